This design comes from an exercise in tuning for small area, a short achievable clock period and few clock cycles on the open sky130 flow, not from production work. At most, simulation tests tie the RTL to the original design; equivalence was not proved. The runs stand in the order in which they began. Some may have run side by side, so a run need not build on the results above it, and the first need not be the original design. Some runs may be left out. An edit can pass the tests and still lose a function that they never use. The RTL of runs 1 to 3, 9 to 16, 19, 21 and 22 was laid out without a check of its function. No activity file was given, so power comes from the tool's default toggle rates.

==> flow/design.v <==
package ex_pkg;
  localparam int WIDTH_DEFAULT = 32;
  localparam logic [4:0] OP_SLL   = 5'b00000;
  localparam logic [4:0] OP_SRL   = 5'b00001;
  localparam logic [4:0] OP_SRA   = 5'b00010;
  localparam logic [4:0] OP_ROR   = 5'b00011;
  localparam logic [4:0] OP_SLLV  = 5'b00100;
  localparam logic [4:0] OP_SRLV  = 5'b00101;
  localparam logic [4:0] OP_SRAV  = 5'b00110;
  localparam logic [4:0] OP_RORV  = 5'b00111;
  localparam logic [4:0] OP_MUL   = 5'b10000;
  localparam logic [4:0] OP_DIVU  = 5'b10001;
  localparam logic [4:0] OP_MULHU = 5'b10010;
  localparam logic [4:0] OP_REMU  = 5'b10011;
  localparam logic [4:0] OP_ADD   = 5'b10110;
  localparam logic [4:0] OP_SUB   = 5'b10111;
  localparam logic [4:0] OP_AND   = 5'b11000;
  localparam logic [4:0] OP_OR    = 5'b11001;
  localparam logic [4:0] OP_XOR   = 5'b11010;
  localparam logic [4:0] OP_NOR   = 5'b11011;
  localparam logic [4:0] OP_SLT   = 5'b11111;
  typedef enum logic [0:0] {
    ST_IDLE   = 1'b0,
    ST_MULDIV = 1'b1
  } state_e;
  function automatic logic is_muldiv(input logic [4:0] op);
    is_muldiv = (op[4:2] == 3'b100);
  endfunction
endpackage
module ex_stage_lzc (
  input  logic [31:0] x,
  output logic [5:0]  n       
);
  always_comb begin
    n = 6'd32;
    for (int i = 0; i < 32; i++) begin
      if (x[i]) n = 6'(31 - i);
    end
  end
endmodule
module ex_stage_funnel (
  input  logic [31:0] hi,
  input  logic [31:0] lo,
  input  logic [4:0]  amt,
  output logic [31:0] y
);
  logic [62:0] s0;
  logic [46:0] s1;
  logic [38:0] s2;
  logic [34:0] s3;
  logic [32:0] s4;
  always_comb begin
    s0 = {hi[30:0], lo};
    s1 = amt[4] ? s0[62:16] : s0[46:0];
    s2 = amt[3] ? s1[46:8]  : s1[38:0];
    s3 = amt[2] ? s2[38:4]  : s2[34:0];
    s4 = amt[1] ? s3[34:2]  : s3[32:0];
    y  = amt[0] ? s4[32:1]  : s4[31:0];
  end
endmodule
module ex_stage
#(
  parameter int WIDTH      = ex_pkg::WIDTH_DEFAULT,
  parameter int MULDIV_LAT = 4
) (
  input  logic             clk,
  input  logic             rst,
  input  logic             flush,
  input  logic             in_valid,
  output logic             in_ready,
  input  logic [4:0]       in_op,
  input  logic [4:0]       in_shamt,
  input  logic [4:0]       in_rd,
  input  logic [4:0]       in_rs_a,
  input  logic [4:0]       in_rs_b,
  input  logic [WIDTH-1:0] in_a,
  input  logic [WIDTH-1:0] in_b,
  input  logic             in_wen,
  output logic             out_valid,
  input  logic             out_ready,
  output logic [WIDTH-1:0] out_result,
  output logic [4:0]       out_rd,
  output logic             out_wen,
  output logic             out_zf,
  output logic             out_of,
  output logic             out_illegal
);
  localparam int M  = 4;           
  localparam int NM = 32 / M;      
  logic        iready_q;
  logic        xvalid_q;
  logic [31:0] xa_q, xb_q;
  logic [4:0]  xop_q, xsh_q, xrd_q;
  logic        xwen_q, fa_q, fb_q, ploc_q;
  logic        ovalid_q;
  logic [31:0] ores_q;
  logic [4:0]  ord_q;
  logic        owen_q, ozf_q, oof_q, oill_q;
  logic        rvalid_q;
  logic [31:0] r2_q;
  logic [4:0]  rrd_q;
  logic        rwen_q, rof_q, rill_q;
  logic        mdrun_q;
  logic [4:0]  cnt_q;
  logic [4:0]  mamt_q;
  logic x_md, x_div, x_mul, x_shift, x_addsub, x_logic, x_slt, x_ill;
  always_comb begin
    x_md     = (xop_q[4:2] == 3'b100);
    x_div    = x_md & xop_q[0];
    x_mul    = x_md & ~xop_q[0];
    x_shift  = (xop_q[4:3] == 2'b00);
    x_addsub = (xop_q[4:1] == 4'b1011);
    x_logic  = (xop_q[4:2] == 3'b110);
    x_slt    = (xop_q == 5'b11111);
    x_ill    = ~(x_shift | x_md | x_addsub | x_logic | x_slt);
  end
  logic [31:0] prev_v, a_r, b_r;
  always_comb begin
    prev_v = ploc_q ? r2_q : ores_q;
    a_r    = fa_q ? prev_v : xa_q;
    b_r    = fb_q ? prev_v : xb_q;
  end
  logic ofree, room, md_start, md_active, md_fin, xfire;
  always_comb begin
    ofree     = ~ovalid_q | out_ready;
    room      = ~rvalid_q | ofree;
    md_start  = xvalid_q & x_md & ~mdrun_q & ~rvalid_q;
    md_active = md_start | mdrun_q;
  end
  logic [5:0] clza, clzb;
  ex_stage_lzc u_lza (.x(a_r), .n(clza));
  ex_stage_lzc u_lzb (.x(b_r), .n(clzb));
  logic       bzero, dpos;
  logic [6:0] sdiff;
  logic [4:0] dshift;
  logic [5:0] blen;
  logic [3:0] mdig;             
  logic [4:0] mamt_c;
  always_comb begin
    bzero  = clzb[5];
    sdiff  = {1'b0, clzb} - {1'b0, clza};
    dpos   = ~sdiff[6] & (sdiff[5:0] != 6'd0);
    dshift = dpos ? sdiff[4:0] : 5'd0;
    blen   = 6'd32 - clzb;
    mdig   = 4'((blen + 6'(M - 1)) / M);
    if (mdig == 4'd0) mdig = 4'd1;
    mamt_c = 5'(32 - M * int'(mdig));
  end
  logic [31:0] f_hi, f_lo, f_y;
  logic [4:0]  f_amt, sh_s;
  ex_stage_funnel u_fun (.hi(f_hi), .lo(f_lo), .amt(f_amt), .y(f_y));
  logic [31+M:0] mpp, msum;
  logic [31:0]   mhi, mhi_n, mlo_n;
  always_comb begin
    mhi   = md_start ? 32'd0 : r2_q;
    mpp   = a_r * b_r[M-1:0];
    msum  = mpp + {{M{1'b0}}, mhi};
    mhi_n = msum[31+M:M];
    mlo_n = {msum[M-1:0], b_r[31:M]};
  end
  logic [31:0] add_b, add_bx, sum;
  logic        sub, cout, ovf, slt;
  always_comb begin
    sub    = x_div | xop_q[0];
    add_b  = x_div ? (md_start ? f_y : xb_q) : b_r;
    add_bx = add_b ^ {32{sub}};
    {cout, sum} = {1'b0, a_r} + {1'b0, add_bx} + {32'd0, sub};
    ovf    = (a_r[31] == add_bx[31]) & (sum[31] != a_r[31]);
    slt    = (a_r[31] != b_r[31]) ? a_r[31] : sum[31];
  end
  logic [31:0] dd, dr_n, dq_n;
  always_comb begin
    dd   = md_start ? f_y : xb_q;
    dr_n = cout ? sum : a_r;
    dq_n = {(md_start ? 31'd0 : r2_q[30:0]), cout};
  end
  always_comb begin
    sh_s = xop_q[2] ? a_r[4:0] : xsh_q;
    if (x_mul) begin
      f_hi  = xop_q[1] ? 32'd0 : mhi_n;
      f_lo  = xop_q[1] ? mhi_n : mlo_n;
      f_amt = md_start ? mamt_c : mamt_q;
    end else if (x_div | (xop_q[1:0] == 2'b00)) begin
      f_hi  = {1'b0, b_r[31:1]};
      f_lo  = {b_r[0], 31'd0};
      f_amt = ~(x_div ? dshift : sh_s);
    end else begin
      f_amt = sh_s;
      f_lo  = b_r;
      case (xop_q[1:0])
        2'b01:   f_hi = 32'd0;
        2'b10:   f_hi = {32{b_r[31]}};
        default: f_hi = b_r;
      endcase
    end
  end
  logic [31:0] xres;
  logic        xres_of;
  always_comb begin
    xres    = 32'd0;
    xres_of = 1'b0;
    if (x_shift | x_mul) xres = f_y;
    else if (x_div) begin
      if (xop_q[1]) xres = dr_n;
      else          xres = bzero ? 32'hFFFF_FFFF : dq_n;
    end else if (x_addsub) begin
      xres    = sum;
      xres_of = ovf;
    end else if (x_logic) begin
      case (xop_q[1:0])
        2'b00:   xres = a_r & b_r;
        2'b01:   xres = a_r | b_r;
        2'b10:   xres = a_r ^ b_r;
        default: xres = ~(a_r | b_r);
      endcase
    end else if (x_slt) xres = {31'd0, slt};
  end
  always_comb begin
    if (md_start) md_fin = x_div ? (bzero | ~dpos) : (mdig == 4'd1);
    else          md_fin = (cnt_q == 5'd1);
    xfire = xvalid_q & (x_md ? (md_active & md_fin) : room);
  end
  logic x_byp, r_byp, o_byp;
  logic ma_x, ma_r, ma_o, mb_x, mb_r, mb_o;
  logic [31:0] cap_a, cap_b;
  always_comb begin
    x_byp = xvalid_q & xwen_q & ~x_ill & (xrd_q != 5'd0);
    r_byp = rvalid_q & rwen_q & (rrd_q != 5'd0);
    o_byp = ovalid_q & owen_q & (ord_q != 5'd0);
    ma_x  = x_byp & (in_rs_a == xrd_q);
    ma_r  = r_byp & (in_rs_a == rrd_q);
    ma_o  = o_byp & (in_rs_a == ord_q);
    mb_x  = x_byp & (in_rs_b == xrd_q);
    mb_r  = r_byp & (in_rs_b == rrd_q);
    mb_o  = o_byp & (in_rs_b == ord_q);
    cap_a = ma_r ? r2_q : (ma_o ? ores_q : in_a);
    cap_b = mb_r ? r2_q : (mb_o ? ores_q : in_b);
  end
  logic        acc, x_to_r2, o_take;
  logic        xvalid_n, xmd_n, mdrun_n, rvalid_n, ovalid_n;
  logic [4:0]  cnt_n;
  logic [31:0] o_val;
  always_comb begin
    acc     = iready_q & in_valid;
    o_take  = ofree;
    x_to_r2 = xfire & (rvalid_q ? ofree : ~ofree);
    if (acc)        xvalid_n = 1'b1;
    else if (xfire) xvalid_n = 1'b0;
    else            xvalid_n = xvalid_q;
    xmd_n = acc ? (in_op[4:2] == 3'b100) : x_md;
    if (md_active & ~md_fin) mdrun_n = 1'b1;
    else if (md_fin)         mdrun_n = 1'b0;
    else                     mdrun_n = mdrun_q;
    if (md_start) cnt_n = x_div ? dshift : 5'(mdig - 4'd1);
    else if (mdrun_q) cnt_n = cnt_q - 5'd1;
    else cnt_n = cnt_q;
    if (rvalid_q) rvalid_n = ofree ? xfire : 1'b1;
    else          rvalid_n = ~ofree & xfire;
    if (ofree)    ovalid_n = rvalid_q | xfire;
    else          ovalid_n = 1'b1;
    o_val = rvalid_q ? r2_q : xres;
    if (flush | rst) begin
      xvalid_n = 1'b0;
      mdrun_n  = 1'b0;
      rvalid_n = 1'b0;
      ovalid_n = 1'b0;
    end
  end
  always_ff @(posedge clk) begin
    xvalid_q <= xvalid_n;
    mdrun_q  <= mdrun_n;
    rvalid_q <= rvalid_n;
    ovalid_q <= ovalid_n;
    cnt_q    <= cnt_n;
    if (flush | rst)
      iready_q <= 1'b1;
    else
      iready_q <= ~xvalid_n |
                  (xmd_n ? (mdrun_n & (cnt_n == 5'd1)) : (~rvalid_n | ~ovalid_n));
    if (md_start) mamt_q <= mamt_c;
    if (iready_q) begin
      xa_q   <= cap_a;
      xb_q   <= cap_b;
      xop_q  <= in_op;
      xsh_q  <= in_shamt;
      xrd_q  <= in_rd;
      xwen_q <= in_wen;
      fa_q   <= ma_x;
      fb_q   <= mb_x;
      ploc_q <= x_to_r2;
    end else begin
      if (md_active) begin
        xa_q <= x_div ? dr_n : a_r;
        xb_q <= x_div ? {1'b0, dd[31:1]} : mlo_n;
        fa_q <= 1'b0;
        fb_q <= 1'b0;
      end
      if (rvalid_q & ofree) ploc_q <= 1'b0;
    end
    if (~rvalid_q | ofree) begin
      if (md_active & ~md_fin) begin
        r2_q <= x_div ? dq_n : mhi_n;
      end else begin
        r2_q   <= xres;
        rrd_q  <= xrd_q;
        rwen_q <= xwen_q & ~x_ill;
        rof_q  <= xres_of;
        rill_q <= x_ill;
      end
    end
    if (o_take) begin
      ores_q <= o_val;
      ozf_q  <= (o_val == 32'd0);
      if (rvalid_q) begin
        ord_q  <= rrd_q;
        owen_q <= rwen_q;
        oof_q  <= rof_q;
        oill_q <= rill_q;
      end else begin
        ord_q  <= xrd_q;
        owen_q <= xwen_q & ~x_ill;
        oof_q  <= xres_of;
        oill_q <= x_ill;
      end
    end
  end
  assign in_ready    = iready_q;
  assign out_valid   = ovalid_q;
  assign out_result  = ores_q;
  assign out_rd      = ord_q;
  assign out_wen     = owen_q;
  assign out_zf      = ozf_q;
  assign out_of      = oof_q;
  assign out_illegal = oill_q;
endmodule
==> flow/run.sh <==
#!/bin/bash
# synth_recipe.tcl (not shown) runs the flow's synth.tcl, then flattens the netlist and writes it again
# the make line also repeats each setting of config.mk as NAME=value (left out here)
make -C /OpenROAD-flow-scripts/flow DESIGN_CONFIG=/design/flow/config.mk WORK_HOME=/design/flow/orfs CLKGATE_MAP_FILE= SYNTH_SCRIPT=/design/flow/synth_recipe.tcl finish
==> flow/config.mk <==
export PLATFORM = sky130hd
export DESIGN_NAME = ex_stage
export DESIGN_NICKNAME = ex_stage
export VERILOG_FILES = /design/flow/design.v
export SDC_FILE = /design/flow/constraint.sdc
export NUM_CORES = 4
export LEC_CHECK = 0
export CAP_MARGIN = 20
export CORE_MARGIN = 2
export CORE_UTILIZATION = 40
export SLEW_MARGIN = 20
==> flow/constraint.sdc <==
create_clock -name core_clock -period 95.0 [get_ports {clk}]
set_input_delay 19.0000 -clock core_clock [delete_from_list [all_inputs] [get_ports {clk}]]
set_output_delay 19.0000 -clock core_clock [all_outputs]
set_load 0.01 [all_outputs]
==> flow_summary.ini, run 1 <==
[outcome]
status = finished clean

[synth]
ys_warn_count = 3
synthDistinctLibCells = 112
synthCells = 3976
ys_dominant_reg_cell = edfxtp_1
ys_seq_area_frac = 0.1763
syn_area_per_cell_sq_um = 7.454
syn_nets = 4321
synth_edf_count = 164
ys_ff_latch = 179
synth_area_sq_um = 29640
synthArstFlopShare = 0

[global_routing]
grt_pass1_wl_mm = 231.5
grt_usage = 0.4172
globalRouteOverflowTotal = 0
grt_max_degree = 71
grt_pass1_vias = 30970
grt_antenna_before_repair = 11

[final_layout]
final-instance-count-excl-fill = 4910
layout.nets = 4275
areaGrowthSynthToFinish_pct = 9.461
final_layout_size_suffix_gt1_frac = 0.07076
n_fill_cell = 7542

[timing]
slew_violations = 0
setup_ws_ps = 73370
rsz0062_at_grt = no
fin_crit_sh = 0.2277
period_minus_slack_ps = 21630
hold_viol = 0
relSlewSlack = 0.1898
setup_viol = 0
fin_worst_skew_ps = 23.60
max_freq_ghz = 0.04623
worstMarginPinSlew_ps = 1207
setup_tns_ps = 0

[routing]
drt_iter0_markers = 6753
drt_first_pass_iters = 9
route.antenna.remaining_nets = 0
vias = 34570
remaining_drc_errors = 0
via_per_inst = 7.041
routed_wl_mm = 165.0
wire_per_inst_microns = 33.60

[placed_design]
dp_slack_ps = 72850
gp_congestion = 1.066
dp.final_hpwl_mm = 127.4
dp_cells = 4869
portBuffers = 137

[power]
peakVddDrop_uv = 17.22
power_density_nw_per_um2 = 22.06
p_leak_nw = 13.59

[clock_network]
clk_pin_slew_worst_paths_ps = 90
cts_resized = 0
numCtsBuffers = 17
cts.sinks = 179
ctsRootBufferMaster = clkbuf_16
post_cts_buffers = 0
cts_buffer_depth = 2
htreeDepth = 4
cts_tree = built
postCtsHoldBufs = 0
clock_latency_ps = 520

[worst_setup_path]
crit_start = out_ready
r2r_slack_ps = 78620
crit_arrival_ps = 22030
crit_path_max_fanout = 45
critPathCaptureType = flip-flop
required_ps = 95400
r2r_start = ploc_q
crit_path_start_kind = input pin
reg2reg_depth = 54
reg2reg_to = ozf_q
crit_type = in2reg

[floorplan]
rows = 99
dieHeight_microns = 276.2
io_pins = 138
coreArea_sq_um = 73210
die-area_sq_um = 76290
die_x_microns = 276.2
initial_core_util = 0.4048

[run]
drv_cap = 0

[hold_path]
hold_path_end = mamt_q[1]
hp-start = mamt_q[1]
hold_path.class = reg2reg
holdPathStages = 1
==> flip-flops by register name, indices dropped and copies added, names as in the netlist, 5 cells and up <==
signal and flops:
cnt_q 5, mamt_q 5, ord_q 5, ores_q 32, r2_q 32, rrd_q 5, xa_q 32, xb_q 32
xop_q 5, xrd_q 5, xsh_q 5
==> metrics by stage <==
stage | area [sq um] | util | hold slack (ps) | total power [mW]
2_1_floorplan | 29640 | - | 420.1 | 0.4034
3_3_place_gp | 31790 | 0.4343 | 431.7 | 0.5962
3_5_place_dp | 31800 | 0.4344 | 445.3 | 0.5955
4_1_cts | 32410 | 0.4428 | 465.7 | 0.6783
5_1_grt | 32430 | 0.4430 | 491.1 | 0.7356
6_report | 32440 | 0.4431 | 460.2 | 0.7157
==> how the worst max path moves through the flow <==
stage | to | slack [ps] | depth (start not counted)
detailed placement | iready_q | 72850 | 14
floorplan | iready_q | 72770 | 11
finish | iready_q | 73370 | 14
global route | iready_q | 73120 | 14
global placement | iready_q | 72840 | 14
CTS | iready_q | 73400 | 14
==> worst max-delay path: stages <==
cell and delay (ps):
clkdlybuf4s50_1 450, nand2b_2 100, buf_4 550, inv_1 110
ha_1 200, inv_1 50, buf_4 450, nand2_1 90
o31ai_1 120, nand2_1 150, maj3_1 360, nor3_1 190
nand2b_1 140, nand3_1 70
==> cells by family after synthesis <==
family / share of synthesized area
flip-flops: 0.1763
buffers and inverters: 0.07240
AND/OR/NAND/NOR: 0.2001
multiplexers: 0.07405
AO/OA/AOI/OAI: 0.3211
XOR/XNOR: 0.02660
adder cells (fa/ha/maj): 0.1294
==> layout by cell type (no fill, tap or decap), types with 37 or more instances in the layout <==
master           count
a31oi_1             37
o21ai_0            271
clkdlybuf4s50_1    137
o211ai_1           100
xor2_1              40
edfxtp_1           164
mux2i_1            168
a21oi_1            339
a211oi_1           118
xnor2_1             50
fa_1                93
nor2_1             478
nand3_1             56
a21o_1             104
inv_1              214
ha_1               156
nor3_1              74
buf_4               96
nand2_1            425
o22ai_1             58
==> synth_stat cells, types with 35 or more instances <==
| cell type | count | area (sq um) |
|---|---|---|
| fa_1 | 93 | 1862 |
| mux2_2 | 35 | 394.1 |
| xor2_1 | 40 | 350.3 |
| nand2_1 | 427 | 1603 |
| nor3_1 | 76 | 380.4 |
| a21o_1 | 104 | 780.8 |
| xnor2_1 | 50 | 437.9 |
| a31oi_1 | 37 | 231.5 |
| a222oi_1 | 35 | 350.3 |
| clkbuf_1 | 202 | 758.2 |
| edfxtp_1 | 164 | 4925 |
| a211oi_1 | 118 | 885.9 |
| a21oi_1 | 340 | 1702 |
| mux2i_1 | 168 | 1682 |
| o21ai_0 | 273 | 1366 |
| ha_1 | 157 | 1964 |
| nand3_1 | 56 | 280.3 |
| inv_1 | 214 | 803.3 |
| nor2_1 | 481 | 1805 |
| buf_2 | 35 | 175.2 |
| o211ai_1 | 100 | 750.7 |
| o22ai_1 | 58 | 362.9 |
| buf_1 | 47 | 176.4 |
| and2_1 | 35 | 219.0 |
==> final cells by class <==
| type | count | area, sq um | share of cell area |
|---|---|---|---|
| repair buffers | 234 | 2097 | 0.06464 |
| clock inverters | 8 | 112.6 | 0.003471 |
| diodes | 8 | 20.02 | 0.0006171 |
| clock buffers | 24 | 503.0 | 0.01550 |
| multi-input cells | 3266 | 22410 | 0.6907 |
| inverters | 232 | 870.8 | 0.02684 |
| well taps | 959 | 1200 | 0.03699 |
| flip-flops and latches | 179 | 5230 | 0.1612 |
==> where the power goes <==
group	switching, mW	internal, mW
Clock	0.0381	0.0430
Combinational	0.361	0.154
Sequential	0.0206	0.0993
==> per-layer routing <==
metal  global-route usage  vias up  routed length [microns]
met5                    0        -                       16
met4               0.2320        2                    10940
met3               0.1497      487                    25360
met2               0.5720     2984                    64370
met1               0.5631    16510                    64270
li1                     -    14590                        -
==> run 2, diff against run 1 <==
==> flow/design.v (replaced) <==
package ex_pkg;
  localparam int WIDTH_DEFAULT = 32;
  localparam logic [4:0] OP_SLL   = 5'b00000;
  localparam logic [4:0] OP_SRL   = 5'b00001;
  localparam logic [4:0] OP_SRA   = 5'b00010;
  localparam logic [4:0] OP_ROR   = 5'b00011;
  localparam logic [4:0] OP_SLLV  = 5'b00100;
  localparam logic [4:0] OP_SRLV  = 5'b00101;
  localparam logic [4:0] OP_SRAV  = 5'b00110;
  localparam logic [4:0] OP_RORV  = 5'b00111;
  localparam logic [4:0] OP_MUL   = 5'b10000;
  localparam logic [4:0] OP_DIVU  = 5'b10001;
  localparam logic [4:0] OP_MULHU = 5'b10010;
  localparam logic [4:0] OP_REMU  = 5'b10011;
  localparam logic [4:0] OP_ADD   = 5'b10110;
  localparam logic [4:0] OP_SUB   = 5'b10111;
  localparam logic [4:0] OP_AND   = 5'b11000;
  localparam logic [4:0] OP_OR    = 5'b11001;
  localparam logic [4:0] OP_XOR   = 5'b11010;
  localparam logic [4:0] OP_NOR   = 5'b11011;
  localparam logic [4:0] OP_SLT   = 5'b11111;
  typedef enum logic [0:0] {
    ST_IDLE   = 1'b0,
    ST_MULDIV = 1'b1
  } state_e;
  function automatic logic is_muldiv(input logic [4:0] op);
    is_muldiv = (op[4:2] == 3'b100);
  endfunction
endpackage
module ex_stage_rca #(
  parameter int N = 32
) (
  input  logic [N-1:0] a,
  input  logic [N-1:0] b,
  input  logic         ci,
  output logic [N-1:0] s,
  output logic         co
);
  logic [N:0] c;
  always_comb begin
    c[0] = ci;
    for (int i = 0; i < N; i++) begin
      s[i]   = a[i] ^ b[i] ^ c[i];
      c[i+1] = (a[i] & b[i]) | (c[i] & (a[i] ^ b[i]));
    end
    co = c[N];
  end
endmodule
module ex_stage_lzc (
  input  logic [31:0] x,
  output logic [5:0]  n       
);
  always_comb begin
    n = 6'd32;
    for (int i = 0; i < 32; i++) begin
      if (x[i]) n = 6'(31 - i);
    end
  end
endmodule
module ex_stage_therm (
  input  logic [4:0]  s,
  output logic [31:0] t
);
  always_comb begin
    for (int i = 0; i < 32; i++) t[i] = (5'(i) < s);
  end
endmodule
module ex_stage_shift (
  input  logic [31:0] src,
  input  logic [4:0]  s,
  input  logic [31:0] t,        
  input  logic        left,
  input  logic        kill,     
  input  logic        fill,
  output logic [31:0] y
);
  logic [4:0]  amt;
  logic [31:0] r0, r1, r2, r3, r4, r5;
  always_comb begin
    amt = left ? 5'(-s) : s;
    r0  = src;
    r1  = amt[0] ? {r0[0],    r0[31:1]}  : r0;
    r2  = amt[1] ? {r1[1:0],  r1[31:2]}  : r1;
    r3  = amt[2] ? {r2[3:0],  r2[31:4]}  : r2;
    r4  = amt[3] ? {r3[7:0],  r3[31:8]}  : r3;
    r5  = amt[4] ? {r4[15:0], r4[31:16]} : r4;
    for (int i = 0; i < 32; i++) begin
      if ((left & t[i]) | (kill & t[31-i])) y[i] = fill;
      else                                   y[i] = r5[i];
    end
  end
endmodule
module ex_stage
#(
  parameter int WIDTH      = ex_pkg::WIDTH_DEFAULT,
  parameter int MULDIV_LAT = 4
) (
  input  logic             clk,
  input  logic             rst,
  input  logic             flush,
  input  logic             in_valid,
  output logic             in_ready,
  input  logic [4:0]       in_op,
  input  logic [4:0]       in_shamt,
  input  logic [4:0]       in_rd,
  input  logic [4:0]       in_rs_a,
  input  logic [4:0]       in_rs_b,
  input  logic [WIDTH-1:0] in_a,
  input  logic [WIDTH-1:0] in_b,
  input  logic             in_wen,
  output logic             out_valid,
  input  logic             out_ready,
  output logic [WIDTH-1:0] out_result,
  output logic [4:0]       out_rd,
  output logic             out_wen,
  output logic             out_zf,
  output logic             out_of,
  output logic             out_illegal
);
  localparam int M  = 4;           
  localparam int NM = 32 / M;      
  logic        iready_q;
  logic        xvalid_q;
  logic [31:0] xa_q, xb_q;
  logic [4:0]  xop_q, xrd_q;
  logic        xwen_q;
  logic        ovalid_q;
  logic [31:0] ores_q;
  logic [4:0]  ord_q;
  logic        owen_q, ozf_q, oof_q, oill_q;
  logic        rvalid_q;
  logic [31:0] r2_q;
  logic [4:0]  rrd_q;
  logic        rwen_q, rof_q, rill_q;
  logic        mdrun_q, align_q, nal_q;
  logic [4:0]  cnt_q;
  logic [2:0]  mamt_q;            
  logic x_md, x_div, x_mul, x_hi, x_shift, x_addsub, x_logic, x_slt, x_ill;
  always_comb begin
    x_md     = (xop_q[4:2] == 3'b100);
    x_div    = x_md & xop_q[0];
    x_mul    = x_md & ~xop_q[0];
    x_hi     = xop_q[1];               
    x_shift  = (xop_q[4:3] == 2'b00);
    x_addsub = (xop_q[4:1] == 4'b1011);
    x_logic  = (xop_q[4:2] == 3'b110);
    x_slt    = (xop_q == 5'b11111);
    x_ill    = ~(x_shift | x_md | x_addsub | x_logic | x_slt);
  end
  logic ofree, md_start, md_iter, md_fin, xfire;
  always_comb begin
    ofree    = ~ovalid_q | out_ready;
    md_start = xvalid_q & x_md & ~mdrun_q & ~rvalid_q;
    md_iter  = mdrun_q & ~align_q;
  end
  logic [5:0] clza, clzb;
  ex_stage_lzc u_lza (.x(xa_q), .n(clza));
  ex_stage_lzc u_lzb (.x(xb_q), .n(clzb));
  logic       bzero, dneg;
  logic [6:0] sdiff;
  logic [5:0] blen;
  logic [3:0] mdig;             
  always_comb begin
    bzero = clzb[5];
    sdiff = {1'b0, clzb} - {1'b0, clza};
    dneg  = sdiff[6];
    blen  = 6'd32 - clzb;
    mdig  = 4'((blen + 6'(M - 1)) / M);
    if (mdig == 4'd0) mdig = 4'd1;
  end
  logic [4:0]  sh_s;
  logic [31:0] sh_t, sh_src, sh_y;
  logic        sh_left, sh_kill, sh_fill;
  ex_stage_therm u_th (.s(sh_s), .t(sh_t));
  ex_stage_shift u_sh (.src(sh_src), .s(sh_s), .t(sh_t), .left(sh_left),
                       .kill(sh_kill), .fill(sh_fill), .y(sh_y));
  always_comb begin
    if (align_q) begin
      sh_s    = {mamt_q, 2'b00};
      sh_src  = x_hi ? r2_q : (xb_q | (r2_q & sh_t));
      sh_left = 1'b0;
      sh_kill = x_hi;
    end else if (x_md) begin
      sh_s    = sdiff[4:0];
      sh_src  = xb_q;
      sh_left = 1'b1;
      sh_kill = 1'b0;
    end else begin
      sh_s    = xa_q[4:0];
      sh_src  = xb_q;
      sh_left = (xop_q[1:0] == 2'b00);
      sh_kill = (xop_q[1:0] == 2'b01) | (xop_q[1:0] == 2'b10);
    end
    sh_fill = ~align_q & ~x_md & (xop_q[1:0] == 2'b10) & xb_q[31];
  end
  logic [31:0]   mhi;
  logic [31:0]   mrow_in [M];
  logic [31:0]   mrow_s  [M];
  logic [M-1:0]  mrow_c;
  logic [31+M:0] msum;
  logic [31:0]   mhi_n, mlo_n;
  always_comb begin
    mhi = md_start ? 32'd0 : r2_q;
    mrow_in[0] = mhi;
    for (int j = 1; j < M; j++) mrow_in[j] = {mrow_c[j-1], mrow_s[j-1][31:1]};
  end
  for (genvar j = 0; j < M; j++) begin : g_mrow
    ex_stage_rca #(.N(32)) u_row (
      .a(mrow_in[j]), .b(xa_q & {32{xb_q[j]}}), .ci(1'b0),
      .s(mrow_s[j]), .co(mrow_c[j]));
  end
  always_comb begin
    msum[31+M:M-1] = {mrow_c[M-1], mrow_s[M-1]};
    for (int j = 0; j < M - 1; j++) msum[j] = mrow_s[j][0];
    mhi_n = msum[31+M:M];
    mlo_n = {msum[M-1:0], xb_q[31:M]};
  end
  logic [31:0] add_bx, sum;
  logic        sub, cout, ovf, slt;
  always_comb begin
    sub    = x_div | xop_q[0];
    add_bx = xb_q ^ {32{sub}};
  end
  ex_stage_rca #(.N(32)) u_add (.a(xa_q), .b(add_bx), .ci(sub), .s(sum), .co(cout));
  always_comb begin
    ovf = (xa_q[31] == add_bx[31]) & (sum[31] != xa_q[31]);
    slt = (xa_q[31] != xb_q[31]) ? xa_q[31] : sum[31];
  end
  logic [31:0] dr_n, dq_n;
  always_comb begin
    dr_n = cout ? sum : xa_q;
    dq_n = {r2_q[30:0], cout};
  end
  logic [31:0] xres, mdres;
  logic        xres_of;
  always_comb begin
    if (align_q)       mdres = sh_y;
    else if (x_div) begin
      if (md_start)    mdres = x_hi ? xa_q : {32{bzero}};
      else             mdres = x_hi ? dr_n : dq_n;
    end else begin
      if (md_start)    mdres = x_hi ? {{(32-M){1'b0}}, msum[31+M:32]} : msum[31:0];
      else             mdres = x_hi ? mhi_n : mlo_n;
    end
    xres    = 32'd0;
    xres_of = 1'b0;
    if (x_md) xres = mdres;
    else if (x_shift) xres = sh_y;
    else if (x_addsub) begin
      xres    = sum;
      xres_of = ovf;
    end else if (x_logic) begin
      case (xop_q[1:0])
        2'b00:   xres = xa_q & xb_q;
        2'b01:   xres = xa_q | xb_q;
        2'b10:   xres = xa_q ^ xb_q;
        default: xres = ~(xa_q | xb_q);
      endcase
    end else if (x_slt) xres = {31'd0, slt};
  end
  logic md_next_al, nal_n;
  always_comb begin
    nal_n      = md_start ? (mdig != 4'(NM)) : nal_q;
    md_next_al = 1'b0;
    if (md_start) begin
      md_fin = x_div ? (bzero | dneg) : (mdig == 4'd1);
    end else if (align_q) begin
      md_fin = 1'b1;
    end else begin
      md_fin     = (cnt_q == 5'd1) & (x_div | ~nal_q);
      md_next_al = (cnt_q == 5'd1) & ~x_div & nal_q;
    end
    xfire = xvalid_q & (x_md ? ((md_start | mdrun_q) & md_fin) : ~rvalid_q);
  end
  logic x_byp, r_byp, o_byp, in_imsh;
  logic ma_x, ma_r, ma_o, mb_x, mb_r, mb_o;
  logic [31:0] cap_a, cap_b;
  always_comb begin
    in_imsh = (in_op[4:2] == 3'b000);
    x_byp = xvalid_q & xwen_q & ~x_ill & (xrd_q != 5'd0);
    r_byp = rvalid_q & rwen_q & (rrd_q != 5'd0);
    o_byp = ovalid_q & owen_q & (ord_q != 5'd0);
    ma_x  = x_byp & (in_rs_a == xrd_q);
    ma_r  = r_byp & (in_rs_a == rrd_q);
    ma_o  = o_byp & (in_rs_a == ord_q);
    mb_x  = x_byp & (in_rs_b == xrd_q);
    mb_r  = r_byp & (in_rs_b == rrd_q);
    mb_o  = o_byp & (in_rs_b == ord_q);
    cap_a = ma_x ? xres : (ma_r ? r2_q : (ma_o ? ores_q : in_a));
    if (in_imsh) cap_a[4:0] = in_shamt;
    cap_b = mb_x ? xres : (mb_r ? r2_q : (mb_o ? ores_q : in_b));
  end
  logic        acc, held, mdrun_n, align_n, rvalid_n, ovalid_n, iready_n;
  logic [4:0]  cnt_n;
  logic [31:0] o_val;
  always_comb begin
    acc  = iready_q & in_valid;
    held = xvalid_q & ~xfire;            
    mdrun_n = mdrun_q;
    align_n = 1'b0;
    cnt_n   = cnt_q;
    if (md_start) begin
      mdrun_n = ~md_fin;
      cnt_n   = x_div ? 5'(sdiff[4:0] + 5'd1) : 5'(mdig - 4'd1);
    end else if (mdrun_q) begin
      mdrun_n = ~md_fin;
      align_n = md_next_al;
      cnt_n   = cnt_q - 5'd1;
    end
    rvalid_n = ~ofree & (rvalid_q | xfire);
    ovalid_n = ~ofree | rvalid_q | xfire;
    if (acc)
      iready_n = (in_op[4:2] != 3'b100) & ~rvalid_n;
    else if (held)
      iready_n = x_md ? (align_n | (mdrun_n & (cnt_n == 5'd1) & (x_div | ~nal_n)))
                      : ~rvalid_n;
    else
      iready_n = 1'b1;
    o_val = rvalid_q ? r2_q : xres;
    if (flush | rst) begin
      mdrun_n  = 1'b0;
      align_n  = 1'b0;
      rvalid_n = 1'b0;
      ovalid_n = 1'b0;
      iready_n = 1'b1;
    end
  end
  always_ff @(posedge clk) begin
    xvalid_q <= ~(flush | rst) & (acc | held);
    mdrun_q  <= mdrun_n;
    align_q  <= align_n;
    rvalid_q <= rvalid_n;
    ovalid_q <= ovalid_n;
    iready_q <= iready_n;
    cnt_q    <= cnt_n;
    if (md_start) begin
      mamt_q <= 3'(NM - int'(mdig));
      nal_q  <= nal_n;
    end
    if (iready_q) begin
      xa_q   <= cap_a;
      xb_q   <= cap_b;
      xop_q  <= in_op;
      xrd_q  <= in_rd;
      xwen_q <= in_wen;
    end else if (x_div & (md_start | md_iter)) begin
      if (cout & md_iter) xa_q <= sum;
      xb_q <= md_start ? sh_y : {1'b0, xb_q[31:1]};
    end else if (x_mul & (md_start | md_iter)) begin
      xb_q <= mlo_n;
    end
    if (~rvalid_q) begin
      if ((md_start | md_iter) & ~md_fin) begin
        r2_q <= x_div ? (md_start ? 32'd0 : dq_n) : mhi_n;
      end else begin
        r2_q   <= xres;
        rrd_q  <= xrd_q;
        rwen_q <= xwen_q & ~x_ill;
        rof_q  <= xres_of;
        rill_q <= x_ill;
      end
    end
    if (ofree) begin
      ores_q <= o_val;
      ozf_q  <= (o_val == 32'd0);
      if (rvalid_q) begin
        ord_q  <= rrd_q;
        owen_q <= rwen_q;
        oof_q  <= rof_q;
        oill_q <= rill_q;
      end else begin
        ord_q  <= xrd_q;
        owen_q <= xwen_q & ~x_ill;
        oof_q  <= xres_of;
        oill_q <= x_ill;
      end
    end
  end
  assign in_ready    = iready_q;
  assign out_valid   = ovalid_q;
  assign out_result  = ores_q;
  assign out_rd      = ord_q;
  assign out_wen     = owen_q;
  assign out_zf      = ozf_q;
  assign out_of      = oof_q;
  assign out_illegal = oill_q;
endmodule
==> run 2 against run 1 <==
Area after synthesis decreased by 15%. Die area shrank 15%. Wire length fell by 4.1%. Still clean on timing, DRC and antenna. Worst setup slack worse by 1300 ps. Clock skew shrank 1.1 ps.
==> flow_summary.ini, run 2 <==
[global_routing]
met2_usage = 0.6808
grt_max_degree = 65
grt_usage = 0.4811
groute.layer.met3.usage = 0.1612
grt_pass1_wl_mm = 217.2
globalRouteOverflowTotal = 0
grt_antenna_before_repair = 5
grt_pass1_vias = 27560
busiest_layer = met2
grtUsageMet1 = 0.6035

[worst_setup_path]
cp_slowest_stage_delay_ps = 940
crit_start = xop_q[4]
setup.worst_path.end = ozf_q
required_ps = 95250
slowest_stage = edfxtp_1
reg2reg_depth = 53
crit_path_start_kind = flip-flop
crit_type = reg2reg
r2r_slack_ps = 72040
reg2reg_to = ozf_q
critPathCaptureType = flip-flop
path_buf_inv = 3
crit_arrival_ps = 23210
r2r_start = xop_q[4]
path_delay_family = adder cells
crit_path_max_fanout = 15
crit_top_cell = fa_1
cp.depth = 53

[timing]
setup_viol = 0
slew_violations = 0
hold_viol = 0
rsz0062_at_grt = no
fin_worst_skew_ps = 22.51
period_minus_slack_ps = 22960
fin_crit_sh = 0.2417
worstMarginPinSlew_ps = 1389
setup_tns_ps = 0
max_freq_ghz = 0.04356
setup_ws_ps = 72040
relSlewSlack = 0.07027

[power]
comb_power_share = 0.705
p_clk_frac = 0.112
internal-power_mw = 0.3084
p_leak_nw = 10.85
power.total_mw = 0.7035
power.net_switching_mw = 0.3951
p_sw_frac = 0.5617
power_density_nw_per_um2 = 25.21
power_frac_seq = 0.183
peakVddDrop_uv = 35.05

[run]
drv_cap = 0

[synth]
synth_area_leaders = edfxtp_1, fa_1, a21oi_1
synthTopCellsByCount = a21oi_1, nor2_1, nand2_1
ys_warn_count = 8
syn_nets = 3503
ys_ff_latch = 171
yosysTopAreaCell = edfxtp_1
synth_top_area_frac = 0.1918
ys_dominant_reg_cell = edfxtp_1
synthDistinctLibCells = 114
ys_seq_area_frac = 0.2006
yosysMostFrequentCell = a21oi_1
synth_edf_count = 160
synthCells = 3165
syn_area_per_cell_sq_um = 7.913
synth_area_sq_um = 25040
synthArstFlopShare = 0

[floorplan]
initial_core_util = 0.4051
dieHeight_microns = 254.2
die_x_microns = 254.2
rows = 91
die-area_sq_um = 64630
io_pins = 138
coreArea_sq_um = 61830

[placed_design]
dp.final_hpwl_mm = 117.9
dp_slack_ps = 72350
portBuffers = 137
dp_cells = 3978
gp_congestion = 1.082

[final_layout]
multi_input_area_sq_um = 18360
areaGrowthSynthToFinish_pct = 11.44
final_cell_mix = a21oi_1, nor2_1, nand2_1
final_layout_size_suffix_gt1_frac = 0.08068
utilization = 0.4514
n_fill_cell = 6227
regArea_sq_um = 5031
final-instance-count-excl-fill = 4012
final_common_cell = a21oi_1
layout.nets = 3498

[routing]
vias = 29360
via_per_inst = 7.318
drt_first_pass_iters = 11
route.antenna.remaining_nets = 0
drt_iter0_markers = 5212
remaining_drc_errors = 0
routed_wl_mm = 158.2
wire_per_inst_microns = 39.43

[clock_network]
clock_latency_ps = 510
htreeDepth = 4
post_cts_buffers = 0
cts_buffer_depth = 2
cts.sinks = 171
numCtsBuffers = 17
clk_pin_slew_worst_paths_ps = 80
cts_resized = 0
postCtsHoldBufs = 0
cts_tree = built
ctsRootBufferMaster = clkbuf_16

[hold_path]
hold_path.class = reg2reg

[outcome]
status = finished clean
-- run 2: cell types whose count changed after synthesis, moves of 46 or more --
cell      previous run  this run
mux2i_1            168       114
o211ai_1           100        54
ha_1               157        87
a21o_1             104        19
nor2_1             481       353
fa_1                93       156
nand2_1            427       319
-- run 2: how the worst min path moves through the flow --
stage          depth (start not counted)    from      to
2_1_floorplan                          2  rwen_q  owen_q
3_3_place_gp                           2  rwen_q  owen_q
3_5_place_dp                           2  rwen_q  owen_q
4_1_cts                                2  rwen_q  owen_q
5_1_grt                                1   rof_q   oof_q
6_report                               2  rwen_q  owen_q
-- run 2: cell type report --
type | count | area share
well taps | 837 | 0.03753
inverters | 178 | 0.02394
diodes | 2 | 0.0001793
clock buffers | 17 | 0.01524
flip-flops and latches | 171 | 0.1803
clock inverters | 15 | 0.006859
multi-input cells | 2549 | 0.6579
repair buffers | 243 | 0.07810
-- run 2: logic make-up (layout without fill, tap and decap cells) --
kind of cell               Yosys count  count (layout)  share of synthesized area
AOI/OAI and AO/OA                 1145            1145                     0.2984
xor gates and xnor gates            77              77                    0.02858
adders and majority gates          243             243                     0.1682
buffers and inverters              445             453                    0.07169
DFF                                171             171                     0.2006
muxes                              154             154                    0.06800
other                                0               2                          0
and+or+nand+nor                    930             930                     0.1646
-- run 2: stage by stage --
| stage | hold WS, ps | cell area [sq um] |
|---|---|---|
| 2_1_floorplan | 509.4 | 25040 |
| 4_1_cts | 561.8 | 27890 |
| 3_3_place_gp | 529.4 | 27270 |
| 6_report | 565.3 | 27910 |
| 3_5_place_dp | 541.4 | 27270 |
| 5_1_grt | 585.1 | 27900 |
-- run 2: routing by layer --
layer	up-vias	share of wire	routed length, microns
met5	-	0.00028	45
met3	709	0.14	22210
met4	6	0.095	14980
li1	11640	-	-
met2	2740	0.41	64100
met1	14270	0.36	56850
-- run 2: power groups by stage --
stage | clock network, mW | registers [mW] | logic [mW]
floorplan | 0 | 0.110 | 0.266
global placement | 0 | 0.127 | 0.468
detailed placement | 0 | 0.127 | 0.468
CTS | 0.0779 | 0.125 | 0.469
global route | 0.0800 | 0.127 | 0.514
finish | 0.0788 | 0.128 | 0.496
-- run 2: worst register-to-register path: cells and delay by family (launching register included) --
family                     cells  cell delay, ps
buffers and inverters          3             310
and+or+nand+nor                7            2340
adders and majority gates     38           17610
DFF                            1             940
muxes                          1             470
AOI/OAI and AO/OA              4            1040
==> run 3, diff against run 2 <==
--- a/flow/design.v
+++ b/flow/design.v
@@ -149,6 +149,6 @@
   end
-  logic ofree, md_start, md_iter, md_fin, xfire;
+  logic ofree, md_go, md_start, md_sw, md_iter, md_fin, xfire;
   always_comb begin
     ofree    = ~ovalid_q | out_ready;
-    md_start = xvalid_q & x_md & ~mdrun_q & ~rvalid_q;
+    md_go    = xvalid_q & x_md & ~mdrun_q & ~rvalid_q;
     md_iter  = mdrun_q & ~align_q;
@@ -160,4 +160,5 @@
   logic [6:0] sdiff;
-  logic [5:0] blen;
-  logic [3:0] mdig;             
+  logic [5:0] blen, alen;
+  logic [3:0] mdig, adig;       
+  logic       mswap;
   always_comb begin
@@ -169,2 +170,8 @@
     if (mdig == 4'd0) mdig = 4'd1;
+    alen  = 6'd32 - clza;
+    adig  = 4'((alen + 6'(M - 1)) / M);
+    if (adig == 4'd0) adig = 4'd1;
+    mswap = x_mul & (5'(adig) + 5'd2 <= 5'(mdig));
+    md_sw    = md_go & mswap;
+    md_start = md_go & ~mswap;
   end
@@ -348,2 +355,5 @@
       xb_q <= md_start ? sh_y : {1'b0, xb_q[31:1]};
+    end else if (md_sw) begin
+      xa_q <= xb_q;
+      xb_q <= xa_q;
     end else if (x_mul & (md_start | md_iter)) begin
==> flow/flow/run.sh (new file) <==
#!/bin/bash
# Layout: the standard ORFS flow (standard.sh) with two changes:
#  - technology mapping uses an area-oriented ABC script (flow/abc.script)
#    in place of ORFS's abc_speed/abc_area scripts; everything else in
#    synthesis is ORFS's and the standard flow's own script, so the registers are the
#    standard synthesis's;
#  - ports are buffered with buf_2 cells.
# Each step's full output goes to a log file of its own in this folder.
set -euo pipefail
here=$(pwd)
rm -rf "$here/orfs_scripts"
cp -r "$FLOW_HOME/scripts" "$here/orfs_scripts"
cp "$here/flow/abc.script" "$here/orfs_scripts/abc_speed.script"
cp "$here/flow/abc.script" "$here/orfs_scripts/abc_area.script"
export SCRIPTS_DIR="$here/orfs_scripts"
export BUFFER_PORTS_ARGS="-buffer_cell sky130_fd_sc_hd__buf_2"
bash standard.sh synth > "$here/synth.log" 2>&1
bash standard.sh > "$here/layout.log" 2>&1
==> flow/flow/abc.script (new file) <==
strash
&get -n
&st
&deepsyn -T 30
&dch
&nf
&put
buffer -c
topo
stime -c
upsize -c
dnsize -c
==> flow/standard.sh (new file) <==
#!/bin/bash
# synth_recipe.tcl (not shown) runs the flow's synth.tcl, then flattens the netlist and writes it again
# the make line also repeats each setting of config.mk as NAME=value (left out here)
make -C /OpenROAD-flow-scripts/flow DESIGN_CONFIG=/design/flow/config.mk WORK_HOME=/design/flow/orfs CLKGATE_MAP_FILE= SYNTH_SCRIPT=/design/flow/synth_recipe.tcl "${@:-finish}"
--- a/flow/config.mk
+++ b/flow/config.mk
@@ -7,2 +7,3 @@
 export LEC_CHECK = 0
+export ABC_AREA = 1
 export CAP_MARGIN = 20
removed: flow/run.sh
==> run 3 against run 2 <==
Area after synthesis is 15% lower. Register-to-register slack lost 940 ps. Critical path depth rose by 9. Clock-buffer cell count stayed put. Synthesized cell count down 20%.
==> flow_summary.ini, run 3 <==
[outcome]
status = finished clean

[synth]
yosysTopAreaCell = edfxtp_1
synthArstFlopShare = 0
synth_edf_count = 160
synthCells = 2530
syn_nets = 2874
synth_area_sq_um = 21400
yosysMostFrequentCell = nor2_1
synthDistinctLibCells = 89
ys_dominant_reg_cell = edfxtp_1
synth_top_area_frac = 0.2245
ys_seq_area_frac = 0.2348
synth_area_leaders = edfxtp_1, fa_1, nor2_1
synthTopCellsByCount = nor2_1, nand2_1, o21ai_0
ys_warn_count = 8
syn_area_per_cell_sq_um = 8.458
ys_ff_latch = 171

[timing]
worstMarginPinSlew_ps = 1231
setup_tns_ps = 0
rsz0062_at_grt = no
max_freq_ghz = 0.04185
hold_viol = 0
fin_crit_sh = 0.2515
relSlewSlack = 0.1793
fin_worst_skew_ps = 35.87
worst_hold_slack_ps = 492.4
slew_violations = 0
period_minus_slack_ps = 23900
setup_ws_ps = 71100
setup_viol = 0

[worst_setup_path]
cp_slowest_stage_delay_ps = 920
r2r_slack_ps = 71100
reg2reg_depth = 62
crit_top_cell = fa_1
crit_path_start_kind = flip-flop
crit_type = reg2reg
crit_arrival_ps = 24250
required_ps = 95350
crit_path_max_fanout = 13
critPathCaptureType = flip-flop
slowest_stage = nor4_1

[clock_network]
cts_resized = 0
numCtsBuffers = 17
cts.sinks = 171
htreeDepth = 4
postCtsHoldBufs = 0
clock_latency_ps = 530
post_cts_buffers = 0
ctsRootBufferMaster = clkbuf_16
cts_buffer_depth = 2
cts_tree = built
clk_pin_slew_worst_paths_ps = 90

[global_routing]
grt_antenna_before_repair = 3
grt_pass1_wl_mm = 176.3
grt_pass1_vias = 22900
grt_usage = 0.4491
grt_max_degree = 42
globalRouteOverflowTotal = 0

[floorplan]
initial_core_util = 0.4056
io_pins = 138
rows = 84
die-area_sq_um = 55360
coreArea_sq_um = 52760
die_x_microns = 235.3
dieHeight_microns = 235.3

[final_layout]
final_layout_size_suffix_gt1_frac = 0.1439
n_fill_cell = 5322
final_common_cell = nor2_1
layout.nets = 2937
areaGrowthSynthToFinish_pct = 10.50
final_cell_mix = nor2_1, nand2_1, o21ai_0
regArea_sq_um = 5026
multi_input_area_sq_um = 15190
utilization = 0.4482

[hold_path]
holdPathStages = 1
hold_path.class = reg2reg

[routing]
routed_wl_mm = 127.2
via_per_inst = 7.372
route.antenna.remaining_nets = 0
remaining_drc_errors = 0
drt_first_pass_iters = 9
vias = 24290
wire_per_inst_microns = 38.59
drt_iter0_markers = 4655

[power]
peakVddDrop_uv = 34.63
p_leak_nw = 9.350
power_density_nw_per_um2 = 29.15
power.total_mw = 0.6892

[placed_design]
gp_congestion = 1.107
dp.final_hpwl_mm = 93.76
portBuffers = 137
dp_slack_ps = 71090

[run]
drv_cap = 0
## run 3: cell count changes after synthesis, sizes merged, moves of 37 or more
cell / before / now
a211oi: 108 / 52
a221o: 2 / 39
o21ai: 242 / 194
mux2i: 116 / 21
a21oi: 371 / 118
o22ai: 37 / 77
a221oi: 15 / 75
nor2: 358 / 320
clkbuf: 188 / 150
## run 3: cell type report
| type | instances | share of cell area |
|---|---|---|
| antenna | 1 | 0.0001058 |
| clock buffer | 17 | 0.01799 |
| clock inverter | 15 | 0.007302 |
| inverter | 142 | 0.02254 |
| multi-input combinational | 2024 | 0.6423 |
| sequential | 171 | 0.2126 |
| tap | 688 | 0.03641 |
| timing repair buffer | 237 | 0.06075 |
## run 3: final timing paths
check / startpoint / endpoint
max reg2reg: xa_q[11] / ozf_q
max: xa_q[11] / ozf_q
min reg2reg: cnt_q[0] / cnt_q[0]
min: cnt_q[0] / cnt_q[0]
## run 3: routing by layer
layer	up-vias	share of wire	global-route usage
met5	-	0.0012	0.01385
met1	11950	0.38	0.5997
li1	9553	-	-
met2	2261	0.38	0.5997
met4	8	0.066	0.2322
met3	523	0.17	0.2065
## run 3: worst max-delay path, delay by kind of cell (launching register included)
family,cells,cell delay (ps)
fa+ha+maj,40,17990
buf+inv,3,190
xor+xnor,1,130
compound gates,7,1500
simple gates,11,3300
flops,1,580
## run 3: cell families (layout without fill, tap and decap cells)
group	after synthesis	in the layout	synth area share
compound gates	835	835	0.2743
xor+xnor	80	80	0.03380
fa+ha+maj	249	249	0.2003
buf+inv	335	411	0.06151
flops	171	171	0.2348
mux	69	69	0.03561
other cells	0	1	0
simple gates	791	791	0.1596
## run 3: stage by stage
| step | instance area [sq um] | cells |
|---|---|---|
| floorplan | 21400 | 2530 |
| global placement | 23020 | 3262 |
| detailed placement | 23020 | 3262 |
| CTS | 23620 | 3294 |
| global route | 23640 | 3294 |
| finish | 23650 | 3295 |
## run 3: power by group
part | leakage (nW) | internal (mW) | total [mW] | switching, mW
combinational | 7.22 | 0.156 | 0.480 | 0.323
clock | 0.289 | 0.0355 | 0.0774 | 0.0419
sequential | 1.84 | 0.0995 | 0.132 | 0.0325
total | 9.35 | 0.291 | 0.689 | 0.398
==> run 4, diff against run 3 <==
--- a/flow/design.v
+++ b/flow/design.v
@@ -134,3 +134,3 @@
   logic        rwen_q, rof_q, rill_q;
-  logic        mdrun_q, align_q, nal_q;
+  logic        mdrun_q, align_q;
   logic [4:0]  cnt_q;
@@ -209,3 +209,3 @@
   always_comb begin
-    mhi = md_start ? 32'd0 : r2_q;
+    mhi = md_go ? 32'd0 : r2_q;
     mrow_in[0] = mhi;
@@ -238,3 +238,3 @@
     dr_n = cout ? sum : xa_q;
-    dq_n = {r2_q[30:0], cout};
+    dq_n = {(md_start ? {31{bzero}} : r2_q[30:0]), cout};
   end
@@ -243,9 +243,6 @@
   always_comb begin
-    if (align_q)       mdres = sh_y;
-    else if (x_div) begin
-      if (md_start)    mdres = x_hi ? xa_q : {32{bzero}};
-      else             mdres = x_hi ? dr_n : dq_n;
+    if (x_div) begin
+      mdres = x_hi ? dr_n : dq_n;
     end else begin
-      if (md_start)    mdres = x_hi ? {{(32-M){1'b0}}, msum[31+M:32]} : msum[31:0];
-      else             mdres = x_hi ? mhi_n : mlo_n;
+      mdres = sh_y;
     end
@@ -267,8 +264,8 @@
   end
-  logic md_next_al, nal_n;
+  logic md_next_al;
   always_comb begin
-    nal_n      = md_start ? (mdig != 4'(NM)) : nal_q;
     md_next_al = 1'b0;
     if (md_start) begin
-      md_fin = x_div ? (bzero | dneg) : (mdig == 4'd1);
+      md_fin     = x_div & (bzero | dneg);
+      md_next_al = x_mul & (mdig == 4'd1);
     end else if (align_q) begin
@@ -276,4 +273,4 @@
     end else begin
-      md_fin     = (cnt_q == 5'd1) & (x_div | ~nal_q);
-      md_next_al = (cnt_q == 5'd1) & ~x_div & nal_q;
+      md_fin     = (cnt_q == 5'd1) & x_div;
+      md_next_al = (cnt_q == 5'd1) & x_mul;
     end
@@ -281,4 +278,4 @@
   end
-  logic x_byp, r_byp, o_byp, in_imsh;
-  logic ma_x, ma_r, ma_o, mb_x, mb_r, mb_o;
+  logic x_byp, o_byp, in_imsh;
+  logic ma_x, ma_o, mb_x, mb_o;
   logic [31:0] cap_a, cap_b;
@@ -287,13 +284,10 @@
     x_byp = xvalid_q & xwen_q & ~x_ill & (xrd_q != 5'd0);
-    r_byp = rvalid_q & rwen_q & (rrd_q != 5'd0);
     o_byp = ovalid_q & owen_q & (ord_q != 5'd0);
     ma_x  = x_byp & (in_rs_a == xrd_q);
-    ma_r  = r_byp & (in_rs_a == rrd_q);
     ma_o  = o_byp & (in_rs_a == ord_q);
     mb_x  = x_byp & (in_rs_b == xrd_q);
-    mb_r  = r_byp & (in_rs_b == rrd_q);
     mb_o  = o_byp & (in_rs_b == ord_q);
-    cap_a = ma_x ? xres : (ma_r ? r2_q : (ma_o ? ores_q : in_a));
+    cap_a = ma_x ? xres : (ma_o ? ores_q : in_a);
     if (in_imsh) cap_a[4:0] = in_shamt;
-    cap_b = mb_x ? xres : (mb_r ? r2_q : (mb_o ? ores_q : in_b));
+    cap_b = mb_x ? xres : (mb_o ? ores_q : in_b);
   end
@@ -310,2 +304,3 @@
       mdrun_n = ~md_fin;
+      align_n = md_next_al;
       cnt_n   = x_div ? 5'(sdiff[4:0] + 5'd1) : 5'(mdig - 4'd1);
@@ -321,6 +316,6 @@
     else if (held)
-      iready_n = x_md ? (align_n | (mdrun_n & (cnt_n == 5'd1) & (x_div | ~nal_n)))
+      iready_n = x_md ? (align_n | (mdrun_n & (cnt_n == 5'd1) & x_div))
                       : ~rvalid_n;
     else
-      iready_n = 1'b1;
+      iready_n = ~rvalid_n;
     o_val = rvalid_q ? r2_q : xres;
@@ -344,3 +339,2 @@
       mamt_q <= 3'(NM - int'(mdig));
-      nal_q  <= nal_n;
     end
==> run 4 against run 3 <==
Via count shrank 13%. Sequential share of layout area grew 1.3 points. Wire length shrank 23%. Sequential power shrank 3%. Global-route usage shrank 8.0 points. Synthesized cell count shrank 5.5%. Flip-flop and latch count shrank 1. Core utilization shrank 0.63 points. Worst setup slack gained 2900 ps. Clock skew shrank 15 ps. Register-to-register slack gained 5600 ps. Largest cell class unchanged.
==> flow_summary.ini, run 4 <==
[outcome]
status = finished clean

[synth]
synthTopCellsByCount = nand2_1, nor2_1, inv_1
synth_comb_area_leader = compound AO/OA/AOI/OAI gates
yosysMostFrequentCell = nand2_1
ys_warn_count = 8
synth-simple-area-share = 0.1595
synthDistinctLibCells = 100
synth_compound_area_frac = 0.2542
synth_edf_count = 159
synth_area_leaders = edfxtp_1, fa_1, ha_1
synth_top_area_frac = 0.2344
syn_area_per_cell_sq_um = 8.523
synthMuxAreaShare = 0.03102
syn_nets = 2734
synth_fa_ha_area_frac = 0.2104
yosysTopAreaCell = edfxtp_1
ys_seq_area_frac = 0.2452
ys_dominant_reg_cell = edfxtp_1
synth_area_sq_um = 20370
yosys.area_share.xor_xnor = 0.03028
ys_ff_latch = 170
synthCells = 2390
synthArstFlopShare = 0

[floorplan]
dieHeight_microns = 229.7
die_x_microns = 229.7
io_pins = 138
rows = 82
die-area_sq_um = 52750
initial_core_util = 0.4060
coreArea_sq_um = 50170

[timing]
worst_hold_slack_ps = 539.5
slew_violations = 0
period_minus_slack_ps = 21000
rsz0062_at_grt = no
relSlewSlack = 0.1696
max_freq_ghz = 0.04762
setup_viol = 0
worstMarginPinSlew_ps = 1243
fin_crit_sh = 0.2210
setup_tns_ps = 0
fin_worst_skew_ps = 20.88
hold_viol = 0

[hold_path]
holdPathStages = 2
hold_path_end = owen_q
hp-start = rwen_q
hold_path.class = reg2reg

[final_layout]
layout.nets = 2747
antenna_cells = 0
n_fill_cell = 5006
final_common_cell = nand2_1
final_layout_size_suffix_gt1_frac = 0.1238
final-instance-count-excl-fill = 3088
final_cell_mix = nand2_1, nor2_1, inv_1
areaGrowthSynthToFinish_pct = 8.827

[clock_network]
htreeDepth = 4
clock_latency_ps = 520
clk_pin_slew_worst_paths_ps = 80
cts_resized = 0
post_cts_buffers = 0
cts_tree = built
ctsRootBufferMaster = clkbuf_16
cts.sinks = 170
postCtsHoldBufs = 0
numCtsBuffers = 17
cts_buffer_depth = 2

[placed_design]
gp_congestion = 1.056
dp.final_hpwl_mm = 71.75
dp_cells = 3056
portBuffers = 137

[routing]
vias = 21130
drt_first_pass_iters = 10
routed_wl_mm = 98.38
wire_per_inst_microns = 31.86
via_per_inst = 6.841
route.antenna.remaining_nets = 0
drt_iter0_markers = 3361
remaining_drc_errors = 0

[global_routing]
grt_antenna_before_repair = 2
grt_max_degree = 52
grt_usage = 0.3686
grt_pass1_vias = 20450
grt_pass1_wl_mm = 141.5
globalRouteOverflowTotal = 0

[worst_setup_path]
required_ps = 95260
crit_path_start_kind = input pin
slowest_stage = nor2_4
critPathCaptureType = flip-flop
path_buf_inv = 1
crit_type = in2reg
cp_slowest_stage_delay_ps = 790
worstPathCellList = buf_2 -> xor2_1 -> nor3_1 -> nand4_1 -> nand2_1 -> nor2_4 -> nand2_1 -> o22ai_1 -> a21oi_1 -> o21ai_0 -> a221oi_1
r2r_slack_ps = 76690
reg2reg_to = ozf_q
crit_start = in_rs_a[3]
crit_top_cell = nand2_1
crit_path_max_fanout = 29
reg2reg_depth = 46
path_delay_family = simple AND/OR/NAND/NOR gates
r2r_start = xa_q[1]
crit_arrival_ps = 21260

[power]
peakVddDrop_uv = 22.11
power_density_nw_per_um2 = 23.05
p_leak_nw = 8.892
power.total_mw = 0.5110

[run]
drv_cap = 0
==> run 4: changes by cell type in the layout (fill, tap and decap cells not counted), moves of 25 or more <==
cell      before  now
a221oi_1      74   47
inv_1        138  164
o21ai_0      188  163
nor2_1       310  251
mux2_2        47   22
a221o_1       39   10
nand2_1      279  305
buf_4        100   49
==> run 4: report_power, final <==
part | internal (mW) | leakage, nW | switching [mW]
Combinational | 0.115 | 6.77 | 0.192
Clock | 0.0372 | 0.285 | 0.0391
Sequential | 0.0990 | 1.84 | 0.0292
==> run 4: layout make-up <==
| type | count | area [sq um] | share of cell area |
|---|---|---|---|
| inverter | 167 | 626.9 | 0.02828 |
| clock buffer | 18 | 429.2 | 0.01936 |
| sequential | 170 | 4997 | 0.2254 |
| timing repair buffer | 186 | 1054 | 0.04752 |
| tap | 672 | 840.8 | 0.03793 |
| clock inverter | 14 | 153.9 | 0.006943 |
| multi-input combinational | 1861 | 14070 | 0.6345 |
==> run 4: layer usage <==
metal / routed length, microns / share of wire / track usage / vias up
met1: 36880 / 0.37 / 0.4662 / 10330
met3: 12340 / 0.13 / 0.1183 / 372
met2: 41950 / 0.43 / 0.5445 / 1625
met4: 7200 / 0.073 / 0.2311 / 2
li1: - / - / - / 8798
met5: 11 / 0.00011 / 0 / -
==> run 4: worst max path at each step <==
| stage | endpoint | slack, ps | depth (start not counted) |
|---|---|---|---|
| 2_1_floorplan | xa_q[22] | 74260 | 8 |
| 3_3_place_gp | xb_q[31] | 73490 | 9 |
| 3_5_place_dp | xa_q[3] | 73520 | 11 |
| 4_1_cts | xa_q[3] | 74080 | 11 |
| 5_1_grt | xa_q[3] | 73880 | 11 |
| 6_report | xa_q[3] | 74000 | 11 |
==> run 4: worst min-delay path, delay by kind of cell (launching register included) <==
kind	cells	cell delay, ps
compound gates	1	60
flops	1	320
simple gates	1	50
==> run 4: metrics by stage <==
| step | setup slack (ps) | util | instance area, sq um |
|---|---|---|---|
| global placement | 73490 | 0.4300 | 21570 |
| detailed placement | 73520 | 0.4302 | 21580 |
| global route | 73880 | 0.4418 | 22170 |
| CTS | 74080 | 0.4418 | 22170 |
| floorplan | 74260 | - | 20370 |
| finish | 74000 | 0.4418 | 22170 |
==> run 4: cells by family (layout without fill, tap and decap cells) <==
kind of cell               after synthesis  count (layout)
adders and majority gates              249             249
DFF                                    170             170
xor gates and xnor gates                67              67
muxes                                   60              60
buffers and inverters                  359             385
and+or+nand+nor                        745             745
AOI/OAI and AO/OA                      740             740
Testbench counts for the RTL of run 4, summed over its fixed seeds: cycles 32,591.
==> run 5, diff against run 4 <==
--- a/flow/config.mk
+++ b/flow/config.mk
@@ -11,2 +11,2 @@
 export CORE_UTILIZATION = 40
-export SLEW_MARGIN = 20
+export SLEW_MARGIN = 60
==> run 5 against run 4 <==
Register-to-register slack improved by 250 ps. Global-route usage up 0.24 points. Critical endpoint is now xa_q[1]. Sequential share of layout area decreased by 0.53 points. Via count increased by 0.66%. Highest routed layer is now met4. Sequential power about the same. Synthesized cell count did not move. Hold slack lost 3.2 ps. Final cell count is 0.84% higher. Worst setup slack better by 160 ps. Largest cell class unchanged. Critical path depth is the same. Area after synthesis did not move. Flip-flop and latch count unchanged.
==> flow_summary.ini, run 5 <==
[worst_setup_path]
r2r_start = xop_q[3]
reg2reg_depth = 46
critPathCaptureType = flip-flop
crit_path_start_kind = input pin
path_buf_inv = 2
crit_arrival_ps = 21090
crit_path_max_fanout = 29
r2r_slack_ps = 76940
crit_type = in2reg
cp.depth = 11
slowest_stage = and4_1
required_ps = 95250
worstPathCellList = buf_2 -> xor2_1 -> nor3_1 -> and4_1 -> and3_1 -> buf_4 -> nand2_1 -> o22ai_1 -> a211oi_1 -> o21ai_0 -> a21oi_1
reg2reg_to = r2_q[30]
cp_slowest_stage_delay_ps = 370
path_delay_family = simple AND/OR/NAND/NOR gates

[synth]
ys_warn_count = 8
ys_ff_latch = 170
synthArstFlopShare = 0
yosysMostFrequentCell = nand2_1
synthCells = 2390
synth_top_area_frac = 0.2344
yosysTopAreaCell = edfxtp_1
synthDistinctLibCells = 100
synth_area_leaders = edfxtp_1, fa_1, ha_1
syn_nets = 2734
ys_dominant_reg_cell = edfxtp_1
synth_area_sq_um = 20370
synthTopCellsByCount = nand2_1, nor2_1, inv_1
syn_area_per_cell_sq_um = 8.523
synth_edf_count = 159
ys_seq_area_frac = 0.2452

[clock_network]
cts.sinks = 170
htreeDepth = 4
cts_tree = built
numCtsBuffers = 17
cts_resized = 0
ctsRootBufferMaster = clkbuf_16
postCtsHoldBufs = 0
clk_pin_slew_worst_paths_ps = 80
cts_buffer_depth = 2
clock_latency_ps = 510
post_cts_buffers = 0

[power]
internal-power_mw = 0.2516
power.total_mw = 0.5148
p_clk_frac = 0.143
comb_power_share = 0.608
peakVddDrop_uv = 16.66
power_density_nw_per_um2 = 22.66
power_frac_seq = 0.249
power.net_switching_mw = 0.2632
p_leak_nw = 9.094
p_sw_frac = 0.5113

[timing]
fin_crit_sh = 0.2194
rsz0062_at_grt = no
fin_worst_skew_ps = 15.05
worstMarginPinSlew_ps = 664.0
period_minus_slack_ps = 20840
setup_viol = 0
hold_viol = 0
max_freq_ghz = 0.04799
slew_violations = 0
setup_tns_ps = 0
relSlewSlack = 0.5563

[routing]
routed_wl_mm = 98.67
via_per_inst = 6.829
drt_first_pass_iters = 10
wire_per_inst_microns = 31.69
route.antenna.remaining_nets = 0
remaining_drc_errors = 0
drt_iter0_markers = 3296
vias = 21270

[floorplan]
initial_core_util = 0.4060
coreArea_sq_um = 50170
io_pins = 138
dieHeight_microns = 229.7
rows = 82
die_x_microns = 229.7
die-area_sq_um = 52750

[global_routing]
globalRouteOverflowTotal = 0
grt_antenna_before_repair = 1
grt_pass1_vias = 20580
grt_max_degree = 52
grt_usage = 0.3710
grt_pass1_wl_mm = 142.7

[final_layout]
final_common_cell = nand2_1
final_layout_size_suffix_gt1_frac = 0.1549
layout.nets = 2772
final_cell_mix = nand2_1, nor2_1, inv_1
areaGrowthSynthToFinish_pct = 11.54

[placed_design]
portBuffers = 137
gp_congestion = 1.056
dp.final_hpwl_mm = 72.89

[hold_path]
holdPathStages = 2
hold_path.class = reg2reg
hp-start = rill_q
hold_path_end = oill_q

[run]
drv_cap = 0

[outcome]
status = finished clean
-- run 5: cell counts after synthesis --
No cell type changed its count.
-- run 5: metrics by stage --
step / instance area, sq um / cells / setup slack [ps] / hold WS [ps] / utilization
floorplan: 20370 / 2390 / 74260 / 465.0 / -
global placement: 21570 / 3056 / 73490 / 508.6 / 0.4300
detailed placement: 22020 / 3077 / 73750 / 516.8 / 0.4390
CTS: 22590 / 3109 / 74300 / 534.1 / 0.4502
global route: 22720 / 3113 / 74100 / 560.2 / 0.4528
finish: 22720 / 3114 / 74160 / 536.3 / 0.4528
-- run 5: tightest hold or removal path, delay by kind of cell (launching register included) --
kind,cells,cell delay (ps)
and+or+nand+nor,1,50
DFF,1,330
AOI/OAI and AO/OA,1,60
-- run 5: power groups by stage --
stage                     registers [mW]  clock network [mW]  logic, mW
after floorplan                    0.112                   0      0.204
after global placement             0.127                   0      0.297
after detailed placement           0.127                   0      0.306
after CTS                          0.126              0.0741      0.307
after global routing               0.128              0.0768      0.344
final                              0.128              0.0738      0.313
-- run 5: cell type report --
type / instances / area, sq um
Fill cell: 4911 / 27450
Inverter: 167 / 626.9
Tap cell: 672 / 840.8
Clock inverter: 15 / 136.4
Sequential cell: 170 / 5002
Timing Repair Buffer: 211 / 1314
Antenna cell: 1 / 2.502
Clock buffer: 17 / 425.4
Multi-Input combinational cell: 1861 / 14370
-- run 5: routing by layer --
layer / up-vias / part of all wire / wire length (microns) / GRT usage
met1: 10390 / 0.38 / 37270 / 0.4713
met3: 348 / 0.12 / 12320 / 0.1186
met4: 0 / 0.065 / 6418 / 0.2151
met5: - / 0 / 0 / 0
met2: 1681 / 0.43 / 42660 / 0.5541
li1: 8847 / - / - / -
-- run 5: cells by family after synthesis --
kind of cell	count (synthesis)	synth area share
muxes	60	0.03102
and+or+nand+nor	745	0.1595
buffers and inverters	359	0.06935
DFF	170	0.2452
xor gates and xnor gates	67	0.03028
AOI/OAI and AO/OA	740	0.2542
adders and majority gates	249	0.2104
-- run 5: how the worst max path moves through the flow --
| stage | startpoint | endpoint |
|---|---|---|
| floorplan | in_rs_a[1] | xa_q[22] |
| global placement | in_rs_b[2] | xb_q[31] |
| detailed placement | in_rs_a[2] | xa_q[1] |
| CTS | in_rs_a[2] | xa_q[1] |
| global route | in_rs_a[2] | xa_q[1] |
| finish | in_rs_a[2] | xa_q[1] |
==> run 6, diff against run 5 <==
--- a/flow/design.v
+++ b/flow/design.v
@@ -59,33 +59,20 @@
 endmodule
-module ex_stage_therm (
-  input  logic [4:0]  s,
-  output logic [31:0] t
-);
-  always_comb begin
-    for (int i = 0; i < 32; i++) t[i] = (5'(i) < s);
-  end
-endmodule
-module ex_stage_shift (
-  input  logic [31:0] src,
-  input  logic [4:0]  s,
-  input  logic [31:0] t,        
-  input  logic        left,
-  input  logic        kill,     
-  input  logic        fill,
+module ex_stage_funnel (
+  input  logic [31:0] hi,
+  input  logic [31:0] lo,
+  input  logic [4:0]  amt,
   output logic [31:0] y
 );
-  logic [4:0]  amt;
-  logic [31:0] r0, r1, r2, r3, r4, r5;
-  always_comb begin
-    amt = left ? 5'(-s) : s;
-    r0  = src;
-    r1  = amt[0] ? {r0[0],    r0[31:1]}  : r0;
-    r2  = amt[1] ? {r1[1:0],  r1[31:2]}  : r1;
-    r3  = amt[2] ? {r2[3:0],  r2[31:4]}  : r2;
-    r4  = amt[3] ? {r3[7:0],  r3[31:8]}  : r3;
-    r5  = amt[4] ? {r4[15:0], r4[31:16]} : r4;
-    for (int i = 0; i < 32; i++) begin
-      if ((left & t[i]) | (kill & t[31-i])) y[i] = fill;
-      else                                   y[i] = r5[i];
-    end
+  logic [62:0] s0;
+  logic [46:0] s1;
+  logic [38:0] s2;
+  logic [34:0] s3;
+  logic [32:0] s4;
+  always_comb begin
+    s0 = {hi[30:0], lo};
+    s1 = amt[4] ? s0[62:16] : s0[46:0];
+    s2 = amt[3] ? s1[46:8]  : s1[38:0];
+    s3 = amt[2] ? s2[38:4]  : s2[34:0];
+    s4 = amt[1] ? s3[34:2]  : s3[32:0];
+    y  = amt[0] ? s4[32:1]  : s4[31:0];
   end
@@ -177,26 +164,23 @@
   end
-  logic [4:0]  sh_s;
-  logic [31:0] sh_t, sh_src, sh_y;
-  logic        sh_left, sh_kill, sh_fill;
-  ex_stage_therm u_th (.s(sh_s), .t(sh_t));
-  ex_stage_shift u_sh (.src(sh_src), .s(sh_s), .t(sh_t), .left(sh_left),
-                       .kill(sh_kill), .fill(sh_fill), .y(sh_y));
+  logic [31:0] f_hi, f_lo, sh_y;
+  logic [4:0]  f_amt;
+  ex_stage_funnel u_fun (.hi(f_hi), .lo(f_lo), .amt(f_amt), .y(sh_y));
   always_comb begin
     if (align_q) begin
-      sh_s    = {mamt_q, 2'b00};
-      sh_src  = x_hi ? r2_q : (xb_q | (r2_q & sh_t));
-      sh_left = 1'b0;
-      sh_kill = x_hi;
-    end else if (x_md) begin
-      sh_s    = sdiff[4:0];
-      sh_src  = xb_q;
-      sh_left = 1'b1;
-      sh_kill = 1'b0;
+      f_hi  = x_hi ? 32'd0 : r2_q;
+      f_lo  = x_hi ? r2_q  : xb_q;
+      f_amt = {mamt_q, 2'b00};
+    end else if (x_md | (xop_q[1:0] == 2'b00)) begin
+      f_hi  = {1'b0, xb_q[31:1]};
+      f_lo  = {xb_q[0], 31'd0};
+      f_amt = ~(x_md ? sdiff[4:0] : xa_q[4:0]);
     end else begin
-      sh_s    = xa_q[4:0];
-      sh_src  = xb_q;
-      sh_left = (xop_q[1:0] == 2'b00);
-      sh_kill = (xop_q[1:0] == 2'b01) | (xop_q[1:0] == 2'b10);
+      f_amt = xa_q[4:0];
+      f_lo  = xb_q;
+      case (xop_q[1:0])
+        2'b01:   f_hi = 32'd0;
+        2'b10:   f_hi = {32{xb_q[31]}};
+        default: f_hi = xb_q;
+      endcase
     end
-    sh_fill = ~align_q & ~x_md & (xop_q[1:0] == 2'b10) & xb_q[31];
   end
--- a/flow/flow/run.sh
+++ b/flow/flow/run.sh
@@ -6,3 +6,5 @@
 #    standard synthesis's;
-#  - ports are buffered with buf_2 cells.
+#  - ports are buffered with buf_2 cells;
+#  - before the post-placement repair_design, nets are limited to a fanout
+#    of 10 (flow/pre_resize.tcl).
 # Each step's full output goes to a log file of its own in this folder.
@@ -16,2 +18,3 @@
 export BUFFER_PORTS_ARGS="-buffer_cell sky130_fd_sc_hd__buf_2"
+export PRE_RESIZE_TCL="$here/flow/pre_resize.tcl"
 bash standard.sh synth > "$here/synth.log" 2>&1
==> flow/flow/abc.script (replaced) <==
strash
&get -n
&st
&deepsyn -T 30
&dch
&nf
&put
==> flow/flow/pre_resize.tcl (new file) <==
# Limit the fanout that repair_design leaves on a net, so that high-fanout
# select lines get buffer trees.
set_max_fanout 10 [current_design]
--- a/flow/config.mk
+++ b/flow/config.mk
@@ -11,2 +11,2 @@
 export CORE_UTILIZATION = 40
-export SLEW_MARGIN = 60
+export SLEW_MARGIN = 20
==> run 6 against run 5 <==
Worst setup slack worse by 1800 ps. Combinational power down 22%. Final cell count down 0.87%. First-iteration DRC count up 4.6%. Still clean. Critical path type is now reg2reg. Fmax down 8.1%.
==> flow_summary.ini, run 6 <==
[timing]
worstMarginPinSlew_ps = 1265
max_freq_ghz = 0.04411
relSlewSlack = 0.1499
setup_tns_ps = 0
rsz0062_at_grt = no
slew_violations = 0
setup_viol = 0
fin_crit_sh = 0.2386
period_minus_slack_ps = 22670
hold_viol = 0
fin_worst_skew_ps = 18.54

[floorplan]
die-area_sq_um = 48990
coreArea_sq_um = 46560
io_pins = 138
dieHeight_microns = 221.3
rows = 79
die_x_microns = 221.3
initial_core_util = 0.4059

[routing]
wire_per_inst_microns = 31.89
drt_first_pass_iters = 12
via_per_inst = 6.858
remaining_drc_errors = 0
routed_wl_mm = 98.44
drt_iter0_markers = 3447
vias = 21170
route.antenna.remaining_nets = 0

[final_layout]
final-instance-count-excl-fill = 3087
final_common_cell = nand2_1
areaGrowthSynthToFinish_pct = 24.35
final_layout_size_suffix_gt1_frac = 0.1001
layout.nets = 2807
final_cell_mix = nand2_1, nor2_1, clkdlybuf4s50_1
fin_area_sq_um = 23500

[synth]
ys_dominant_reg_cell = edfxtp_1
ys_seq_area_frac = 0.2643
synth_edf_count = 159
synthArstFlopShare = 0
synthCells = 2048
syn_nets = 2391
synthDistinctLibCells = 59
yosysTopAreaCell = edfxtp_1
synth_area_leaders = edfxtp_1, fa_1, ha_1
syn_area_per_cell_sq_um = 9.226
synthTopCellsByCount = nand2_1, nor2_1, clkinv_1
synth_top_area_frac = 0.2527
ys_ff_latch = 170
synth_area_sq_um = 18900
ys_warn_count = 7
yosysMostFrequentCell = nand2_1

[worst_setup_path]
crit_arrival_ps = 22910
crit_type = reg2reg
cp_slowest_stage_delay_ps = 830
reg2reg_depth = 51
r2r_slack_ps = 72330
path_delay_family = adder cells
crit_path_start_kind = flip-flop
crit_top_cell = fa_1
r2r_start = rvalid_q
slowest_stage = clkdlybuf4s50_1
reg2reg_to = r2_q[30]
required_ps = 95240
critPathCaptureType = flip-flop
crit_path_max_fanout = 10
path_buf_inv = 10

[placed_design]
dpl_cell_area_sq_um = 22910
dp.final_hpwl_mm = 79.60
gp_congestion = 0.9608
dp_cells = 3052
portBuffers = 137

[clock_network]
cts_buffer_depth = 2
clock_latency_ps = 510
clk_pin_slew_worst_paths_ps = 80
cts_tree = built
cts_resized = 0
post_cts_buffers = 0
ctsRootBufferMaster = clkbuf_16
numCtsBuffers = 17
cts.sinks = 170
htreeDepth = 4
postCtsHoldBufs = 0

[power]
power_frac_seq = 0.273
peakVddDrop_uv = 13.97
power_density_nw_per_um2 = 18.57
p_clk_frac = 0.167
p_leak_nw = 8.789
internal-power_mw = 0.2323
comb_power_share = 0.560
p_sw_frac = 0.4678
power.net_switching_mw = 0.2041

[hold_path]
hp-start = cnt_q[2]
hold_path_end = cnt_q[2]
holdPathStages = 1
hold_path.class = reg2reg

[outcome]
status = finished clean

[global_routing]
grt_pass1_vias = 21170
grt_pass1_wl_mm = 143.3
grt_max_degree = 19
grt_usage = 0.3982
grt_antenna_before_repair = 3
globalRouteOverflowTotal = 0

[run]
drv_cap = 0
[run 6: worst max-delay path by stage]
stage,startpoint,endpoint,slack [ps],depth (start not counted)
floorplan,in_rs_b[2],xb_q[31],73220,8
global placement,in_rs_a[3],xa_q[4],73810,11
detailed placement,in_rs_a[2],xa_q[21],72270,10
CTS,rvalid_q,r2_q[30],72290,51
global route,rvalid_q,r2_q[30],71780,51
finish,rvalid_q,r2_q[30],72330,51
[run 6: cells by family (layout without fill, tap and decap cells)]
kind of cell	after synthesis	after routing	share of synthesized area
adders and majority gates	248	248	0.2262
and+or+nand+nor	613	613	0.1372
buffers and inverters	170	599	0.03377
AOI/OAI and AO/OA	699	699	0.2621
muxes	86	86	0.04768
xor gates and xnor gates	62	62	0.02874
DFF	170	170	0.2643
other	0	3	0
[run 6: final cells by class]
| cell class | count | area (sq um) |
|---|---|---|
| clock inverter | 15 | 157.7 |
| inverter | 170 | 638.1 |
| sequential | 170 | 4997 |
| tap | 607 | 759.5 |
| multi-input combinational | 1708 | 13370 |
| antenna | 3 | 7.507 |
| clock buffer | 17 | 425.4 |
| timing repair buffer | 397 | 3143 |
| fill | 4431 | 23060 |
[run 6: power groups by stage]
stage / clock network (mW) / registers, mW / logic (mW)
after floorplan: 0 / 0.111 / 0.157
after global placement: 0 / 0.120 / 0.227
after CTS: 0.0739 / 0.117 / 0.242
after global routing: 0.0761 / 0.119 / 0.272
after detailed placement: 0 / 0.119 / 0.240
final: 0.0729 / 0.119 / 0.244
[run 6: through the flow]
stage / utilization / worst slack, ps / hold slack [ps] / power (mW)
final: 0.5047 / 72330 / 529.3 / 0.4364
after global routing: 0.5045 / 71780 / 555.6 / 0.4668
after CTS: 0.5045 / 72290 / 532.1 / 0.4330
after detailed placement: 0.4920 / 72270 / 514.1 / 0.3589
after global placement: 0.4486 / 73810 / 512.4 / 0.3466
after floorplan: - / 73220 / 472.7 / 0.2676
[run 6: per-layer routing]
layer	wire [microns]	vias to the layer above	GRT usage	part of all wire
li1	-	8778	-	-
met1	36420	10340	0.5068	0.37
met2	41570	1662	0.5834	0.42
met3	12970	393	0.1194	0.13
met4	7467	2	0.2667	0.076
met5	12	-	0	0.00012
Testbench counts for the RTL of run 6, summed over its fixed seeds: cycles 32,591.
==> run 7, diff against run 6 <==
--- a/flow/flow/run.sh
+++ b/flow/flow/run.sh
@@ -6,5 +6,3 @@
 #    standard synthesis's;
-#  - ports are buffered with buf_2 cells;
-#  - before the post-placement repair_design, nets are limited to a fanout
-#    of 10 (flow/pre_resize.tcl).
+#  - ports are buffered with buf_2 cells.
 # Each step's full output goes to a log file of its own in this folder.
@@ -18,3 +16,2 @@
 export BUFFER_PORTS_ARGS="-buffer_cell sky130_fd_sc_hd__buf_2"
-export PRE_RESIZE_TCL="$here/flow/pre_resize.tcl"
 bash standard.sh synth > "$here/synth.log" 2>&1
--- a/flow/config.mk
+++ b/flow/config.mk
@@ -11,2 +11,3 @@
 export CORE_UTILIZATION = 40
+export CTS_BUF_LIST = sky130_fd_sc_hd__clkbuf_8
 export SLEW_MARGIN = 20
removed: flow/flow/pre_resize.tcl
==> run 7 against run 6 <==
Area after synthesis is the same. Final cell count shrank 6.5%. Critical endpoint is now xa_q[1]. Still clean on timing, DRC and antenna. Die area unchanged. Clock skew hardly changed. Clock power shrank 16%. Non-clock buffer count decreased by 198. Hold slack improved by 13 ps. Core utilization is 4.5 points lower.
==> flow_summary.ini, run 7 <==
[global_routing]
grt_pass1_wl_mm = 128.1
grt_max_degree = 46
grt_usage = 0.3493
grt_antenna_before_repair = 0
grt_pass1_vias = 19630
globalRouteOverflowTotal = 0

[timing]
fin_crit_sh = 0.2182
relSlewSlack = 0.2641
period_minus_slack_ps = 20730
setup_viol = 0
max_freq_ghz = 0.04824
slew_violations = 0
worstMarginPinSlew_ps = 1101
setup_tns_ps = 0
hold_viol = 0
fin_worst_skew_ps = 18.06
rsz0062_at_grt = no

[synth]
syn_nets = 2391
synth_top_area_frac = 0.2527
synthDistinctLibCells = 59
syn_area_per_cell_sq_um = 9.226
ys_warn_count = 7
synthCells = 2048
synthArstFlopShare = 0
synth_area_sq_um = 18900
synth_edf_count = 159
ys_dominant_reg_cell = edfxtp_1
synthTopCellsByCount = nand2_1, nor2_1, clkinv_1
yosysTopAreaCell = edfxtp_1
ys_ff_latch = 170
yosysMostFrequentCell = nand2_1
synth_area_leaders = edfxtp_1, fa_1, ha_1
ys_seq_area_frac = 0.2643

[routing]
route.antenna.remaining_nets = 0
routed_wl_mm = 86.67
remaining_drc_errors = 0
drt_iter0_markers = 2902
wire_per_inst_microns = 30.02
via_per_inst = 6.878
drt_first_pass_iters = 7
vias = 19860

[clock_network]
cts.sinks = 170
clock_latency_ps = 600
clk_pin_slew_worst_paths_ps = 100
cts_buffer_depth = 2
cts_tree = built
numCtsBuffers = 17
cts_resized = 0
post_cts_buffers = 0
ctsRootBufferMaster = clkbuf_8
postCtsHoldBufs = 0
htreeDepth = 4

[final_layout]
layout.nets = 2609
final_layout_size_suffix_gt1_frac = 0.1106
utilization = 0.4595
final_cell_mix = nand2_1, nor2_1, clkinv_1
areaGrowthSynthToFinish_pct = 13.20
final_common_cell = nand2_1

[placed_design]
dp.final_hpwl_mm = 62.34
gp_congestion = 0.9608
portBuffers = 137

[floorplan]
io_pins = 138
die-area_sq_um = 48990
dieHeight_microns = 221.3
die_x_microns = 221.3
rows = 79
coreArea_sq_um = 46560
initial_core_util = 0.4059

[outcome]
status = finished clean

[run]
drv_cap = 0

[power]
peakVddDrop_uv = 12.87
p_leak_nw = 7.970
power_density_nw_per_um2 = 19.33

[worst_setup_path]
crit_type = in2reg
required_ps = 95330
critPathCaptureType = flip-flop
crit_path_max_fanout = 29
crit_path_start_kind = input pin
crit_arrival_ps = 21060

[hold_path]
hold_path.class = reg2reg
-- run 7: cell counts after synthesis --
No cell type changed its count.
-- run 7: final cells by class --
class	count	area [sq um]
clock buffers	17	234.0
multi-input cells	1708	13370
flip-flops and latches	170	4997
diodes	1	2.502
well taps	607	759.5
inverters	170	638.1
fillers	4572	25170
clock inverters	15	202.7
repair buffers	199	1189
-- run 7: through the flow --
stage                     hold slack (ps)  cells  total power [mW]  instance area [sq um]  worst slack (ps)
after global routing                555.7   2886            0.4440                  21390             73940
final                               542.0   2887            0.4135                  21390             74270
after global placement              512.4   2850            0.3466                  20880             73810
after CTS                           543.9   2883            0.4119                  21340             74400
after detailed placement            518.1   2851            0.3497                  20900             73770
after floorplan                     472.7   2048            0.2676                  18900             73220
-- run 7: worst max-delay path, stage by stage --
cell	delay (ps)
buf_2	120
xor2_1	140
nor4_1	460
and3_1	220
buf_4	450
nand2_1	210
o22ai_1	210
a211oi_1	60
o21ai_0	110
a21oi_1	70
-- run 7: final timing paths --
path                                  to       start  slack (ps)  cells past startpoint
worst max-delay path             xa_q[1]  in_rs_a[1]       74270                     10
worst max register to register  r2_q[30]    rvalid_q       74490                     47
worst min-delay path            ord_q[3]    rrd_q[3]         540                      1
worst min register to register  ord_q[3]    rrd_q[3]         540                      1
-- run 7: kinds of logic after synthesis --
| logic type | Yosys count | share of synthesized area |
|---|---|---|
| AOI/OAI and AO/OA | 699 | 0.2621 |
| xor gates and xnor gates | 62 | 0.02874 |
| adders and majority gates | 248 | 0.2262 |
| buffers and inverters | 170 | 0.03377 |
| DFF | 170 | 0.2643 |
| muxes | 86 | 0.04768 |
| and+or+nand+nor | 613 | 0.1372 |
-- run 7: routing by layer --
metal / vias up / GRT usage / wire [microns]
met3: 259 / 0.07290 / 9262
met5: - / 0 / 0
met2: 1399 / 0.5396 / 38640
met1: 9825 / 0.4682 / 34740
li1: 8374 / - / -
met4: 0 / 0.1654 / 4029
-- run 7: where the power goes --
| group | total [mW] | switching [mW] | internal [mW] | leakage (nW) |
|---|---|---|---|---|
| combinational | 0.233 | 0.137 | 0.0954 | 5.91 |
| clock | 0.0615 | 0.0365 | 0.0250 | 0.222 |
| sequential | 0.119 | 0.0238 | 0.0955 | 1.84 |
==> run 8, diff against run 7 <==
--- a/flow/config.mk
+++ b/flow/config.mk
@@ -11,3 +11,2 @@
 export CORE_UTILIZATION = 40
-export CTS_BUF_LIST = sky130_fd_sc_hd__clkbuf_8
 export SLEW_MARGIN = 20
==> run 8 against run 7 <==
Register-to-register slack hardly changed. Final cell count is essentially flat. Final area is 0.88% higher. Clock skew about the same. Area after synthesis unchanged. Wire length is essentially flat. Core utilization increased by 0.41 points. Sequential share of layout area down 0.20 points. Via count is 0.16% lower.
==> flow_summary.ini, run 8 <==
[outcome]
status = finished clean

[final_layout]
multi_input_area_sq_um = 13370
layout.nets = 2609
final_cell_mix = nand2_1, nor2_1, clkinv_1
regArea_sq_um = 4997
final_common_cell = nand2_1
final_layout_size_suffix_gt1_frac = 0.1106
antenna_cells = 0
n_fill_cell = 4542
fin_area_sq_um = 21580
areaGrowthSynthToFinish_pct = 14.20

[timing]
relSlewSlack = 0.2627
slew_violations = 0
rsz0062_at_grt = no
fin_worst_skew_ps = 18.05
hold_viol = 0
setup_tns_ps = 0
max_freq_ghz = 0.04808
setup_viol = 0
period_minus_slack_ps = 20800
worstMarginPinSlew_ps = 1103
fin_crit_sh = 0.2189

[routing]
route.antenna.remaining_nets = 0
drt_iter0_markers = 2919
vias = 19830
remaining_drc_errors = 0
wire_per_inst_microns = 30.06
routed_wl_mm = 86.76
via_per_inst = 6.870
drt_first_pass_iters = 8

[power]
power_density_nw_per_um2 = 20.02
peakVddDrop_uv = 12.92
p_leak_nw = 8.058

[worst_setup_path]
r2r_start = rvalid_q
crit_type = in2reg
required_ps = 95260
crit_path_max_fanout = 29
critPathCaptureType = flip-flop
crit_start = in_rs_a[1]
crit_path_start_kind = input pin
crit_arrival_ps = 21060

[floorplan]
die-area_sq_um = 48990
die_x_microns = 221.3
dieHeight_microns = 221.3
rows = 79
initial_core_util = 0.4059
coreArea_sq_um = 46560
io_pins = 138

[global_routing]
grt_pass1_vias = 19630
grt_antenna_before_repair = 0
grt_pass1_wl_mm = 128.2
globalRouteOverflowTotal = 0
grt_usage = 0.3499
grt_max_degree = 46

[clock_network]
cts_resized = 0
clock_latency_ps = 530
cts_tree = built
numCtsBuffers = 17
htreeDepth = 4
cts.sinks = 170
ctsRootBufferMaster = clkbuf_16
post_cts_buffers = 0
cts_buffer_depth = 2
postCtsHoldBufs = 0
clk_pin_slew_worst_paths_ps = 80

[synth]
syn_area_per_cell_sq_um = 9.226
ys_dominant_reg_cell = edfxtp_1
synth_area_leaders = edfxtp_1, fa_1, ha_1
synth_top_area_frac = 0.2527
synth_area_sq_um = 18900
ys_ff_latch = 170
yosysTopAreaCell = edfxtp_1
synthCells = 2048
synth_edf_count = 159
synthTopCellsByCount = nand2_1, nor2_1, clkinv_1
ys_seq_area_frac = 0.2643
synthArstFlopShare = 0
yosysMostFrequentCell = nand2_1
syn_nets = 2391
ys_warn_count = 7
synthDistinctLibCells = 59

[run]
drv_cap = 0

[placed_design]
dpl_cell_area_sq_um = 20900
portBuffers = 137
gp_congestion = 0.9608
dp.final_hpwl_mm = 62.34

[hold_path]
hold_path.class = reg2reg
hp-start = rrd_q[1]
==> run 8: area by class of cell <==
type	instances	share of cell area
multi-input combinational	1708	0.6195
sequential	170	0.2316
timing repair buffer	199	0.05508
tap	607	0.03519
inverter	170	0.02957
clock buffer	17	0.01971
clock inverter	15	0.009393
==> run 8: power by group <==
part / switching [mW] / internal [mW] / leakage (nW)
Clock: 0.0394 / 0.0403 / 0.309
Combinational: 0.138 / 0.0954 / 5.91
Sequential: 0.0238 / 0.0956 / 1.84
Total: 0.201 / 0.231 / 8.06
==> run 8: through the flow <==
step | utilization | setup slack (ps) | power, mW | cells | hold slack [ps]
2_1_floorplan | - | 73220 | 0.2676 | 2048 | 472.7
3_3_place_gp | 0.4486 | 73810 | 0.3466 | 2850 | 512.4
3_5_place_dp | 0.4490 | 73770 | 0.3497 | 2851 | 518.1
4_1_cts | 0.4625 | 74310 | 0.4294 | 2883 | 536.3
5_1_grt | 0.4635 | 73950 | 0.4618 | 2886 | 548.0
6_report | 0.4635 | 74200 | 0.4321 | 2886 | 534.7
==> run 8: critical path, cell delays in order <==
cell and delay, ps:
buf_2 120, xor2_1 140, nor4_1 450, and3_1 220
buf_4 450, nand2_1 210, o22ai_1 210, a211oi_1 60
o21ai_0 110, a21oi_1 70
==> run 8: cell families (layout without fill, tap and decap cells) <==
| group | after synthesis | count (layout) | synth area share |
|---|---|---|---|
| xor+xnor | 62 | 62 | 0.02874 |
| mux | 86 | 86 | 0.04768 |
| simple gates | 613 | 613 | 0.1372 |
| fa+ha+maj | 248 | 248 | 0.2262 |
| flops | 170 | 170 | 0.2643 |
| buf+inv | 170 | 401 | 0.03377 |
| compound gates | 699 | 699 | 0.2621 |
==> run 8: worst paths after layout <==
path | end | slack (ps) | depth (start not counted)
hold / removal | ord_q[1] | 530 | 1
setup reg to reg | r2_q[30] | 74490 | 47
hold reg to reg | ord_q[1] | 530 | 1
setup / recovery | xa_q[1] | 74200 | 10
==> run 8: layer usage <==
| layer | global-route usage | share of wire | vias up |
|---|---|---|---|
| li1 | - | - | 8375 |
| met1 | 0.4698 | 0.40 | 9847 |
| met2 | 0.5428 | 0.45 | 1358 |
| met3 | 0.07370 | 0.10 | 246 |
| met4 | 0.1578 | 0.043 | 0 |
| met5 | 0 | 0 | - |
==> run 9, diff against run 8 <==
--- a/flow/design.v
+++ b/flow/design.v
@@ -193,3 +193,3 @@
   always_comb begin
-    mhi = md_go ? 32'd0 : r2_q;
+    mhi = r2_q;                  
     mrow_in[0] = mhi;
@@ -339,6 +339,6 @@
     end
-    if (~rvalid_q) begin
+    if (~rvalid_q | ofree) begin
       if ((md_start | md_iter) & ~md_fin) begin
-        r2_q <= x_div ? (md_start ? 32'd0 : dq_n) : mhi_n;
-      end else begin
+        r2_q <= x_div ? (md_start ? r2_q : dq_n) : mhi_n;
+      end else if (xfire & ~ofree) begin
         r2_q   <= xres;
@@ -348,2 +348,4 @@
         rill_q <= x_ill;
+      end else begin
+        r2_q <= 32'd0;
       end
==> flow/flow/abc.script (replaced) <==
strash
&get -n
&st
&deepsyn -T 30
&dch
&nf
&put
buffer -c
topo
stime -c
upsize -c
dnsize -c
==> run 9 against run 8 <==
Die area up 6.0%. Clock skew up 3.7 ps. Hold slack improved by 19 ps. Critical path depth unchanged. Clock-buffer cell count did not move. Register-to-register slack gained 800 ps. Clock power is 8.4% lower. Total power shrank 15%. Synthesized cell count is 12% higher. Wire length grew 12%.
==> flow_summary.ini, run 9 <==
[routing]
remaining_drc_errors = 0
via_per_inst = 6.883
routed-wl-met3_mm = 12.47
wire_per_inst_microns = 32.47
routed_wl_mm = 97.50
route.antenna.remaining_nets = 0
wl_met2_mm = 41.83
drt_first_pass_iters = 7
drt_iter0_markers = 3500
dr.max_layer_used = met5
wl_met1_mm = 37.78
vias = 20670

[global_routing]
grt_max_degree = 53
globalRouteOverflowTotal = 0
grt_usage = 0.3716
grt_antenna_before_repair = 3
grt_pass1_wl_mm = 141.4
grt_pass1_vias = 20580

[synth]
synthDistinctLibCells = 79
synth_top_area_frac = 0.2382
syn_area_per_cell_sq_um = 8.764
yosysMostFrequentCell = nand2_1
ys_warn_count = 7
yosysTopAreaCell = edfxtp_1
ys_seq_area_frac = 0.2492
synthCells = 2287
synth_edf_count = 159
ys_ff_latch = 170
synth_area_leaders = edfxtp_1, fa_1, ha_1
ys_dominant_reg_cell = edfxtp_1
synth_area_sq_um = 20040
syn_nets = 2630
synthTopCellsByCount = nand2_1, nor2_1, inv_1
synthArstFlopShare = 0

[timing]
setup_tns_ps = 0
period_minus_slack_ps = 20810
relSlewSlack = 0.2114
setup_viol = 0
max_freq_ghz = 0.04807
fin_worst_skew_ps = 21.75
worstMarginPinSlew_ps = 1180
slew_violations = 0
hold_viol = 0
fin_crit_sh = 0.2190
rsz0062_at_grt = no

[outcome]
status = finished clean

[final_layout]
multi_input_area_sq_um = 13670
fin_area_sq_um = 21980
final_cell_mix = nand2_1, nor2_1, inv_1
regArea_sq_um = 4997
layout.nets = 2659
final_common_cell = nand2_1
final_layout_size_suffix_gt1_frac = 0.1344
areaGrowthSynthToFinish_pct = 9.663
n_fill_cell = 4868

[floorplan]
rows = 82
coreArea_sq_um = 49760
dieHeight_microns = 227.9
io_pins = 138
die-area_sq_um = 51920
die_x_microns = 227.9
initial_core_util = 0.4028

[placed_design]
dp.final_hpwl_mm = 70.12
gp_congestion = 1.020
dpl_cell_area_sq_um = 21400
portBuffers = 137

[power]
peakVddDrop_uv = 12.36
p_leak_nw = 8.887
power_density_nw_per_um2 = 16.68

[clock_network]
cts_resized = 0
postCtsHoldBufs = 0
clk_pin_slew_worst_paths_ps = 80
clock_latency_ps = 520
post_cts_buffers = 0
cts.sinks = 170
cts_tree = built
numCtsBuffers = 17
ctsRootBufferMaster = clkbuf_16
cts_buffer_depth = 2
htreeDepth = 4

[run]
drv_cap = 0

[worst_setup_path]
crit_path_start_kind = input pin
crit_path_max_fanout = 28
required_ps = 95240
crit_arrival_ps = 21050
crit_type = in2reg
critPathCaptureType = flip-flop

[hold_path]
hold_path.class = reg2reg
-- run 9: cell types whose count changed in the layout (fill, tap and decap cells not counted), moves of 17 or more --
cell,before,now
a2111oi_0,2,22
a21oi_1,121,98
a221oi_1,59,34
a22oi_1,43,61
clkinv_1,170,2
inv_1,0,195
mux2_1,32,0
mux2_2,0,40
nand2_1,256,238
o2111ai_1,30,1
o211ai_1,22,39
o221ai_1,62,36
-- run 9: report_power, final --
part | leakage (nW) | switching, mW | internal, mW
Clock | 0.286 | 0.0381 | 0.0349
Sequential | 1.84 | 0.0163 | 0.0919
Combinational | 6.76 | 0.117 | 0.0681
-- run 9: per-stage QoR --
stage | std cells | utilization | hold WS [ps] | power, mW | setup slack [ps]
3_3_place_gp | 2968 | 0.4297 | 527.7 | 0.2867 | 73820
6_report | 3003 | 0.4417 | 553.3 | 0.3667 | 74190
3_5_place_dp | 2969 | 0.4300 | 536.2 | 0.2868 | 73780
5_1_grt | 3001 | 0.4416 | 570.3 | 0.3854 | 74100
4_1_cts | 3001 | 0.4415 | 556.3 | 0.3618 | 74300
2_1_floorplan | 2287 | - | 500.5 | 0.2189 | 74240
-- run 9: worst paths after layout --
path	cells after the start	from	slack [ps]	endpoint
max	10	in_rs_a[3]	74190	xa_q[1]
max reg2reg	46	xa_q[0]	75290	r2_q[30]
min reg2reg	1	rrd_q[1]	550	ord_q[1]
min	1	rrd_q[1]	550	ord_q[1]
-- run 9: critical path, cell delays in order --
cell     delay [ps]
buf_2           120
xnor2_1         140
nand3_1         100
nor4_1          310
and3_1          220
buf_4           460
nand2_1         260
o22ai_1         260
a211o_1         130
a31oi_1          40
-- run 9: layout make-up --
class                           instances  share of cell area
Antenna cell                            2           0.0002277
Tap cell                              672             0.03825
Clock buffer                           17             0.01935
Clock inverter                         15            0.006717
Sequential cell                       170              0.2273
Timing Repair Buffer                  198             0.05237
Inverter                              199             0.03398
Multi-Input combinational cell       1730              0.6218
-- run 9: per-layer routing --
metal | track usage | vias up
met5 | 0 | -
met4 | 0.1914 | 2
met3 | 0.1236 | 321
met2 | 0.5499 | 1582
met1 | 0.4834 | 10280
li1 | - | 8486
-- run 9: kinds of logic after synthesis --
| kind of cell | share of synthesized area |
|---|---|
| AO/OA/AOI/OAI | 0.2473 |
| XOR/XNOR | 0.02753 |
| adder cells (fa/ha/maj) | 0.2132 |
| buffers and inverters | 0.07541 |
| flip-flops | 0.2492 |
| multiplexers | 0.05368 |
| AND/OR/NAND/NOR | 0.1336 |
==> run 10, diff against run 9 <==
--- a/flow/design.v
+++ b/flow/design.v
@@ -29,51 +29,11 @@
 endpackage
-module ex_stage_rca #(
-  parameter int N = 32
-) (
-  input  logic [N-1:0] a,
-  input  logic [N-1:0] b,
-  input  logic         ci,
-  output logic [N-1:0] s,
-  output logic         co
-);
-  logic [N:0] c;
-  always_comb begin
-    c[0] = ci;
-    for (int i = 0; i < N; i++) begin
-      s[i]   = a[i] ^ b[i] ^ c[i];
-      c[i+1] = (a[i] & b[i]) | (c[i] & (a[i] ^ b[i]));
-    end
-    co = c[N];
-  end
-endmodule
-module ex_stage_lzc (
-  input  logic [31:0] x,
-  output logic [5:0]  n       
-);
-  always_comb begin
-    n = 6'd32;
-    for (int i = 0; i < 32; i++) begin
-      if (x[i]) n = 6'(31 - i);
-    end
-  end
-endmodule
-module ex_stage_funnel (
-  input  logic [31:0] hi,
-  input  logic [31:0] lo,
-  input  logic [4:0]  amt,
+module ex_stage_cmux (
+  input  logic        mx,
+  input  logic        mo,
+  input  logic [31:0] x_v,
+  input  logic [31:0] o_v,
+  input  logic [31:0] base,
   output logic [31:0] y
 );
-  logic [62:0] s0;
-  logic [46:0] s1;
-  logic [38:0] s2;
-  logic [34:0] s3;
-  logic [32:0] s4;
-  always_comb begin
-    s0 = {hi[30:0], lo};
-    s1 = amt[4] ? s0[62:16] : s0[46:0];
-    s2 = amt[3] ? s1[46:8]  : s1[38:0];
-    s3 = amt[2] ? s2[38:4]  : s2[34:0];
-    s4 = amt[1] ? s3[34:2]  : s3[32:0];
-    y  = amt[0] ? s4[32:1]  : s4[31:0];
-  end
+  always_comb y = mx ? x_v : (mo ? o_v : base);
 endmodule
@@ -108,3 +68,3 @@
   localparam int NM = 32 / M;      
-  logic        iready_q;
+  logic        iready_q, xload_q;
   logic        xvalid_q;
@@ -124,2 +84,32 @@
   logic [2:0]  mamt_q;            
+  function automatic logic [32:0] rca32(input logic [31:0] a, input logic [31:0] b,
+                                        input logic ci);
+    logic [32:0] c;
+    c[0] = ci;
+    for (int i = 0; i < 32; i++) begin
+      rca32[i] = a[i] ^ b[i] ^ c[i];
+      c[i+1]   = (a[i] & b[i]) | (c[i] & (a[i] ^ b[i]));
+    end
+    rca32[32] = c[32];
+  endfunction
+  function automatic logic [5:0] lzc32(input logic [31:0] x);
+    lzc32 = 6'd32;
+    for (int i = 0; i < 32; i++) begin
+      if (x[i]) lzc32 = 6'(31 - i);
+    end
+  endfunction
+  function automatic logic [31:0] funnel(input logic [31:0] hi, input logic [31:0] lo,
+                                         input logic [4:0] amt);
+    logic [62:0] s0;
+    logic [46:0] s1;
+    logic [38:0] s2;
+    logic [34:0] s3;
+    logic [32:0] s4;
+    s0 = {hi[30:0], lo};
+    s1 = amt[4] ? s0[62:16] : s0[46:0];
+    s2 = amt[3] ? s1[46:8]  : s1[38:0];
+    s3 = amt[2] ? s2[38:4]  : s2[34:0];
+    s4 = amt[1] ? s3[34:2]  : s3[32:0];
+    funnel = amt[0] ? s4[32:1] : s4[31:0];
+  endfunction
   logic x_md, x_div, x_mul, x_hi, x_shift, x_addsub, x_logic, x_slt, x_ill;
@@ -143,4 +133,6 @@
   logic [5:0] clza, clzb;
-  ex_stage_lzc u_lza (.x(xa_q), .n(clza));
-  ex_stage_lzc u_lzb (.x(xb_q), .n(clzb));
+  always_comb begin
+    clza = lzc32(xa_q);
+    clzb = lzc32(xb_q);
+  end
   logic       bzero, dneg;
@@ -166,3 +158,3 @@
   logic [4:0]  f_amt;
-  ex_stage_funnel u_fun (.hi(f_hi), .lo(f_lo), .amt(f_amt), .y(sh_y));
+  always_comb sh_y = funnel(f_hi, f_lo, f_amt);
   always_comb begin
@@ -197,6 +189,4 @@
   end
-  for (genvar j = 0; j < M; j++) begin : g_mrow
-    ex_stage_rca #(.N(32)) u_row (
-      .a(mrow_in[j]), .b(xa_q & {32{xb_q[j]}}), .ci(1'b0),
-      .s(mrow_s[j]), .co(mrow_c[j]));
+  always_comb begin
+    for (int j = 0; j < M; j++) {mrow_c[j], mrow_s[j]} = rca32(mrow_in[j], xa_q & {32{xb_q[j]}}, 1'b0);
   end
@@ -214,3 +204,3 @@
   end
-  ex_stage_rca #(.N(32)) u_add (.a(xa_q), .b(add_bx), .ci(sub), .s(sum), .co(cout));
+  always_comb {cout, sum} = rca32(xa_q, add_bx, sub);
   always_comb begin
@@ -264,15 +254,35 @@
   logic ma_x, ma_o, mb_x, mb_o;
-  logic [31:0] cap_a, cap_b;
+  logic [31:0] base_a, base_b, md_a, md_b, cap_a, cap_b;
+  logic        en_a, en_b;
   always_comb begin
     in_imsh = (in_op[4:2] == 3'b000);
-    x_byp = xvalid_q & xwen_q & ~x_ill & (xrd_q != 5'd0);
-    o_byp = ovalid_q & owen_q & (ord_q != 5'd0);
-    ma_x  = x_byp & (in_rs_a == xrd_q);
-    ma_o  = o_byp & (in_rs_a == ord_q);
+    x_byp = xload_q & xvalid_q & xwen_q & ~x_ill & (xrd_q != 5'd0);
+    o_byp = xload_q & ovalid_q & owen_q & (ord_q != 5'd0);
+    ma_x  = x_byp & (in_rs_a == xrd_q) & ~in_imsh;
+    ma_o  = o_byp & (in_rs_a == ord_q) & ~in_imsh;
     mb_x  = x_byp & (in_rs_b == xrd_q);
     mb_o  = o_byp & (in_rs_b == ord_q);
-    cap_a = ma_x ? xres : (ma_o ? ores_q : in_a);
-    if (in_imsh) cap_a[4:0] = in_shamt;
-    cap_b = mb_x ? xres : (mb_o ? ores_q : in_b);
+    md_a = xa_q;
+    md_b = xb_q;
+    en_a = 1'b0;
+    en_b = 1'b0;
+    if (x_div & (md_start | md_iter)) begin
+      md_a = sum;
+      en_a = cout & md_iter;
+      md_b = md_start ? sh_y : {1'b0, xb_q[31:1]};
+      en_b = 1'b1;
+    end else if (md_sw) begin
+      md_a = xb_q;
+      md_b = xa_q;
+      en_a = 1'b1;
+      en_b = 1'b1;
+    end else if (x_mul & (md_start | md_iter)) begin
+      md_b = mlo_n;
+      en_b = 1'b1;
+    end
+    base_a = xload_q ? {in_a[31:5], (in_imsh ? in_shamt : in_a[4:0])} : md_a;
+    base_b = xload_q ? in_b : md_b;
   end
+  ex_stage_cmux u_cap_a (.mx(ma_x), .mo(ma_o), .x_v(xres), .o_v(ores_q), .base(base_a), .y(cap_a));
+  ex_stage_cmux u_cap_b (.mx(mb_x), .mo(mb_o), .x_v(xres), .o_v(ores_q), .base(base_b), .y(cap_b));
   logic        acc, held, mdrun_n, align_n, rvalid_n, ovalid_n, iready_n;
@@ -320,2 +330,3 @@
     iready_q <= iready_n;
+    xload_q  <= iready_n | ~(~(flush | rst) & (acc | held));
     cnt_q    <= cnt_n;
@@ -324,5 +335,5 @@
     end
-    if (iready_q) begin
-      xa_q   <= cap_a;
-      xb_q   <= cap_b;
+    if (xload_q | en_a) xa_q <= cap_a;
+    if (xload_q | en_b) xb_q <= cap_b;
+    if (xload_q) begin
       xop_q  <= in_op;
@@ -330,10 +341,2 @@
       xwen_q <= in_wen;
-    end else if (x_div & (md_start | md_iter)) begin
-      if (cout & md_iter) xa_q <= sum;
-      xb_q <= md_start ? sh_y : {1'b0, xb_q[31:1]};
-    end else if (md_sw) begin
-      xa_q <= xb_q;
-      xb_q <= xa_q;
-    end else if (x_mul & (md_start | md_iter)) begin
-      xb_q <= mlo_n;
     end
==> run 10 against run 9 <==
Final cell count increased by 1.8%. Via count is 2.3% higher. Combinational power shrank 5%. Clock-buffer cell count is 6 higher. Total power down 0.90%. Wire length grew 5.7%. Still clean. Critical path type unchanged. Critical endpoint is now xa_q[21]. Fmax fell by 4.1%. Area after synthesis grew 1.1%. Synthesized cell count rose by 2.5%. Critical path depth unchanged. Core utilization rose by 0.25 points.
==> flow_summary.ini, run 10 <==
[synth]
synth_comb_area_leader = compound AO/OA/AOI/OAI gates
ys_ff_latch = 171
ys_dominant_reg_cell = edfxtp_1
yosys.area_share.xor_xnor = 0.02767
synth_area_sq_um = 20260
synthMuxAreaShare = 0.05343
synth-simple-area-share = 0.1392
ys_warn_count = 4
synth_edf_count = 159
syn_area_per_cell_sq_um = 8.638
synth_area_leaders = edfxtp_1, fa_1, ha_1
synthArstFlopShare = 0
synth_top_area_frac = 0.2357
synth_compound_area_frac = 0.2483
ys_seq_area_frac = 0.2476
synth_fa_ha_area_frac = 0.2110
yosysTopAreaCell = edfxtp_1
synthCells = 2345
yosysMostFrequentCell = nor2_1
synthTopCellsByCount = nor2_1, nand2_1, inv_1
synthDistinctLibCells = 78
syn_nets = 2688

[clock_network]
numCtsBuffers = 17
cts.sinks = 171
ctsRootBufferMaster = clkbuf_16
clk_pin_slew_worst_paths_ps = 80
clock_latency_ps = 510
cts_buffer_depth = 2
cts_tree = built
cts_resized = 0
htreeDepth = 4
postCtsHoldBufs = 0
post_cts_buffers = 0

[floorplan]
dieHeight_microns = 229.0
rows = 82
coreArea_sq_um = 50070
io_pins = 138
die-area_sq_um = 52450
initial_core_util = 0.4046
die_x_microns = 229.0

[power]
comb_power_share = 0.481
p_sw_frac = 0.4541
peakVddDrop_uv = 14.15
power.net_switching_mw = 0.1650
p_leak_nw = 9.091
p_clk_frac = 0.220
power_frac_seq = 0.299
internal-power_mw = 0.1984
power_density_nw_per_um2 = 16.34

[timing]
slew_violations = 0
worstMarginPinSlew_ps = 1263
max_freq_ghz = 0.04611
fin_crit_sh = 0.2283
relSlewSlack = 0.1557
worst_hold_slack_ps = 531.0
rsz0062_at_grt = no
setup_viol = 0
setup_tns_ps = 0
fin_worst_skew_ps = 27.51
period_minus_slack_ps = 21690
hold_viol = 0

[final_layout]
layout.nets = 2714
final_common_cell = nor2_1
final_layout_size_suffix_gt1_frac = 0.1284
regArea_sq_um = 5017
final_cell_mix = nor2_1, nand2_1, inv_1
areaGrowthSynthToFinish_pct = 9.797
n_fill_cell = 5101
multi_input_area_sq_um = 13880
final-instance-count-excl-fill = 3058

[global_routing]
grt_usage = 0.3892
grt_antenna_before_repair = 6
grt_pass1_wl_mm = 147.8
grt_pass1_vias = 20740
globalRouteOverflowTotal = 0
grt_max_degree = 51

[worst_setup_path]
crit_type = in2reg
reg2reg_to = r2_q[30]
reg2reg_depth = 46
crit_arrival_ps = 21920
r2r_start = xb_q[0]
crit_path_max_fanout = 15
r2r_slack_ps = 75320
setup.worst_path.end = xa_q[21]
crit_path_start_kind = input pin
critPathCaptureType = flip-flop
crit_start = in_op[3]
required_ps = 95230

[routing]
drt_first_pass_iters = 10
route.antenna.remaining_nets = 0
wire_per_inst_microns = 33.69
drt_iter0_markers = 3180
routed_wl_mm = 103.0
via_per_inst = 6.913
remaining_drc_errors = 0
vias = 21140

[hold_path]
hold_path.class = reg2reg

[placed_design]
gp_congestion = 1.013
dp.final_hpwl_mm = 72.71
portBuffers = 137
dp_cells = 3024

[run]
drv_cap = 0

[outcome]
status = finished clean
[run 10: cell types whose count changed after synthesis, sizes merged, moves of 26 or more]
cell | before | now
a221oi | 37 | 71
nor2 | 216 | 275
o211ai | 39 | 13
a21oi | 106 | 132
a222oi | 55 | 4
o22ai | 59 | 89
[run 10: critical path: stages]
cell      delay, ps
buf_2           110
nor3_1          840
nand2b_1        240
or3_1           130
buf_4           300
nand2_1         600
o221ai_1        420
a21oi_1          60
o21ai_0          80
o21ai_0         120
[run 10: cells by family (layout without fill, tap and decap cells)]
family	Yosys count	after routing
simple gates	654	654
other cells	0	2
xor+xnor	64	64
fa+ha+maj	248	248
buf+inv	384	423
mux	102	102
flops	171	171
compound gates	722	722
[run 10: routing by layer]
metal / GRT usage / wire (microns)
met1: 0.5058 / 38340
met2: 0.5755 / 43470
met3: 0.1318 / 14780
met4: 0.1978 / 6408
met5: 0 / 26
[run 10: power by group through the flow]
| stage | logic (mW) | registers [mW] | clock network, mW |
|---|---|---|---|
| floorplan | 0.111 | 0.101 | 0 |
| global placement | 0.168 | 0.109 | 0 |
| detailed placement | 0.169 | 0.109 | 0 |
| CTS | 0.171 | 0.107 | 0.0793 |
| global route | 0.189 | 0.109 | 0.0824 |
| finish | 0.175 | 0.109 | 0.0798 |
[run 10: worst min path at each step]
stage,from,endpoint,slack (ps),cells after the start
after floorplan,cnt_q[2],cnt_q[2],490,1
after global placement,rwen_q,owen_q,510,2
after detailed placement,rill_q,oill_q,530,2
after CTS,rill_q,oill_q,530,2
after global routing,rill_q,oill_q,570,2
final,rill_q,oill_q,530,2
[run 10: metrics by stage]
step | util | cell area (sq um) | power, mW | worst slack, ps
finish | 0.4442 | 22240 | 0.3634 | 73310
detailed placement | 0.4315 | 21610 | 0.2779 | 72900
CTS | 0.4441 | 22240 | 0.3573 | 73410
floorplan | - | 20260 | 0.2115 | 71760
global placement | 0.4315 | 21610 | 0.2765 | 72950
global route | 0.4441 | 22240 | 0.3800 | 73240
[run 10: final cells by class]
cell class	count	share of cell area
Multi-Input combinational cell	1790	0.6242
Sequential cell	171	0.2256
Timing Repair Buffer	197	0.05108
Tap cell	672	0.03781
Inverter	194	0.03274
Clock buffer	23	0.02487
Clock inverter	9	0.003432
Antenna cell	2	0.0002250
==> run 11, diff against run 10 <==
==> flow/design.v: back to that of run 9 <==
--- a/flow/config.mk
+++ b/flow/config.mk
@@ -8,5 +8,5 @@
 export ABC_AREA = 1
-export CAP_MARGIN = 20
+export CAP_MARGIN = 0
 export CORE_MARGIN = 2
 export CORE_UTILIZATION = 40
-export SLEW_MARGIN = 20
+export SLEW_MARGIN = 0
==> run 11 against run 10 <==
Combinational power rose by 6%. Sequential power barely moved. Die area is 1.0% lower. Wire length decreased by 5.7%. Worst setup slack improved by 940 ps. Clock skew decreased by 9.8 ps. Core utilization fell by 0.25 points. Flip-flop and latch count fell by 1. Total power grew 1.7%. Synthesized cell count shrank 2.5%. Via count decreased by 2.6%. Critical path type unchanged. Critical endpoint is now xb_q[31]. Largest power group unchanged.
==> flow_summary.ini, run 11 <==
[worst_setup_path]
r2r_start = xa_q[0]
setup.worst_path.end = xb_q[31]
critPathCaptureType = flip-flop
path_buf_inv = 3
reg2reg_to = r2_q[30]
crit_type = in2reg
path_delay_family = buffers and inverters
crit_arrival_ps = 21120
crit_start = in_rs_b[2]
worstPathCellList = buf_2 -> xor2_1 -> nor3_1 -> nand4_1 -> nor2_2 -> buf_4 -> inv_1 -> o21ai_0 -> o21bai_1
cp.depth = 9
crit_path_max_fanout = 18
slowest_stage = inv_1
cp_slowest_stage_delay_ps = 530
crit_path_start_kind = input pin
required_ps = 95370
reg2reg_depth = 46
r2r_slack_ps = 75360

[final_layout]
utilization = 0.4417
antenna_cells = 0
final_common_cell = nand2_1
areaGrowthSynthToFinish_pct = 9.663
final_layout_size_suffix_gt1_frac = 0.1340
n_fill_cell = 4927
final_cell_mix = nand2_1, nor2_1, inv_1
regArea_sq_um = 4997
multi_input_area_sq_um = 13660
layout.nets = 2658

[power]
power.net_switching_mw = 0.1719
internal-power_mw = 0.1978
p_sw_frac = 0.4650
power_frac_seq = 0.292
peakVddDrop_uv = 12.16
p_leak_nw = 8.889
p_clk_frac = 0.206
comb_power_share = 0.502
power_density_nw_per_um2 = 16.82

[clock_network]
postCtsHoldBufs = 0
clk_pin_slew_worst_paths_ps = 90
post_cts_buffers = 0
cts_resized = 0
cts_buffer_depth = 2
clock_latency_ps = 520
cts.sinks = 170
ctsRootBufferMaster = clkbuf_16
numCtsBuffers = 17
htreeDepth = 4
cts_tree = built

[floorplan]
dieHeight_microns = 227.9
die-area_sq_um = 51920
die_x_microns = 227.9
io_pins = 138
coreArea_sq_um = 49760
rows = 82
initial_core_util = 0.4028

[synth]
yosys.area_share.xor_xnor = 0.02753
synthTopCellsByCount = nand2_1, nor2_1, inv_1
synthCells = 2287
ys_warn_count = 7
ys_seq_area_frac = 0.2492
synth_area_leaders = edfxtp_1, fa_1, ha_1
synth_fa_ha_area_frac = 0.2132
synth_top_area_frac = 0.2382
synth_edf_count = 159
yosysTopAreaCell = edfxtp_1
synth-simple-area-share = 0.1336
synth_comb_area_leader = compound AO/OA/AOI/OAI gates
ys_dominant_reg_cell = edfxtp_1
yosysMostFrequentCell = nand2_1
synthArstFlopShare = 0
synthDistinctLibCells = 79
syn_nets = 2630
synth_compound_area_frac = 0.2473
synth_area_sq_um = 20040
ys_ff_latch = 170
synthMuxAreaShare = 0.05368
syn_area_per_cell_sq_um = 8.764

[timing]
relSlewSlack = 0.1362
fin_worst_skew_ps = 17.74
rsz0062_at_grt = no
period_minus_slack_ps = 20750
hold_viol = 0
worstMarginPinSlew_ps = 1294
max_freq_ghz = 0.04819
fin_crit_sh = 0.2184
setup_viol = 0
setup_tns_ps = 0
slew_violations = 0

[global_routing]
grt_max_degree = 53
globalRouteOverflowTotal = 0
grt_antenna_before_repair = 6
grt_pass1_vias = 20550
grt_usage = 0.3700
grt_pass1_wl_mm = 140.7

[routing]
remaining_drc_errors = 0
vias = 20600
drt_iter0_markers = 3472
routed_wl_mm = 97.15
wire_per_inst_microns = 32.38
via_per_inst = 6.865
route.antenna.remaining_nets = 0
drt_first_pass_iters = 10

[hold_path]
holdPathStages = 1
hold_path.class = reg2reg

[placed_design]
portBuffers = 137
dp.final_hpwl_mm = 69.91
gp_congestion = 1.020

[outcome]
status = finished clean

[run]
drv_cap = 0
==> run 11: cell types whose count changed in the layout (fill, tap and decap cells not counted), moves of 14 or more <==
| cell | change |
|---|---|
| a21oi_1 | -29 |
| a221oi_1 | -36 |
| a222oi_1 | +51 |
| a22oi_1 | +24 |
| nand2_1 | +24 |
| nand3_1 | +14 |
| nor2_1 | -58 |
| o211ai_1 | +28 |
| o21ai_0 | +28 |
| o221ai_1 | -15 |
| o22ai_1 | -30 |
==> run 11: kinds of logic (layout without fill, tap and decap cells) <==
| group | Yosys count | count (layout) |
|---|---|---|
| compound gates | 700 | 700 |
| simple gates | 617 | 617 |
| buf+inv | 387 | 428 |
| fa+ha+maj | 248 | 248 |
| flops | 170 | 170 |
| mux | 102 | 102 |
| xor+xnor | 63 | 63 |
==> run 11: cell type report <==
type	count	share of cell area
clock buffers	17	0.01935
clock inverters	15	0.007855
inverters	199	0.03398
multi-input cells	1730	0.6215
flip-flops and latches	170	0.2273
well taps	672	0.03825
repair buffers	197	0.05168
==> run 11: worst min-delay path by stage <==
stage,start,to,slack (ps)
5_1_grt,rrd_q[0],ord_q[0],570
6_report,rrd_q[0],ord_q[0],550
4_1_cts,rrd_q[1],ord_q[1],560
2_1_floorplan,xvalid_q,xvalid_q,500
3_3_place_gp,rrd_q[3],ord_q[3],530
3_5_place_dp,rrd_q[2],ord_q[2],540
==> run 11: per-stage QoR <==
step           power [mW]  hold WS, ps  cell area (sq um)  std cells  worst slack (ps)
2_1_floorplan      0.2189        500.5              20040       2287             74240
3_3_place_gp       0.2867        527.7              21380       2968             73820
3_5_place_dp       0.2870        538.0              21380       2968             73780
4_1_cts            0.3647        556.3              21980       3000             74300
5_1_grt            0.3878        575.0              21980       3000             74160
6_report           0.3697        553.9              21980       3000             74250
==> run 11: power groups by stage <==
stage          clock network (mW)  registers (mW)  logic, mW
5_1_grt                    0.0791           0.109      0.200
6_report                   0.0760           0.108      0.186
4_1_cts                    0.0771           0.107      0.180
3_5_place_dp                    0           0.109      0.178
2_1_floorplan                   0           0.101      0.118
3_3_place_gp                    0           0.109      0.178
==> run 11: metal layers <==
layer / up-vias / global-route usage / wire (microns)
met2: 1598 / 0.5388 / 40830
met4: 6 / 0.2104 / 6001
li1: 8478 / - / -
met1: 10190 / 0.4777 / 37170
met3: 323 / 0.1265 / 13050
met5: - / 0.01103 / 87
==> run 12, diff against run 11 <==
--- a/flow/design.v
+++ b/flow/design.v
@@ -29,52 +29,2 @@
 endpackage
-module ex_stage_rca #(
-  parameter int N = 32
-) (
-  input  logic [N-1:0] a,
-  input  logic [N-1:0] b,
-  input  logic         ci,
-  output logic [N-1:0] s,
-  output logic         co
-);
-  logic [N:0] c;
-  always_comb begin
-    c[0] = ci;
-    for (int i = 0; i < N; i++) begin
-      s[i]   = a[i] ^ b[i] ^ c[i];
-      c[i+1] = (a[i] & b[i]) | (c[i] & (a[i] ^ b[i]));
-    end
-    co = c[N];
-  end
-endmodule
-module ex_stage_lzc (
-  input  logic [31:0] x,
-  output logic [5:0]  n       
-);
-  always_comb begin
-    n = 6'd32;
-    for (int i = 0; i < 32; i++) begin
-      if (x[i]) n = 6'(31 - i);
-    end
-  end
-endmodule
-module ex_stage_funnel (
-  input  logic [31:0] hi,
-  input  logic [31:0] lo,
-  input  logic [4:0]  amt,
-  output logic [31:0] y
-);
-  logic [62:0] s0;
-  logic [46:0] s1;
-  logic [38:0] s2;
-  logic [34:0] s3;
-  logic [32:0] s4;
-  always_comb begin
-    s0 = {hi[30:0], lo};
-    s1 = amt[4] ? s0[62:16] : s0[46:0];
-    s2 = amt[3] ? s1[46:8]  : s1[38:0];
-    s3 = amt[2] ? s2[38:4]  : s2[34:0];
-    s4 = amt[1] ? s3[34:2]  : s3[32:0];
-    y  = amt[0] ? s4[32:1]  : s4[31:0];
-  end
-endmodule
 module ex_stage
@@ -108,6 +58,6 @@
   localparam int NM = 32 / M;      
-  logic        iready_q;
+  logic        iready_q, xload_q;
   logic        xvalid_q;
   logic [31:0] xa_q, xb_q;
-  logic [4:0]  xop_q, xrd_q;
+  logic [4:0]  xop_q, xrd_q, xsh_q;
   logic        xwen_q;
@@ -124,2 +74,32 @@
   logic [2:0]  mamt_q;            
+  function automatic logic [32:0] rca32(input logic [31:0] a, input logic [31:0] b,
+                                        input logic ci);
+    logic [32:0] c;
+    c[0] = ci;
+    for (int i = 0; i < 32; i++) begin
+      rca32[i] = a[i] ^ b[i] ^ c[i];
+      c[i+1]   = (a[i] & b[i]) | (c[i] & (a[i] ^ b[i]));
+    end
+    rca32[32] = c[32];
+  endfunction
+  function automatic logic [5:0] lzc32(input logic [31:0] x);
+    lzc32 = 6'd32;
+    for (int i = 0; i < 32; i++) begin
+      if (x[i]) lzc32 = 6'(31 - i);
+    end
+  endfunction
+  function automatic logic [31:0] funnel(input logic [31:0] hi, input logic [31:0] lo,
+                                         input logic [4:0] amt);
+    logic [62:0] s0;
+    logic [46:0] s1;
+    logic [38:0] s2;
+    logic [34:0] s3;
+    logic [32:0] s4;
+    s0 = {hi[30:0], lo};
+    s1 = amt[4] ? s0[62:16] : s0[46:0];
+    s2 = amt[3] ? s1[46:8]  : s1[38:0];
+    s3 = amt[2] ? s2[38:4]  : s2[34:0];
+    s4 = amt[1] ? s3[34:2]  : s3[32:0];
+    funnel = amt[0] ? s4[32:1] : s4[31:0];
+  endfunction
   logic x_md, x_div, x_mul, x_hi, x_shift, x_addsub, x_logic, x_slt, x_ill;
@@ -143,4 +123,6 @@
   logic [5:0] clza, clzb;
-  ex_stage_lzc u_lza (.x(xa_q), .n(clza));
-  ex_stage_lzc u_lzb (.x(xb_q), .n(clzb));
+  always_comb begin
+    clza = lzc32(xa_q);
+    clzb = lzc32(xb_q);
+  end
   logic       bzero, dneg;
@@ -165,4 +147,5 @@
   logic [31:0] f_hi, f_lo, sh_y;
-  logic [4:0]  f_amt;
-  ex_stage_funnel u_fun (.hi(f_hi), .lo(f_lo), .amt(f_amt), .y(sh_y));
+  logic [4:0]  f_amt, sh_s;
+  always_comb sh_s = xop_q[2] ? xa_q[4:0] : xsh_q;    
+  always_comb sh_y = funnel(f_hi, f_lo, f_amt);
   always_comb begin
@@ -175,5 +158,5 @@
       f_lo  = {xb_q[0], 31'd0};
-      f_amt = ~(x_md ? sdiff[4:0] : xa_q[4:0]);
+      f_amt = ~(x_md ? sdiff[4:0] : sh_s);
     end else begin
-      f_amt = xa_q[4:0];
+      f_amt = sh_s;
       f_lo  = xb_q;
@@ -197,6 +180,4 @@
   end
-  for (genvar j = 0; j < M; j++) begin : g_mrow
-    ex_stage_rca #(.N(32)) u_row (
-      .a(mrow_in[j]), .b(xa_q & {32{xb_q[j]}}), .ci(1'b0),
-      .s(mrow_s[j]), .co(mrow_c[j]));
+  always_comb begin
+    for (int j = 0; j < M; j++) {mrow_c[j], mrow_s[j]} = rca32(mrow_in[j], xa_q & {32{xb_q[j]}}, 1'b0);
   end
@@ -214,3 +195,3 @@
   end
-  ex_stage_rca #(.N(32)) u_add (.a(xa_q), .b(add_bx), .ci(sub), .s(sum), .co(cout));
+  always_comb {cout, sum} = rca32(xa_q, add_bx, sub);
   always_comb begin
@@ -262,9 +243,9 @@
   end
-  logic x_byp, o_byp, in_imsh;
+  logic x_byp, o_byp;
   logic ma_x, ma_o, mb_x, mb_o;
-  logic [31:0] cap_a, cap_b;
+  logic [31:0] base_a, base_b, md_a, md_b, cap_a, cap_b;
+  logic        en_a, en_b;
   always_comb begin
-    in_imsh = (in_op[4:2] == 3'b000);
-    x_byp = xvalid_q & xwen_q & ~x_ill & (xrd_q != 5'd0);
-    o_byp = ovalid_q & owen_q & (ord_q != 5'd0);
+    x_byp = xload_q & xvalid_q & xwen_q & ~x_ill & (xrd_q != 5'd0);
+    o_byp = xload_q & ovalid_q & owen_q & (ord_q != 5'd0) & ~(x_byp & (xrd_q == ord_q));
     ma_x  = x_byp & (in_rs_a == xrd_q);
@@ -273,5 +254,26 @@
     mb_o  = o_byp & (in_rs_b == ord_q);
-    cap_a = ma_x ? xres : (ma_o ? ores_q : in_a);
-    if (in_imsh) cap_a[4:0] = in_shamt;
-    cap_b = mb_x ? xres : (mb_o ? ores_q : in_b);
+    md_a = xa_q;
+    md_b = xb_q;
+    en_a = 1'b0;
+    en_b = 1'b0;
+    if (x_div & (md_start | md_iter)) begin
+      md_a = sum;
+      en_a = cout & md_iter;
+      md_b = md_start ? sh_y : {1'b0, xb_q[31:1]};
+      en_b = 1'b1;
+    end else if (md_sw) begin
+      md_a = xb_q;
+      md_b = xa_q;
+      en_a = 1'b1;
+      en_b = 1'b1;
+    end else if (x_mul & (md_start | md_iter)) begin
+      md_b = mlo_n;
+      en_b = 1'b1;
+    end
+    base_a = xload_q ? in_a : md_a;
+    base_b = xload_q ? in_b : md_b;
+  end
+  always_comb begin
+    cap_a = ({32{ma_x}} & xres) | ({32{ma_o}} & ores_q) | ({32{~(ma_x | ma_o)}} & base_a);
+    cap_b = ({32{mb_x}} & xres) | ({32{mb_o}} & ores_q) | ({32{~(mb_x | mb_o)}} & base_b);
   end
@@ -320,2 +322,3 @@
     iready_q <= iready_n;
+    xload_q  <= iready_n | ~(~(flush | rst) & (acc | held));
     cnt_q    <= cnt_n;
@@ -324,5 +327,6 @@
     end
-    if (iready_q) begin
-      xa_q   <= cap_a;
-      xb_q   <= cap_b;
+    if (xload_q | en_a) xa_q <= cap_a;
+    if (xload_q | en_b) xb_q <= cap_b;
+    if (xload_q) begin
+      xsh_q  <= in_shamt;
       xop_q  <= in_op;
@@ -330,10 +334,2 @@
       xwen_q <= in_wen;
-    end else if (x_div & (md_start | md_iter)) begin
-      if (cout & md_iter) xa_q <= sum;
-      xb_q <= md_start ? sh_y : {1'b0, xb_q[31:1]};
-    end else if (md_sw) begin
-      xa_q <= xb_q;
-      xb_q <= xa_q;
-    end else if (x_mul & (md_start | md_iter)) begin
-      xb_q <= mlo_n;
     end
--- a/flow/config.mk
+++ b/flow/config.mk
@@ -8,5 +8,5 @@
 export ABC_AREA = 1
-export CAP_MARGIN = 0
+export CAP_MARGIN = 20
 export CORE_MARGIN = 2
 export CORE_UTILIZATION = 40
-export SLEW_MARGIN = 0
+export SLEW_MARGIN = 20
==> run 12 against run 11 <==
Still clean on timing, DRC and antenna. Via count rose by 4.5%. Final cell count rose by 3.1%. First-iteration DRC count rose by 14%. Non-clock buffer count rose by 22. Flip-flop and latch count rose by 6. Sequential power barely moved. Critical endpoint is now xb_q[15]. Largest cell class unchanged. Largest power group unchanged.
==> flow_summary.ini, run 12 <==
[worst_setup_path]
critPathCaptureType = flip-flop
r2r_slack_ps = 75880
required_ps = 95240
crit_arrival_ps = 21920
crit_type = in2reg
crit_path_max_fanout = 30
reg2reg_depth = 44
crit_path_start_kind = input pin
setup.worst_path.end = xb_q[15]
reg2reg_to = r2_q[30]
crit_start = in_rs_b[0]
r2r_start = xb_q[0]

[clock_network]
postCtsHoldBufs = 0
ctsRootBufferMaster = clkbuf_16
cts_buffer_depth = 2
clock_latency_ps = 510
numCtsBuffers = 17
cts.sinks = 176
post_cts_buffers = 0
cts_resized = 0
clk_pin_slew_worst_paths_ps = 80
htreeDepth = 4
cts_tree = built

[routing]
wire_per_inst_microns = 31.84
drt_first_pass_iters = 11
route.antenna.remaining_nets = 0
routed_wl_mm = 98.52
remaining_drc_errors = 0
via_per_inst = 6.953
drt_iter0_markers = 3952
vias = 21510

[placed_design]
portBuffers = 137
gp_congestion = 1.009
dp_cells = 3058
dp_slack_ps = 72850
dp.final_hpwl_mm = 69.85
dpl_cell_area_sq_um = 22280

[global_routing]
globalRouteOverflowTotal = 0
grt_usage = 0.3644
grt_pass1_vias = 21100
grt_pass1_wl_mm = 142.6
grt_max_degree = 60
grt_antenna_before_repair = 2

[final_layout]
layout.nets = 2743
areaGrowthSynthToFinish_pct = 10.20
final_layout_size_suffix_gt1_frac = 0.1430
fin_area_sq_um = 22930
utilization = 0.4460
final-instance-count-excl-fill = 3094
final_cell_mix = nand2_1, inv_1, nor2_1
final_common_cell = nand2_1

[synth]
synthArstFlopShare = 0
yosysMostFrequentCell = nand2_1
ys_ff_latch = 176
ys_warn_count = 3
syn_area_per_cell_sq_um = 8.764
synth_top_area_frac = 0.2367
ys_seq_area_frac = 0.2482
ys_dominant_reg_cell = edfxtp_1
synthTopCellsByCount = nand2_1, inv_1, nor2_1
synth_edf_count = 164
synthDistinctLibCells = 83
synthCells = 2374
synth_area_leaders = edfxtp_1, fa_1, nand2_1
synth_area_sq_um = 20810
yosysTopAreaCell = edfxtp_1
syn_nets = 2717

[floorplan]
die-area_sq_um = 53860
dieHeight_microns = 232.1
io_pins = 138
coreArea_sq_um = 51410
die_x_microns = 232.1
rows = 83
initial_core_util = 0.4047

[timing]
setup_viol = 0
setup_ws_ps = 73320
setup_tns_ps = 0
fin_crit_sh = 0.2282
worst_hold_slack_ps = 509.6
worstMarginPinSlew_ps = 1136
fin_worst_skew_ps = 17.09
hold_viol = 0
period_minus_slack_ps = 21680
rsz0062_at_grt = no
max_freq_ghz = 0.04613
slew_violations = 0
relSlewSlack = 0.2354

[power]
power.total_mw = 0.3465
power_density_nw_per_um2 = 15.11
peakVddDrop_uv = 14.95
p_leak_nw = 9.166

[run]
drv_cap = 0

[hold_path]
hold_path.class = reg2reg

[outcome]
status = finished clean
-- run 12: cell types whose count changed in the layout (fill, tap and decap cells not counted), moves of 25 or more --
| cell | delta |
|---|---|
| nand2_1 | +73 |
| a222oi_1 | +54 |
| o22ai_1 | -51 |
| o21ai_0 | -50 |
| o2111ai_1 | +38 |
| xor2_1 | +28 |
| xnor2_1 | -25 |
-- run 12: report_power, final --
group	leakage (nW)	switching (mW)	internal, mW
clock	0.286	0.0369	0.0369
sequential	1.91	0.0159	0.0940
combinational	6.97	0.101	0.0616
total	9.17	0.154	0.193
-- run 12: cells by family after synthesis --
kind of cell | synth area share
xor+xnor | 0.02778
flops | 0.2482
fa+ha+maj | 0.2054
simple gates | 0.1458
buf+inv | 0.07715
compound gates | 0.2497
mux | 0.04588
-- run 12: final cells by class --
cell class,count,area [sq um]
multi-input cells,1781,14230
diodes,1,2.502
clock buffers,21,481.7
clock inverters,11,86.33
well taps,680,850.8
flip-flops and latches,176,5167
inverters,205,769.5
fillers,5096,28480
repair buffers,219,1339
-- run 12: worst min-delay path by stage --
stage | slack, ps | from | cells after the start | end
after floorplan | 470 | cnt_q[2] | 2 | cnt_q[2]
after global placement | 490 | cnt_q[2] | 2 | cnt_q[2]
after detailed placement | 500 | cnt_q[0] | 2 | cnt_q[0]
after CTS | 510 | cnt_q[0] | 2 | cnt_q[0]
after global routing | 540 | cnt_q[0] | 2 | cnt_q[0]
final | 510 | cnt_q[0] | 2 | cnt_q[0]
-- run 12: routing by layer --
layer | vias to the layer above | track usage | wire length (microns)
met5 | - | 0 | 0
met4 | 0 | 0.1823 | 5222
met3 | 331 | 0.1018 | 12200
met2 | 1726 | 0.5524 | 43270
met1 | 10580 | 0.4759 | 37820
li1 | 8877 | - | -
-- run 12: critical path, stage by stage --
cell and delay (ps):
buf_2 120, xor2_1 130, or4_1 550, buf_4 280, inv_1 190, nor2_1 200, and2_1 310, buf_4 270
a222oi_1 330, nand2_1 100, a221oi_1 270, o211ai_1 130
==> run 13, diff against run 12 <==
--- a/flow/design.v
+++ b/flow/design.v
@@ -29,2 +29,52 @@
 endpackage
+module ex_stage_rca #(
+  parameter int N = 32
+) (
+  input  logic [N-1:0] a,
+  input  logic [N-1:0] b,
+  input  logic         ci,
+  output logic [N-1:0] s,
+  output logic         co
+);
+  logic [N:0] c;
+  always_comb begin
+    c[0] = ci;
+    for (int i = 0; i < N; i++) begin
+      s[i]   = a[i] ^ b[i] ^ c[i];
+      c[i+1] = (a[i] & b[i]) | (c[i] & (a[i] ^ b[i]));
+    end
+    co = c[N];
+  end
+endmodule
+module ex_stage_lzc (
+  input  logic [31:0] x,
+  output logic [5:0]  n       
+);
+  always_comb begin
+    n = 6'd32;
+    for (int i = 0; i < 32; i++) begin
+      if (x[i]) n = 6'(31 - i);
+    end
+  end
+endmodule
+module ex_stage_funnel (
+  input  logic [31:0] hi,
+  input  logic [31:0] lo,
+  input  logic [4:0]  amt,
+  output logic [31:0] y
+);
+  logic [62:0] s0;
+  logic [46:0] s1;
+  logic [38:0] s2;
+  logic [34:0] s3;
+  logic [32:0] s4;
+  always_comb begin
+    s0 = {hi[30:0], lo};
+    s1 = amt[4] ? s0[62:16] : s0[46:0];
+    s2 = amt[3] ? s1[46:8]  : s1[38:0];
+    s3 = amt[2] ? s2[38:4]  : s2[34:0];
+    s4 = amt[1] ? s3[34:2]  : s3[32:0];
+    y  = amt[0] ? s4[32:1]  : s4[31:0];
+  end
+endmodule
 module ex_stage
@@ -58,6 +108,6 @@
   localparam int NM = 32 / M;      
-  logic        iready_q, xload_q;
+  logic        iready_q;
   logic        xvalid_q;
   logic [31:0] xa_q, xb_q;
-  logic [4:0]  xop_q, xrd_q, xsh_q;
+  logic [4:0]  xop_q, xrd_q;
   logic        xwen_q;
@@ -74,32 +124,2 @@
   logic [2:0]  mamt_q;            
-  function automatic logic [32:0] rca32(input logic [31:0] a, input logic [31:0] b,
-                                        input logic ci);
-    logic [32:0] c;
-    c[0] = ci;
-    for (int i = 0; i < 32; i++) begin
-      rca32[i] = a[i] ^ b[i] ^ c[i];
-      c[i+1]   = (a[i] & b[i]) | (c[i] & (a[i] ^ b[i]));
-    end
-    rca32[32] = c[32];
-  endfunction
-  function automatic logic [5:0] lzc32(input logic [31:0] x);
-    lzc32 = 6'd32;
-    for (int i = 0; i < 32; i++) begin
-      if (x[i]) lzc32 = 6'(31 - i);
-    end
-  endfunction
-  function automatic logic [31:0] funnel(input logic [31:0] hi, input logic [31:0] lo,
-                                         input logic [4:0] amt);
-    logic [62:0] s0;
-    logic [46:0] s1;
-    logic [38:0] s2;
-    logic [34:0] s3;
-    logic [32:0] s4;
-    s0 = {hi[30:0], lo};
-    s1 = amt[4] ? s0[62:16] : s0[46:0];
-    s2 = amt[3] ? s1[46:8]  : s1[38:0];
-    s3 = amt[2] ? s2[38:4]  : s2[34:0];
-    s4 = amt[1] ? s3[34:2]  : s3[32:0];
-    funnel = amt[0] ? s4[32:1] : s4[31:0];
-  endfunction
   logic x_md, x_div, x_mul, x_hi, x_shift, x_addsub, x_logic, x_slt, x_ill;
@@ -123,6 +143,4 @@
   logic [5:0] clza, clzb;
-  always_comb begin
-    clza = lzc32(xa_q);
-    clzb = lzc32(xb_q);
-  end
+  ex_stage_lzc u_lza (.x(xa_q), .n(clza));
+  ex_stage_lzc u_lzb (.x(xb_q), .n(clzb));
   logic       bzero, dneg;
@@ -147,5 +165,4 @@
   logic [31:0] f_hi, f_lo, sh_y;
-  logic [4:0]  f_amt, sh_s;
-  always_comb sh_s = xop_q[2] ? xa_q[4:0] : xsh_q;    
-  always_comb sh_y = funnel(f_hi, f_lo, f_amt);
+  logic [4:0]  f_amt;
+  ex_stage_funnel u_fun (.hi(f_hi), .lo(f_lo), .amt(f_amt), .y(sh_y));
   always_comb begin
@@ -158,5 +175,5 @@
       f_lo  = {xb_q[0], 31'd0};
-      f_amt = ~(x_md ? sdiff[4:0] : sh_s);
+      f_amt = ~(x_md ? sdiff[4:0] : xa_q[4:0]);
     end else begin
-      f_amt = sh_s;
+      f_amt = xa_q[4:0];
       f_lo  = xb_q;
@@ -180,4 +197,6 @@
   end
-  always_comb begin
-    for (int j = 0; j < M; j++) {mrow_c[j], mrow_s[j]} = rca32(mrow_in[j], xa_q & {32{xb_q[j]}}, 1'b0);
+  for (genvar j = 0; j < M; j++) begin : g_mrow
+    ex_stage_rca #(.N(32)) u_row (
+      .a(mrow_in[j]), .b(xa_q & {32{xb_q[j]}}), .ci(1'b0),
+      .s(mrow_s[j]), .co(mrow_c[j]));
   end
@@ -195,3 +214,3 @@
   end
-  always_comb {cout, sum} = rca32(xa_q, add_bx, sub);
+  ex_stage_rca #(.N(32)) u_add (.a(xa_q), .b(add_bx), .ci(sub), .s(sum), .co(cout));
   always_comb begin
@@ -210,4 +229,6 @@
       mdres = x_hi ? dr_n : dq_n;
-    end else begin
+    end else if (align_q) begin
       mdres = sh_y;
+    end else begin
+      mdres = mlo_n;
     end
@@ -229,5 +250,6 @@
   end
-  logic md_next_al;
+  logic md_next_al, mul_direct;
   always_comb begin
     md_next_al = 1'b0;
+    mul_direct = x_mul & ~x_hi & (mamt_q == 3'd0);
     if (md_start) begin
@@ -238,4 +260,4 @@
     end else begin
-      md_fin     = (cnt_q == 5'd1) & x_div;
-      md_next_al = (cnt_q == 5'd1) & x_mul;
+      md_fin     = (cnt_q == 5'd1) & (x_div | mul_direct);
+      md_next_al = (cnt_q == 5'd1) & x_mul & ~mul_direct;
     end
@@ -243,9 +265,9 @@
   end
-  logic x_byp, o_byp;
+  logic x_byp, o_byp, in_imsh;
   logic ma_x, ma_o, mb_x, mb_o;
-  logic [31:0] base_a, base_b, md_a, md_b, cap_a, cap_b;
-  logic        en_a, en_b;
+  logic [31:0] cap_a, cap_b;
   always_comb begin
-    x_byp = xload_q & xvalid_q & xwen_q & ~x_ill & (xrd_q != 5'd0);
-    o_byp = xload_q & ovalid_q & owen_q & (ord_q != 5'd0) & ~(x_byp & (xrd_q == ord_q));
+    in_imsh = (in_op[4:2] == 3'b000);
+    x_byp = xvalid_q & xwen_q & ~x_ill & (xrd_q != 5'd0);
+    o_byp = ovalid_q & owen_q & (ord_q != 5'd0);
     ma_x  = x_byp & (in_rs_a == xrd_q);
@@ -254,28 +276,7 @@
     mb_o  = o_byp & (in_rs_b == ord_q);
-    md_a = xa_q;
-    md_b = xb_q;
-    en_a = 1'b0;
-    en_b = 1'b0;
-    if (x_div & (md_start | md_iter)) begin
-      md_a = sum;
-      en_a = cout & md_iter;
-      md_b = md_start ? sh_y : {1'b0, xb_q[31:1]};
-      en_b = 1'b1;
-    end else if (md_sw) begin
-      md_a = xb_q;
-      md_b = xa_q;
-      en_a = 1'b1;
-      en_b = 1'b1;
-    end else if (x_mul & (md_start | md_iter)) begin
-      md_b = mlo_n;
-      en_b = 1'b1;
-    end
-    base_a = xload_q ? in_a : md_a;
-    base_b = xload_q ? in_b : md_b;
-  end
-  always_comb begin
-    cap_a = ({32{ma_x}} & xres) | ({32{ma_o}} & ores_q) | ({32{~(ma_x | ma_o)}} & base_a);
-    cap_b = ({32{mb_x}} & xres) | ({32{mb_o}} & ores_q) | ({32{~(mb_x | mb_o)}} & base_b);
+    cap_a = ma_x ? xres : (ma_o ? ores_q : in_a);
+    if (in_imsh) cap_a[4:0] = in_shamt;
+    cap_b = mb_x ? xres : (mb_o ? ores_q : in_b);
   end
-  logic        acc, held, mdrun_n, align_n, rvalid_n, ovalid_n, iready_n;
+  logic        acc, held, mdrun_n, align_n, rvalid_n, ovalid_n, iready_n, mul_direct_n;
   logic [4:0]  cnt_n;
@@ -297,2 +298,3 @@
     end
+    mul_direct_n = x_mul & ~x_hi & ((md_start ? 3'(NM - int'(mdig)) : mamt_q) == 3'd0);
     rvalid_n = ~ofree & (rvalid_q | xfire);
@@ -302,3 +304,3 @@
     else if (held)
-      iready_n = x_md ? (align_n | (mdrun_n & (cnt_n == 5'd1) & x_div))
+      iready_n = x_md ? (align_n | (mdrun_n & (cnt_n == 5'd1) & (x_div | mul_direct_n)))
                       : ~rvalid_n;
@@ -322,3 +324,2 @@
     iready_q <= iready_n;
-    xload_q  <= iready_n | ~(~(flush | rst) & (acc | held));
     cnt_q    <= cnt_n;
@@ -327,6 +328,5 @@
     end
-    if (xload_q | en_a) xa_q <= cap_a;
-    if (xload_q | en_b) xb_q <= cap_b;
-    if (xload_q) begin
-      xsh_q  <= in_shamt;
+    if (iready_q) begin
+      xa_q   <= cap_a;
+      xb_q   <= cap_b;
       xop_q  <= in_op;
@@ -334,2 +334,10 @@
       xwen_q <= in_wen;
+    end else if (x_div & (md_start | md_iter)) begin
+      if (cout & md_iter) xa_q <= sum;
+      xb_q <= md_start ? sh_y : {1'b0, xb_q[31:1]};
+    end else if (md_sw) begin
+      xa_q <= xb_q;
+      xb_q <= xa_q;
+    end else if (x_mul & (md_start | md_iter)) begin
+      xb_q <= mlo_n;
     end
==> run 13 against run 12 <==
Fmax increased by 1.8%. Die area is 3.1% lower. Largest power group unchanged. Wire length decreased by 1.8%. Highest routed layer unchanged. Hold slack worse by 28 ps. Register-to-register slack worse by 60 ps. Worst setup slack gained 380 ps. Sequential share of layout area hardly changed. Synthesized cell count decreased by 2.8%. Non-clock buffer count is 20 lower. First-iteration DRC count down 15%. Clock power is 6.2% higher.
==> flow_summary.ini, run 13 <==
[synth]
ys_seq_area_frac = 0.2465
synth_edf_count = 156
synthArstFlopShare = 0
ys_ff_latch = 170
synth_area_leaders = edfxtp_1, fa_1, ha_1
ys_warn_count = 7
synth_top_area_frac = 0.2326
syn_area_per_cell_sq_um = 8.730
syn_nets = 2650
yosysTopAreaCell = edfxtp_1
ys_dominant_reg_cell = edfxtp_1
synthTopCellsByCount = nand2_1, nor2_1, inv_1
synthCells = 2307
synth_area_sq_um = 20140
yosysMostFrequentCell = nand2_1
synthDistinctLibCells = 81

[placed_design]
gp_congestion = 1.012
dp_slack_ps = 73280
dpl_cell_area_sq_um = 21410
portBuffers = 137
dp_cells = 2987
dp.final_hpwl_mm = 69.40

[clock_network]
clk_pin_slew_worst_paths_ps = 80
htreeDepth = 4
numCtsBuffers = 17
cts_resized = 0
postCtsHoldBufs = 0
clock_latency_ps = 520
cts.sinks = 170
post_cts_buffers = 0
cts_tree = built
ctsRootBufferMaster = clkbuf_16
cts_buffer_depth = 2

[final_layout]
multi_input_area_sq_um = 13760
fin_area_sq_um = 22070
regArea_sq_um = 4966
final_common_cell = nand2_1
utilization = 0.4417
final_cell_mix = nand2_1, nor2_1, inv_1
n_fill_cell = 4994
layout.nets = 2678
areaGrowthSynthToFinish_pct = 9.567
final_layout_size_suffix_gt1_frac = 0.1350
final-instance-count-excl-fill = 3024

[timing]
setup_viol = 0
period_minus_slack_ps = 21290
fin_crit_sh = 0.2241
hold_viol = 0
setup_tns_ps = 0
slew_violations = 0
fin_worst_skew_ps = 13.08
worst_hold_slack_ps = 481.9
max_freq_ghz = 0.04696
setup_ws_ps = 73710
relSlewSlack = 0.1942
worstMarginPinSlew_ps = 1206
rsz0062_at_grt = no

[worst_setup_path]
worstPathCellList = buf_2 -> xor2_1 -> nor4_1 -> or2_2 -> o22ai_1 -> a221o_1 -> a2111oi_0
cp_slowest_stage_delay_ps = 750
path_delay_family = simple AND/OR/NAND/NOR gates
critPathCaptureType = flip-flop
crit_arrival_ps = 21590
crit_path_max_fanout = 20
crit_path_start_kind = input pin
required_ps = 95300
path_buf_inv = 1
crit_type = in2reg
slowest_stage = or2_2

[routing]
routed_wl_mm = 96.76
drt_iter0_markers = 3345
remaining_drc_errors = 0
vias = 21000
drt_first_pass_iters = 10
wire_per_inst_microns = 32.00
route.antenna.remaining_nets = 0
via_per_inst = 6.943

[power]
power_frac_seq = 0.321
peakVddDrop_uv = 15.69
p_leak_nw = 8.802
power_density_nw_per_um2 = 14.64
power.net_switching_mw = 0.1438
comb_power_share = 0.436
power.total_mw = 0.3231
internal-power_mw = 0.1793
p_clk_frac = 0.243
p_sw_frac = 0.4450

[floorplan]
io_pins = 138
die_x_microns = 228.4
coreArea_sq_um = 49970
rows = 82
die-area_sq_um = 52160
dieHeight_microns = 228.4
initial_core_util = 0.4031

[global_routing]
grt_pass1_wl_mm = 140.2
grt_pass1_vias = 21000
grt_max_degree = 41
globalRouteOverflowTotal = 0
grt_antenna_before_repair = 4
grt_usage = 0.3663

[run]
drv_cap = 0

[hold_path]
hold_path.class = reg2reg

[outcome]
status = finished clean
## run 13: path summary, 6_finish.rpt
| kind | startpoint | endpoint | slack, ps | cells after the start |
|---|---|---|---|---|
| worst max-delay path | in_rs_b[1] | xb_q[14] | 73710 | 7 |
| worst min register to register | mamt_q[1] | mamt_q[1] | 480 | 2 |
| worst max register to register | xa_q[0] | r2_q[30] | 75820 | 45 |
| worst min-delay path | mamt_q[1] | mamt_q[1] | 480 | 2 |
## run 13: kinds of logic (layout without fill, tap and decap cells)
group	count (synthesis)	after routing	synth area share
adder cells (fa/ha/maj)	248	248	0.2122
buffers and inverters	381	422	0.07517
flip-flops	170	170	0.2465
multiplexers	77	77	0.04038
AND/OR/NAND/NOR	645	645	0.1395
other	0	4	0
AO/OA/AOI/OAI	725	725	0.2597
XOR/XNOR	61	61	0.02653
## run 13: final cells by class
| cell class | count | share of cell area |
|---|---|---|
| Clock buffer | 17 | 0.01928 |
| Timing Repair Buffer | 199 | 0.05216 |
| Inverter | 191 | 0.03249 |
| Multi-Input combinational cell | 1756 | 0.6234 |
| Clock inverter | 15 | 0.009072 |
| Antenna cell | 4 | 0.0004536 |
| Sequential cell | 170 | 0.2250 |
| Tap cell | 672 | 0.03810 |
## run 13: per-layer routing
metal / GRT usage / share of wire / vias to the layer above
li1: - / - / 8621
met1: 0.4637 / 0.38 / 10250
met2: 0.5456 / 0.43 / 1741
met3: 0.1316 / 0.14 / 379
met4: 0.1973 / 0.058 / 0
met5: 0 / 0 / -
## run 13: worst reg2reg max path, delay by kind of cell, from the launching register on
family	cells	cell delay, ps
buffers and inverters	5	320
AO/OA/AOI/OAI	1	90
adder cells (fa/ha/maj)	39	17830
flip-flops	1	630
## run 13: power by group through the flow
stage / Combinational (mW) / Clock, mW / Sequential [mW]
after floorplan: 0.0925 / 0 / 0.0971
after global placement: 0.135 / 0 / 0.104
after detailed placement: 0.137 / 0 / 0.104
after CTS: 0.138 / 0.0796 / 0.103
final: 0.141 / 0.0784 / 0.104
after global routing: 0.154 / 0.0811 / 0.104
==> run 14, diff against run 13 <==
--- a/flow/config.mk
+++ b/flow/config.mk
@@ -11,2 +11,3 @@
 export CORE_UTILIZATION = 40
+export GPL_TIMING_DRIVEN = 0
 export SLEW_MARGIN = 20
==> run 14 against run 13 <==
The layout now fails its checks (capacitance limit, slew limit). Register-to-register slack worse by 2100 ps. Clock power is 2% higher. Largest cell class unchanged. Clock skew is 3.8 ps higher. Combinational power grew 19%. First-iteration DRC count up 37%. Sequential share of layout area fell by 0.67 points.
==> flow_summary.ini, run 14 <==
[outcome]
status = finished with violations
so_faults = capacitance limit, slew limit

[final_layout]
areaGrowthSynthToFinish_pct = 12.92
layout.nets = 2826
final_common_cell = nand2_1
final_layout_size_suffix_gt1_frac = 0.1358
final_cell_mix = nand2_1, nor2_1, inv_1

[worst_setup_path]
reg2reg_to = ozf_q
crit_start = in_rs_b[3]
crit_path_start_kind = input pin
path_delay_family = buffers and inverters
crit_arrival_ps = 22730
required_ps = 95390
worstPathCellList = buf_2 -> xor2_1 -> nor3_1 -> nand4_1 -> nand3_1 -> clkbuf_1 -> clkbuf_1 -> o22ai_1 -> nor3_1 -> o221ai_1 -> a21oi_1
critPathCaptureType = flip-flop
path_buf_inv = 3
crit_type = in2reg
reg2reg_depth = 49
slowest_stage = clkbuf_1
cp_slowest_stage_delay_ps = 950
r2r_slack_ps = 73760
r2r_start = xop_q[0]
crit_path_max_fanout = 10

[global_routing]
grt_pass1_wl_mm = 183.6
met2_usage = 0.7141
grt_usage = 0.5169
grt_antenna_before_repair = 12
grt_max_degree = 42
grt_pass1_vias = 22460
globalRouteOverflowTotal = 0
grtUsageMet1 = 0.6116
busiest_layer = met2
groute.layer.met3.usage = 0.2655

[floorplan]
die_x_microns = 228.4
coreArea_sq_um = 49970
die-area_sq_um = 52160
dieHeight_microns = 228.4
initial_core_util = 0.4031
rows = 82
io_pins = 138

[timing]
setup_ws_ps = 72660
relSlewSlack = -0.06231
worst_hold_slack_ps = 515.4
setup_viol = 0
slew_violations = 2
hold_viol = 0
period_minus_slack_ps = 22340
setup_tns_ps = 0
rsz0062_at_grt = no
fin_crit_sh = 0.2352
worstMarginPinSlew_ps = 1573
max_freq_ghz = 0.04476
fin_worst_skew_ps = 16.91

[synth]
ys_ff_latch = 170
ys_seq_area_frac = 0.2465
synthArstFlopShare = 0
synth_area_sq_um = 20140
synth_area_leaders = edfxtp_1, fa_1, ha_1
ys_warn_count = 7
syn_area_per_cell_sq_um = 8.730
synthCells = 2307
synthDistinctLibCells = 81
synth_edf_count = 156
yosysTopAreaCell = edfxtp_1
synthTopCellsByCount = nand2_1, nor2_1, inv_1
ys_dominant_reg_cell = edfxtp_1
yosysMostFrequentCell = nand2_1
syn_nets = 2650
synth_top_area_frac = 0.2326

[placed_design]
dp_slack_ps = 72180
gp_congestion = 1.113
portBuffers = 137
dp.final_hpwl_mm = 103.3

[routing]
remaining_drc_errors = 0
via_per_inst = 7.397
vias = 23510
drt_iter0_markers = 4574
wire_per_inst_microns = 43.12
route.antenna.remaining_nets = 0
routed_wl_mm = 137.0
drt_first_pass_iters = 8

[clock_network]
numCtsBuffers = 17
clock_latency_ps = 550
cts_buffer_depth = 2
cts_resized = 0
htreeDepth = 4
cts.sinks = 170
post_cts_buffers = 0
ctsRootBufferMaster = clkbuf_16
clk_pin_slew_worst_paths_ps = 90
postCtsHoldBufs = 0
cts_tree = built

[hold_path]
hp-start = mamt_q[1]
holdPathStages = 2
hold_path_end = mamt_q[1]
hold_path.class = reg2reg

[power]
power_density_nw_per_um2 = 15.27
peakVddDrop_uv = 15.59
power.total_mw = 0.3474
p_leak_nw = 9.057

[run]
drv_cap = 1
[run 14: cell types whose count changed in the layout (fill, tap and decap cells not counted), moves of 5 or more]
| cell | before | now |
|---|---|---|
| clkbuf_1 | 0 | 112 |
| clkbuf_2 | 0 | 33 |
| buf_1 | 0 | 15 |
| nor4_2 | 4 | 9 |
| buf_4 | 61 | 13 |
| nor4_1 | 12 | 7 |
| clkinv_8 | 5 | 10 |
| buf_2 | 137 | 159 |
| diode_2 | 4 | 10 |
| buf_6 | 0 | 9 |
[run 14: cell type report]
class | instances | area (sq um)
Fill cell | 5026 | 27220
Multi-Input combinational cell | 1756 | 13770
Sequential cell | 170 | 4965
Timing Repair Buffer | 157 | 933.4
Buffer | 190 | 843.3
Tap cell | 672 | 840.8
Inverter | 191 | 719.4
Clock buffer | 17 | 425.4
Clock inverter | 15 | 220.2
Antenna cell | 10 | 25.02
[run 14: worst max path at each step]
stage               cells after the start       end
global placement                        3  r2_q[14]
detailed placement                     11  xb_q[17]
global route                           11  xb_q[17]
finish                                 11  xb_q[17]
CTS                                    11  xb_q[17]
floorplan                               2   r2_q[0]
[run 14: routing by layer]
metal  share of wire  wire length [microns]
met2            0.40                  54470
met4           0.090                  12370
met3            0.16                  21480
met5          0.0019                    266
met1            0.35                  48460
[run 14: kinds of logic after synthesis]
| kind of cell | count (synthesis) | synth area share |
|---|---|---|
| muxes | 77 | 0.04038 |
| and+or+nand+nor | 645 | 0.1395 |
| adders and majority gates | 248 | 0.2122 |
| DFF | 170 | 0.2465 |
| buffers and inverters | 381 | 0.07517 |
| AOI/OAI and AO/OA | 725 | 0.2597 |
| xor gates and xnor gates | 61 | 0.02653 |
[run 14: worst reg2reg max path: cells and delay by family (launching register included)]
kind            cells  cell delay (ps)
fa+ha+maj          31            13720
buf+inv             7             3320
simple gates        7             2460
compound gates      3              830
flops               1              440
mux                 1              300
[run 14: through the flow]
step	std cells	cell area [sq um]	util
2_1_floorplan	2307	20140	-
3_3_place_gp	3116	21670	0.4336
3_5_place_dp	3134	22020	0.4407
4_1_cts	3166	22670	0.4536
5_1_grt	3168	22720	0.4547
6_report	3178	22740	0.4552
[run 14: where the power goes]
group / leakage (nW) / switching [mW] / internal (mW)
Clock: 0.302 / 0.0441 / 0.0363
Sequential: 1.85 / 0.00940 / 0.0892
Combinational: 6.91 / 0.114 / 0.0546
==> run 15, diff against run 14 <==
==> flow/flow/abc.script (replaced) <==
strash
&get -n
&st
&deepsyn -T 30
&dch
&nf
&put
--- a/flow/config.mk
+++ b/flow/config.mk
@@ -11,3 +11,2 @@
 export CORE_UTILIZATION = 40
-export GPL_TIMING_DRIVEN = 0
 export SLEW_MARGIN = 20
==> run 15 against run 14 <==
The run now finishes clean. Register-to-register slack gained 1600 ps. Synthesized cell count down 8.2%. Sequential share of layout area rose by 0.86 points. Clock-buffer cell count unchanged. Hold slack got worse by 26 ps. Via count is 10% lower.
==> flow_summary.ini, run 15 <==
[floorplan]
io_pins = 138
die-area_sq_um = 49810
rows = 80
die_x_microns = 223.2
coreArea_sq_um = 47550
initial_core_util = 0.4042
dieHeight_microns = 223.2

[worst_setup_path]
required_ps = 95260
crit_arrival_ps = 21780
crit_path_start_kind = input pin
crit_top_cell = o21ai_0
slowest_stage = nand3_2
crit_path_max_fanout = 20
critPathCaptureType = flip-flop
cp_slowest_stage_delay_ps = 850
crit_type = in2reg
worstPathCellList = buf_2 -> xnor2_1 -> nand3_1 -> nor4_1 -> nand3_2 -> o22ai_1 -> nor2_1 -> o21ai_0 -> a31oi_1 -> o21ai_0 -> a21oi_1

[timing]
hold_viol = 0
max_freq_ghz = 0.04646
worstMarginPinSlew_ps = 1320
relSlewSlack = 0.1165
slew_violations = 0
setup_ws_ps = 73480
worst_hold_slack_ps = 489.6
fin_crit_sh = 0.2266
period_minus_slack_ps = 21520
setup_tns_ps = 0
rsz0062_at_grt = no
setup_viol = 0
fin_worst_skew_ps = 16.18

[power]
internal-power_mw = 0.1814
comb_power_share = 0.438
power.net_switching_mw = 0.1434
power_frac_seq = 0.317
p_clk_frac = 0.245
p_sw_frac = 0.4414
power_density_nw_per_um2 = 14.84
p_leak_nw = 8.125
peakVddDrop_uv = 10.86

[clock_network]
post_cts_buffers = 0
cts_buffer_depth = 2
ctsRootBufferMaster = clkbuf_16
cts_tree = built
htreeDepth = 4
numCtsBuffers = 17
cts_resized = 0
clock_latency_ps = 530
clk_pin_slew_worst_paths_ps = 80
cts.sinks = 170
postCtsHoldBufs = 0

[global_routing]
globalRouteOverflowTotal = 0
grt_pass1_wl_mm = 141.0
grt_max_degree = 41
grt_usage = 0.3899
grt_antenna_before_repair = 3
grt_pass1_vias = 20630

[synth]
synth_fa_ha_area_frac = 0.2224
yosysTopAreaCell = edfxtp_1
synth_compound_area_frac = 0.2674
synthDistinctLibCells = 59
synthArstFlopShare = 0
synthTopCellsByCount = nand2_1, nor2_1, clkinv_1
synth_area_leaders = edfxtp_1, fa_1, ha_1
synth_top_area_frac = 0.2438
yosys.area_share.xor_xnor = 0.02780
ys_warn_count = 7
ys_dominant_reg_cell = edfxtp_1
synth_edf_count = 156
synth_area_sq_um = 19220
synthCells = 2117
ys_seq_area_frac = 0.2584
ys_ff_latch = 170
syn_area_per_cell_sq_um = 9.077
synthMuxAreaShare = 0.04232
synth-simple-area-share = 0.1444
yosysMostFrequentCell = nand2_1
synth_comb_area_leader = compound AO/OA/AOI/OAI gates
syn_nets = 2460

[routing]
wl_met2_mm = 42.08
route.antenna.remaining_nets = 0
vias = 21100
remaining_drc_errors = 0
drt_first_pass_iters = 9
wire_per_inst_microns = 32.98
drt_iter0_markers = 3459
via_per_inst = 7.124
dr.max_layer_used = met5
routed_wl_mm = 97.67
routed-wl-met3_mm = 12.50
wl_met1_mm = 36.38

[final_layout]
areaGrowthSynthToFinish_pct = 13.90
final_common_cell = nand2_1
fin_area_sq_um = 21890
n_fill_cell = 4651
layout.nets = 2675
utilization = 0.4603
final_layout_size_suffix_gt1_frac = 0.1092
final_cell_mix = nand2_1, nor2_1, clkinv_1

[placed_design]
dpl_cell_area_sq_um = 21250
portBuffers = 137
dp_slack_ps = 73260
gp_congestion = 1.065
dp.final_hpwl_mm = 70.65

[run]
drv_cap = 0

[outcome]
status = finished clean

[hold_path]
hold_path.class = reg2reg
## run 15: cell count changes in the layout (fill, tap and decap cells not counted), sizes merged
cell    before  now
clkinv      12  192
clkbuf     162   17
inv        193   11
buf        202  196
diode       10    1
bufinv       0    2
## run 15: final timing paths
check,from,end,slack (ps),depth (start not counted)
worst max-delay path,in_rs_b[2],xb_q[4],73480,11
worst min-delay path,mamt_q[1],mamt_q[1],490,2
worst max register to register,xb_q[0],ozf_q,75370,46
worst min register to register,mamt_q[1],mamt_q[1],490,2
## run 15: cells by family (layout without fill, tap and decap cells)
kind of cell,Yosys count,count (layout)
AO/OA/AOI/OAI,725,725
XOR/XNOR,61,61
adder cells (fa/ha/maj),248,248
buffers and inverters,191,419
flip-flops,170,170
multiplexers,77,77
other,0,1
AND/OR/NAND/NOR,645,645
## run 15: power by group through the flow
stage,sequential (mW),clock (mW),combinational [mW]
after detailed placement,0.104,0,0.137
after global placement,0.104,0,0.135
final,0.103,0.0795,0.142
after CTS,0.102,0.0800,0.139
after floorplan,0.100,0,0.0866
after global routing,0.103,0.0824,0.154
## run 15: metal layers
| metal | GRT usage | vias up |
|---|---|---|
| li1 | - | 8623 |
| met1 | 0.4897 | 10300 |
| met2 | 0.5840 | 1747 |
| met3 | 0.1260 | 421 |
| met4 | 0.2362 | 4 |
| met5 | 0.005865 | - |
## run 15: area by class of cell
cell class | instances | area (sq um) | area share
multi-input cells | 1756 | 13680 | 0.6248
clock inverters | 15 | 197.7 | 0.009032
flip-flops and latches | 170 | 4966 | 0.2269
well taps | 615 | 769.5 | 0.03516
diodes | 1 | 2.502 | 0.0001143
inverters | 191 | 716.9 | 0.03276
clock buffers | 17 | 425.4 | 0.01944
repair buffers | 196 | 1134 | 0.05179
## run 15: through the flow
stage | cells | total power, mW
finish | 2961 | 0.3248
global route | 2960 | 0.3399
CTS | 2960 | 0.3209
detailed placement | 2928 | 0.2411
global placement | 2926 | 0.2388
floorplan | 2117 | 0.1868
## run 15: worst max-delay path, delay by kind of cell
family / cells / cell delay (ps)
AND/OR/NAND/NOR: 4 / 1700
AO/OA/AOI/OAI: 5 / 800
XOR/XNOR: 1 / 140
buffers and inverters: 1 / 120
==> run 16, diff against run 15 <==
--- a/flow/design.v
+++ b/flow/design.v
@@ -193,3 +193,3 @@
   always_comb begin
-    mhi = r2_q;                  
+    mhi = md_go ? 32'd0 : r2_q;
     mrow_in[0] = mhi;
@@ -343,6 +343,6 @@
     end
-    if (~rvalid_q | ofree) begin
+    if (~rvalid_q) begin
       if ((md_start | md_iter) & ~md_fin) begin
-        r2_q <= x_div ? (md_start ? r2_q : dq_n) : mhi_n;
-      end else if (xfire & ~ofree) begin
+        r2_q <= x_div ? (md_start ? 32'd0 : dq_n) : mhi_n;
+      end else begin
         r2_q   <= xres;
@@ -352,4 +352,2 @@
         rill_q <= x_ill;
-      end else begin
-        r2_q <= 32'd0;
       end
==> run 16 against run 15 <==
Still clean. Clock-buffer cell count is 4 higher. Core utilization up 0.43 points. Worst setup slack improved by 230 ps. Sequential power grew 25%. Total power up 59%. First-iteration DRC count up 1.6%. Critical path type unchanged. Critical endpoint is now xb_q[22]. Largest cell class unchanged. Highest routed layer unchanged.
==> flow_summary.ini, run 16 <==
[clock_network]
numCtsBuffers = 17
postCtsHoldBufs = 0
post_cts_buffers = 0
cts_buffer_depth = 2
cts_tree = built
htreeDepth = 4
clk_pin_slew_worst_paths_ps = 80
ctsRootBufferMaster = clkbuf_16
cts.sinks = 170
clock_latency_ps = 530
cts_resized = 0

[synth]
syn_area_per_cell_sq_um = 8.836
ys_ff_latch = 170
synth_edf_count = 156
synth_top_area_frac = 0.2399
synthCells = 2210
syn_nets = 2553
synthDistinctLibCells = 54
synthArstFlopShare = 0
yosysTopAreaCell = edfxtp_1
synthTopCellsByCount = nor2_1, nand2_1, clkinv_1
synth_area_sq_um = 19530
synth_fa_ha_area_frac = 0.2189
synth_area_leaders = edfxtp_1, fa_1, ha_1
synthMuxAreaShare = 0.04197
synth_compound_area_frac = 0.2596
ys_dominant_reg_cell = edfxtp_1
synth_comb_area_leader = compound AO/OA/AOI/OAI gates
ys_warn_count = 7
yosysMostFrequentCell = nor2_1
yosys.area_share.xor_xnor = 0.02826
synth-simple-area-share = 0.1650
ys_seq_area_frac = 0.2542

[worst_setup_path]
crit_path_start_kind = input pin
worstPathCellList = buf_2 -> xnor2_1 -> nand3_1 -> or4_1 -> nand2b_1 -> buf_4 -> clkinv_1 -> a222oi_1 -> o21ai_0 -> a221oi_1 -> o221ai_1
cp_slowest_stage_delay_ps = 430
crit_arrival_ps = 21540
required_ps = 95240
r2r_start = xop_q[2]
slowest_stage = or4_1
path_buf_inv = 3
critPathCaptureType = flip-flop
path_delay_family = compound AO/OA/AOI/OAI gates
crit_start = in_rs_b[1]
crit_type = in2reg
crit_path_max_fanout = 28

[placed_design]
dp.final_hpwl_mm = 73.08
dpl_cell_area_sq_um = 21670
portBuffers = 137
dp_slack_ps = 73290
gp_congestion = 1.011

[timing]
hold_viol = 0
worstMarginPinSlew_ps = 1287
setup_tns_ps = 0
relSlewSlack = 0.1422
max_freq_ghz = 0.04696
rsz0062_at_grt = no
period_minus_slack_ps = 21300
setup_viol = 0
fin_crit_sh = 0.2242
fin_worst_skew_ps = 14.89
slew_violations = 0
setup_ws_ps = 73700

[final_layout]
areaGrowthSynthToFinish_pct = 14.09
final_cell_mix = nor2_1, nand2_1, clkinv_1
final_layout_size_suffix_gt1_frac = 0.1104
utilization = 0.4647
layout.nets = 2785
final_common_cell = nor2_1
n_fill_cell = 4709
fin_area_sq_um = 22280

[routing]
via_per_inst = 7.077
remaining_drc_errors = 0
drt_iter0_markers = 3516
vias = 21730
routed_wl_mm = 102.5
route.antenna.remaining_nets = 0
drt_first_pass_iters = 6
wire_per_inst_microns = 33.37

[floorplan]
io_pins = 138
die-area_sq_um = 50600
initial_core_util = 0.4073
coreArea_sq_um = 47950
die_x_microns = 225.0
rows = 80
dieHeight_microns = 225.0

[power]
peakVddDrop_uv = 17.12
power_density_nw_per_um2 = 23.20
p_leak_nw = 8.397

[global_routing]
grt_usage = 0.4067
globalRouteOverflowTotal = 0
grt_pass1_wl_mm = 147.5
grt_antenna_before_repair = 3
grt_max_degree = 48
grt_pass1_vias = 21240

[hold_path]
hp-start = rill_q
hold_path.class = reg2reg

[run]
drv_cap = 0

[outcome]
status = finished clean
run 16: changes by cell type after synthesis, moves of 9 or more:
cell      delta
a21oi_1     +17
a221oi_1    +32
a222oi_1    -39
a22oi_1     +10
clkinv_1    -24
nand2_1     +23
nand2b_1     +9
nor2_1      +72
o211ai_1    -24
o221ai_1    +14
o22ai_1      -9
run 16: worst paths after layout:
check / to / slack [ps] / cells past startpoint
max: xb_q[22] / 73700 / 11
min: oill_q / 530 / 2
max reg2reg: r2_q[30] / 74510 / 50
min reg2reg: oill_q / 530 / 2
run 16: tightest hold or removal path: stages, from the launching register on:
cell and delay [ps]:
edfxtp_1 320, nand2_1 40, o21ai_0 50
run 16: cell type report:
type	count	area [sq um]	share of cell area
multi-input combinational	1873	14060	0.6310
sequential	170	4967	0.2230
timing repair buffer	213	1256	0.05639
tap	615	769.5	0.03454
inverter	167	626.9	0.02814
clock buffer	21	504.2	0.02263
clock inverter	11	95.09	0.004268
antenna	1	2.502	0.0001123
run 16: layer usage:
metal | track usage | wire [microns] | share of wire | vias to the layer above
met1 | 0.5338 | 39050 | 0.38 | 10630
met5 | 0 | 11 | 0.00011 | -
met2 | 0.6000 | 43900 | 0.43 | 1788
met3 | 0.1142 | 13200 | 0.13 | 380
met4 | 0.2348 | 6318 | 0.062 | 2
li1 | - | - | - | 8936
run 16: power by group:
group / internal [mW] / total (mW) / leakage [nW] / switching, mW
Clock: 0.0388 / 0.0768 / 0.298 / 0.0380
Sequential: 0.0981 / 0.129 / 1.83 / 0.0309
Combinational: 0.124 / 0.311 / 6.27 / 0.187
Total: 0.261 / 0.517 / 8.40 / 0.256
run 16: metrics by stage:
step | std cells | total power [mW] | hold WS [ps]
global placement | 3038 | 0.4276 | 508.4
CTS | 3070 | 0.5112 | 530.3
finish | 3071 | 0.5168 | 528.9
global route | 3070 | 0.5549 | 539.4
floorplan | 2210 | 0.3218 | 448.4
detailed placement | 3038 | 0.4332 | 510.9
run 16: kinds of logic after synthesis:
family                   Yosys count
XOR/XNOR                          63
AND/OR/NAND/NOR                  759
buffers and inverters            167
flip-flops                       170
adder cells (fa/ha/maj)          248
AO/OA/AOI/OAI                    725
multiplexers                      78
==> run 17, diff against run 16 <==
--- a/flow/design.v
+++ b/flow/design.v
@@ -229,6 +229,4 @@
       mdres = x_hi ? dr_n : dq_n;
-    end else if (align_q) begin
-      mdres = sh_y;
     end else begin
-      mdres = mlo_n;
+      mdres = sh_y;
     end
@@ -250,6 +248,5 @@
   end
-  logic md_next_al, mul_direct;
+  logic md_next_al;
   always_comb begin
     md_next_al = 1'b0;
-    mul_direct = x_mul & ~x_hi & (mamt_q == 3'd0);
     if (md_start) begin
@@ -260,4 +257,4 @@
     end else begin
-      md_fin     = (cnt_q == 5'd1) & (x_div | mul_direct);
-      md_next_al = (cnt_q == 5'd1) & x_mul & ~mul_direct;
+      md_fin     = (cnt_q == 5'd1) & x_div;
+      md_next_al = (cnt_q == 5'd1) & x_mul;
     end
@@ -280,3 +277,3 @@
   end
-  logic        acc, held, mdrun_n, align_n, rvalid_n, ovalid_n, iready_n, mul_direct_n;
+  logic        acc, held, mdrun_n, align_n, rvalid_n, ovalid_n, iready_n;
   logic [4:0]  cnt_n;
@@ -298,3 +295,2 @@
     end
-    mul_direct_n = x_mul & ~x_hi & ((md_start ? 3'(NM - int'(mdig)) : mamt_q) == 3'd0);
     rvalid_n = ~ofree & (rvalid_q | xfire);
@@ -304,3 +300,3 @@
     else if (held)
-      iready_n = x_md ? (align_n | (mdrun_n & (cnt_n == 5'd1) & (x_div | mul_direct_n)))
+      iready_n = x_md ? (align_n | (mdrun_n & (cnt_n == 5'd1) & x_div))
                       : ~rvalid_n;
--- a/flow/config.mk
+++ b/flow/config.mk
@@ -11,2 +11,4 @@
 export CORE_UTILIZATION = 40
+export CTS_CLUSTER_DIAMETER = 100
+export CTS_CLUSTER_SIZE = 40
 export SLEW_MARGIN = 20
==> run 17 against run 16 <==
Still clean on timing, DRC and antenna. Clock-buffer cell count fell by 4. Final cell count is 6.0% lower. Synthesized cell count is 7.3% lower. Sequential power down 8%. Flip-flop and latch count unchanged. Non-clock buffer count fell by 14. Critical path depth decreased by 1. Wire length down 15%. Hold slack improved by 5.7 ps. Clock power is 3.8% higher. Largest power group unchanged.
==> flow_summary.ini, run 17 <==
[outcome]
status = finished clean

[power]
p_sw_frac = 0.4648
peakVddDrop_uv = 12.92
power.net_switching_mw = 0.2008
power_density_nw_per_um2 = 20.02
power_frac_seq = 0.276
comb_power_share = 0.539
p_leak_nw = 8.058
p_clk_frac = 0.184
internal-power_mw = 0.2313

[final_layout]
final_layout_size_suffix_gt1_frac = 0.1106
fin_area_sq_um = 21580
utilization = 0.4635
final_cell_mix = nand2_1, nor2_1, clkinv_1
layout.nets = 2609
final_common_cell = nand2_1
n_fill_cell = 4542
antenna_cells = 0
areaGrowthSynthToFinish_pct = 14.20

[hold_path]
hold_path.class = reg2reg
holdPathStages = 1
hold_path_end = ord_q[1]
hp-start = rrd_q[1]

[timing]
fin_crit_sh = 0.2189
relSlewSlack = 0.2627
rsz0062_at_grt = no
setup_tns_ps = 0
period_minus_slack_ps = 20800
slew_violations = 0
setup_viol = 0
worstMarginPinSlew_ps = 1103
fin_worst_skew_ps = 18.05
hold_viol = 0
worst_hold_slack_ps = 534.7
max_freq_ghz = 0.04808

[floorplan]
io_pins = 138
die_x_microns = 221.3
coreArea_sq_um = 46560
rows = 79
initial_core_util = 0.4059
die-area_sq_um = 48990
dieHeight_microns = 221.3

[synth]
syn_nets = 2391
synth_area_leaders = edfxtp_1, fa_1, ha_1
synthDistinctLibCells = 59
synth_top_area_frac = 0.2527
ys_dominant_reg_cell = edfxtp_1
synthArstFlopShare = 0
yosysTopAreaCell = edfxtp_1
synthCells = 2048
ys_ff_latch = 170
yosysMostFrequentCell = nand2_1
ys_warn_count = 7
synth_edf_count = 159
synth_area_sq_um = 18900
syn_area_per_cell_sq_um = 9.226
synthTopCellsByCount = nand2_1, nor2_1, clkinv_1
ys_seq_area_frac = 0.2643

[clock_network]
cts_resized = 0
clock_latency_ps = 530
post_cts_buffers = 0
cts_buffer_depth = 2
postCtsHoldBufs = 0
ctsRootBufferMaster = clkbuf_16
htreeDepth = 4
cts_tree = built
numCtsBuffers = 17
clk_pin_slew_worst_paths_ps = 80
cts.sinks = 170

[routing]
routed_wl_mm = 86.76
route.antenna.remaining_nets = 0
via_per_inst = 6.870
vias = 19830
remaining_drc_errors = 0
wire_per_inst_microns = 30.06
drt_first_pass_iters = 8
drt_iter0_markers = 2919

[placed_design]
gp_congestion = 0.9608
dpl_cell_area_sq_um = 20900
portBuffers = 137
dp.final_hpwl_mm = 62.34

[run]
drv_cap = 0

[worst_setup_path]
required_ps = 95260
crit_type = in2reg
worstPathCellList = buf_2 -> xor2_1 -> nor4_1 -> and3_1 -> buf_4 -> nand2_1 -> o22ai_1 -> a211oi_1 -> o21ai_0 -> a21oi_1
crit_path_max_fanout = 29
crit_arrival_ps = 21060
path_buf_inv = 2
r2r_slack_ps = 74490
reg2reg_to = r2_q[30]
crit_path_start_kind = input pin
r2r_start = rvalid_q
crit_start = in_rs_a[1]
reg2reg_depth = 47
cp_slowest_stage_delay_ps = 450
slowest_stage = nor4_1
path_delay_family = simple AND/OR/NAND/NOR gates
critPathCaptureType = flip-flop

[global_routing]
grt_pass1_wl_mm = 128.2
grt_antenna_before_repair = 0
grt_max_degree = 46
grt_pass1_vias = 19630
globalRouteOverflowTotal = 0
grt_usage = 0.3499
[run 17: cell types whose count changed in the layout (fill, tap and decap cells not counted), moves of 22 or more]
cell	before	now
nor2_1	289	216
a222oi_1	23	51
o2111ai_1	3	30
a221o_1	35	10
a22oi_1	68	43
a21oi_1	143	121
[run 17: power by group through the flow]
stage | Clock, mW | Sequential, mW | Combinational [mW]
2_1_floorplan | 0 | 0.111 | 0.157
3_3_place_gp | 0 | 0.120 | 0.227
3_5_place_dp | 0 | 0.120 | 0.230
4_1_cts | 0.0798 | 0.118 | 0.231
5_1_grt | 0.0820 | 0.120 | 0.260
6_report | 0.0797 | 0.119 | 0.233
[run 17: metal layers]
metal,global-route usage,up-vias,share of wire
li1,-,8375,-
met1,0.4698,9847,0.40
met2,0.5428,1358,0.45
met3,0.07370,246,0.10
met4,0.1578,0,0.043
met5,0,-,0
[run 17: final cells by class]
type / instances / area [sq um] / area share
Timing Repair Buffer: 199 / 1189 / 0.05508
Sequential cell: 170 / 4997 / 0.2316
Inverter: 170 / 638.1 / 0.02957
Multi-Input combinational cell: 1708 / 13370 / 0.6195
Tap cell: 607 / 759.5 / 0.03519
Clock buffer: 17 / 425.4 / 0.01971
Clock inverter: 15 / 202.7 / 0.009393
[run 17: how the worst max path moves through the flow]
stage                     slack [ps]       end  depth (start not counted)
after floorplan                73220  xb_q[31]                          8
after CTS                      74310   xa_q[1]                         11
after global routing           73950  r2_q[30]                         47
after global placement         73810   xa_q[4]                         11
final                          74200   xa_q[1]                         10
after detailed placement       73770   xa_q[4]                         11
[run 17: cells by family after synthesis]
logic type | after synthesis | share of synthesized area
mux | 86 | 0.04768
fa+ha+maj | 248 | 0.2262
buf+inv | 170 | 0.03377
simple gates | 613 | 0.1372
xor+xnor | 62 | 0.02874
flops | 170 | 0.2643
compound gates | 699 | 0.2621
[run 17: metrics by stage]
stage	setup WS, ps	power (mW)	cells
floorplan	73220	0.2676	2048
global placement	73810	0.3466	2850
detailed placement	73770	0.3497	2851
CTS	74310	0.4294	2883
global route	73950	0.4618	2886
finish	74200	0.4321	2886
Testbench counts for the RTL of run 17, summed over its fixed seeds: cycles 32,591.
==> run 18, diff against run 17 <==
--- a/flow/flow/run.sh
+++ b/flow/flow/run.sh
@@ -6,3 +6,3 @@
 #    standard synthesis's;
-#  - ports are buffered with buf_2 cells.
+#  - ports are buffered with buf_1 cells.
 # Each step's full output goes to a log file of its own in this folder.
@@ -15,3 +15,3 @@
 export SCRIPTS_DIR="$here/orfs_scripts"
-export BUFFER_PORTS_ARGS="-buffer_cell sky130_fd_sc_hd__buf_2"
+export BUFFER_PORTS_ARGS="-buffer_cell sky130_fd_sc_hd__buf_1"
 bash standard.sh synth > "$here/synth.log" 2>&1
--- a/flow/config.mk
+++ b/flow/config.mk
@@ -11,4 +11,2 @@
 export CORE_UTILIZATION = 40
-export CTS_CLUSTER_DIAMETER = 100
-export CTS_CLUSTER_SIZE = 40
 export SLEW_MARGIN = 20
==> run 18 against run 17 <==
Sequential share of layout area up 0.26 points. Area after synthesis unchanged. Fmax up 0.15%. Clock power down 6.4%. First-iteration DRC count up 5.3%. Register-to-register slack better by 270 ps. Total power down 1.8%. Wire length down 0.78%. Clock-buffer cell count up 3. Die area unchanged. Largest cell class unchanged.
==> flow_summary.ini, run 18 <==
[placed_design]
dpl_cell_area_sq_um = 20730
gp_congestion = 0.9826
dp_cells = 2850
dp.final_hpwl_mm = 61.56
portBuffers = 137

[routing]
remaining_drc_errors = 0
via_per_inst = 6.889
route.antenna.remaining_nets = 0
vias = 19880
drt_iter0_markers = 3075
drt_first_pass_iters = 9
routed_wl_mm = 86.08
wire_per_inst_microns = 29.84

[timing]
rsz0062_at_grt = no
period_minus_slack_ps = 20770
relSlewSlack = 0.2357
hold_viol = 0
fin_crit_sh = 0.2186
worstMarginPinSlew_ps = 1146
setup_tns_ps = 0
max_freq_ghz = 0.04815
fin_worst_skew_ps = 25.09
setup_viol = 0
slew_violations = 0

[synth]
yosysMostFrequentCell = nand2_1
synthCells = 2048
synth_area_leaders = edfxtp_1, fa_1, ha_1
synthTopCellsByCount = nand2_1, nor2_1, clkinv_1
synth_area_sq_um = 18900
synth_edf_count = 159
syn_nets = 2391
ys_dominant_reg_cell = edfxtp_1
ys_ff_latch = 170
synth_top_area_frac = 0.2527
yosysTopAreaCell = edfxtp_1
synthDistinctLibCells = 59
syn_area_per_cell_sq_um = 9.226
ys_warn_count = 7
ys_seq_area_frac = 0.2643
synthArstFlopShare = 0

[worst_setup_path]
critPathCaptureType = flip-flop
path_buf_inv = 2
path_delay_family = simple AND/OR/NAND/NOR gates
crit_path_start_kind = input pin
required_ps = 95270
reg2reg_to = r2_q[30]
cp_slowest_stage_delay_ps = 920
slowest_stage = and3_2
crit_arrival_ps = 21040
reg2reg_depth = 48
crit_path_max_fanout = 32
worstPathCellList = buf_1 -> xnor2_1 -> nand3_1 -> nor4_1 -> and3_2 -> clkinv_1 -> o221ai_1 -> a21oi_1
r2r_start = rvalid_q
crit_type = in2reg
r2r_slack_ps = 74760

[clock_network]
cts_resized = 0
numCtsBuffers = 17
postCtsHoldBufs = 0
ctsRootBufferMaster = clkbuf_16
cts_tree = built
clk_pin_slew_worst_paths_ps = 80
htreeDepth = 4
clock_latency_ps = 530
post_cts_buffers = 0
cts_buffer_depth = 2
cts.sinks = 170

[hold_path]
holdPathStages = 1
hold_path.class = reg2reg
hp-start = cnt_q[2]
hold_path_end = cnt_q[2]

[final_layout]
final_cell_mix = nand2_1, nor2_1, clkinv_1
areaGrowthSynthToFinish_pct = 12.93
final-instance-count-excl-fill = 2885
final_common_cell = nand2_1
layout.nets = 2607
utilization = 0.4584
fin_area_sq_um = 21340
final_layout_size_suffix_gt1_frac = 0.04875

[power]
power_density_nw_per_um2 = 19.89
peakVddDrop_uv = 12.19
p_leak_nw = 7.609

[global_routing]
grt_antenna_before_repair = 1
grt_pass1_vias = 19860
globalRouteOverflowTotal = 0
grt_usage = 0.3482
grt_max_degree = 46
grt_pass1_wl_mm = 127.8

[floorplan]
die-area_sq_um = 48990
coreArea_sq_um = 46560
initial_core_util = 0.4059
dieHeight_microns = 221.3
die_x_microns = 221.3
rows = 79
io_pins = 138

[run]
drv_cap = 0

[outcome]
status = finished clean
[run 18: cell counts after synthesis]
No cell type changed its count.
[run 18: worst reg2reg max path, delay by kind of cell, from the launching register on]
| kind | cells | cell delay (ps) |
|---|---|---|
| compound gates | 1 | 90 |
| simple gates | 2 | 440 |
| buf+inv | 7 | 1430 |
| fa+ha+maj | 38 | 17680 |
| flops | 1 | 310 |
[run 18: worst max-delay path by stage]
stage / start / end / slack, ps / cells after the start
after global routing: rvalid_q / r2_q[30] / 74010 / 48
after floorplan: in_rs_b[2] / xb_q[31] / 73220 / 8
after global placement: in_rs_a[3] / xa_q[4] / 73780 / 11
after CTS: in_rs_b[3] / xb_q[31] / 74290 / 8
final: in_rs_b[3] / xb_q[31] / 74230 / 8
after detailed placement: in_rs_b[3] / xb_q[31] / 73750 / 8
[run 18: per-layer routing]
layer / routed length [microns] / vias to the layer above / global-route usage
li1: - / 8362 / -
met2: 38450 / 1365 / 0.5415
met5: 0 / - / 0
met3: 8661 / 295 / 0.07383
met4: 3584 / 0 / 0.1472
met1: 35380 / 9853 / 0.4700
[run 18: cell type report]
type	count	area [sq um]
flip-flops and latches	170	4997
diodes	1	2.502
clock inverters	12	103.9
fillers	4578	25220
clock buffers	20	467.9
well taps	607	759.5
repair buffers	197	1002
multi-input cells	1708	13370
inverters	170	638.1
[run 18: stage by stage]
step	worst slack (ps)	power, mW	hold slack, ps
after global routing	74010	0.4551	566.8
after CTS	74290	0.4225	525.2
after detailed placement	73750	0.3480	508.1
after global placement	73780	0.3450	508.8
final	74230	0.4244	528.2
after floorplan	73220	0.2676	472.7
[run 18: cells by family after synthesis]
logic type | after synthesis | share of synthesized area
mux | 86 | 0.04768
flops | 170 | 0.2643
xor+xnor | 62 | 0.02874
simple gates | 613 | 0.1372
buf+inv | 170 | 0.03377
fa+ha+maj | 248 | 0.2262
compound gates | 699 | 0.2621
[run 18: power by group]
group          internal, mW  leakage [nW]  total [mW]  switching, mW
Clock                0.0365         0.279      0.0746         0.0380
Sequential           0.0956          1.84       0.119         0.0238
Combinational        0.0936          5.49       0.230          0.137
Total                 0.226          7.61       0.424          0.199
==> run 19, diff against run 18 <==
--- a/flow/design.v
+++ b/flow/design.v
@@ -193,3 +193,3 @@
   always_comb begin
-    mhi = md_go ? 32'd0 : r2_q;
+    mhi = r2_q;                  
     mrow_in[0] = mhi;
@@ -339,6 +339,6 @@
     end
-    if (~rvalid_q) begin
+    if (~rvalid_q | ofree) begin
       if ((md_start | md_iter) & ~md_fin) begin
-        r2_q <= x_div ? (md_start ? 32'd0 : dq_n) : mhi_n;
-      end else begin
+        r2_q <= x_div ? (md_start ? r2_q : dq_n) : mhi_n;
+      end else if (xfire & ~ofree) begin
         r2_q   <= xres;
@@ -348,2 +348,4 @@
         rill_q <= x_ill;
+      end else begin
+        r2_q <= 32'd0;
       end
==> run 19 against run 18 <==
Still clean. Total power down 15%. Via count up 1.9%. Synthesized cell count up 2.5%. Critical path depth up 1. Sequential power down 9%. Wire length up 7.0%. Die area up 1.6%. First-iteration DRC count down 0.72%. Combinational power down 23%. Sequential share of layout area down 0.41 points. Final cell count up 2.1%. Register-to-register slack better by 490 ps. Critical path type unchanged. Critical endpoint unchanged. Largest power group unchanged. Highest routed layer unchanged.
==> flow_summary.ini, run 19 <==
[floorplan]
rows = 80
initial_core_util = 0.4039
io_pins = 138
die_x_microns = 223.1
coreArea_sq_um = 47550
dieHeight_microns = 223.1
die-area_sq_um = 49780

[power]
internal-power_mw = 0.1984
peakVddDrop_uv = 10.77
p_clk_frac = 0.210
p_sw_frac = 0.4518
power_frac_seq = 0.297
p_leak_nw = 7.780
power_density_nw_per_um2 = 16.66
comb_power_share = 0.492
power.net_switching_mw = 0.1635

[placed_design]
portBuffers = 137
dp.final_hpwl_mm = 66.84
gp_congestion = 1.020
dp_slack_ps = 73410

[synth]
synth_top_area_frac = 0.2486
synth_area_sq_um = 19200
ys_dominant_reg_cell = edfxtp_1
synthArstFlopShare = 0
yosysTopAreaCell = edfxtp_1
synthTopCellsByCount = nand2_1, nor2_1, clkinv_1
ys_ff_latch = 170
syn_area_per_cell_sq_um = 9.149
synth_edf_count = 159
syn_nets = 2442
synthDistinctLibCells = 59
ys_seq_area_frac = 0.2601
ys_warn_count = 7
yosysMostFrequentCell = nand2_1
synthCells = 2099
synth_area_leaders = edfxtp_1, fa_1, ha_1

[clock_network]
htreeDepth = 4
post_cts_buffers = 0
clock_latency_ps = 520
cts_tree = built
postCtsHoldBufs = 0
cts_buffer_depth = 2
clk_pin_slew_worst_paths_ps = 70
cts_resized = 0
numCtsBuffers = 17
cts.sinks = 170
ctsRootBufferMaster = clkbuf_16

[final_layout]
final_layout_size_suffix_gt1_frac = 0.05021
final_cell_mix = nand2_1, nor2_1, clkinv_1
antenna_cells = 0
utilization = 0.4567
n_fill_cell = 4635
layout.nets = 2660
final_common_cell = nand2_1
areaGrowthSynthToFinish_pct = 13.08

[timing]
setup_ws_ps = 73750
max_freq_ghz = 0.04706
worstMarginPinSlew_ps = 1178
relSlewSlack = 0.2138
hold_viol = 0
rsz0062_at_grt = no
fin_crit_sh = 0.2237
setup_tns_ps = 0
setup_viol = 0
fin_worst_skew_ps = 13.76
period_minus_slack_ps = 21250
slew_violations = 0
worst_hold_slack_ps = 526.1

[run]
drv_cap = 0

[hold_path]
holdPathStages = 2
hold_path.class = reg2reg
hp-start = cnt_q[1]
hold_path_end = cnt_q[1]

[worst_setup_path]
crit_path_start_kind = input pin
slowest_stage = clkinv_1
reg2reg_depth = 47
reg2reg_to = r2_q[30]
crit_arrival_ps = 21610
r2r_slack_ps = 75250
r2r_start = xb_q[0]
cp_slowest_stage_delay_ps = 880
crit_type = in2reg
required_ps = 95360
worstPathCellList = buf_1 -> xor2_1 -> nor3_1 -> nand4_1 -> nor2_2 -> buf_4 -> clkinv_1 -> o21ai_0 -> o21bai_1
critPathCaptureType = flip-flop
crit_path_max_fanout = 18

[routing]
wire_per_inst_microns = 31.26
remaining_drc_errors = 0
via_per_inst = 6.874
drt_first_pass_iters = 9
vias = 20250
routed_wl_mm = 92.07
route.antenna.remaining_nets = 0
drt_iter0_markers = 3053

[global_routing]
grt_antenna_before_repair = 2
globalRouteOverflowTotal = 0
grt_usage = 0.3701
groute.layer.met3.usage = 0.1035
grt_pass1_wl_mm = 134.2
grt_pass1_vias = 19960
met2_usage = 0.5526
busiest_layer = met2
grt_max_degree = 41
grtUsageMet1 = 0.4874

[outcome]
status = finished clean
## run 19: how the worst max path moves through the flow
stage,endpoint,startpoint,slack (ps)
after floorplan,xa_q[3],in_rs_a[3],73200
after global placement,xb_q[31],in_rs_b[2],73400
after detailed placement,xb_q[31],in_rs_b[2],73410
after CTS,xb_q[31],in_rs_b[2],73940
after global routing,xb_q[18],in_rs_b[2],73710
final,xb_q[31],in_rs_b[2],73750
## run 19: power groups by stage
stage	combinational, mW	sequential (mW)	clock, mW
floorplan	0.111	0.105	0
global placement	0.171	0.108	0
detailed placement	0.173	0.108	0
CTS	0.174	0.107	0.0778
global route	0.194	0.108	0.0799
finish	0.178	0.108	0.0761
## run 19: cell families after synthesis
family,share of synthesized area
buf+inv,0.03890
mux,0.05583
flops,0.2601
xor+xnor,0.02873
fa+ha+maj,0.2226
compound gates,0.2561
simple gates,0.1378
## run 19: area by class of cell
cell class	count	area, sq um	share of cell area
tap	615	769.5	0.03543
timing repair buffer	199	977.2	0.04500
inverter	199	747.0	0.03440
clock inverter	14	168.9	0.007778
clock buffer	18	429.2	0.01976
sequential	170	4997	0.2301
multi-input combinational	1730	13630	0.6275
## run 19: stage by stage
stage	power, mW	cell area [sq um]	cells
4_1_cts	0.3586	21690	2943
6_report	0.3619	21720	2945
3_3_place_gp	0.2794	21090	2911
2_1_floorplan	0.2163	19200	2099
5_1_grt	0.3821	21720	2945
3_5_place_dp	0.2813	21090	2911
## run 19: metal layers
metal | wire [microns] | up-vias
met5 | 0 | -
met1 | 36670 | 10000
met3 | 10450 | 274
li1 | - | 8507
met4 | 4897 | 0
met2 | 40050 | 1461
## run 19: critical path, delay by kind of cell
| family | cells | cell delay (ps) |
|---|---|---|
| buffers and inverters | 3 | 1380 |
| AND/OR/NAND/NOR | 3 | 540 |
| AO/OA/AOI/OAI | 2 | 540 |
| XOR/XNOR | 1 | 140 |
==> run 20, diff against run 19 <==
--- a/flow/design.v
+++ b/flow/design.v
@@ -193,3 +193,3 @@
   always_comb begin
-    mhi = r2_q;                  
+    mhi = md_go ? 32'd0 : r2_q;
     mrow_in[0] = mhi;
@@ -339,6 +339,6 @@
     end
-    if (~rvalid_q | ofree) begin
+    if (~rvalid_q) begin
       if ((md_start | md_iter) & ~md_fin) begin
-        r2_q <= x_div ? (md_start ? r2_q : dq_n) : mhi_n;
-      end else if (xfire & ~ofree) begin
+        r2_q <= x_div ? (md_start ? 32'd0 : dq_n) : mhi_n;
+      end else begin
         r2_q   <= xres;
@@ -348,4 +348,2 @@
         rill_q <= x_ill;
-      end else begin
-        r2_q <= 32'd0;
       end
--- a/flow/config.mk
+++ b/flow/config.mk
@@ -10,3 +10,3 @@
 export CORE_MARGIN = 2
-export CORE_UTILIZATION = 40
+export CORE_UTILIZATION = 50
 export SLEW_MARGIN = 20
==> run 20 against run 19 <==
Still clean. Register-to-register slack worse by 550 ps. Synthesized cell count is 2.4% lower. Clock skew shrank 2.4 ps. Worst setup slack gained 450 ps. Die area down 21%. Critical path type unchanged. Highest routed layer unchanged.
==> flow_summary.ini, run 20 <==
[synth]
synthTopCellsByCount = nand2_1, nor2_1, clkinv_1
synthDistinctLibCells = 59
synth_area_leaders = edfxtp_1, fa_1, ha_1
syn_area_per_cell_sq_um = 9.226
ys_dominant_reg_cell = edfxtp_1
synth_top_area_frac = 0.2527
ys_ff_latch = 170
synth_edf_count = 159
yosysMostFrequentCell = nand2_1
synthArstFlopShare = 0
syn_nets = 2391
synthCells = 2048
ys_warn_count = 7
ys_seq_area_frac = 0.2643
yosysTopAreaCell = edfxtp_1
synth_area_sq_um = 18900

[placed_design]
gp_congestion = 0.9883
dp_cells = 2756
portBuffers = 137
dp.final_hpwl_mm = 60.04

[outcome]
status = finished clean

[hold_path]
hold_path.class = reg2reg
holdPathStages = 1

[final_layout]
regArea_sq_um = 4997
final_common_cell = nand2_1
antenna_cells = 0
areaGrowthSynthToFinish_pct = 12.46
layout.nets = 2608
final_layout_size_suffix_gt1_frac = 0.05136
final_cell_mix = nand2_1, nor2_1, clkinv_1
final-instance-count-excl-fill = 2789
n_fill_cell = 3457
multi_input_area_sq_um = 13380

[clock_network]
ctsRootBufferMaster = clkbuf_16
clk_pin_slew_worst_paths_ps = 80
clock_latency_ps = 530
htreeDepth = 4
cts_buffer_depth = 2
postCtsHoldBufs = 0
cts_tree = built
post_cts_buffers = 0
cts_resized = 0
numCtsBuffers = 17
cts.sinks = 170

[timing]
worstMarginPinSlew_ps = 1103
rsz0062_at_grt = no
max_freq_ghz = 0.04809
slew_violations = 0
hold_viol = 0
fin_worst_skew_ps = 11.39
period_minus_slack_ps = 20790
fin_crit_sh = 0.2189
relSlewSlack = 0.2622
setup_viol = 0
setup_tns_ps = 0

[power]
power_density_nw_per_um2 = 20.05
p_leak_nw = 7.617
peakVddDrop_uv = 17.20

[global_routing]
globalRouteOverflowTotal = 0
grt_max_degree = 45
grt_pass1_vias = 19540
grt_antenna_before_repair = 1
grt_usage = 0.4387
grt_pass1_wl_mm = 125.5

[routing]
wire_per_inst_microns = 30.29
routed_wl_mm = 84.48
drt_first_pass_iters = 8
vias = 19940
route.antenna.remaining_nets = 0
drt_iter0_markers = 3377
remaining_drc_errors = 0
via_per_inst = 7.148

[floorplan]
initial_core_util = 0.5052
die_x_microns = 198.4
coreArea_sq_um = 37400
dieHeight_microns = 198.4
die-area_sq_um = 39360
io_pins = 138
rows = 71

[worst_setup_path]
crit_type = in2reg
cp_slowest_stage_delay_ps = 910
critPathCaptureType = flip-flop
r2r_slack_ps = 74700
crit_path_max_fanout = 32
slowest_stage = and3_2
crit_path_start_kind = input pin
reg2reg_depth = 47
crit_arrival_ps = 21070
worstPathCellList = buf_1 -> xnor2_1 -> nand3_1 -> nor4_1 -> and3_2 -> clkinv_1 -> o221ai_1 -> a21oi_1
required_ps = 95280

[run]
drv_cap = 0
==> run 20: changes by cell type in the layout (fill, tap and decap cells not counted), sizes merged, moves of 9 or more <==
cell	previous run	this run
o21ai	152	138
o211ai	39	22
a2111oi	22	2
clkinv	202	177
o2111ai	1	30
a22oi	61	43
o22ai	59	44
nand2	239	257
o221ai	36	62
a21oi	106	124
mux2	41	32
a221oi	37	59
==> run 20: worst paths after layout <==
check,start,endpoint
max,in_rs_b[4],xb_q[31]
min,cnt_q[2],cnt_q[2]
max reg2reg,xop_q[3],r2_q[30]
min reg2reg,cnt_q[2],cnt_q[2]
==> run 20: report_power, final <==
part / total [mW] / switching [mW] / internal, mW
Combinational: 0.234 / 0.139 / 0.0948
Clock: 0.0729 / 0.0381 / 0.0348
Sequential: 0.119 / 0.0238 / 0.0956
Total: 0.426 / 0.201 / 0.225
==> run 20: critical path: cells and delay by family <==
| family | cells | cell delay [ps] |
|---|---|---|
| buf+inv | 2 | 300 |
| simple gates | 3 | 1370 |
| compound gates | 2 | 270 |
| xor+xnor | 1 | 130 |
==> run 20: cell type report <==
type	instances	area share
timing repair buffer	198	0.04763
clock buffer	17	0.02002
inverter	170	0.03003
multi-input combinational	1708	0.6297
clock inverter	15	0.007360
sequential	170	0.2352
tap	511	0.03009
==> run 20: cell families after synthesis <==
group | Yosys count | synth area share
AO/OA/AOI/OAI | 699 | 0.2621
XOR/XNOR | 62 | 0.02874
adder cells (fa/ha/maj) | 248 | 0.2262
buffers and inverters | 170 | 0.03377
flip-flops | 170 | 0.2643
multiplexers | 86 | 0.04768
AND/OR/NAND/NOR | 613 | 0.1372
==> run 20: routing by layer <==
metal  wire [microns]  global-route usage
met5                0                   0
met4             4757              0.2509
met3            11050              0.1295
met2            36600              0.6392
met1            32070              0.5811
==> run 20: through the flow <==
| stage | power [mW] | area (sq um) | util | hold slack, ps | worst slack, ps |
|---|---|---|---|---|---|
| final | 0.4260 | 21250 | 0.5682 | 535.5 | 74210 |
| after global routing | 0.4559 | 21250 | 0.5682 | 572.1 | 74030 |
| after CTS | 0.4226 | 21220 | 0.5675 | 532.5 | 74330 |
| after detailed placement | 0.3485 | 20640 | 0.5519 | 513.7 | 73760 |
| after global placement | 0.3451 | 20600 | 0.5509 | 518.0 | 73830 |
| after floorplan | 0.2676 | 18900 | - | 472.7 | 73220 |
Testbench counts for the RTL of run 20, summed over its fixed seeds: cycles 32,591.
==> run 21, diff against run 20 <==
--- a/flow/design.v
+++ b/flow/design.v
@@ -229,4 +229,6 @@
       mdres = x_hi ? dr_n : dq_n;
-    end else begin
+    end else if (align_q) begin
       mdres = sh_y;
+    end else begin
+      mdres = mlo_n;
     end
@@ -248,5 +250,6 @@
   end
-  logic md_next_al;
+  logic md_next_al, mul_direct;
   always_comb begin
     md_next_al = 1'b0;
+    mul_direct = x_mul & ~x_hi & (mamt_q == 3'd0);
     if (md_start) begin
@@ -257,4 +260,4 @@
     end else begin
-      md_fin     = (cnt_q == 5'd1) & x_div;
-      md_next_al = (cnt_q == 5'd1) & x_mul;
+      md_fin     = (cnt_q == 5'd1) & (x_div | mul_direct);
+      md_next_al = (cnt_q == 5'd1) & x_mul & ~mul_direct;
     end
@@ -277,3 +280,3 @@
   end
-  logic        acc, held, mdrun_n, align_n, rvalid_n, ovalid_n, iready_n;
+  logic        acc, held, mdrun_n, align_n, rvalid_n, ovalid_n, iready_n, mul_direct_n;
   logic [4:0]  cnt_n;
@@ -295,2 +298,3 @@
     end
+    mul_direct_n = x_mul & ~x_hi & ((md_start ? 3'(NM - int'(mdig)) : mamt_q) == 3'd0);
     rvalid_n = ~ofree & (rvalid_q | xfire);
@@ -300,3 +304,3 @@
     else if (held)
-      iready_n = x_md ? (align_n | (mdrun_n & (cnt_n == 5'd1) & x_div))
+      iready_n = x_md ? (align_n | (mdrun_n & (cnt_n == 5'd1) & (x_div | mul_direct_n)))
                       : ~rvalid_n;
--- a/flow/config.mk
+++ b/flow/config.mk
@@ -10,3 +10,3 @@
 export CORE_MARGIN = 2
-export CORE_UTILIZATION = 50
+export CORE_UTILIZATION = 40
 export SLEW_MARGIN = 20
==> run 21 against run 20 <==
Die area rose by 29%. Sequential power rose by 8%. Synthesized cell count rose by 7.9%. First-iteration DRC count rose by 11%. Flip-flop and latch count did not move. Hold slack got worse by 1.6 ps. Via count rose by 8.7%. Combinational power rose by 33%. Register-to-register slack improved by 270 ps. Still clean. Wire length rose by 21%.
==> flow_summary.ini, run 21 <==
[timing]
slew_violations = 0
hold_viol = 0
worstMarginPinSlew_ps = 1217
fin_worst_skew_ps = 20.74
relSlewSlack = 0.1868
period_minus_slack_ps = 21260
setup_tns_ps = 0
fin_crit_sh = 0.2238
rsz0062_at_grt = no
max_freq_ghz = 0.04704
setup_viol = 0

[floorplan]
io_pins = 138
coreArea_sq_um = 47950
rows = 80
initial_core_util = 0.4073
die_x_microns = 225.0
die-area_sq_um = 50600
dieHeight_microns = 225.0

[worst_setup_path]
required_ps = 95220
path_delay_family = compound AO/OA/AOI/OAI gates
critPathCaptureType = flip-flop
cp_slowest_stage_delay_ps = 430
crit_type = in2reg
slowest_stage = buf_4
worstPathCellList = buf_1 -> xnor2_1 -> nand4_1 -> nor3_1 -> nand2b_1 -> nand2b_1 -> buf_4 -> clkinv_1 -> a222oi_1 -> o21ai_0 -> a221oi_1 -> o221ai_1
crit_path_start_kind = input pin
crit_path_max_fanout = 28
crit_top_cell = nand2b_1
path_buf_inv = 3
r2r_slack_ps = 74970
crit_arrival_ps = 21480

[synth]
syn_nets = 2553
synthTopCellsByCount = nor2_1, nand2_1, clkinv_1
yosysMostFrequentCell = nor2_1
syn_area_per_cell_sq_um = 8.836
synth_top_area_frac = 0.2399
ys_dominant_reg_cell = edfxtp_1
synthArstFlopShare = 0
ys_warn_count = 7
synthCells = 2210
synthDistinctLibCells = 54
yosysTopAreaCell = edfxtp_1
ys_ff_latch = 170
synth_edf_count = 156
ys_seq_area_frac = 0.2542
synth_area_sq_um = 19530
synth_area_leaders = edfxtp_1, fa_1, ha_1

[placed_design]
dp.final_hpwl_mm = 72.93
dp_cells = 3039
gp_congestion = 1.008
portBuffers = 137

[routing]
drt_iter0_markers = 3758
route.antenna.remaining_nets = 0
remaining_drc_errors = 0
wire_per_inst_microns = 33.16
vias = 21660
drt_first_pass_iters = 9
routed_wl_mm = 101.8
via_per_inst = 7.054

[global_routing]
grt_pass1_wl_mm = 147.9
grt_pass1_vias = 21300
grt_usage = 0.4057
grt_antenna_before_repair = 1
globalRouteOverflowTotal = 0
grt_max_degree = 48

[power]
peakVddDrop_uv = 20.42
power_density_nw_per_um2 = 23.29
p_leak_nw = 7.969

[clock_network]
ctsRootBufferMaster = clkbuf_16
clock_latency_ps = 520
cts_buffer_depth = 2
postCtsHoldBufs = 0
cts_resized = 0
post_cts_buffers = 0
htreeDepth = 4
cts.sinks = 170
numCtsBuffers = 17
clk_pin_slew_worst_paths_ps = 80
cts_tree = built

[final_layout]
antenna_cells = 0
layout.nets = 2786
areaGrowthSynthToFinish_pct = 13.15
final_cell_mix = nor2_1, nand2_1, clkinv_1
final_common_cell = nor2_1
utilization = 0.4609
final_layout_size_suffix_gt1_frac = 0.05660
final-instance-count-excl-fill = 3071

[outcome]
status = finished clean

[hold_path]
hold_path.class = reg2reg

[run]
drv_cap = 0
-- run 21: cell count changes after synthesis, sizes merged, moves of 8 or more --
cell     delta
nand3      +12
nor2       +77
nand2      +17
o2111ai    -27
a2111oi    +19
nor3       +20
a21oi      +19
a22oi      +25
o22ai       +8
a221o      +26
a222oi     -28
nand2b     +10
a221oi     +18
-- run 21: logic make-up (layout without fill, tap and decap cells) --
family                   Yosys count  count (layout)  share of synthesized area
adder cells (fa/ha/maj)          248             248                     0.2189
AND/OR/NAND/NOR                  759             759                     0.1650
multiplexers                      78              78                    0.04197
AO/OA/AOI/OAI                    725             725                     0.2596
XOR/XNOR                          63              63                    0.02826
buffers and inverters            167             413                    0.03210
flip-flops                       170             170                     0.2542
-- run 21: path summary, 6_finish.rpt --
check | cells past startpoint | endpoint | start
hold reg to reg | 2 | mamt_q[2] | mamt_q[2]
setup / recovery | 12 | xb_q[23] | in_rs_b[1]
setup reg to reg | 49 | r2_q[30] | rvalid_q
hold / removal | 2 | mamt_q[2] | mamt_q[2]
-- run 21: per-stage QoR --
stage | cell area, sq um | total power [mW] | setup WS (ps) | hold slack [ps]
floorplan | 19530 | 0.3218 | 73340 | 448.4
global placement | 21510 | 0.4276 | 73360 | 510.8
detailed placement | 21510 | 0.4327 | 73290 | 515.1
CTS | 22090 | 0.5089 | 73840 | 526.9
global route | 22100 | 0.5534 | 73440 | 546.9
finish | 22100 | 0.5146 | 73740 | 533.9
-- run 21: worst reg2reg max path, delay by kind of cell, from the launching register on --
family                   cells  cell delay (ps)
buffers and inverters        7             1450
flip-flops                   1              320
AND/OR/NAND/NOR              3              430
AO/OA/AOI/OAI                1              100
adder cells (fa/ha/maj)     38            17430
-- run 21: layout make-up --
type / count / area (sq um)
Clock buffer: 18 / 450.4
Timing Repair Buffer: 214 / 1092
Inverter: 167 / 626.9
Tap cell: 615 / 769.5
Multi-Input combinational cell: 1873 / 14060
Fill cell: 4751 / 25850
Sequential cell: 170 / 4967
Clock inverter: 14 / 125.1
-- run 21: power by group --
part / total, mW / switching [mW] / internal [mW] / leakage, nW
clock network: 0.0741 / 0.0382 / 0.0359 / 0.271
logic: 0.311 / 0.189 / 0.123 / 5.87
registers: 0.129 / 0.0310 / 0.0981 / 1.83
-- run 21: per-layer routing --
metal | share of wire | routed length [microns] | up-vias | global-route usage
met5 | 0.00013 | 13 | - | 0
met4 | 0.062 | 6292 | 2 | 0.2188
met3 | 0.12 | 12480 | 389 | 0.1120
met2 | 0.43 | 43820 | 1660 | 0.6036
met1 | 0.39 | 39240 | 10670 | 0.5353
li1 | - | - | 8946 | -
==> run 22, diff against run 21 <==
--- a/flow/design.v
+++ b/flow/design.v
@@ -111,3 +111,3 @@
   logic [31:0] xa_q, xb_q;
-  logic [4:0]  xop_q, xrd_q;
+  logic [4:0]  xop_q, xrd_q, xrd2_q;   
   logic        xwen_q;
@@ -115,3 +115,3 @@
   logic [31:0] ores_q;
-  logic [4:0]  ord_q;
+  logic [4:0]  ord_q, ord2_q;
   logic        owen_q, ozf_q, oof_q, oill_q;
@@ -229,6 +229,4 @@
       mdres = x_hi ? dr_n : dq_n;
-    end else if (align_q) begin
-      mdres = sh_y;
     end else begin
-      mdres = mlo_n;
+      mdres = sh_y;
     end
@@ -250,6 +248,5 @@
   end
-  logic md_next_al, mul_direct;
+  logic md_next_al;
   always_comb begin
     md_next_al = 1'b0;
-    mul_direct = x_mul & ~x_hi & (mamt_q == 3'd0);
     if (md_start) begin
@@ -260,4 +257,4 @@
     end else begin
-      md_fin     = (cnt_q == 5'd1) & (x_div | mul_direct);
-      md_next_al = (cnt_q == 5'd1) & x_mul & ~mul_direct;
+      md_fin     = (cnt_q == 5'd1) & x_div;
+      md_next_al = (cnt_q == 5'd1) & x_mul;
     end
@@ -266,3 +263,3 @@
   logic x_byp, o_byp, in_imsh;
-  logic ma_x, ma_o, mb_x, mb_o;
+  logic ma_x, ma_o, mb_x, mb_o, ma_x2, ma_o2, mb_x2, mb_o2;
   logic [31:0] cap_a, cap_b;
@@ -276,7 +273,13 @@
     mb_o  = o_byp & (in_rs_b == ord_q);
-    cap_a = ma_x ? xres : (ma_o ? ores_q : in_a);
+    ma_x2 = x_byp & (in_rs_a == xrd2_q);
+    ma_o2 = o_byp & (in_rs_a == ord2_q);
+    mb_x2 = x_byp & (in_rs_b == xrd2_q);
+    mb_o2 = o_byp & (in_rs_b == ord2_q);
+    cap_a[15:0]  = ma_x  ? xres[15:0]  : (ma_o  ? ores_q[15:0]  : in_a[15:0]);
+    cap_a[31:16] = ma_x2 ? xres[31:16] : (ma_o2 ? ores_q[31:16] : in_a[31:16]);
     if (in_imsh) cap_a[4:0] = in_shamt;
-    cap_b = mb_x ? xres : (mb_o ? ores_q : in_b);
+    cap_b[15:0]  = mb_x  ? xres[15:0]  : (mb_o  ? ores_q[15:0]  : in_b[15:0]);
+    cap_b[31:16] = mb_x2 ? xres[31:16] : (mb_o2 ? ores_q[31:16] : in_b[31:16]);
   end
-  logic        acc, held, mdrun_n, align_n, rvalid_n, ovalid_n, iready_n, mul_direct_n;
+  logic        acc, held, mdrun_n, align_n, rvalid_n, ovalid_n, iready_n;
   logic [4:0]  cnt_n;
@@ -298,3 +301,2 @@
     end
-    mul_direct_n = x_mul & ~x_hi & ((md_start ? 3'(NM - int'(mdig)) : mamt_q) == 3'd0);
     rvalid_n = ~ofree & (rvalid_q | xfire);
@@ -304,3 +306,3 @@
     else if (held)
-      iready_n = x_md ? (align_n | (mdrun_n & (cnt_n == 5'd1) & (x_div | mul_direct_n)))
+      iready_n = x_md ? (align_n | (mdrun_n & (cnt_n == 5'd1) & x_div))
                       : ~rvalid_n;
@@ -333,2 +335,3 @@
       xrd_q  <= in_rd;
+      if (in_valid) xrd2_q <= in_rd;
       xwen_q <= in_wen;
@@ -354,2 +357,3 @@
     end
+    if (ofree & (rvalid_q | xfire)) ord2_q <= rvalid_q ? rrd_q : xrd_q;
     if (ofree) begin
==> run 22 against run 21 <==
Clock skew shrank 5.1 ps. Clock-buffer cell count shrank 1. Register-to-register slack lost 530 ps. Synthesized cell count shrank 2.5%. Core utilization shrank 0.54 points. Flip-flop and latch count grew 10. First-iteration DRC count shrank 17%. Wire length shrank 8.6%. Final area grew 0.70%. Clock power grew 1%. Sequential share of layout area grew 1.3 points. Area after synthesis grew 0.99%. Critical endpoint is now xa_q[4]. Highest routed layer unchanged.
==> flow_summary.ini, run 22 <==
[timing]
setup_viol = 0
fin_worst_skew_ps = 15.63
hold_viol = 0
setup_tns_ps = 0
period_minus_slack_ps = 21350
fin_crit_sh = 0.2248
max_freq_ghz = 0.04683
worst_hold_slack_ps = 518.0
rsz0062_at_grt = no
relSlewSlack = 0.1502
worstMarginPinSlew_ps = 1263
slew_violations = 0

[routing]
remaining_drc_errors = 0
route.antenna.remaining_nets = 0
via_per_inst = 6.876
wire_per_inst_microns = 30.54
drt_iter0_markers = 3133
routed_wl_mm = 93.11
vias = 20970
drt_first_pass_iters = 10

[final_layout]
final_common_cell = nand2_1
n_fill_cell = 4867
layout.nets = 2714
multi_input_area_sq_um = 13920
final_layout_size_suffix_gt1_frac = 0.04698
final_cell_mix = nand2_1, nor2_1, o21ai_0
regArea_sq_um = 5298
final-instance-count-excl-fill = 3049
areaGrowthSynthToFinish_pct = 12.82

[power]
p_sw_frac = 0.4926
power_frac_seq = 0.263
internal-power_mw = 0.2590
power.total_mw = 0.5105
p_clk_frac = 0.147
power.net_switching_mw = 0.2515
power_density_nw_per_um2 = 22.94
peakVddDrop_uv = 16.81
p_leak_nw = 7.802
comb_power_share = 0.591

[run]
drv_cap = 0

[worst_setup_path]
crit_path_max_fanout = 12
required_ps = 95250
slowest_stage = and3_1
critPathCaptureType = flip-flop
crit_arrival_ps = 21600
worstPathCellList = buf_1 -> xnor2_1 -> nand3_1 -> nor4_1 -> and3_1 -> nand2_1 -> o22ai_1 -> a21oi_1 -> o21ai_0 -> a221oi_1
cp_slowest_stage_delay_ps = 810
crit_path_start_kind = input pin
crit_type = in2reg

[placed_design]
dp.final_hpwl_mm = 67.75
portBuffers = 137
gp_congestion = 0.9842
dp_cells = 3014

[synth]
yosysTopAreaCell = edfxtp_1
synth_area_sq_um = 19720
ys_warn_count = 7
yosysMostFrequentCell = nand2_1
ys_seq_area_frac = 0.2685
synthDistinctLibCells = 57
synth_area_leaders = edfxtp_1, fa_1, ha_1
synth_top_area_frac = 0.2573
synthArstFlopShare = 0
syn_area_per_cell_sq_um = 9.151
ys_dominant_reg_cell = edfxtp_1
synthCells = 2155
syn_nets = 2498
ys_ff_latch = 180
synth_edf_count = 169
synthTopCellsByCount = nand2_1, nor2_1, o21ai_0

[clock_network]
postCtsHoldBufs = 0
cts_buffer_depth = 2
ctsRootBufferMaster = clkbuf_16
cts.sinks = 180
clk_pin_slew_worst_paths_ps = 90
cts_resized = 0
htreeDepth = 4
numCtsBuffers = 17
post_cts_buffers = 0
cts_tree = built
clock_latency_ps = 520

[floorplan]
rows = 81
dieHeight_microns = 226.0
die_x_microns = 226.0
io_pins = 138
initial_core_util = 0.4037
die-area_sq_um = 51100
coreArea_sq_um = 48850

[outcome]
status = finished clean

[hold_path]
hold_path.class = reg2reg

[global_routing]
grt_antenna_before_repair = 2
globalRouteOverflowTotal = 0
grt_usage = 0.3660
grt_pass1_vias = 20390
grt_max_degree = 54
grt_pass1_wl_mm = 135.7
==> run 22: worst max-delay path, delay by kind of cell <==
| kind | cells | cell delay (ps) |
|---|---|---|
| buffers and inverters | 1 | 280 |
| XOR/XNOR | 1 | 170 |
| AND/OR/NAND/NOR | 4 | 1660 |
| AO/OA/AOI/OAI | 4 | 480 |
==> run 22: layer usage <==
layer	global-route usage	share of wire	vias up
met5	0	0.00020	-
met4	0.1948	0.056	2
met3	0.09316	0.12	351
met2	0.5390	0.43	1572
met1	0.4934	0.40	10270
li1	-	-	8771
==> run 22: cells by family after synthesis <==
family | after synthesis | synth area share
and+or+nand+nor | 681 | 0.1490
buffers and inverters | 168 | 0.03198
DFF | 180 | 0.2685
xor gates and xnor gates | 82 | 0.03642
muxes | 81 | 0.04263
adders and majority gates | 248 | 0.2167
AOI/OAI and AO/OA | 715 | 0.2547
==> run 22: cell type report <==
class                           instances  area share
Tap cell                              664     0.03734
Clock buffer                           17     0.01912
Multi-Input combinational cell       1807      0.6257
Clock inverter                         15    0.007198
Antenna cell                            1   0.0001125
Sequential cell                       180      0.2381
Inverter                              168     0.02834
Timing Repair Buffer                  197     0.04414
==> run 22: stage by stage <==
stage	setup slack, ps	utilization	instance area (sq um)
floorplan	74060	-	19720
global placement	73340	0.4423	21610
detailed placement	73240	0.4425	21620
CTS	73800	0.4545	22200
global route	73580	0.4554	22250
finish	73650	0.4555	22250
==> run 22: power groups by stage <==
| stage | combinational [mW] | sequential (mW) | clock [mW] |
|---|---|---|---|
| after detailed placement | 0.298 | 0.134 | 0 |
| after floorplan | 0.201 | 0.122 | 0 |
| final | 0.301 | 0.134 | 0.0750 |
| after global routing | 0.335 | 0.134 | 0.0782 |
| after global placement | 0.292 | 0.134 | 0 |
| after CTS | 0.299 | 0.132 | 0.0754 |
==> run 22: final timing paths <==
path / startpoint / end / slack [ps] / depth (start not counted)
setup / recovery: in_rs_a[4] / xa_q[4] / 73650 / 10
hold / removal: xvalid_q / xvalid_q / 520 / 2
setup reg to reg: xop_q[3] / r2_q[30] / 74440 / 46
hold reg to reg: xvalid_q / xvalid_q / 520 / 2

-- afterwards: timing with drivers on the ports --
The flow's constraints put no driver on any port. The routed layouts listed below were extracted and timed again, unchanged, in two steps.
Step 1, drivers: a clkbuf_16 drives clk and a buf_2 each remaining input, both assumed.
Step 2 adds t to the input delays and takes it off the output delays; t is the mean of the earliest and latest rising clock arrival at the registers after step 1. Input paths then give back, and output paths get back, about the clock's delay inside the block.
Slacks: ideal ports / drivers / drivers and shift; pairs: ideal ports / drivers.
| run | shift t [ns] | slack for setup (ns) | hold slack, ns | slew at the worst register clock pin (ns) |
|---|---|---|---|---|
| run 1 | 0.568 | 73.367 / 73.407 / 72.839 | 0.460 / 0.460 / 0.460 | 0.09 / 0.09 |
| run 2 | 0.561 | 72.043 / 72.043 / 72.043 | 0.565 / 0.565 / 0.565 | 0.10 / 0.10 |
| run 3 | 0.573 | 71.103 / 71.103 / 71.103 | 0.492 / 0.492 / 0.492 | 0.10 / 0.10 |
| run 4 | 0.568 | 74.001 / 74.037 / 73.469 | 0.540 / 0.540 / 0.540 | 0.09 / 0.09 |
| run 5 | 0.568 | 74.162 / 74.202 / 73.634 | 0.536 / 0.536 / 0.536 | 0.09 / 0.09 |
| run 6 | 0.555 | 72.330 / 72.330 / 72.112 | 0.529 / 0.529 / 0.529 | 0.08 / 0.08 |
| run 7 | 0.644 | 74.269 / 74.290 / 73.646 | 0.542 / 0.542 / 0.542 | 0.12 / 0.12 |
| run 8 | 0.576 | 74.200 / 74.225 / 73.649 | 0.535 / 0.535 / 0.535 | 0.09 / 0.09 |
| run 9 | 0.562 | 74.195 / 74.224 / 73.662 | 0.553 / 0.553 / 0.553 | 0.09 / 0.09 |
| run 10 | 0.551 | 73.312 / 73.348 / 72.797 | 0.531 / 0.531 / 0.531 | 0.09 / 0.09 |
| run 11 | 0.567 | 74.251 / 74.229 / 73.719 | 0.554 / 0.554 / 0.554 | 0.09 / 0.09 |
| run 12 | 0.558 | 73.322 / 73.355 / 72.797 | 0.510 / 0.510 / 0.510 | 0.08 / 0.08 |
| run 13 | 0.571 | 73.706 / 73.742 / 73.170 | 0.482 / 0.482 / 0.482 | 0.09 / 0.09 |
| run 14 | 0.599 | 72.661 / 72.686 / 72.087 | 0.515 / 0.515 / 0.515 | 0.09 / 0.09 |
| run 15 | 0.576 | 73.477 / 73.512 / 72.936 | 0.490 / 0.490 / 0.490 | 0.09 / 0.09 |
| run 16 | 0.573 | 73.704 / 73.735 / 73.162 | 0.529 / 0.529 / 0.529 | 0.08 / 0.08 |
| run 17 | 0.576 | 74.200 / 74.225 / 73.649 | 0.535 / 0.535 / 0.535 | 0.09 / 0.09 |
| run 18 | 0.570 | 74.232 / 74.260 / 73.691 | 0.528 / 0.528 / 0.528 | 0.10 / 0.10 |
| run 19 | 0.571 | 73.751 / 73.789 / 73.218 | 0.526 / 0.526 / 0.526 | 0.08 / 0.08 |
| run 20 | 0.579 | 74.206 / 74.242 / 73.664 | 0.536 / 0.536 / 0.536 | 0.08 / 0.08 |
| run 21 | 0.567 | 73.740 / 73.769 / 73.202 | 0.534 / 0.534 / 0.534 | 0.09 / 0.09 |
| run 22 | 0.567 | 73.646 / 73.674 / 73.107 | 0.518 / 0.518 / 0.518 | 0.09 / 0.09 |
The setup slack of run 7, which loses most, moves by +0.021 ns with the drivers and by -0.623 ns with both steps.
